This design comes from an exercise in tuning for small area, a short achievable clock period and few clock cycles on the open sky130 flow, not from production work.
Only simulation tests tie the RTL to the original design; equivalence was not proved.
Order is by start time. A run may have started before the one above it ended, and the first run may already hold edits.
Some runs may be left out. An edit can pass the tests and still lose a function that they never use.

==> flow/design.v <==
`default_nettype none
package rcc_pkg;
  localparam int SAMPLE_BITS    = 11;
  localparam int CHANNEL_COUNT  = 16;
  localparam int STICK_COUNT    = 4;
  localparam int CH_BITS        = 4;
  localparam int PACK_BITS      = STICK_COUNT * SAMPLE_BITS;
  localparam int VALUE_BITS     = 16;
  localparam int THR_BITS       = 11;
  localparam int CFG_INDEX_BITS = 3;
  localparam int CFG_DATA_BITS  = PACK_BITS;
  localparam logic [VALUE_BITS-1:0] SCALE_LOW_RST  = 16'hff01;   
  localparam logic [VALUE_BITS-1:0] SCALE_HIGH_RST = 16'd255;
  localparam logic [THR_BITS-1:0]   THR_LOW_RST    = 11'd200;
  localparam logic [THR_BITS-1:0]   THR_HIGH_RST   = 11'd1100;
endpackage
`default_nettype wire
`default_nettype none
import rcc_pkg::*;
module rc_channel_conditioner (
  input  wire                                   clk_i,
  input  wire                                   rst_ni,
  input  wire                                   cfg_valid_i,
  output logic                                  cfg_ready_o,
  input  wire  [rcc_pkg::CFG_INDEX_BITS-1:0]    cfg_index_i,
  input  wire  [rcc_pkg::CFG_DATA_BITS-1:0]     cfg_data_i,
  input  wire                                   in_valid_i,
  output logic                                  in_ready_o,
  input  wire  [rcc_pkg::CH_BITS-1:0]           channel_index_i,
  input  wire  [rcc_pkg::SAMPLE_BITS-1:0]       raw_value_i,
  input  wire                                   fail_safe_i,
  output logic                                  out_valid_o,
  input  wire                                   out_ready_i,
  output logic signed [rcc_pkg::VALUE_BITS-1:0] conditioned_value_o,
  output logic                                  rising_edge_o,
  output logic                                  falling_edge_o,
  output logic                                  zero_span_o
);
  logic [3:0][10:0] lo_q, hi_q;
  logic [3:0]       inv_q;
  logic [15:0]      sl_q, sh_q;
  logic [10:0]      tl_q, th_q;
  assign cfg_ready_o = 1'b1;
  always_ff @(posedge clk_i or negedge rst_ni) begin
    if (!rst_ni) begin
      lo_q  <= '0;
      hi_q  <= '1;
      inv_q <= '0;
      sl_q  <= SCALE_LOW_RST;
      sh_q  <= SCALE_HIGH_RST;
      tl_q  <= THR_LOW_RST;
      th_q  <= THR_HIGH_RST;
    end else if (cfg_valid_i) begin
      case (cfg_index_i)
        3'd0: lo_q  <= cfg_data_i;
        3'd1: hi_q  <= cfg_data_i;
        3'd2: inv_q <= cfg_data_i[3:0];
        3'd3: sl_q  <= cfg_data_i[15:0];
        3'd4: sh_q  <= cfg_data_i[15:0];
        3'd5: tl_q  <= cfg_data_i[10:0];
        3'd6: th_q  <= cfg_data_i[10:0];
        default: ;
      endcase
    end
  end
  logic [15:0] s_q;        
  logic        spos_q;     
  logic [15:0] nsl_q;      
  logic [3:0]  neg_q;      
  logic [16:0] s_full;
  assign s_full = {sh_q[15], sh_q} - {sl_q[15], sl_q};
  always_ff @(posedge clk_i) begin
    s_q    <= s_full[15:0];
    spos_q <= !s_full[16] && (s_full[15:0] != 16'd0);
    nsl_q  <= 16'd0 - sl_q;
    for (int i = 0; i < 4; i++) neg_q[i] <= (hi_q[i] < lo_q[i]);
  end
  logic        in_v;
  logic [3:0]  in_ch;
  logic [10:0] in_raw;
  logic        in_fs;
  logic        dv, dstick, dfs, dzs, dbusy;
  logic [3:0]  dch;
  logic [2:0]  dcnt;
  logic [1:0]  bq;
  logic [10:0] rq, dq;
  logic [11:0] nnq, dmnq;
  logic [12:0] dm2nq;
  logic [15:0] aq, cq;
  logic        out_v;
  logic [15:0] oval;
  logic        orise, ofall, ozs;
  logic [15:0] zq;
  logic in_stick, out_free, head_rdy, fire, in_direct, div_free, in_to_div;
  assign in_stick   = (in_ch[3:2] == 2'b00);
  assign in_ready_o = !in_v || !dv;
  assign out_free   = !out_v || out_ready_i;
  assign head_rdy   = dv ? !dbusy : (in_v && !in_stick);
  assign fire       = head_rdy && out_free;
  assign in_direct  = !dv && in_v && !in_stick && out_free;
  assign div_free   = !dv || (!dbusy && out_free);
  assign in_to_div  = in_v && div_free && !in_direct;
  always_ff @(posedge clk_i or negedge rst_ni) begin
    if (!rst_ni) begin
      in_v <= 1'b0;
    end else begin
      in_v <= in_ready_o ? in_valid_i : (in_v && !in_to_div);
    end
  end
  always_ff @(posedge clk_i) begin
    if (in_ready_o) begin
      in_ch  <= channel_index_i;
      in_raw <= raw_value_i;
      in_fs  <= fail_safe_i;
    end
  end
  logic [1:0]  idx;
  logic [10:0] lo, hi, xr, ar, hr;
  logic        ng, zs;
  logic [11:0] dsg, nn, dmn;
  logic [12:0] dm2n;
  logic        ok, ok_div, ok_sat;
  logic [3:0]  msb;
  logic [2:0]  grp0;
  assign idx = in_ch[1:0];
  assign lo  = lo_q[idx];
  assign hi  = hi_q[idx];
  assign ng  = neg_q[idx];
  assign zs  = (lo == hi);
  assign xr  = in_raw ^ {11{ng}};
  assign ar  = lo ^ {11{ng}};
  assign hr  = hi ^ {11{ng}};
  assign dsg  = {1'b0, xr} - {1'b0, ar};                     
  assign nn   = {1'b0, ar} - {1'b0, hr};                     
  assign dmn  = {1'b0, xr} - {1'b0, hr};                     
  assign dm2n = {2'b0, xr} + {2'b0, ar} - {1'b0, hr, 1'b0};  
  assign ok     = spos_q && !zs && !dsg[11] && (dsg != 12'd0);
  assign ok_div = ok && dmn[11];
  assign ok_sat = ok && !dmn[11];
  always_comb begin
    msb = 4'd0;
    for (int i = 0; i < 16; i++) if (s_q[i]) msb = 4'(i);
  end
  assign grp0 = msb[0] ? msb[3:1] : (msb[3:1] - 3'd1);
  logic [2:0][10:0] r_s;
  logic [1:0]       dga, dgc;
  logic [1:0][13:0] t0, t1, t2;
  always_comb begin
    r_s[0] = rq;
    for (int k = 0; k < 2; k++) begin
      t0[k] = {2'b0, r_s[k], 1'b0} + (bq[1-k] ? {3'b0, dq} : 14'd0);
      t1[k] = {2'b0, r_s[k], 1'b0} + (bq[1-k] ? {{2{dmnq[11]}}, dmnq} : {{2{nnq[11]}}, nnq});
      t2[k] = {2'b0, r_s[k], 1'b0} + (bq[1-k] ? {dm2nq[12], dm2nq} : {nnq[11], nnq, 1'b0});
      dgc[k] = !t2[k][13];
      dga[k] = !t1[k][13] && t2[k][13];
      r_s[k+1] = dgc[k] ? t2[k][10:0] : (dga[k] ? t1[k][10:0] : t0[k][10:0]);
    end
  end
  always_ff @(posedge clk_i or negedge rst_ni) begin
    if (!rst_ni) begin
      dv    <= 1'b0;
      dbusy <= 1'b0;
    end else if (in_to_div) begin
      dv    <= 1'b1;
      dbusy <= in_stick && ok_div && (msb != 4'd0);
    end else if (dv && !dbusy && out_free) begin
      dv    <= 1'b0;
    end else if (dbusy) begin
      dbusy <= (dcnt != 3'd0);
    end
  end
  always_ff @(posedge clk_i) begin
    if (in_to_div) begin
      dstick <= in_stick;
      dch    <= in_ch;
      dfs    <= in_fs;
      dzs    <= zs;
      dcnt   <= grp0;
      bq     <= s_q[{grp0, 1'b0} +: 2];
      rq     <= msb[0] ? 11'd0 : dsg[10:0];
      dq     <= in_stick ? dsg[10:0] : in_raw;
      nnq    <= nn;
      dmnq   <= dmn;
      dm2nq  <= dm2n;
      aq     <= ok_sat ? s_q : 16'd0;
      cq     <= 16'd0;
    end else if (dbusy) begin
      dcnt   <= dcnt - 3'd1;
      bq     <= s_q[{dcnt - 3'd1, 1'b0} +: 2];
      rq     <= r_s[2];
      aq     <= {aq[13:0], dga[0], dga[1]};
      cq     <= {cq[13:0], dgc[0], dgc[1]};
    end
  end
  logic        dinv;
  logic [15:0] base, x2, x3, cs_s, cs_k, k2, ssum, stick_val;
  logic        stick_zero;
  assign dinv = inv_q[dch[1:0]];
  assign base = dinv ? nsl_q : sl_q;
  assign x2   = aq ^ {16{dinv}};
  assign x3   = {cq[14:0], 1'b0} ^ {16{dinv}};
  assign cs_s = base ^ x2 ^ x3;
  assign cs_k = (base & x2) | (base & x3) | (x2 & x3);
  assign k2   = {cs_k[14:0], dinv};
  assign ssum = cs_s + k2 + {15'd0, dinv};
  assign stick_zero = dfs || ((cs_s ^ k2) == {(cs_s[14:0] | k2[14:0]), dinv});
  assign stick_val  = dfs ? 16'd0 :
                      ((dinv && ssum == 16'h8000) ? 16'h7fff : ssum);
  logic [10:0] nraw;
  logic [3:0]  nch;
  logic        sw2, sw3, gt_th, lt_tl, gt_tl, zprev;
  logic [15:0] ns_val;
  logic        ns_zero, ns_keep;
  assign nraw  = dv ? dq : in_raw;
  assign nch   = dv ? dch : in_ch;
  assign sw2   = (nch == 4'd4) || (nch == 4'd6) || (nch == 4'd9);
  assign sw3   = (nch == 4'd5) || (nch == 4'd7) || (nch == 4'd8);
  assign gt_th = nraw > th_q;
  assign lt_tl = nraw < tl_q;
  assign gt_tl = nraw > tl_q;
  assign zprev = zq[nch];
  always_comb begin
    ns_keep = 1'b0;
    if (sw2) begin
      if (gt_th)      ns_val = 16'd1;
      else if (lt_tl) ns_val = 16'd0;
      else begin
        ns_val  = {15'd0, zprev};
        ns_keep = 1'b1;
      end
    end else if (sw3) begin
      if (gt_th)      ns_val = 16'd2;
      else if (gt_tl) ns_val = 16'd1;
      else            ns_val = 16'd0;
    end else begin
      ns_val = {5'd0, nraw};
    end
  end
  assign ns_zero = (ns_val == 16'd0);
  logic        e_stick, e_zero, e_keep;
  logic [15:0] e_val;
  assign e_stick = dv && dstick;
  assign e_val   = e_stick ? stick_val : ns_val;
  assign e_zero  = e_stick ? stick_zero : ns_zero;
  assign e_keep  = !e_stick && ns_keep;
  always_ff @(posedge clk_i or negedge rst_ni) begin
    if (!rst_ni) begin
      zq    <= '1;
      out_v <= 1'b0;
    end else begin
      if (fire && !e_keep) zq[nch] <= e_zero;
      out_v <= fire || (out_v && !out_ready_i);
    end
  end
  always_ff @(posedge clk_i) begin
    if (fire) begin
      oval  <= e_val;
      orise <= zprev && !e_zero;
      ofall <= !zprev && e_zero;
      ozs   <= e_stick && dzs;
    end
  end
  assign out_valid_o         = out_v;
  assign conditioned_value_o = oval;
  assign rising_edge_o       = orise;
  assign falling_edge_o      = ofall;
  assign zero_span_o         = ozs;
endmodule
`default_nettype wire
==> flow/run.sh <==
#!/bin/bash
# synth_recipe.tcl (not shown) runs the flow's synth.tcl, then flattens the netlist and writes it again
# the make line also repeats each setting of config.mk as NAME=value (left out here)
make -C /OpenROAD-flow-scripts/flow DESIGN_CONFIG=/design/flow/config.mk WORK_HOME=/design/flow/orfs CLKGATE_MAP_FILE= SYNTH_SCRIPT=/design/flow/synth_recipe.tcl finish
==> flow/config.mk <==
export PLATFORM = sky130hd
export DESIGN_NAME = rc_channel_conditioner
export DESIGN_NICKNAME = rc_channel_conditioner
export VERILOG_FILES = /design/flow/design.v
export SDC_FILE = /design/flow/constraint.sdc
export NUM_CORES = 4
export LEC_CHECK = 0
export CAP_MARGIN = 20
export CORE_MARGIN = 2
export CORE_UTILIZATION = 35
export SLEW_MARGIN = 20
==> flow/constraint.sdc <==
create_clock -name core_clock -period 11.0 [get_ports {clk_i}]
set_input_delay 2.2000 -clock core_clock [delete_from_list [all_inputs] [get_ports {clk_i}]]
set_output_delay 2.2000 -clock core_clock [all_outputs]
set_load 0.01 [all_outputs]
==> results of run 1 <==
state kept, by name, summed over array words and instances, names as in the netlist, 13 cells and up:
| signal | cells |
|---|---|
| hi_q | 44 |
| sh_q | 16 |
| nsl_q | 16 |
| zq | 16 |
| dm2nq | 13 |
| cq | 15 |
| s_q | 16 |
| lo_q | 44 |
| sl_q | 16 |
| oval | 16 |
| aq | 16 |
critical path, cell delays in order, from the launching register on:
cell and delay, ns:
sky130_fd_sc_hd__edfxtp_1 0.32, sky130_fd_sc_hd__buf_4 0.34, sky130_fd_sc_hd__nand2b_1 0.17, sky130_fd_sc_hd__nand2_1 0.06
sky130_fd_sc_hd__ha_1 0.20, sky130_fd_sc_hd__inv_1 0.07, sky130_fd_sc_hd__fa_1 0.17, sky130_fd_sc_hd__nor2b_1 0.07
sky130_fd_sc_hd__o31a_1 0.28, sky130_fd_sc_hd__o311a_4 0.35, sky130_fd_sc_hd__o21ai_4 0.47, sky130_fd_sc_hd__mux2i_1 0.23
sky130_fd_sc_hd__o21ai_0 0.09, sky130_fd_sc_hd__a22o_1 0.28, sky130_fd_sc_hd__ha_1 0.23, sky130_fd_sc_hd__fa_1 0.42
sky130_fd_sc_hd__a21oi_1 0.18, sky130_fd_sc_hd__nor2b_1 0.08, sky130_fd_sc_hd__a311oi_1 0.45, sky130_fd_sc_hd__a21oi_1 0.21
sky130_fd_sc_hd__a31o_2 0.33, sky130_fd_sc_hd__a21oi_2 0.51, sky130_fd_sc_hd__mux2i_1 0.28, sky130_fd_sc_hd__o221ai_1 0.13
cell families (layout without fill, tap and decap cells):
kind of cell    after synthesis  in the layout  synth area share [%]
simple gates                678            678                 13.42
compound gates              509            509                 13.91
flops                       340            340                 36.70
buf+inv                     304            407                 4.805
fa+ha+maj                   256            256                 14.19
mux                         206            206                 10.44
xor+xnor                    182            182                 6.527
other cells                   1              1               0.01535
per-layer routing:
metal	GRT usage (%)	up-vias	part of all wire [%]
met5	0	-	0.019
met2	31.57	440	46
li1	-	8951	-
met3	2.474	95	4.0
met1	27.05	9135	48
met4	5.300	2	2.5
placed cells by master (no fill, tap or decap), types with 10 or more instances in the layout:
| cell type | netlist | final |
|---|---|---|
| sky130_fd_sc_hd__clkbuf_16 | 0 | 39 |
| sky130_fd_sc_hd__o21a_1 | 24 | 24 |
| sky130_fd_sc_hd__or3_1 | 10 | 10 |
| sky130_fd_sc_hd__mux2i_1 | 53 | 52 |
| sky130_fd_sc_hd__a211o_1 | 10 | 10 |
| sky130_fd_sc_hd__xnor2_1 | 107 | 107 |
| sky130_fd_sc_hd__buf_4 | 3 | 22 |
| sky130_fd_sc_hd__a21oi_1 | 108 | 108 |
| sky130_fd_sc_hd__mux2_2 | 126 | 126 |
| sky130_fd_sc_hd__edfxtp_1 | 122 | 122 |
| sky130_fd_sc_hd__clkbuf_1 | 47 | 11 |
| sky130_fd_sc_hd__xor2_1 | 75 | 75 |
| sky130_fd_sc_hd__a22o_1 | 16 | 16 |
| sky130_fd_sc_hd__o211ai_1 | 21 | 21 |
| sky130_fd_sc_hd__nor2_1 | 152 | 152 |
| sky130_fd_sc_hd__and3_1 | 11 | 11 |
| sky130_fd_sc_hd__nand4_1 | 22 | 22 |
| sky130_fd_sc_hd__fa_1 | 35 | 35 |
| sky130_fd_sc_hd__dfstp_2 | 84 | 84 |
| sky130_fd_sc_hd__a211oi_1 | 23 | 23 |
| sky130_fd_sc_hd__nand2_1 | 224 | 224 |
| sky130_fd_sc_hd__clkdlybuf4s50_1 | 0 | 87 |
| sky130_fd_sc_hd__nand2b_1 | 56 | 56 |
| sky130_fd_sc_hd__dfxtp_1 | 52 | 52 |
| sky130_fd_sc_hd__mux4_2 | 25 | 25 |
| sky130_fd_sc_hd__a31oi_1 | 13 | 13 |
| sky130_fd_sc_hd__ha_1 | 221 | 221 |
| sky130_fd_sc_hd__a21o_1 | 39 | 39 |
| sky130_fd_sc_hd__nand3_1 | 26 | 26 |
| sky130_fd_sc_hd__nor4_1 | 16 | 16 |
| sky130_fd_sc_hd__and2_1 | 25 | 25 |
| sky130_fd_sc_hd__nor3_1 | 56 | 54 |
| sky130_fd_sc_hd__o21ai_0 | 142 | 142 |
| sky130_fd_sc_hd__inv_1 | 227 | 227 |
| sky130_fd_sc_hd__o41ai_1 | 11 | 11 |
| sky130_fd_sc_hd__dfrtp_1 | 82 | 82 |
| sky130_fd_sc_hd__nor2b_1 | 37 | 37 |
cell type report:
type                       instances  area share [%]
clock buffer                      51           3.743
clock inverter                    17          0.5951
inverter                         229           3.125
multi-input combinational       1832           51.96
sequential                       340           32.54
tap                              931           4.229
timing repair buffer             110           3.802
metrics by stage:
step | hold slack (ns) | instance area [sq um] | util, % | worst slack (ns) | instances
finish | 0.4678 | 27540 | 40.02 | 4.770 | 3510
global route | 0.4892 | 27540 | 40.02 | 4.290 | 3510
CTS | 0.4865 | 27540 | 40.02 | 4.746 | 3510
detailed placement | 0.4754 | 26350 | 38.28 | 4.756 | 3442
global placement | 0.4435 | 26340 | 38.28 | 4.849 | 3442
floorplan | 0.4003 | 24420 | - | 5.527 | 2476
worst max-delay path by stage:
stage	slack, ns	from	to	depth (start not counted)
2_1_floorplan	5.53	bq[1]	rq[10]	23
3_3_place_gp	4.85	bq[1]	rq[0]	24
3_5_place_dp	4.76	bq[1]	rq[1]	23
4_1_cts	4.75	bq[1]	rq[1]	23
5_1_grt	4.29	bq[1]	rq[3]	23
6_report	4.77	bq[1]	rq[1]	23
==> metrics.log, run 1 <==
[metrics] gpl congestion: 0.9261
[metrics] number of antenna repair diodes: 0
[metrics] post-DR vias/cell: 5.306
[metrics] Clock H-tree levels: 2
[metrics] antenna violations before repair: 1
[metrics] total number of vias: 18620
[metrics] first-pass iteration count of the detailed router: 6
[metrics] most instantiated flip-flop cell in the synthesis netlist: sky130_fd_sc_hd__edfxtp_1
[metrics] beginning of the worst hold path: in_fs
[metrics] max-capacitance violation count: 0
[metrics] data arrival at the endpoint of the critical path: 6.52 ns
[metrics] RR Endpoint: rq[1]
[metrics] synthesized instance count: 2476
[metrics] number of max-slew violations in the final report: 0
[metrics] max frequency: 160.5 MHz
[metrics] total gr overflow: 0
[metrics] master cell of the clock root buffer: sky130_fd_sc_hd__clkbuf_16
[metrics] share of the yosys chip area belonging to registers: 36.70%
[metrics] layout overhead on the synthesized area: 12.77%
[metrics] worst slew margin relative to its limit: 26.80%
[metrics] Total Nets Final: 2874
[metrics] wire length after detailed routing: 69310 um
[metrics] Worst-Margin Slew: 1.067 ns
[metrics] starting density of the core: 35.49%
[metrics] buffers from clock root to sink, at most: 3
[metrics] die area: 0.07191 sq mm
[metrics] average routed wire per standard cell: 19.75 um
[metrics] run status: timing/DRC/antenna clean
[metrics] worst-skew pair later-pin latency: 0.56 ns
[metrics] number of design rule violations left after detail routing: 0
[metrics] count of clock tree sinks: 340
[metrics] area of the placeable core: 0.06883 sq mm
[metrics] number of global-route vias before repair: 18650
[metrics] origin of the critical flop-to-flop path: bq[1]
[metrics] Reg2Reg Setup Slack: 4.77 ns
[metrics] hold path cells: 0
[metrics] destination of the worst hold path: dfs
[metrics] largest cells by area after synthesis: sky130_fd_sc_hd__edfxtp_1, sky130_fd_sc_hd__ha_1, sky130_fd_sc_hd__dfstp_2
[metrics] largest fanout on the critical path: 46
[metrics] count of unique library cells instantiated by Yosys: 98
[metrics] CP required: 11.29 ns
[metrics] worst hold path class: flop to flop
[metrics] clock buffers created by TritonCTS: 37
[metrics] combined area of all synthesized cells: 0.02442 sq mm
[metrics] gr usage total: 19.39%
[metrics] fraction of layout instances using a drive strength above 1: 13.30%
[metrics] die extent in y: 268.2 um
[metrics] Total Negative Setup Slacks: 0 ns
[metrics] Die X-Extent: 268.2 um
[metrics] clock tree from TritonCTS: done
[metrics] synthesized flop and latch total: 340
[metrics] Antenna Nets Post-Route: 0
[metrics] Syn Area/Cell: 9.864 sq um
[metrics] Setup Buffers After CTS: 0
[metrics] Post-synth EDFFs: 122
[metrics] CP endpoint kind: flop
[metrics] asr flop ratio synth: 48.82%
[metrics] initial DRC count: 1528
[metrics] pin count of the biggest net entering global routing: 96
[metrics] row count: 96
[metrics] minimum clock period: 6.230 ns
[metrics] # IOs: 90
[metrics] setup clock skew after layout: 0.01538 ns
[metrics] DP Wirelength: 54960 um
[metrics] count of input and output buffers: 88
[metrics] global-route wire length before repair: 108100 um
[metrics] quantity of gates resized following cts: 0
[metrics] setup repair after global routing missed its margin: no
[metrics] Post-CTS Hold Buffers: 0
[metrics] cell with the most instances after synthesis: sky130_fd_sc_hd__inv_1
[metrics] cell taking the most area after synthesis: sky130_fd_sc_hd__edfxtp_1
[metrics] Setup crit start kind: flop
[metrics] final clock period utilization by the worst path: 56.64%
[metrics] area taken by flip-flops and latches: 0.008964 sq mm
[metrics] post-synthesis net count: 2800
[metrics] combined area of the multi-input logic cells: 0.01431 sq mm
[metrics] top cells by instance count after synthesis: sky130_fd_sc_hd__inv_1, sky130_fd_sc_hd__nand2_1, sky130_fd_sc_hd__ha_1
[metrics] Final Hold Vio Count: 0
[metrics] Final Setup Violations: 0
[metrics] total of warnings raised by yosys: 1
[metrics] filler cell count: 6663
[metrics] Crit Path Class: flop to flop
[metrics] number of cell instances on the worst register-to-register path: 23
[metrics] share of Yosys cell area claimed by the top area cell type: 15.00%
[metrics] Worst-path clk slew: 0.06 ns
Testbench counts, summed over its fixed seeds: cycles 13,734.
Power of run 1 is left out: the tool's default activity adds up to more than one toggle a clock period on the data nets, which glitch-free logic cannot reach.
==> run 2, diff against run 1 <==
--- a/flow/config.mk
+++ b/flow/config.mk
@@ -9,3 +9,4 @@
 export CORE_MARGIN = 2
 export CORE_UTILIZATION = 35
+export SETUP_SLACK_MARGIN = 5
 export SLEW_MARGIN = 20
==> run 2 against run 1 <==
- register-to-register slack better by 0.57 ns
- hold slack improved by 0.026 ns
- count of clock-buffer cells in the layout unchanged
- critical path depth rose by 1
- global-route usage is 0.061 points higher
- area after synthesis did not move
- final area increased by 0.67%
- highest routed layer unchanged
- critical path type unchanged
- die area unchanged
- largest cell class unchanged
- sequential cell count is the same
- first-iteration DRC count is 6.0% higher
==> metrics.log, run 2 <==
[metrics] Clock H-tree levels: 2
[metrics] registers with the highest flip-flop counts: hi_q (44), lo_q (44)
[metrics] filler cell count: 6652
[metrics] gr usage total: 19.45%
[metrics] number of design rule violations left after detail routing: 0
[metrics] area taken by flip-flops and latches: 0.008964 sq mm
[metrics] count of unique library cells instantiated by Yosys: 98
[metrics] minimum clock period: 5.664 ns
[metrics] Syn Area/Cell: 9.864 sq um
[metrics] fraction of layout instances using a drive strength above 1: 14.03%
[metrics] initial DRC count: 1619
[metrics] cell taking the most area after synthesis: sky130_fd_sc_hd__edfxtp_1
[metrics] Setup crit start kind: flop
[metrics] top cells by instance count after synthesis: sky130_fd_sc_hd__inv_1, sky130_fd_sc_hd__nand2_1, sky130_fd_sc_hd__ha_1
[metrics] die extent in y: 268.2 um
[metrics] max-capacitance violation count: 0
[metrics] data arrival at the endpoint of the critical path: 6.05 ns
[metrics] Crit Path Class: flop to flop
[metrics] count of clock tree sinks: 340
[metrics] Final Hold Vio Count: 0
[metrics] share of the yosys chip area belonging to registers: 36.70%
[metrics] area post-placement: 0.02635 sq mm
[metrics] Reg2Reg Setup Slack: 5.34 ns
[metrics] cell with the most instances after synthesis: sky130_fd_sc_hd__inv_1
[metrics] die area: 0.07191 sq mm
[metrics] Die X-Extent: 268.2 um
[metrics] count of input and output buffers: 88
[metrics] wire length after detailed routing: 69660 um
[metrics] antenna violations before repair: 1
[metrics] master cell of the clock root buffer: sky130_fd_sc_hd__clkbuf_16
[metrics] final clock period utilization by the worst path: 51.49%
[metrics] Antenna Nets Post-Route: 0
[metrics] layout overhead on the synthesized area: 13.52%
[metrics] total of warnings raised by yosys: 1
[metrics] gpl congestion: 0.9261
[metrics] leading cell type in the layout, fill and taps excluded: sky130_fd_sc_hd__inv_1
[metrics] CP endpoint kind: flop
[metrics] clock tree from TritonCTS: done
[metrics] row count: 96
[metrics] Total Negative Setup Slacks: 0 ns
[metrics] synthesized instance count: 2476
[metrics] post-synthesis net count: 2800
[metrics] combined area of all synthesized cells: 0.02442 sq mm
[metrics] combined area of the multi-input logic cells: 0.01434 sq mm
[metrics] setup repair after global routing missed its margin: no
[metrics] Worst-path clk slew: 0.06 ns
[metrics] clock buffers created by TritonCTS: 37
[metrics] largest fanout on the critical path: 46
[metrics] Crit-path slowest cell: sky130_fd_sc_hd__fa_1
[metrics] worst-skew pair later-pin latency: 0.56 ns
[metrics] total gr overflow: 0
[metrics] Total Nets Final: 2890
[metrics] # IOs: 90
[metrics] list of cells traversed by the critical path: buf_8 > nor2b_1 > a21o_1 > ha_1 > inv_1 > fa_1 > nor2b_2 > o31a_1 > o21ai_1 > a21oi_1 > buf_6 > o21ai_0 > a22o_1 > ha_1 > fa_1 > a21oi_1 > nor2b_1 > a311oi_2 > a21oi_1 > a31o_2 > nor2_1 > a22oi_1 > a21o_1 > a41oi_1
[metrics] cell area after layout: 0.02773 sq mm
[metrics] Post-synth EDFFs: 122
[metrics] DP Wirelength: 54960 um
[metrics] first-pass iteration count of the detailed router: 6
[metrics] global-route wire length before repair: 108400 um
[metrics] worst path buffer plus inverter count: 3
[metrics] worst-case hold slack: 0.4935 ns
[metrics] highest-count cells in the layout ignoring fill and taps: sky130_fd_sc_hd__inv_1, sky130_fd_sc_hd__nand2_1, sky130_fd_sc_hd__ha_1, sky130_fd_sc_hd__nor2_1, sky130_fd_sc_hd__o21ai_0
[metrics] post-DR vias/cell: 5.301
[metrics] most instantiated flip-flop cell in the synthesis netlist: sky130_fd_sc_hd__edfxtp_1
[metrics] CP required: 11.39 ns
[metrics] Final Setup Violations: 0
[metrics] total number of vias: 18700
[metrics] max frequency: 176.6 MHz
[metrics] pin count of the biggest net entering global routing: 96
[metrics] CP most frequent cell: sky130_fd_sc_hd__a21oi_1
[metrics] kind of cell with the highest combined delay on the critical path: compound AO/OA/AOI/OAI gates
[metrics] Worst-Margin Slew: 1.083 ns
[metrics] worst slew margin relative to its limit: 25.77%
[metrics] setup clock skew after layout: 0.01635 ns
[metrics] number of max-slew violations in the final report: 0
[metrics] buffers from clock root to sink, at most: 3
[metrics] number of global-route vias before repair: 18640
[metrics] asr flop ratio synth: 48.82%
[metrics] starting density of the core: 35.49%
[metrics] worst hold path class: flop to flop
[metrics] run status: timing/DRC/antenna clean
[metrics] largest cells by area after synthesis: sky130_fd_sc_hd__edfxtp_1, sky130_fd_sc_hd__ha_1, sky130_fd_sc_hd__dfstp_2
[metrics] share of Yosys cell area claimed by the top area cell type: 15.00%
[metrics] largest incremental delay on the critical path: 0.44 ns
[metrics] average routed wire per standard cell: 19.75 um
[metrics] synthesized flop and latch total: 340
[metrics] area of the placeable core: 0.06883 sq mm
## run 2: worst paths after layout
path                              from        to  cells past startpoint
worst max-delay path             bq[1]     rq[7]                     24
worst min-delay path             in_fs       dfs                      0
worst max register to register   bq[1]     rq[7]                     24
worst min register to register   in_fs       dfs                      0
max in group asynchronous       rst_ni  lo_q[20]                      2
min in group asynchronous       rst_ni   sl_q[7]                      1
## run 2: area by class of cell
| class | count | area share, % |
|---|---|---|
| Multi-Input combinational cell | 1832 | 51.72 |
| Sequential cell | 340 | 32.33 |
| Timing Repair Buffer | 126 | 4.323 |
| Tap cell | 931 | 4.201 |
| Clock buffer | 51 | 3.718 |
| Inverter | 229 | 3.105 |
| Clock inverter | 17 | 0.5912 |
| Antenna cell | 1 | 0.009025 |
## run 2: logic make-up (layout without fill, tap and decap cells)
logic type | Yosys count | count (layout) | share of synthesized area [%]
and+or+nand+nor | 678 | 678 | 13.42
AOI/OAI and AO/OA | 509 | 509 | 13.91
DFF | 340 | 340 | 36.70
buffers and inverters | 304 | 423 | 4.805
adders and majority gates | 256 | 256 | 14.19
muxes | 206 | 206 | 10.44
xor gates and xnor gates | 182 | 182 | 6.527
other | 1 | 2 | 0.01535
## run 2: layer usage
| layer | track usage, % | vias up | wire length, um |
|---|---|---|---|
| met5 | 0 | - | 13 |
| met4 | 5.058 | 2 | 1639 |
| met3 | 2.474 | 90 | 3249 |
| met2 | 31.82 | 465 | 32190 |
| met1 | 27.12 | 9155 | 32570 |
| li1 | - | 8985 | - |
## run 2: metrics by stage
| step | util, % | setup WS (ns) | instances |
|---|---|---|---|
| after floorplan | - | 5.527 | 2476 |
| after global placement | 38.28 | 4.849 | 3442 |
| after detailed placement | 38.28 | 4.756 | 3442 |
| after CTS | 40.06 | 5.037 | 3513 |
| after global routing | 40.28 | 5.011 | 3526 |
| final | 40.29 | 5.336 | 3527 |
## run 2: what timing repair did
action                                  CTS  global route
hold buffers                              0             0
setup buffers                             3            13
pin swaps                                 1             2
hold endpoints to repair                  0             0
endpoints found under the setup margin   10            28
gates resized for setup                   1            12
Power of run 2 is left out for the same reason.
==> run 3, diff against run 2 <==
==> flow/design.v (replaced) <==
`default_nettype none
package rcc_pkg;
  localparam int SAMPLE_BITS    = 11;
  localparam int CHANNEL_COUNT  = 16;
  localparam int STICK_COUNT    = 4;
  localparam int CH_BITS        = 4;
  localparam int PACK_BITS      = STICK_COUNT * SAMPLE_BITS;
  localparam int VALUE_BITS     = 16;
  localparam int THR_BITS       = 11;
  localparam int CFG_INDEX_BITS = 3;
  localparam int CFG_DATA_BITS  = PACK_BITS;
  localparam logic [VALUE_BITS-1:0] SCALE_LOW_RST  = 16'hff01;   
  localparam logic [VALUE_BITS-1:0] SCALE_HIGH_RST = 16'd255;
  localparam logic [THR_BITS-1:0]   THR_LOW_RST    = 11'd200;
  localparam logic [THR_BITS-1:0]   THR_HIGH_RST   = 11'd1100;
endpackage
`default_nettype wire
`default_nettype none
import rcc_pkg::*;
module rc_channel_conditioner (
  input  wire                                   clk_i,
  input  wire                                   rst_ni,
  input  wire                                   cfg_valid_i,
  output logic                                  cfg_ready_o,
  input  wire  [rcc_pkg::CFG_INDEX_BITS-1:0]    cfg_index_i,
  input  wire  [rcc_pkg::CFG_DATA_BITS-1:0]     cfg_data_i,
  input  wire                                   in_valid_i,
  output logic                                  in_ready_o,
  input  wire  [rcc_pkg::CH_BITS-1:0]           channel_index_i,
  input  wire  [rcc_pkg::SAMPLE_BITS-1:0]       raw_value_i,
  input  wire                                   fail_safe_i,
  output logic                                  out_valid_o,
  input  wire                                   out_ready_i,
  output logic signed [rcc_pkg::VALUE_BITS-1:0] conditioned_value_o,
  output logic                                  rising_edge_o,
  output logic                                  falling_edge_o,
  output logic                                  zero_span_o
);
  logic [3:0][10:0] lo_q, hi_q;
  logic [3:0]       inv_q;
  logic [15:0]      sl_q, sh_q;
  logic [10:0]      tl_q, th_q;
  assign cfg_ready_o = 1'b1;
  always_ff @(posedge clk_i or negedge rst_ni) begin
    if (!rst_ni) begin
      lo_q  <= '0;
      hi_q  <= '1;
      inv_q <= '0;
      sl_q  <= SCALE_LOW_RST;
      sh_q  <= SCALE_HIGH_RST;
      tl_q  <= THR_LOW_RST;
      th_q  <= THR_HIGH_RST;
    end else if (cfg_valid_i) begin
      case (cfg_index_i)
        3'd0: lo_q  <= cfg_data_i;
        3'd1: hi_q  <= cfg_data_i;
        3'd2: inv_q <= cfg_data_i[3:0];
        3'd3: sl_q  <= cfg_data_i[15:0];
        3'd4: sh_q  <= cfg_data_i[15:0];
        3'd5: tl_q  <= cfg_data_i[10:0];
        3'd6: th_q  <= cfg_data_i[10:0];
        default: ;
      endcase
    end
  end
  logic [15:0] s_q;        
  logic        spos_q;     
  logic [15:0] nsl_q;      
  logic [3:0]  neg_q;      
  logic [3:0]  zs_q;       
  logic        cfg_hold;
  always_ff @(posedge clk_i or negedge rst_ni) begin
    if (!rst_ni) cfg_hold <= 1'b1;
    else         cfg_hold <= cfg_valid_i;
  end
  logic [16:0] s_full;
  assign s_full = {sh_q[15], sh_q} - {sl_q[15], sl_q};
  always_ff @(posedge clk_i) begin
    s_q    <= s_full[15:0];
    spos_q <= !s_full[16] && (s_full[15:0] != 16'd0);
    nsl_q  <= 16'd0 - sl_q;
    for (int i = 0; i < 4; i++) begin
      neg_q[i] <= (hi_q[i] < lo_q[i]);
      zs_q[i]  <= (hi_q[i] == lo_q[i]);
    end
  end
  logic [3:0] msb;
  logic [2:0] grp0;
  always_comb begin
    msb = 4'd0;
    for (int i = 0; i < 16; i++) if (s_q[i]) msb = 4'(i);
  end
  assign grp0 = msb[0] ? msb[3:1] : (msb[3:1] - 3'd1);
  logic        in_v, in_st, in_fs, in_zs, in_nz, in_go;
  logic [3:0]  in_ch;
  logic [11:0] in_d;       
  logic [11:0] in_nn;      
  logic [11:0] in_dmn;     
  logic [12:0] in_dm2n;    
  logic [2:0]  cnt;        
  logic [1:0]  bq;         
  logic [10:0] rq;
  logic [15:0] aq, cq;
  logic        pv, p_st, p_fs, p_zs;
  logic [3:0]  p_ch;
  logic        out_v;
  logic [15:0] oval;
  logic        orise, ofall, ozs;
  logic [15:0] zq;
  logic in_ng, in_sat, in_last, out_free, p_can, run, step, st_done;
  logic ns_direct, ns_hold, fire, in_leave;
  assign in_ng   = !in_fs && spos_q && !in_zs && in_nz && !in_d[11] && in_dmn[11] && (msb != 4'd0);
  assign in_sat  = spos_q && !in_zs && in_nz && !in_d[11] && !in_dmn[11];
  assign in_last = !in_ng || (cnt == 3'd0);
  assign out_free  = !out_v || out_ready_i;
  assign p_can     = !pv || out_free;
  assign run       = in_v && in_st && p_can;
  assign step      = run && in_ng;
  assign st_done   = run && in_last;
  assign ns_direct = in_v && !in_st && !pv && out_free;
  assign ns_hold   = in_v && !in_st && !pv && !out_free;
  assign fire      = (pv || (in_v && !in_st)) && out_free;
  assign in_leave  = st_done || ns_direct || ns_hold;
  assign in_ready_o = !cfg_hold && (!in_v || (!pv && (!in_st || in_last)));
  logic [1:0]  idx;
  logic [10:0] lo, hi, xr, ar, hr;
  logic        ng;
  logic [11:0] dsg, nn, dmn;
  logic [12:0] dm2n;
  assign idx = channel_index_i[1:0];
  assign lo  = lo_q[idx];
  assign hi  = hi_q[idx];
  assign ng  = neg_q[idx];
  assign xr   = raw_value_i ^ {11{ng}};
  assign ar   = lo ^ {11{ng}};
  assign hr   = hi ^ {11{ng}};
  assign dsg  = {1'b0, xr} - {1'b0, ar};                     
  assign nn   = {1'b0, ar} - {1'b0, hr};                     
  assign dmn  = {1'b0, xr} - {1'b0, hr};                     
  assign dm2n = {2'b0, xr} + {2'b0, ar} - {1'b0, hr, 1'b0};  
  always_ff @(posedge clk_i or negedge rst_ni) begin
    if (!rst_ni) begin
      in_v <= 1'b0;
    end else begin
      in_v <= in_ready_o ? in_valid_i : (in_v && !in_leave);
    end
  end
  always_ff @(posedge clk_i) begin
    if (in_ready_o) begin
      in_st   <= (channel_index_i[3:2] == 2'b00);
      in_ch   <= channel_index_i;
      in_fs   <= fail_safe_i;
      in_zs   <= zs_q[idx];
      in_nz   <= (raw_value_i != lo);
      in_d    <= (channel_index_i[3:2] == 2'b00) ? dsg : {1'b0, raw_value_i};
      in_nn   <= nn;
      in_dmn  <= dmn;
      in_dm2n <= dm2n;
      in_go   <= 1'b0;
      cnt     <= grp0;
      bq      <= s_q[{grp0, 1'b0} +: 2];
    end else if (step) begin
      in_go   <= 1'b1;
      cnt     <= cnt - 3'd1;
      bq      <= s_q[{cnt - 3'd1, 1'b0} +: 2];
    end
  end
  logic [2:0][10:0] r_s;
  logic [1:0]       dga, dgc;
  logic [1:0][10:0] t0;
  logic [1:0][12:0] t1, t2;
  always_comb begin
    r_s[0] = rq;
    for (int k = 0; k < 2; k++) begin
      t0[k] = {r_s[k][9:0], 1'b0} + (bq[1-k] ? in_d[10:0] : 11'd0);
      t1[k] = {1'b0, r_s[k], 1'b0} + (bq[1-k] ? {in_dmn[11], in_dmn} : {in_nn[11], in_nn});
      t2[k] = {1'b0, r_s[k], 1'b0} + (bq[1-k] ? in_dm2n : {in_nn, 1'b0});
      dgc[k] = !t2[k][12];
      dga[k] = !t1[k][12] && t2[k][12];
      r_s[k+1] = dgc[k] ? t2[k][10:0] : (dga[k] ? t1[k][10:0] : t0[k]);
    end
  end
  always_ff @(posedge clk_i) begin
    if (in_ready_o) begin
      rq <= msb[0] ? 11'd0 : dsg[10:0];
    end else if (step) begin
      rq <= r_s[2];
    end
    if (step) begin
      aq <= {(in_go ? aq[13:0] : 14'd0), dga[0], dga[1]};
      cq <= {(in_go ? cq[13:0] : 14'd0), dgc[0], dgc[1]};
    end else if (st_done) begin
      aq <= in_sat ? s_q : 16'd0;
      cq <= 16'd0;
    end else if (ns_hold) begin
      aq <= {4'd0, in_d};
    end
  end
  always_ff @(posedge clk_i or negedge rst_ni) begin
    if (!rst_ni) begin
      pv <= 1'b0;
    end else begin
      pv <= st_done || ns_hold || (pv && !out_free);
    end
  end
  always_ff @(posedge clk_i) begin
    if (st_done || ns_hold) begin
      p_st <= in_st;
      p_ch <= in_ch;
      p_fs <= in_fs;
      p_zs <= in_zs;
    end
  end
  logic        pinv;
  logic [15:0] base, x2, x3, cs_s, cs_k, k2, ssum, stick_val;
  logic        stick_zero;
  assign pinv = inv_q[p_ch[1:0]];
  assign base = pinv ? nsl_q : sl_q;
  assign x2   = aq ^ {16{pinv}};
  assign x3   = {cq[14:0], 1'b0} ^ {16{pinv}};
  assign cs_s = base ^ x2 ^ x3;
  assign cs_k = (base & x2) | (base & x3) | (x2 & x3);
  assign k2   = {cs_k[14:0], pinv};
  assign ssum = cs_s + k2 + {15'd0, pinv};
  assign stick_zero = p_fs || ((cs_s ^ k2) == {(cs_s[14:0] | k2[14:0]), pinv});
  assign stick_val  = p_fs ? 16'd0 :
                      ((pinv && ssum == 16'h8000) ? 16'h7fff : ssum);
  logic [10:0] nraw;
  logic [3:0]  nch;
  logic [11:0] dtl;
  logic        sw2, sw3, gt_th, lt_tl, gt_tl, zprev;
  logic [15:0] ns_val;
  logic        ns_zero, ns_keep;
  assign nraw  = pv ? aq[10:0] : in_d[10:0];
  assign nch   = pv ? p_ch : in_ch;
  assign sw2   = (nch == 4'd4) || (nch == 4'd6) || (nch == 4'd9);
  assign sw3   = (nch == 4'd5) || (nch == 4'd7) || (nch == 4'd8);
  assign gt_th = nraw > th_q;
  assign dtl   = {1'b0, nraw} - {1'b0, tl_q};
  assign lt_tl = dtl[11];
  assign gt_tl = !dtl[11] && (nraw != tl_q);
  assign zprev = zq[nch];
  always_comb begin
    ns_keep = 1'b0;
    if (sw2) begin
      if (gt_th)      ns_val = 16'd1;
      else if (lt_tl) ns_val = 16'd0;
      else begin
        ns_val  = {15'd0, zprev};
        ns_keep = 1'b1;
      end
    end else if (sw3) begin
      if (gt_th)      ns_val = 16'd2;
      else if (gt_tl) ns_val = 16'd1;
      else            ns_val = 16'd0;
    end else begin
      ns_val = {5'd0, nraw};
    end
  end
  assign ns_zero = (ns_val == 16'd0);
  logic        e_stick, e_zero, e_keep;
  logic [15:0] e_val;
  assign e_stick = pv && p_st;
  assign e_val   = e_stick ? stick_val : ns_val;
  assign e_zero  = e_stick ? stick_zero : ns_zero;
  assign e_keep  = !e_stick && ns_keep;
  always_ff @(posedge clk_i or negedge rst_ni) begin
    if (!rst_ni) begin
      zq    <= '1;
      out_v <= 1'b0;
    end else begin
      if (fire && !e_keep) zq[nch] <= e_zero;
      out_v <= fire || (out_v && !out_ready_i);
    end
  end
  always_ff @(posedge clk_i) begin
    if (fire) begin
      oval  <= e_val;
      orise <= zprev && !e_zero;
      ofall <= !zprev && e_zero;
      ozs   <= e_stick && p_zs;
    end
  end
  assign out_valid_o         = out_v;
  assign conditioned_value_o = oval;
  assign rising_edge_o       = orise;
  assign falling_edge_o      = ofall;
  assign zero_span_o         = ozs;
endmodule
`default_nettype wire
==> run 3 against run 2 <==
- final area up 0.80%
- synthesized cell count up 0.48%
- via count down 0.13%
- fmax down 2.6%
- utilization up 0.39 points
- die area down 0.31%
- sequential cell count down 2
==> metrics.log, run 3 <==
[metrics] run status: timing/DRC/antenna clean
[metrics] global-route wire length before repair: 106000 um
[metrics] number of global-route vias before repair: 18820
[metrics] share of the yosys chip area belonging to registers: 36.99%
[metrics] Post-CTS Hold Buffers: 0
[metrics] Antenna Nets Post-Route: 0
[metrics] max frequency: 172.0 MHz
[metrics] Crit Path Class: flop to output port
[metrics] gr usage total: 18.86%
[metrics] first-pass iteration count of the detailed router: 6
[metrics] setup clock skew after layout: 0.02199 ns
[metrics] number of max-slew violations in the final report: 0
[metrics] setup repair after global routing missed its margin: no
[metrics] hold path cells: 2
[metrics] combined area of the multi-input logic cells: 0.01436 sq mm
[metrics] Total Nets Final: 2906
[metrics] count of clock tree sinks: 338
[metrics] Syn Area/Cell: 9.785 sq um
[metrics] layout overhead on the synthesized area: 14.80%
[metrics] gpl congestion: 0.9341
[metrics] CP required: 8.80 ns
[metrics] top cells by instance count after synthesis: sky130_fd_sc_hd__nand2_1, sky130_fd_sc_hd__inv_1, sky130_fd_sc_hd__ha_1
[metrics] synthesized instance count: 2488
[metrics] largest cells by area after synthesis: sky130_fd_sc_hd__edfxtp_1, sky130_fd_sc_hd__ha_1, sky130_fd_sc_hd__dfstp_2
[metrics] area of the placeable core: 0.06871 sq mm
[metrics] post-synthesis adder-cell area fraction: 14.54%
[metrics] proportion of synthesized area in mux cells: 9.975%
[metrics] cell with the most instances after synthesis: sky130_fd_sc_hd__nand2_1
[metrics] synthesized flop and latch total: 338
[metrics] max-capacitance violation count: 0
[metrics] leading cell type in the layout, fill and taps excluded: sky130_fd_sc_hd__nand2_1
[metrics] clock buffers created by TritonCTS: 39
[metrics] master cell of the clock root buffer: sky130_fd_sc_hd__clkbuf_16
[metrics] simple logic cell fraction of the synthesized area: 13.29%
[metrics] Final Hold Vio Count: 0
[metrics] Clock H-tree levels: 2
[metrics] die area: 0.07168 sq mm
[metrics] largest fanout on the critical path: 28
[metrics] Worst-Margin Slew: 1.014 ns
[metrics] area taken by flip-flops and latches: 0.009006 sq mm
[metrics] worst-skew pair later-pin latency: 0.57 ns
[metrics] wire length after detailed routing: 67890 um
[metrics] highest-count cells in the layout ignoring fill and taps: sky130_fd_sc_hd__nand2_1, sky130_fd_sc_hd__inv_1, sky130_fd_sc_hd__ha_1, sky130_fd_sc_hd__o21ai_0, sky130_fd_sc_hd__nor2_1
[metrics] fraction of layout instances using a drive strength above 1: 14.77%
[metrics] data arrival at the endpoint of the critical path: 3.61 ns
[metrics] share of Yosys cell area claimed by the top area cell type: 16.03%
[metrics] initial DRC count: 1224
[metrics] Worst-path clk slew: 0.06 ns
[metrics] worst hold path class: flop to flop
[metrics] registers with the highest flip-flop counts: hi_q (44), lo_q (44)
[metrics] fraction of the mapped netlist area in compound gates: 12.87%
[metrics] cell taking the most area after synthesis: sky130_fd_sc_hd__edfxtp_1
[metrics] RR Endpoint: rq[0]
[metrics] combinational family with the most area after synthesis: adder cells
[metrics] number of cell instances on the worst register-to-register path: 25
[metrics] total number of vias: 18670
[metrics] die extent in y: 267.7 um
[metrics] Total Negative Setup Slacks: 0 ns
[metrics] minimum clock period: 5.812 ns
[metrics] final clock period utilization by the worst path: 52.84%
[metrics] number of design rule violations left after detail routing: 0
[metrics] origin of the critical flop-to-flop path: bq[1]
[metrics] post-synthesis net count: 2818
[metrics] count of unique library cells instantiated by Yosys: 82
[metrics] buffers from clock root to sink, at most: 3
[metrics] count of input and output buffers: 88
[metrics] clock tree from TritonCTS: done
[metrics] most instantiated flip-flop cell in the synthesis netlist: sky130_fd_sc_hd__edfxtp_1
[metrics] Setup crit start kind: flop
[metrics] combined area of all synthesized cells: 0.02435 sq mm
[metrics] DP Wirelength: 52170 um
[metrics] asr flop ratio synth: 49.11%
[metrics] starting density of the core: 35.43%
[metrics] worst slew margin relative to its limit: 32.16%
[metrics] total gr overflow: 0
[metrics] Post-synth EDFFs: 130
[metrics] beginning of the worst hold path: in_go
[metrics] destination of the worst hold path: in_go
[metrics] Critical path origin: s_q[6]
[metrics] Final Setup Violations: 0
[metrics] Reg2Reg Setup Slack: 5.38 ns
[metrics] average routed wire per standard cell: 19.18 um
[metrics] Die X-Extent: 267.7 um
[metrics] CP endpoint kind: output port
[metrics] post-DR vias/cell: 5.276
[metrics] # IOs: 90
[metrics] filler cell count: 6720
[metrics] antenna violations before repair: 1
[metrics] row count: 96
[metrics] total of warnings raised by yosys: 1
[metrics] fraction of synthesized cell area in xor and xnor cells: 7.339%
[metrics] pin count of the biggest net entering global routing: 85
run 3: worst max-delay path, cell delays in order (launching register included):
cell and delay [ns]:
sky130_fd_sc_hd__dfxtp_2 0.40, sky130_fd_sc_hd__inv_1 0.05, sky130_fd_sc_hd__a2111oi_1 0.38, sky130_fd_sc_hd__a21oi_1 0.17
sky130_fd_sc_hd__a21oi_1 0.17, sky130_fd_sc_hd__nor2_1 0.09, sky130_fd_sc_hd__nor2_4 0.13, sky130_fd_sc_hd__ha_1 0.16
sky130_fd_sc_hd__nand4_1 0.07, sky130_fd_sc_hd__and4bb_2 0.30, sky130_fd_sc_hd__a31o_2 0.24, sky130_fd_sc_hd__a21o_1 0.17
sky130_fd_sc_hd__buf_4 0.22, sky130_fd_sc_hd__inv_16 0.18, sky130_fd_sc_hd__clkdlybuf4s15_1 0.30
run 3: what timing repair did:
item,in CTS,in global routing
pin swaps,1,6
cloned,3,2
resized for setup,23,38
endpoints found under the setup margin,32,27
setup buffers,5,13
run 3: worst max path at each step:
stage	cells past startpoint	slack (ns)	to
after global routing	14	4.94	in_ready_o
final	14	5.19	in_ready_o
after detailed placement	16	3.76	in_dm2n[10]
after CTS	15	5.01	in_dm2n[11]
after global placement	16	3.87	in_dm2n[10]
after floorplan	17	5.02	in_dm2n[10]
run 3: area by class of cell:
type                       instances  area share, %
timing repair buffer             127          4.598
multi-input combinational       1834          51.37
clock buffer                      58          3.962
inverter                         236          3.228
clock inverter                    14         0.4387
antenna                            1       0.008954
tap                              931          4.168
sequential                       338          32.22
run 3: routing by layer:
layer  wire length, um  GRT usage, %  vias up
met5                 0             0        -
met4              2769         7.444        0
met3              2960         2.456      111
met2             32170         31.61      451
met1             29980         24.72     9192
li1                  -             -     8919
run 3: cells by family (layout without fill, tap and decap cells):
family,after synthesis,count (layout)
AOI/OAI and AO/OA,495,495
xor gates and xnor gates,204,204
adders and majority gates,262,262
buffers and inverters,318,435
DFF,338,338
muxes,191,193
other,1,2
and+or+nand+nor,679,679
run 3: metrics by stage:
step           worst slack [ns]  utilization (%)  area, sq um  cells  hold WS (ns)
2_1_floorplan             5.021                -        24390   2488        0.4181
3_3_place_gp              3.867            38.18        26230   3442        0.4593
3_5_place_dp              3.760            38.18        26230   3442        0.4750
4_1_cts                   5.006            40.26        27660   3522        0.4858
5_1_grt                   4.940            40.68        27950   3539        0.4954
6_report                  5.188            40.68        27950   3539        0.4872
Testbench counts for the RTL of run 3, summed over its fixed seeds: cycles 12,326.
Power of run 3 is left out for the same reason.
==> run 4, diff against run 3 <==
--- a/flow/config.mk
+++ b/flow/config.mk
@@ -8,5 +8,5 @@
 export CAP_MARGIN = 20
 export CORE_MARGIN = 2
-export CORE_UTILIZATION = 35
+export CORE_UTILIZATION = 60
 export SETUP_SLACK_MARGIN = 5
 export SLEW_MARGIN = 20
==> run 4 against run 3 <==
- fmax barely moved
- wire length fell by 3.5%
- clock skew rose by 0.0014 ns
- count of clock-buffer cells in the layout fell by 10
- synthesized cell count did not move
- sequential share of layout area rose by 0.64 points
- cell count fell by 12%
- area after synthesis did not move
- setup slack improved by 0.0046 ns
- largest cell class unchanged
==> metrics.log, run 4 <==
[metrics] run status: timing/DRC/antenna clean
[metrics] Total Negative Setup Slacks: 0 ns
[metrics] origin of the critical flop-to-flop path: bq[1]
[metrics] gpl congestion: 0.9221
[metrics] worst hold path class: flop to flop
[metrics] DP Wirelength: 49960 um
[metrics] # IOs: 90
[metrics] leading cell type in the layout, fill and taps excluded: sky130_fd_sc_hd__nand2_1
[metrics] number of max-slew violations in the final report: 0
[metrics] post-DR vias/cell: 6.021
[metrics] share of the yosys chip area belonging to registers: 36.99%
[metrics] total of warnings raised by yosys: 1
[metrics] starting density of the core: 60.99%
[metrics] count of clock tree sinks: 338
[metrics] cell taking the most area after synthesis: sky130_fd_sc_hd__edfxtp_1
[metrics] master cell of the clock root buffer: sky130_fd_sc_hd__clkbuf_16
[metrics] worst slew margin relative to its limit: 25.37%
[metrics] synthesized flop and latch total: 338
[metrics] registers with the highest flip-flop counts: hi_q (44), lo_q (44)
[metrics] post-synthesis net count: 2818
[metrics] combined area of all synthesized cells: 0.02435 sq mm
[metrics] number of global-route vias before repair: 18530
[metrics] cell area after layout: 0.02740 sq mm
[metrics] asr flop ratio synth: 49.11%
[metrics] setup clock skew after layout: 0.02335 ns
[metrics] max frequency: 172.2 MHz
[metrics] count of unique library cells instantiated by Yosys: 82
[metrics] Final Setup Violations: 0
[metrics] Cells after DPL: 3037
[metrics] die area: 0.04220 sq mm
[metrics] Critical path origin: channel_index_i[0]
[metrics] gr usage total: 31.20%
[metrics] area post-placement: 0.02574 sq mm
[metrics] buffers from clock root to sink, at most: 3
[metrics] total gr overflow: 0
[metrics] cell with the most instances after synthesis: sky130_fd_sc_hd__nand2_1
[metrics] layout overhead on the synthesized area: 12.56%
[metrics] Post-synth EDFFs: 130
[metrics] post-route non-filler standard cell count: 3125
[metrics] worst-skew pair later-pin latency: 0.57 ns
[metrics] synthesized instance count: 2488
[metrics] Crit-path slowest cell: sky130_fd_sc_hd__mux4_4
[metrics] clock buffers created by TritonCTS: 38
[metrics] number of design rule violations left after detail routing: 0
[metrics] number of antenna repair diodes: 0
[metrics] total number of vias: 18820
[metrics] global-route wire length before repair: 101000 um
[metrics] die extent in y: 205.4 um
[metrics] Final Hold Vio Count: 0
[metrics] kind of cell with the highest combined delay on the critical path: compound AO/OA/AOI/OAI gates
[metrics] first-pass iteration count of the detailed router: 6
[metrics] average routed wire per standard cell: 20.97 um
[metrics] largest cells by area after synthesis: sky130_fd_sc_hd__edfxtp_1, sky130_fd_sc_hd__ha_1, sky130_fd_sc_hd__dfstp_2
[metrics] Setup crit start kind: primary input
[metrics] share of Yosys cell area claimed by the top area cell type: 16.03%
[metrics] final clock period utilization by the worst path: 52.80%
[metrics] largest incremental delay on the critical path: 0.80 ns
[metrics] CP most frequent cell: sky130_fd_sc_hd__a21oi_1
[metrics] Die X-Extent: 205.4 um
[metrics] pin count of the biggest net entering global routing: 85
[metrics] area of the placeable core: 0.03991 sq mm
[metrics] minimum clock period: 5.808 ns
[metrics] list of cells traversed by the critical path: buf_2 > buf_12 > mux4_4 > xor2_4 > fa_1 > inv_1 > ha_1 > a21oi_1 > o21ai_0 > a21oi_1 > o21bai_1 > a21oi_1 > o21ai_0 > nand4b_1 > o311ai_0
[metrics] count of input and output buffers: 88
[metrics] Syn Area/Cell: 9.785 sq um
[metrics] top cells by instance count after synthesis: sky130_fd_sc_hd__nand2_1, sky130_fd_sc_hd__inv_1, sky130_fd_sc_hd__ha_1
[metrics] max-capacitance violation count: 0
[metrics] Worst-Margin Slew: 1.119 ns
[metrics] highest-count cells in the layout ignoring fill and taps: sky130_fd_sc_hd__nand2_1, sky130_fd_sc_hd__inv_1, sky130_fd_sc_hd__ha_1, sky130_fd_sc_hd__o21ai_0, sky130_fd_sc_hd__nor2_1
[metrics] Total Nets Final: 2902
[metrics] setup repair after global routing missed its margin: yes
[metrics] Worst-path clk slew: 0.06 ns
[metrics] initial DRC count: 1545
[metrics] final core occ: 68.66%
[metrics] fraction of layout instances using a drive strength above 1: 14.92%
[metrics] row count: 73
[metrics] largest fanout on the critical path: 12
[metrics] CP endpoint kind: flop
[metrics] clock tree from TritonCTS: done
[metrics] antenna violations before repair: 0
[metrics] CP required: 11.28 ns
[metrics] worst path buffer plus inverter count: 3
[metrics] Crit Path Class: primary input to flop
[metrics] Clock H-tree levels: 2
[metrics] data arrival at the endpoint of the critical path: 6.09 ns
[metrics] most instantiated flip-flop cell in the synthesis netlist: sky130_fd_sc_hd__edfxtp_1
[metrics] Antenna Nets Post-Route: 0
[metrics] wire length after detailed routing: 65530 um
[metrics] beginning of the worst hold path: sl_q[0]
-- run 4: cell count changes in the layout (fill, tap and decap cells not counted), moves of 3 or more --
cell,delta
sky130_fd_sc_hd__clkbuf_1,-9
sky130_fd_sc_hd__clkbuf_16,+3
sky130_fd_sc_hd__clkbuf_8,-3
sky130_fd_sc_hd__clkinv_2,+8
sky130_fd_sc_hd__o31ai_1,-3
sky130_fd_sc_hd__o31ai_2,+3
-- run 4: kinds of logic after synthesis --
| group | after synthesis | share of synthesized area [%] |
|---|---|---|
| AND/OR/NAND/NOR | 679 | 13.29 |
| adder cells (fa/ha/maj) | 262 | 14.54 |
| buffers and inverters | 318 | 4.985 |
| multiplexers | 191 | 9.975 |
| other | 1 | 0.01540 |
| XOR/XNOR | 204 | 7.339 |
| AO/OA/AOI/OAI | 495 | 12.87 |
| flip-flops | 338 | 36.99 |
-- run 4: per-layer routing --
layer  global-route usage, %  wire (um)
met2                   49.26      29560
met1                   44.71      29500
met5                       0          0
met4                   9.250       1784
met3                   4.577       4689
-- run 4: worst reg2reg max path, stage by stage, from the launching register on --
cell	delay, ns
sky130_fd_sc_hd__edfxtp_1	0.39
sky130_fd_sc_hd__buf_12	0.22
sky130_fd_sc_hd__nand2b_1	0.16
sky130_fd_sc_hd__and2_1	0.19
sky130_fd_sc_hd__inv_1	0.06
sky130_fd_sc_hd__ha_1	0.30
sky130_fd_sc_hd__a211oi_2	0.25
sky130_fd_sc_hd__o21ai_1	0.19
sky130_fd_sc_hd__a31oi_2	0.29
sky130_fd_sc_hd__o31ai_1	0.11
sky130_fd_sc_hd__xnor2_1	0.17
sky130_fd_sc_hd__buf_6	0.23
sky130_fd_sc_hd__mux2i_1	0.26
sky130_fd_sc_hd__a21oi_2	0.12
sky130_fd_sc_hd__buf_4	0.16
sky130_fd_sc_hd__ha_1	0.31
sky130_fd_sc_hd__a211oi_2	0.27
sky130_fd_sc_hd__o211a_1	0.27
sky130_fd_sc_hd__o31ai_2	0.12
sky130_fd_sc_hd__o31ai_2	0.26
sky130_fd_sc_hd__xnor2_2	0.08
sky130_fd_sc_hd__buf_4	0.23
sky130_fd_sc_hd__o311ai_0	0.44
sky130_fd_sc_hd__o21ai_0	0.15
sky130_fd_sc_hd__o21ai_0	0.27
-- run 4: final timing paths --
path,end,slack [ns],cells past startpoint
max in group asynchronous,hi_q[14],7.59,3
min,nsl_q[0],0.46,0
min in group asynchronous,tl_q[10],1.68,1
max reg2reg,rq[3],5.30,24
min reg2reg,nsl_q[0],0.46,0
max,in_dm2n[11],5.19,15
-- run 4: what timing repair did --
action | in CTS | in global routing
setup buffers | 2 | 13
hold buffers | 0 | 0
gates cloned | 2 | 2
endpoints found under the setup margin | 30 | 28
gates resized for setup | 23 | 34
pin swaps | 1 | 6
-- run 4: through the flow --
step	worst slack [ns]	hold slack, ns
after global placement	3.984	0.4599
after detailed placement	3.865	0.4634
after CTS	4.965	0.4609
after floorplan	5.021	0.4181
final	5.192	0.4591
after global routing	4.931	0.4755
-- run 4: layout make-up --
type	count	area, sq um
clock buffers	48	1082
flip-flops and latches	338	9006
repair buffers	124	1255
clock inverters	20	135.1
fillers	3126	12510
multi-input cells	1834	14370
well taps	525	656.9
inverters	236	898.4
Power of run 4 is left out for the same reason.
==> run 5, diff against run 4 <==
--- a/flow/design.v
+++ b/flow/design.v
@@ -64,9 +64,9 @@
     end
   end
+  logic        spos_q;     
+  logic        sdiv_q;     
+  logic [3:0]  neg_q;      
   logic [15:0] s_q;        
-  logic        spos_q;     
   logic [15:0] nsl_q;      
-  logic [3:0]  neg_q;      
-  logic [3:0]  zs_q;       
   logic        cfg_hold;
   always_ff @(posedge clk_i or negedge rst_ni) begin
@@ -76,12 +76,10 @@
   logic [16:0] s_full;
   assign s_full = {sh_q[15], sh_q} - {sl_q[15], sl_q};
-  always_ff @(posedge clk_i) begin
-    s_q    <= s_full[15:0];
+  assign s_q    = s_full[15:0];
+  assign nsl_q  = 16'd0 - sl_q;
+  always_ff @(posedge clk_i) begin
     spos_q <= !s_full[16] && (s_full[15:0] != 16'd0);
-    nsl_q  <= 16'd0 - sl_q;
-    for (int i = 0; i < 4; i++) begin
-      neg_q[i] <= (hi_q[i] < lo_q[i]);
-      zs_q[i]  <= (hi_q[i] == lo_q[i]);
-    end
+    sdiv_q <= !s_full[16] && (s_full[15:1] != 15'd0);
+    for (int i = 0; i < 4; i++) neg_q[i] <= (hi_q[i] < lo_q[i]);
   end
   logic [3:0] msb;
@@ -110,5 +108,5 @@
   logic in_ng, in_sat, in_last, out_free, p_can, run, step, st_done;
   logic ns_direct, ns_hold, fire, in_leave;
-  assign in_ng   = !in_fs && spos_q && !in_zs && in_nz && !in_d[11] && in_dmn[11] && (msb != 4'd0);
+  assign in_ng   = !in_fs && sdiv_q && !in_zs && in_nz && !in_d[11] && in_dmn[11];
   assign in_sat  = spos_q && !in_zs && in_nz && !in_d[11] && !in_dmn[11];
   assign in_last = !in_ng || (cnt == 3'd0);
@@ -151,5 +149,5 @@
       in_ch   <= channel_index_i;
       in_fs   <= fail_safe_i;
-      in_zs   <= zs_q[idx];
+      in_zs   <= (lo == hi);
       in_nz   <= (raw_value_i != lo);
       in_d    <= (channel_index_i[3:2] == 2'b00) ? dsg : {1'b0, raw_value_i};
--- a/flow/config.mk
+++ b/flow/config.mk
@@ -8,5 +8,5 @@
 export CAP_MARGIN = 20
 export CORE_MARGIN = 2
-export CORE_UTILIZATION = 60
+export CORE_UTILIZATION = 35
 export SETUP_SLACK_MARGIN = 5
 export SLEW_MARGIN = 20
==> run 5 against run 4 <==
- still clean on timing, DRC and antenna
- sequential cell count down 35
- fmax down 4.8%
- setup slack worse by 0.29 ns
- utilization down 27 points
- via count down 7.7%
- register-to-register slack worse by 0.40 ns
- sequential share of layout area down 2.0 points
- clock skew up 0.0072 ns
==> metrics.log, run 5 <==
[metrics] Post-synth EDFFs: 130
[metrics] Post-CTS Hold Buffers: 0
[metrics] most instantiated flip-flop cell in the synthesis netlist: sky130_fd_sc_hd__edfxtp_1
[metrics] average routed wire per standard cell: 19.49 um
[metrics] highest-count cells in the layout ignoring fill and taps: sky130_fd_sc_hd__nand2_1, sky130_fd_sc_hd__inv_1, sky130_fd_sc_hd__ha_1, sky130_fd_sc_hd__o21ai_0, sky130_fd_sc_hd__xnor2_1
[metrics] worst path buffer plus inverter count: 5
[metrics] fraction of the mapped netlist area in compound gates: 13.52%
[metrics] beginning of the worst hold path: in_ch[2]
[metrics] proportion of synthesized area in mux cells: 9.751%
[metrics] total gr overflow: 0
[metrics] top cells by instance count after synthesis: sky130_fd_sc_hd__nand2_1, sky130_fd_sc_hd__ha_1, sky130_fd_sc_hd__inv_1
[metrics] combined area of all synthesized cells: 0.02287 sq mm
[metrics] RR Endpoint: rq[1]
[metrics] gr usage total: 18.97%
[metrics] Final Setup Violations: 0
[metrics] number of global-route vias before repair: 17590
[metrics] Reg2Reg Setup Slack: 4.90 ns
[metrics] layout overhead on the synthesized area: 17.63%
[metrics] antenna violations before repair: 0
[metrics] post-synthesis adder-cell area fraction: 15.16%
[metrics] simple logic cell fraction of the synthesized area: 11.36%
[metrics] # IOs: 90
[metrics] max-capacitance violation count: 0
[metrics] run status: timing/DRC/antenna clean
[metrics] Syn Area/Cell: 9.942 sq um
[metrics] starting density of the core: 35.41%
[metrics] die extent in y: 259.6 um
[metrics] total number of vias: 17360
[metrics] first-pass iteration count of the detailed router: 5
[metrics] Total Negative Setup Slacks: 0 ns
[metrics] share of Yosys cell area claimed by the top area cell type: 17.07%
[metrics] Setup crit start kind: flop
[metrics] worst hold path class: flop to flop
[metrics] path length in cells of the critical path: 30
[metrics] fraction of layout instances using a drive strength above 1: 18.06%
[metrics] Die X-Extent: 259.6 um
[metrics] Critical path origin: bq[1]
[metrics] synthesized instance count: 2300
[metrics] setup repair after global routing missed its margin: yes
[metrics] final setup margin: 4.902 ns
[metrics] combinational family with the most area after synthesis: adder cells
[metrics] kind of cell with the highest combined delay on the critical path: compound AO/OA/AOI/OAI gates
[metrics] count of unique library cells instantiated by Yosys: 79
[metrics] leading cell type in the layout, fill and taps excluded: sky130_fd_sc_hd__nand2_1
[metrics] worst slack after detailed placement: 3.677 ns
[metrics] pin count of the biggest net entering global routing: 89
[metrics] fraction of synthesized cell area in xor and xnor cells: 8.958%
[metrics] Worst-Margin Slew: 1.009 ns
[metrics] buffers from clock root to sink, at most: 3
[metrics] final core occ: 41.65%
[metrics] worst slew margin relative to its limit: 32.74%
[metrics] Final Hold Vio Count: 0
[metrics] Crit-path slowest cell: sky130_fd_sc_hd__edfxtp_1
[metrics] Antenna Nets Post-Route: 0
[metrics] final clock period utilization by the worst path: 55.44%
[metrics] registers with the highest flip-flop counts: hi_q (44), lo_q (44)
[metrics] number of antenna repair diodes: 0
[metrics] CP required: 11.27 ns
[metrics] largest incremental delay on the critical path: 0.42 ns
[metrics] row count: 93
[metrics] area of the placeable core: 0.06458 sq mm
[metrics] die area: 0.06739 sq mm
[metrics] synthesized flop and latch total: 303
[metrics] number of design rule violations left after detail routing: 0
[metrics] wire length after detailed routing: 64360 um
[metrics] CP endpoint: rq[1]
[metrics] cell taking the most area after synthesis: sky130_fd_sc_hd__edfxtp_1
[metrics] number of cell instances on the worst register-to-register path: 30
[metrics] DP Wirelength: 48490 um
[metrics] Crit Path Class: flop to flop
[metrics] worst-skew pair later-pin latency: 0.56 ns
[metrics] clock tree from TritonCTS: done
[metrics] minimum clock period: 6.098 ns
[metrics] CP most frequent cell: sky130_fd_sc_hd__a21oi_2
[metrics] largest fanout on the critical path: 8
[metrics] master cell of the clock root buffer: sky130_fd_sc_hd__clkbuf_16
[metrics] filler cell count: 6117
[metrics] cell with the most instances after synthesis: sky130_fd_sc_hd__nand2_1
[metrics] gpl congestion: 0.9012
[metrics] max frequency: 164.0 MHz
[metrics] asr flop ratio synth: 54.79%
[metrics] CP endpoint kind: flop
[metrics] global-route wire length before repair: 99440 um
[metrics] count of clock tree sinks: 303
[metrics] largest cells by area after synthesis: sky130_fd_sc_hd__edfxtp_1, sky130_fd_sc_hd__ha_1, sky130_fd_sc_hd__dfstp_2
[metrics] Total Nets Final: 2742
[metrics] Worst-path clk slew: 0.06 ns
[metrics] post-DR vias/cell: 5.257
[metrics] origin of the critical flop-to-flop path: bq[1]
[metrics] number of max-slew violations in the final report: 0
[metrics] setup clock skew after layout: 0.03059 ns
[metrics] worst-case hold slack: 0.4362 ns
[metrics] clock buffers created by TritonCTS: 38
[metrics] initial DRC count: 1145
[metrics] total of warnings raised by yosys: 1
[metrics] share of the yosys chip area belonging to registers: 36.32%
[metrics] post-synthesis net count: 2624
[metrics] data arrival at the endpoint of the critical path: 6.36 ns
[metrics] count of input and output buffers: 88
[metrics] Clock H-tree levels: 2
==> run 5: changes by cell type in the layout (fill, tap and decap cells not counted), sizes merged, moves of 13 or more <==
cell   change
nor2      -63
a21o      +42
dfxtp     -35
nor3      -30
buf       +26
o21ai     -16
xor2      +16
inv       -15
xnor2     +13
==> run 5: how the worst min path moves through the flow <==
stage,to,slack [ns],cells past startpoint
final,p_ch[2],0.44,0
after global routing,p_ch[2],0.45,0
after CTS,p_ch[2],0.43,0
after detailed placement,p_ch[2],0.43,0
after global placement,p_ch[3],0.43,0
after floorplan,p_fs,0.42,0
==> run 5: final cells by class <==
type / instances / area (sq um) / share of cell area, %
clock inverter: 17 / 111.4 / 0.4140
clock buffer: 52 / 1055 / 3.921
tap: 855 / 1070 / 3.977
multi-input combinational: 1702 / 13970 / 51.94
inverter: 220 / 828.3 / 3.080
timing repair buffer: 153 / 1558 / 5.792
sequential: 303 / 8304 / 30.87
==> run 5: cells by family (layout without fill, tap and decap cells) <==
family                     Yosys count  after routing
DFF                                303            303
adders and majority gates          256            256
buffers and inverters              296            442
and+or+nand+nor                    544            544
other                                1              1
muxes                              176            177
xor gates and xnor gates           233            233
AOI/OAI and AO/OA                  491            491
==> run 5: per-stage QoR <==
step                      instances  instance area [sq um]
after detailed placement       3183                  24710
final                          3302                  26900
after CTS                      3283                  26400
after global routing           3302                  26900
after floorplan                2300                  22980
after global placement         3183                  24710
==> run 5: layer usage <==
metal / GRT usage [%] / vias to the layer above / wire length, um
met5: 0 / - / 0
met4: 7.950 / 0 / 2606
met3: 2.534 / 117 / 2820
met2: 30.17 / 435 / 29170
met1: 25.95 / 8547 / 29760
li1: - / 8261 / -
==> run 5: timing repair <==
item / CTS / global route
setup buffers: 24 / 18
gates resized for setup: 36 / 76
pin swaps: 16 / 38
endpoints found under the setup margin: 29 / 29
gates cloned: 7 / 1
Testbench counts for the RTL of run 5, summed over its fixed seeds: cycles 12,326.
Power of run 5 is left out for the same reason.
==> run 6, diff against run 5 <==
--- a/flow/design.v
+++ b/flow/design.v
@@ -64,9 +64,9 @@
     end
   end
+  logic [15:0] s_q;        
   logic        spos_q;     
-  logic        sdiv_q;     
+  logic [15:0] nsl_q;      
   logic [3:0]  neg_q;      
-  logic [15:0] s_q;        
-  logic [15:0] nsl_q;      
+  logic [3:0]  zs_q;       
   logic        cfg_hold;
   always_ff @(posedge clk_i or negedge rst_ni) begin
@@ -76,10 +76,12 @@
   logic [16:0] s_full;
   assign s_full = {sh_q[15], sh_q} - {sl_q[15], sl_q};
-  assign s_q    = s_full[15:0];
-  assign nsl_q  = 16'd0 - sl_q;
-  always_ff @(posedge clk_i) begin
+  always_ff @(posedge clk_i) begin
+    s_q    <= s_full[15:0];
     spos_q <= !s_full[16] && (s_full[15:0] != 16'd0);
-    sdiv_q <= !s_full[16] && (s_full[15:1] != 15'd0);
-    for (int i = 0; i < 4; i++) neg_q[i] <= (hi_q[i] < lo_q[i]);
+    nsl_q  <= 16'd0 - sl_q;
+    for (int i = 0; i < 4; i++) begin
+      neg_q[i] <= (hi_q[i] < lo_q[i]);
+      zs_q[i]  <= (hi_q[i] == lo_q[i]);
+    end
   end
   logic [3:0] msb;
@@ -108,5 +110,5 @@
   logic in_ng, in_sat, in_last, out_free, p_can, run, step, st_done;
   logic ns_direct, ns_hold, fire, in_leave;
-  assign in_ng   = !in_fs && sdiv_q && !in_zs && in_nz && !in_d[11] && in_dmn[11];
+  assign in_ng   = !in_fs && spos_q && !in_zs && in_nz && !in_d[11] && in_dmn[11] && (msb != 4'd0);
   assign in_sat  = spos_q && !in_zs && in_nz && !in_d[11] && !in_dmn[11];
   assign in_last = !in_ng || (cnt == 3'd0);
@@ -149,5 +151,5 @@
       in_ch   <= channel_index_i;
       in_fs   <= fail_safe_i;
-      in_zs   <= (lo == hi);
+      in_zs   <= zs_q[idx];
       in_nz   <= (raw_value_i != lo);
       in_d    <= (channel_index_i[3:2] == 2'b00) ? dsg : {1'b0, raw_value_i};
==> flow/flow/run.sh (new file) <==
#!/bin/bash
# The standard layout (standard.sh), with the input and output port
# buffers made of sky130_fd_sc_hd__buf_1 cells instead of the delay buffers
# the placer picks by default. Every port still gets its buffer.
set -euo pipefail
export BUFFER_PORTS_ARGS="-buffer_cell sky130_fd_sc_hd__buf_1"
bash standard.sh > standard.log 2>&1
==> flow/standard.sh (new file) <==
#!/bin/bash
# synth_recipe.tcl (not shown) runs the flow's synth.tcl, then flattens the netlist and writes it again
# the make line also repeats each setting of config.mk as NAME=value (left out here)
make -C /OpenROAD-flow-scripts/flow DESIGN_CONFIG=/design/flow/config.mk WORK_HOME=/design/flow/orfs CLKGATE_MAP_FILE= SYNTH_SCRIPT=/design/flow/synth_recipe.tcl "${@:-finish}"
removed: flow/run.sh
==> run 6 against run 5 <==
- via count is 6.4% higher
- utilization fell by 1.8 points
- register-to-register slack gained 0.48 ns
- critical path type is now primary input to flop
- largest cell class unchanged
==> metrics.log, run 6 <==
[metrics] number of antenna repair diodes: 0
[metrics] total of warnings raised by yosys: 1
[metrics] Final Setup Violations: 0
[metrics] total number of vias: 18470
[metrics] post-DR vias/cell: 5.235
[metrics] area of the placeable core: 0.06871 sq mm
[metrics] combined area of the multi-input logic cells: 0.01431 sq mm
[metrics] Syn Area/Cell: 9.785 sq um
[metrics] Worst-Margin Slew: 1.030 ns
[metrics] clock buffers created by TritonCTS: 39
[metrics] master cell of the clock root buffer: sky130_fd_sc_hd__clkbuf_16
[metrics] starting density of the core: 35.43%
[metrics] Total Negative Setup Slacks: 0 ns
[metrics] layout overhead on the synthesized area: 12.48%
[metrics] worst-skew pair later-pin latency: 0.56 ns
[metrics] top cells by instance count after synthesis: sky130_fd_sc_hd__nand2_1, sky130_fd_sc_hd__inv_1, sky130_fd_sc_hd__ha_1
[metrics] Antenna Nets Post-Route: 0
[metrics] post-route non-filler standard cell count: 3528
[metrics] die extent in y: 267.7 um
[metrics] Worst-path clk slew: 0.06 ns
[metrics] CP required: 11.29 ns
[metrics] filler cell count: 6782
[metrics] gpl congestion: 0.8745
[metrics] # IOs: 90
[metrics] Total Nets Final: 2896
[metrics] cell taking the most area after synthesis: sky130_fd_sc_hd__edfxtp_1
[metrics] CP endpoint kind: flop
[metrics] wire length after detailed routing: 66840 um
[metrics] count of input and output buffers: 88
[metrics] share of the yosys chip area belonging to registers: 36.99%
[metrics] Clock H-tree levels: 2
[metrics] Final Hold Vio Count: 0
[metrics] highest-count cells in the layout ignoring fill and taps: sky130_fd_sc_hd__nand2_1, sky130_fd_sc_hd__inv_1, sky130_fd_sc_hd__ha_1, sky130_fd_sc_hd__o21ai_0, sky130_fd_sc_hd__nor2_1
[metrics] die area: 0.07168 sq mm
[metrics] data arrival at the endpoint of the critical path: 6.08 ns
[metrics] final clock period utilization by the worst path: 52.66%
[metrics] max frequency: 172.6 MHz
[metrics] count of clock tree sinks: 338
[metrics] initial DRC count: 1401
[metrics] gr usage total: 18.49%
[metrics] asr flop ratio synth: 49.11%
[metrics] most instantiated flip-flop cell in the synthesis netlist: sky130_fd_sc_hd__edfxtp_1
[metrics] global-route wire length before repair: 103800 um
[metrics] clock tree from TritonCTS: done
[metrics] Die X-Extent: 267.7 um
[metrics] number of global-route vias before repair: 18700
[metrics] registers with the highest flip-flop counts: hi_q (44), lo_q (44)
[metrics] count of unique library cells instantiated by Yosys: 82
[metrics] largest cells by area after synthesis: sky130_fd_sc_hd__edfxtp_1, sky130_fd_sc_hd__ha_1, sky130_fd_sc_hd__dfstp_2
[metrics] first-pass iteration count of the detailed router: 5
[metrics] fraction of layout instances using a drive strength above 1: 14.79%
[metrics] Cells after DPL: 3443
[metrics] number of max-slew violations in the final report: 0
[metrics] largest fanout on the critical path: 7
[metrics] Post-synth EDFFs: 130
[metrics] area taken by flip-flops and latches: 0.009006 sq mm
[metrics] max-capacitance violation count: 0
[metrics] pin count of the biggest net entering global routing: 85
[metrics] setup repair after global routing missed its margin: yes
[metrics] share of Yosys cell area claimed by the top area cell type: 16.03%
[metrics] average routed wire per standard cell: 18.94 um
[metrics] Setup crit start kind: primary input
[metrics] antenna violations before repair: 0
[metrics] number of design rule violations left after detail routing: 0
[metrics] DP Wirelength: 52110 um
[metrics] combined area of all synthesized cells: 0.02435 sq mm
[metrics] synthesized instance count: 2488
[metrics] Post-CTS Hold Buffers: 0
[metrics] post-synthesis net count: 2818
[metrics] row count: 96
[metrics] buffers from clock root to sink, at most: 3
[metrics] synthesized flop and latch total: 338
[metrics] total gr overflow: 0
[metrics] worst hold path class: flop to flop
[metrics] leading cell type in the layout, fill and taps excluded: sky130_fd_sc_hd__nand2_1
[metrics] run status: timing/DRC/antenna clean
[metrics] cell with the most instances after synthesis: sky130_fd_sc_hd__nand2_1
[metrics] worst-case hold slack: 0.4828 ns
[metrics] minimum clock period: 5.793 ns
[metrics] Crit Path Class: primary input to flop
[metrics] setup clock skew after layout: 0.01655 ns
[metrics] worst slew margin relative to its limit: 31.06%
run 6: cell types whose count changed in the layout (fill, tap and decap cells not counted), moves of 11 or more:
cell and change:
sky130_fd_sc_hd__buf_1 +86, sky130_fd_sc_hd__nor2_1 +66, sky130_fd_sc_hd__dfxtp_1 +34, sky130_fd_sc_hd__ha_1 +13, sky130_fd_sc_hd__a22oi_1 -11, sky130_fd_sc_hd__xnor2_1 -11, sky130_fd_sc_hd__clkdlybuf4s50_1 -85, sky130_fd_sc_hd__buf_4 -27
sky130_fd_sc_hd__o21ai_0 +29, sky130_fd_sc_hd__a21o_1 -42, sky130_fd_sc_hd__inv_1 +17, sky130_fd_sc_hd__a221oi_1 +11, sky130_fd_sc_hd__nor3_1 +31
run 6: cell type report:
class / count / share of cell area, %
clock buffer: 53 / 4.162
clock inverter: 19 / 0.8042
inverter: 236 / 3.281
multi-input combinational: 1833 / 52.26
sequential: 338 / 32.89
tap: 931 / 4.254
timing repair buffer: 118 / 2.353
run 6: final timing paths:
path / startpoint / end / slack (ns) / cells after the start
min in group asynchronous: rst_ni / tl_q[1] / 1.67 / 1
max in group asynchronous: rst_ni / lo_q[21] / 7.23 / 3
worst max register to register: bq[1] / rq[10] / 5.38 / 25
worst min register to register: in_go / in_go / 0.48 / 2
worst min-delay path: in_go / in_go / 0.48 / 2
worst max-delay path: channel_index_i[0] / rq[10] / 5.21 / 17
run 6: per-stage QoR:
step / util, % / setup slack (ns) / instance area [sq um]
after floorplan: - / 5.021 / 24390
after global placement: 37.40 / 4.108 / 25700
after detailed placement: 37.40 / 4.016 / 25700
after CTS: 39.54 / 5.003 / 27170
after global routing: 39.86 / 4.981 / 27380
final: 39.86 / 5.207 / 27380
run 6: what timing repair did:
action,in CTS,in global routing
setup endpoints to repair,27,28
gates resized for setup,16,39
gates cloned,1,1
pin swaps,2,2
setup buffers,4,7
run 6: cells by family after synthesis:
kind of cell	Yosys count	synth area share (%)
AOI/OAI and AO/OA	495	12.87
xor gates and xnor gates	204	7.339
adders and majority gates	262	14.54
buffers and inverters	318	4.985
DFF	338	36.99
muxes	191	9.975
other	1	0.01540
and+or+nand+nor	679	13.29
run 6: routing by layer:
| metal | GRT usage (%) | vias to the layer above | share of wire (%) |
|---|---|---|---|
| met5 | 0 | - | 0 |
| met1 | 24.47 | 9058 | 44 |
| met2 | 31.52 | 423 | 48 |
| li1 | - | 8894 | - |
| met4 | 5.405 | 0 | 3.1 |
| met3 | 2.474 | 93 | 4.5 |
run 6: worst max-delay path, cell delays in order:
cell and delay (ns):
sky130_fd_sc_hd__clkbuf_4 0.21, sky130_fd_sc_hd__buf_12 0.16, sky130_fd_sc_hd__mux4_4 0.70, sky130_fd_sc_hd__buf_12 0.19
sky130_fd_sc_hd__xor2_2 0.23, sky130_fd_sc_hd__ha_1 0.20, sky130_fd_sc_hd__inv_1 0.05, sky130_fd_sc_hd__fa_1 0.42
sky130_fd_sc_hd__a21o_1 0.19, sky130_fd_sc_hd__a21oi_1 0.25, sky130_fd_sc_hd__nor2b_1 0.08, sky130_fd_sc_hd__o21a_1 0.20
sky130_fd_sc_hd__o41ai_2 0.30, sky130_fd_sc_hd__o21bai_1 0.12, sky130_fd_sc_hd__a21oi_1 0.20, sky130_fd_sc_hd__xor2_1 0.22
sky130_fd_sc_hd__o221ai_1 0.14
Testbench counts for the RTL of run 6, summed over its fixed seeds: cycles 12,326.
Power of run 6 is left out for the same reason.
==> run 7, diff against run 6 <==
--- a/flow/design.v
+++ b/flow/design.v
@@ -64,9 +64,9 @@
     end
   end
+  logic        spos_q;     
+  logic        sdiv_q;     
+  logic [3:0]  neg_q;      
   logic [15:0] s_q;        
-  logic        spos_q;     
   logic [15:0] nsl_q;      
-  logic [3:0]  neg_q;      
-  logic [3:0]  zs_q;       
   logic        cfg_hold;
   always_ff @(posedge clk_i or negedge rst_ni) begin
@@ -76,12 +76,10 @@
   logic [16:0] s_full;
   assign s_full = {sh_q[15], sh_q} - {sl_q[15], sl_q};
-  always_ff @(posedge clk_i) begin
-    s_q    <= s_full[15:0];
+  assign s_q    = s_full[15:0];
+  assign nsl_q  = 16'd0 - sl_q;
+  always_ff @(posedge clk_i) begin
     spos_q <= !s_full[16] && (s_full[15:0] != 16'd0);
-    nsl_q  <= 16'd0 - sl_q;
-    for (int i = 0; i < 4; i++) begin
-      neg_q[i] <= (hi_q[i] < lo_q[i]);
-      zs_q[i]  <= (hi_q[i] == lo_q[i]);
-    end
+    sdiv_q <= !s_full[16] && (s_full[15:1] != 15'd0);
+    for (int i = 0; i < 4; i++) neg_q[i] <= (hi_q[i] < lo_q[i]);
   end
   logic [3:0] msb;
@@ -110,5 +108,5 @@
   logic in_ng, in_sat, in_last, out_free, p_can, run, step, st_done;
   logic ns_direct, ns_hold, fire, in_leave;
-  assign in_ng   = !in_fs && spos_q && !in_zs && in_nz && !in_d[11] && in_dmn[11] && (msb != 4'd0);
+  assign in_ng   = !in_fs && sdiv_q && !in_zs && in_nz && !in_d[11] && in_dmn[11];
   assign in_sat  = spos_q && !in_zs && in_nz && !in_d[11] && !in_dmn[11];
   assign in_last = !in_ng || (cnt == 3'd0);
@@ -151,5 +149,5 @@
       in_ch   <= channel_index_i;
       in_fs   <= fail_safe_i;
-      in_zs   <= zs_q[idx];
+      in_zs   <= (lo == hi);
       in_nz   <= (raw_value_i != lo);
       in_d    <= (channel_index_i[3:2] == 2'b00) ? dsg : {1'b0, raw_value_i};
==> run 7 against run 6 <==
- area after synthesis decreased by 6.1%
- final area decreased by 3.6%
- still clean
- clock skew increased by 0.015 ns
- count of clock-buffer cells in the layout decreased by 5
- sequential share of layout area decreased by 1.4 points
==> metrics.log, run 7 <==
[metrics] run status: timing/DRC/antenna clean
[metrics] cell with the most instances after synthesis: sky130_fd_sc_hd__nand2_1
[metrics] total of warnings raised by yosys: 1
[metrics] largest fanout on the critical path: 7
[metrics] post-synthesis net count: 2624
[metrics] CP endpoint kind: flop
[metrics] worst hold path class: flop to flop
[metrics] die area: 0.06739 sq mm
[metrics] CP required: 11.28 ns
[metrics] master cell of the clock root buffer: sky130_fd_sc_hd__clkbuf_16
[metrics] asr flop ratio synth: 54.79%
[metrics] Clock H-tree levels: 2
[metrics] worst slack after detailed placement: 3.797 ns
[metrics] final setup margin: 5.043 ns
[metrics] gr usage total: 18.96%
[metrics] area post-placement: 0.02418 sq mm
[metrics] Post-synth EDFFs: 130
[metrics] buffers from clock root to sink, at most: 3
[metrics] number of cell instances on the worst register-to-register path: 30
[metrics] global-route wire length before repair: 99890 um
[metrics] Worst-path clk slew: 0.06 ns
[metrics] setup clock skew after layout: 0.03119 ns
[metrics] number of design rule violations left after detail routing: 0
[metrics] Antenna Nets Post-Route: 0
[metrics] kind of cell with the highest combined delay on the critical path: compound AO/OA/AOI/OAI gates
[metrics] die extent in y: 259.6 um
[metrics] count of input and output buffers: 88
[metrics] top cells by instance count after synthesis: sky130_fd_sc_hd__nand2_1, sky130_fd_sc_hd__ha_1, sky130_fd_sc_hd__inv_1
[metrics] count of clock tree sinks: 303
[metrics] Critical path origin: bq[1]
[metrics] RR Endpoint: rq[10]
[metrics] clock tree from TritonCTS: done
[metrics] leading cell type in the layout, fill and taps excluded: sky130_fd_sc_hd__nand2_1
[metrics] cell area after layout: 0.02641 sq mm
[metrics] total gr overflow: 0
[metrics] # IOs: 90
[metrics] origin of the critical flop-to-flop path: bq[1]
[metrics] fraction of layout instances using a drive strength above 1: 18.11%
[metrics] combined area of all synthesized cells: 0.02287 sq mm
[metrics] starting density of the core: 35.41%
[metrics] worst slew margin relative to its limit: 31.71%
[metrics] cell taking the most area after synthesis: sky130_fd_sc_hd__edfxtp_1
[metrics] share of the yosys chip area belonging to registers: 36.32%
[metrics] worst path buffer plus inverter count: 6
[metrics] row count: 93
[metrics] initial DRC count: 1374
[metrics] layout overhead on the synthesized area: 15.51%
[metrics] final clock period utilization by the worst path: 54.15%
[metrics] Final Setup Violations: 0
[metrics] CP most frequent cell: sky130_fd_sc_hd__a21oi_2
[metrics] post-DR vias/cell: 5.284
[metrics] Worst-Margin Slew: 1.019 ns
[metrics] minimum clock period: 5.957 ns
[metrics] DP Wirelength: 48650 um
[metrics] Reg2Reg Setup Slack: 5.04 ns
[metrics] Final Hold Vio Count: 0
[metrics] gpl congestion: 0.9055
[metrics] max frequency: 167.9 MHz
[metrics] total number of vias: 17510
[metrics] Post-CTS Hold Buffers: 0
[metrics] worst-skew pair later-pin latency: 0.56 ns
[metrics] first-pass iteration count of the detailed router: 5
[metrics] setup repair after global routing missed its margin: yes
[metrics] max-capacitance violation count: 0
[metrics] synthesized flop and latch total: 303
[metrics] Syn Area/Cell: 9.942 sq um
[metrics] CP endpoint: rq[10]
[metrics] Crit Path Class: flop to flop
[metrics] largest cells by area after synthesis: sky130_fd_sc_hd__edfxtp_1, sky130_fd_sc_hd__ha_1, sky130_fd_sc_hd__dfstp_2
[metrics] share of Yosys cell area claimed by the top area cell type: 17.07%
[metrics] Total Negative Setup Slacks: 0 ns
[metrics] area of the placeable core: 0.06458 sq mm
[metrics] wire length after detailed routing: 64810 um
[metrics] number of max-slew violations in the final report: 0
[metrics] number of global-route vias before repair: 17520
[metrics] registers with the highest flip-flop counts: hi_q (44), lo_q (44)
[metrics] Crit-path slowest cell: sky130_fd_sc_hd__edfxtp_1
[metrics] Setup crit start kind: flop
[metrics] Die X-Extent: 259.6 um
[metrics] path length in cells of the critical path: 30
[metrics] antenna violations before repair: 2
[metrics] final core occ: 40.90%
[metrics] highest-count cells in the layout ignoring fill and taps: sky130_fd_sc_hd__nand2_1, sky130_fd_sc_hd__inv_1, sky130_fd_sc_hd__ha_1, sky130_fd_sc_hd__o21ai_0, sky130_fd_sc_hd__xnor2_1
[metrics] clock buffers created by TritonCTS: 36
[metrics] beginning of the worst hold path: in_ch[3]
[metrics] count of unique library cells instantiated by Yosys: 79
[metrics] largest incremental delay on the critical path: 0.43 ns
[metrics] Total Nets Final: 2754
[metrics] most instantiated flip-flop cell in the synthesis netlist: sky130_fd_sc_hd__edfxtp_1
[metrics] synthesized instance count: 2300
[metrics] data arrival at the endpoint of the critical path: 6.24 ns
[metrics] pin count of the biggest net entering global routing: 85
[metrics] average routed wire per standard cell: 19.56 um
-- run 7: changes by cell type after synthesis, moves of 16 or more --
cell	delta
sky130_fd_sc_hd__a21o_1	+42
sky130_fd_sc_hd__dfxtp_1	-35
sky130_fd_sc_hd__inv_1	-16
sky130_fd_sc_hd__nor2_1	-63
sky130_fd_sc_hd__nor3_1	-30
sky130_fd_sc_hd__o21ai_0	-17
-- run 7: final cells by class --
cell class                      instances  area, sq um
Multi-Input combinational cell       1703        13930
Inverter                              220        828.3
Fill cell                            6241        38170
Sequential cell                       303         8304
Antenna cell                            1        2.502
Tap cell                              855         1070
Clock buffer                           48         1008
Clock inverter                         17        181.4
Timing Repair Buffer                  166         1086
-- run 7: repair_timing --
item	CTS	global route
setup endpoints to repair	27	30
setup buffers	33	19
cloned	11	0
gates resized for setup	39	69
pin swaps	23	40
-- run 7: kinds of logic (layout without fill, tap and decap cells) --
| family | after synthesis | after routing | share of synthesized area [%] |
|---|---|---|---|
| adders and majority gates | 256 | 256 | 15.16 |
| AOI/OAI and AO/OA | 491 | 491 | 13.52 |
| xor gates and xnor gates | 233 | 233 | 8.958 |
| buffers and inverters | 296 | 451 | 4.919 |
| other | 1 | 2 | 0.01640 |
| DFF | 303 | 303 | 36.32 |
| muxes | 176 | 178 | 9.751 |
| and+or+nand+nor | 544 | 544 | 11.36 |
-- run 7: per-stage QoR --
stage	instances	hold slack, ns
6_report	3313	0.4521
5_1_grt	3312	0.4817
3_3_place_gp	3184	0.4329
3_5_place_dp	3184	0.4354
2_1_floorplan	2300	0.4166
4_1_cts	3293	0.4504
-- run 7: worst min path at each step --
stage          endpoint  slack (ns)  cells past startpoint
6_report        p_ch[3]        0.45                      0
4_1_cts         p_ch[3]        0.45                      0
3_5_place_dp    p_ch[3]        0.44                      0
2_1_floorplan      p_fs        0.42                      0
3_3_place_gp    p_ch[3]        0.43                      0
5_1_grt         p_ch[3]        0.48                      0
-- run 7: per-layer routing --
metal  global-route usage (%)  up-vias  wire length (um)
li1                         -     8324                 -
met1                    25.54     8615             29360
met2                    30.80      449             29780
met3                    2.827      115              3365
met4                    7.120        2              2298
met5                        0        -                13
Testbench counts for the RTL of run 7, summed over its fixed seeds: cycles 12,326.
Power of run 7 is left out for the same reason.
==> run 8, diff against run 7 <==
--- a/flow/config.mk
+++ b/flow/config.mk
@@ -9,4 +9,6 @@
 export CORE_MARGIN = 2
 export CORE_UTILIZATION = 35
+export CTS_CLUSTER_DIAMETER = 60
+export CTS_CLUSTER_SIZE = 30
 export SETUP_SLACK_MARGIN = 5
 export SLEW_MARGIN = 20
==> run 8 against run 7 <==
- utilization decreased by 0.29 points
- area after synthesis unchanged
- register-to-register slack improved by 0.05 ns
- via count decreased by 0.47%
- count of clock-buffer cells in the layout decreased by 19
- global-route usage decreased by 0.47 points
- critical path type is now primary input to flop
- critical endpoint unchanged
- highest routed layer unchanged
==> metrics.log, run 8 <==
[metrics] run status: timing/DRC/antenna clean
[metrics] DP Wirelength: 48650 um
[metrics] count of input and output buffers: 88
[metrics] number of max-slew violations in the final report: 0
[metrics] number of design rule violations left after detail routing: 0
[metrics] worst slew margin relative to its limit: 30.70%
[metrics] wire length after detailed routing: 64160 um
[metrics] total of warnings raised by yosys: 1
[metrics] global-route wire length before repair: 98330 um
[metrics] number of cell instances on the worst register-to-register path: 28
[metrics] largest fanout on the critical path: 7
[metrics] buffers from clock root to sink, at most: 3
[metrics] Die X-Extent: 259.6 um
[metrics] first-pass iteration count of the detailed router: 5
[metrics] max frequency: 168.5 MHz
[metrics] Total Nets Final: 2745
[metrics] Final Setup Violations: 0
[metrics] Critical path origin: channel_index_i[0]
[metrics] fraction of layout instances using a drive strength above 1: 18.27%
[metrics] gr usage total: 18.50%
[metrics] setup repair after global routing missed its margin: yes
[metrics] Syn Area/Cell: 9.942 sq um
[metrics] worst hold path class: flop to flop
[metrics] master cell of the clock root buffer: sky130_fd_sc_hd__clkbuf_16
[metrics] area of the placeable core: 0.06458 sq mm
[metrics] registers with the highest flip-flop counts: hi_q (44), lo_q (44)
[metrics] Post-synth EDFFs: 130
[metrics] cell with the most instances after synthesis: sky130_fd_sc_hd__nand2_1
[metrics] number of global-route vias before repair: 17310
[metrics] filler cell count: 6255
[metrics] post-route non-filler standard cell count: 3297
[metrics] max-capacitance violation count: 0
[metrics] average routed wire per standard cell: 19.46 um
[metrics] share of Yosys cell area claimed by the top area cell type: 17.07%
[metrics] CP endpoint kind: flop
[metrics] Setup crit start kind: primary input
[metrics] Total Negative Setup Slacks: 0 ns
[metrics] Worst-path clk slew: 0.08 ns
[metrics] top cells by instance count after synthesis: sky130_fd_sc_hd__nand2_1, sky130_fd_sc_hd__ha_1, sky130_fd_sc_hd__inv_1
[metrics] count of clock tree sinks: 303
[metrics] worst-skew pair later-pin latency: 0.59 ns
[metrics] antenna violations before repair: 2
[metrics] setup clock skew after layout: 0.03385 ns
[metrics] combined area of the multi-input logic cells: 0.01395 sq mm
[metrics] die extent in y: 259.6 um
[metrics] clock buffers created by TritonCTS: 27
[metrics] cell taking the most area after synthesis: sky130_fd_sc_hd__edfxtp_1
[metrics] area taken by flip-flops and latches: 0.008304 sq mm
[metrics] RR Endpoint: rq[10]
[metrics] post-synthesis net count: 2624
[metrics] post-DR vias/cell: 5.285
[metrics] clock tree from TritonCTS: done
[metrics] most instantiated flip-flop cell in the synthesis netlist: sky130_fd_sc_hd__edfxtp_1
[metrics] Clock H-tree levels: 1
[metrics] Post-CTS Hold Buffers: 0
[metrics] share of the yosys chip area belonging to registers: 36.32%
[metrics] combined area of all synthesized cells: 0.02287 sq mm
[metrics] starting density of the core: 35.41%
[metrics] minimum clock period: 5.936 ns
[metrics] asr flop ratio synth: 54.79%
[metrics] Worst-Margin Slew: 1.039 ns
[metrics] final clock period utilization by the worst path: 53.96%
[metrics] layout overhead on the synthesized area: 14.68%
[metrics] pin count of the biggest net entering global routing: 85
[metrics] row count: 93
[metrics] initial DRC count: 1181
[metrics] # IOs: 90
[metrics] Final Hold Vio Count: 0
[metrics] CP endpoint: rq[10]
[metrics] leading cell type in the layout, fill and taps excluded: sky130_fd_sc_hd__nand2_1
[metrics] worst-case hold slack: 0.4584 ns
[metrics] total number of vias: 17420
[metrics] Reg2Reg Setup Slack: 5.09 ns
[metrics] Antenna Nets Post-Route: 0
[metrics] origin of the critical flop-to-flop path: bq[1]
[metrics] Crit Path Class: primary input to flop
[metrics] highest-count cells in the layout ignoring fill and taps: sky130_fd_sc_hd__nand2_1, sky130_fd_sc_hd__inv_1, sky130_fd_sc_hd__ha_1, sky130_fd_sc_hd__o21ai_0, sky130_fd_sc_hd__xnor2_1
[metrics] Cells after DPL: 3184
[metrics] largest cells by area after synthesis: sky130_fd_sc_hd__edfxtp_1, sky130_fd_sc_hd__ha_1, sky130_fd_sc_hd__dfstp_2
[metrics] count of unique library cells instantiated by Yosys: 79
[metrics] CP required: 11.31 ns
[metrics] synthesized flop and latch total: 303
[metrics] die area: 0.06739 sq mm
[metrics] data arrival at the endpoint of the critical path: 6.25 ns
[metrics] synthesized instance count: 2300
[metrics] hold path cells: 0
[metrics] total gr overflow: 0
[metrics] gpl congestion: 0.9055
[run 8: cell counts after synthesis]
No cell type changed its count.
[run 8: cell type report]
cell class                      count  share of cell area [%]
Tap cell                          855                   4.080
Multi-Input combinational cell   1703                   53.21
Antenna cell                        1                0.009543
Clock buffer                       29                   2.725
Sequential cell                   303                   31.67
Clock inverter                     20                   1.040
Timing Repair Buffer              166                   4.108
Inverter                          220                   3.159
[run 8: logic make-up (layout without fill, tap and decap cells)]
| family | count (synthesis) | count (layout) | share of synthesized area, % |
|---|---|---|---|
| flops | 303 | 303 | 36.32 |
| mux | 176 | 178 | 9.751 |
| xor+xnor | 233 | 233 | 8.958 |
| compound gates | 491 | 491 | 13.52 |
| fa+ha+maj | 256 | 256 | 15.16 |
| buf+inv | 296 | 435 | 4.919 |
| simple gates | 544 | 544 | 11.36 |
| other cells | 1 | 2 | 0.01640 |
[run 8: worst max-delay path: stages]
cell                       delay, ns
sky130_fd_sc_hd__buf_6          0.14
sky130_fd_sc_hd__buf_12         0.15
sky130_fd_sc_hd__mux4_4         0.81
sky130_fd_sc_hd__buf_4          0.21
sky130_fd_sc_hd__xor2_1         0.15
sky130_fd_sc_hd__inv_1          0.10
sky130_fd_sc_hd__ha_1           0.14
sky130_fd_sc_hd__inv_1          0.07
sky130_fd_sc_hd__fa_1           0.40
sky130_fd_sc_hd__a21o_1         0.17
sky130_fd_sc_hd__a21oi_1        0.24
sky130_fd_sc_hd__o21ai_0        0.13
sky130_fd_sc_hd__a21oi_1        0.22
sky130_fd_sc_hd__o21ai_0        0.11
sky130_fd_sc_hd__a21oi_1        0.22
sky130_fd_sc_hd__o21bai_1       0.08
sky130_fd_sc_hd__a21oi_1        0.17
sky130_fd_sc_hd__xnor2_1        0.13
sky130_fd_sc_hd__a221o_1        0.36
[run 8: layer usage]
layer,vias to the layer above,track usage (%),wire [um],part of all wire [%]
met5,-,0,15,0.023
met4,2,6.242,2393,3.7
met3,118,2.427,3497,5.5
met2,480,29.85,29200,46
met1,8519,25.56,29050,45
li1,8304,-,-,-
[run 8: what timing repair did]
| action | in CTS | in global routing |
|---|---|---|
| pin swaps | 22 | 43 |
| gates cloned | 10 | 2 |
| setup buffers | 26 | 25 |
| gates resized for setup | 40 | 74 |
| endpoints found under the setup margin | 24 | 31 |
| hold endpoints to repair | 0 | 0 |
[run 8: how the worst min path moves through the flow]
stage	slack, ns	end	from
2_1_floorplan	0.42	p_fs	in_fs
3_3_place_gp	0.43	p_ch[3]	in_ch[3]
3_5_place_dp	0.44	p_ch[3]	in_ch[3]
4_1_cts	0.45	p_ch[3]	in_ch[3]
5_1_grt	0.48	p_ch[3]	in_ch[3]
6_report	0.46	p_ch[3]	in_ch[3]
[run 8: per-stage QoR]
stage / setup WS [ns] / instance area (sq um) / utilization, %
global route: 4.798 / 26220 / 40.60
CTS: 5.007 / 25680 / 39.76
detailed placement: 3.797 / 24180 / 37.44
finish: 5.064 / 26220 / 40.60
floorplan: 4.960 / 22980 / -
global placement: 4.028 / 24180 / 37.44
Power of run 8 is left out for the same reason.
==> run 9, diff against run 8 <==
--- a/flow/design.v
+++ b/flow/design.v
@@ -64,9 +64,9 @@
     end
   end
+  logic [15:0] s_q;        
   logic        spos_q;     
-  logic        sdiv_q;     
+  logic [15:0] nsl_q;      
   logic [3:0]  neg_q;      
-  logic [15:0] s_q;        
-  logic [15:0] nsl_q;      
+  logic [3:0]  zs_q;       
   logic        cfg_hold;
   always_ff @(posedge clk_i or negedge rst_ni) begin
@@ -76,10 +76,12 @@
   logic [16:0] s_full;
   assign s_full = {sh_q[15], sh_q} - {sl_q[15], sl_q};
-  assign s_q    = s_full[15:0];
-  assign nsl_q  = 16'd0 - sl_q;
-  always_ff @(posedge clk_i) begin
+  always_ff @(posedge clk_i) begin
+    s_q    <= s_full[15:0];
     spos_q <= !s_full[16] && (s_full[15:0] != 16'd0);
-    sdiv_q <= !s_full[16] && (s_full[15:1] != 15'd0);
-    for (int i = 0; i < 4; i++) neg_q[i] <= (hi_q[i] < lo_q[i]);
+    nsl_q  <= 16'd0 - sl_q;
+    for (int i = 0; i < 4; i++) begin
+      neg_q[i] <= (hi_q[i] < lo_q[i]);
+      zs_q[i]  <= (hi_q[i] == lo_q[i]);
+    end
   end
   logic [3:0] msb;
@@ -108,5 +110,5 @@
   logic in_ng, in_sat, in_last, out_free, p_can, run, step, st_done;
   logic ns_direct, ns_hold, fire, in_leave;
-  assign in_ng   = !in_fs && sdiv_q && !in_zs && in_nz && !in_d[11] && in_dmn[11];
+  assign in_ng   = !in_fs && spos_q && !in_zs && in_nz && !in_d[11] && in_dmn[11] && (msb != 4'd0);
   assign in_sat  = spos_q && !in_zs && in_nz && !in_d[11] && !in_dmn[11];
   assign in_last = !in_ng || (cnt == 3'd0);
@@ -149,5 +151,5 @@
       in_ch   <= channel_index_i;
       in_fs   <= fail_safe_i;
-      in_zs   <= (lo == hi);
+      in_zs   <= zs_q[idx];
       in_nz   <= (raw_value_i != lo);
       in_d    <= (channel_index_i[3:2] == 2'b00) ? dsg : {1'b0, raw_value_i};
==> run 9 against run 8 <==
- clock skew fell by 0.0038 ns
- register-to-register slack better by 0.27 ns
- cell count grew 6.2%
- synthesized cell count is 8.2% higher
- setup slack better by 0.19 ns
==> metrics.log, run 9 <==
[metrics] fraction of layout instances using a drive strength above 1: 14.20%
[metrics] synthesized instance count: 2488
[metrics] combinational family with the most area after synthesis: adder cells
[metrics] clock buffers created by TritonCTS: 28
[metrics] fraction of the mapped netlist area in compound gates: 12.87%
[metrics] max frequency: 174.2 MHz
[metrics] total gr overflow: 0
[metrics] count of input and output buffers: 88
[metrics] gpl congestion: 0.8745
[metrics] Die X-Extent: 267.7 um
[metrics] final clock period utilization by the worst path: 52.20%
[metrics] worst hold path class: flop to flop
[metrics] leading cell type in the layout, fill and taps excluded: sky130_fd_sc_hd__nand2_1
[metrics] Worst-path clk slew: 0.09 ns
[metrics] total of warnings raised by yosys: 1
[metrics] count of unique library cells instantiated by Yosys: 82
[metrics] buffers from clock root to sink, at most: 3
[metrics] post-synthesis adder-cell area fraction: 14.54%
[metrics] filler cell count: 6843
[metrics] CP endpoint: in_ready_o
[metrics] data arrival at the endpoint of the critical path: 3.54 ns
[metrics] simple logic cell fraction of the synthesized area: 13.29%
[metrics] starting density of the core: 35.43%
[metrics] post-synthesis net count: 2818
[metrics] setup repair after global routing missed its margin: yes
[metrics] largest fanout on the critical path: 19
[metrics] die extent in y: 267.7 um
[metrics] layout overhead on the synthesized area: 10.84%
[metrics] asr flop ratio synth: 49.11%
[metrics] # IOs: 90
[metrics] CP required: 8.80 ns
[metrics] max-capacitance violation count: 0
[metrics] Final Hold Vio Count: 0
[metrics] CP endpoint kind: output port
[metrics] minimum clock period: 5.742 ns
[metrics] setup clock skew after layout: 0.03003 ns
[metrics] gr usage total: 18.23%
[metrics] registers with the highest flip-flop counts: hi_q (44), lo_q (44)
[metrics] cell taking the most area after synthesis: sky130_fd_sc_hd__edfxtp_1
[metrics] total number of vias: 18370
[metrics] highest-count cells in the layout ignoring fill and taps: sky130_fd_sc_hd__nand2_1, sky130_fd_sc_hd__inv_1, sky130_fd_sc_hd__ha_1, sky130_fd_sc_hd__o21ai_0, sky130_fd_sc_hd__nor2_1
[metrics] Total Nets Final: 2879
[metrics] largest cells by area after synthesis: sky130_fd_sc_hd__edfxtp_1, sky130_fd_sc_hd__ha_1, sky130_fd_sc_hd__dfstp_2
[metrics] Post-synth EDFFs: 130
[metrics] Final Setup Violations: 0
[metrics] Antenna Nets Post-Route: 0
[metrics] cell with the most instances after synthesis: sky130_fd_sc_hd__nand2_1
[metrics] global-route wire length before repair: 103100 um
[metrics] worst-skew pair later-pin latency: 0.60 ns
[metrics] worst slew margin relative to its limit: 29.52%
[metrics] combined area of all synthesized cells: 0.02435 sq mm
[metrics] post-DR vias/cell: 5.244
[metrics] run status: timing/DRC/antenna clean
[metrics] initial DRC count: 1363
[metrics] origin of the critical flop-to-flop path: bq[1]
[metrics] share of the yosys chip area belonging to registers: 36.99%
[metrics] average routed wire per standard cell: 18.90 um
[metrics] Crit Path Class: flop to output port
[metrics] share of Yosys cell area claimed by the top area cell type: 16.03%
[metrics] Post-CTS Hold Buffers: 0
[metrics] row count: 96
[metrics] die area: 0.07168 sq mm
[metrics] pin count of the biggest net entering global routing: 85
[metrics] proportion of synthesized area in mux cells: 9.975%
[metrics] top cells by instance count after synthesis: sky130_fd_sc_hd__nand2_1, sky130_fd_sc_hd__inv_1, sky130_fd_sc_hd__ha_1
[metrics] clock tree from TritonCTS: done
[metrics] number of antenna repair diodes: 0
[metrics] Worst-Margin Slew: 1.053 ns
[metrics] number of cell instances on the worst register-to-register path: 25
[metrics] Syn Area/Cell: 9.785 sq um
[metrics] Clock H-tree levels: 1
[metrics] fraction of synthesized cell area in xor and xnor cells: 7.339%
[metrics] number of max-slew violations in the final report: 0
[metrics] Setup crit start kind: flop
[metrics] Reg2Reg Setup Slack: 5.36 ns
[metrics] area of the placeable core: 0.06871 sq mm
[metrics] Total Negative Setup Slacks: 0 ns
[metrics] first-pass iteration count of the detailed router: 5
[metrics] number of design rule violations left after detail routing: 0
[metrics] DP Wirelength: 52110 um
[metrics] number of global-route vias before repair: 18630
[metrics] final core occ: 39.28%
[metrics] wire length after detailed routing: 66170 um
[metrics] most instantiated flip-flop cell in the synthesis netlist: sky130_fd_sc_hd__edfxtp_1
[metrics] master cell of the clock root buffer: sky130_fd_sc_hd__clkbuf_16
[metrics] antenna violations before repair: 0
[metrics] synthesized flop and latch total: 338
[metrics] count of clock tree sinks: 338
[metrics] RR Endpoint: rq[9]
[metrics] Critical path origin: s_q[6]
==> run 9: routing by layer <==
layer / share of wire (%) / vias to the layer above / track usage (%)
li1: - / 8870 / -
met2: 48 / 402 / 31.32
met3: 4.6 / 86 / 2.089
met1: 45 / 9007 / 24.47
met4: 2.3 / 0 / 4.530
met5: 0 / - / 0
==> run 9: critical path, cell delays in order (launching register included) <==
cell and delay, ns:
sky130_fd_sc_hd__dfxtp_2 0.40, sky130_fd_sc_hd__inv_1 0.07, sky130_fd_sc_hd__a2111oi_2 0.38, sky130_fd_sc_hd__a21oi_1 0.16, sky130_fd_sc_hd__a21oi_1 0.18, sky130_fd_sc_hd__nor2_1 0.09
sky130_fd_sc_hd__nor2_4 0.14, sky130_fd_sc_hd__ha_1 0.16, sky130_fd_sc_hd__nand4_1 0.07, sky130_fd_sc_hd__and4bb_2 0.32, sky130_fd_sc_hd__a31o_2 0.25, sky130_fd_sc_hd__a21o_1 0.17
sky130_fd_sc_hd__buf_4 0.22, sky130_fd_sc_hd__clkinv_8 0.17, sky130_fd_sc_hd__clkbuf_2 0.17
==> run 9: cell type report <==
type | count | area, sq um | share of cell area, %
inverters | 236 | 898.4 | 3.329
multi-input cells | 1834 | 14350 | 53.18
well taps | 931 | 1165 | 4.317
flip-flops and latches | 338 | 9006 | 33.37
repair buffers | 111 | 556.8 | 2.063
clock buffers | 30 | 739.5 | 2.740
clock inverters | 22 | 270.3 | 1.001
==> run 9: per-stage QoR <==
| stage | instance area, sq um | std cells | hold slack [ns] | setup slack (ns) |
|---|---|---|---|---|
| 2_1_floorplan | 24390 | 2488 | 0.4181 | 5.021 |
| 3_3_place_gp | 25700 | 3443 | 0.4571 | 4.108 |
| 4_1_cts | 26810 | 3500 | 0.4855 | 5.008 |
| 5_1_grt | 26990 | 3502 | 0.4978 | 4.959 |
| 3_5_place_dp | 25700 | 3443 | 0.4701 | 4.016 |
| 6_report | 26990 | 3502 | 0.4858 | 5.258 |
==> run 9: what timing repair did <==
action,4_1_cts,5_1_grt
setup buffers,4,1
resized for setup,16,39
setup endpoints to repair,27,27
endpoints found under the hold margin,0,0
gates cloned,1,1
pin swaps,2,4
==> run 9: worst min-delay path by stage <==
stage            end  slack (ns)   from  cells after the start
6_report       in_go        0.49  in_go                      2
4_1_cts        in_go        0.49  in_go                      2
5_1_grt        in_go        0.50  in_go                      2
2_1_floorplan   p_fs        0.42  in_fs                      0
3_5_place_dp   in_go        0.47  in_go                      2
3_3_place_gp   in_go        0.46  in_go                      2
==> run 9: cells by family after synthesis <==
group,after synthesis
flops,338
simple gates,679
mux,191
fa+ha+maj,262
xor+xnor,204
buf+inv,318
other cells,1
compound gates,495
Testbench counts for the RTL of run 9, summed over its fixed seeds: cycles 12,326.
Power of run 9 is left out for the same reason.
==> run 10, diff against run 9 <==
--- a/flow/design.v
+++ b/flow/design.v
@@ -66,7 +66,7 @@
   logic [15:0] s_q;        
   logic        spos_q;     
-  logic [15:0] nsl_q;      
+  logic        sdiv_q;     
   logic [3:0]  neg_q;      
-  logic [3:0]  zs_q;       
+  logic [15:0] nsl;        
   logic        cfg_hold;
   always_ff @(posedge clk_i or negedge rst_ni) begin
@@ -76,12 +76,10 @@
   logic [16:0] s_full;
   assign s_full = {sh_q[15], sh_q} - {sl_q[15], sl_q};
+  assign nsl  = 16'd0 - sl_q;
   always_ff @(posedge clk_i) begin
     s_q    <= s_full[15:0];
     spos_q <= !s_full[16] && (s_full[15:0] != 16'd0);
-    nsl_q  <= 16'd0 - sl_q;
-    for (int i = 0; i < 4; i++) begin
-      neg_q[i] <= (hi_q[i] < lo_q[i]);
-      zs_q[i]  <= (hi_q[i] == lo_q[i]);
-    end
+    sdiv_q <= !s_full[16] && (s_full[15:1] != 15'd0);
+    for (int i = 0; i < 4; i++) neg_q[i] <= (hi_q[i] < lo_q[i]);
   end
   logic [3:0] msb;
@@ -110,5 +108,5 @@
   logic in_ng, in_sat, in_last, out_free, p_can, run, step, st_done;
   logic ns_direct, ns_hold, fire, in_leave;
-  assign in_ng   = !in_fs && spos_q && !in_zs && in_nz && !in_d[11] && in_dmn[11] && (msb != 4'd0);
+  assign in_ng   = !in_fs && sdiv_q && !in_zs && in_nz && !in_d[11] && in_dmn[11];
   assign in_sat  = spos_q && !in_zs && in_nz && !in_d[11] && !in_dmn[11];
   assign in_last = !in_ng || (cnt == 3'd0);
@@ -151,5 +149,5 @@
       in_ch   <= channel_index_i;
       in_fs   <= fail_safe_i;
-      in_zs   <= zs_q[idx];
+      in_zs   <= (lo == hi);
       in_nz   <= (raw_value_i != lo);
       in_d    <= (channel_index_i[3:2] == 2'b00) ? dsg : {1'b0, raw_value_i};
@@ -216,5 +214,5 @@
   logic        stick_zero;
   assign pinv = inv_q[p_ch[1:0]];
-  assign base = pinv ? nsl_q : sl_q;
+  assign base = pinv ? nsl : sl_q;
   assign x2   = aq ^ {16{pinv}};
   assign x3   = {cq[14:0], 1'b0} ^ {16{pinv}};
==> run 10 against run 9 <==
- via count is 1.7% lower
- global-route usage is 0.55 points higher
- critical path depth is 3 higher
- critical endpoint is now in_dm2n[11]
- sequential share of layout area is 0.87 points lower
- setup slack worse by 0.012 ns
- area after synthesis is 2.6% lower
- hold slack better by 0.026 ns
- clock skew is 0.012 ns higher
==> metrics.log, run 10 <==
[metrics] starting density of the core: 35.32%
[metrics] pin count of the biggest net entering global routing: 85
[metrics] destination of the worst hold path: tl_q[9]
[metrics] Die X-Extent: 264.3 um
[metrics] most instantiated flip-flop cell in the synthesis netlist: sky130_fd_sc_hd__edfxtp_1
[metrics] asr flop ratio synth: 52.04%
[metrics] hold path cells: 1
[metrics] final clock period utilization by the worst path: 52.31%
[metrics] RR Endpoint: rq[0]
[metrics] Syn Area/Cell: 9.842 sq um
[metrics] Reg2Reg Setup Slack: 5.28 ns
[metrics] origin of the critical flop-to-flop path: bq[1]
[metrics] Setup crit start kind: primary input
[metrics] highest-count cells in the layout ignoring fill and taps: sky130_fd_sc_hd__nand2_1, sky130_fd_sc_hd__ha_1, sky130_fd_sc_hd__inv_1, sky130_fd_sc_hd__mux2_2, sky130_fd_sc_hd__nor2_1
[metrics] run status: timing/DRC/antenna clean
[metrics] number of antenna repair diodes: 0
[metrics] count of unique library cells instantiated by Yosys: 80
[metrics] beginning of the worst hold path: tl_q[9]
[metrics] Post-synth EDFFs: 130
[metrics] area of the placeable core: 0.06716 sq mm
[metrics] layout overhead on the synthesized area: 11.86%
[metrics] total gr overflow: 0
[metrics] number of max-slew violations in the final report: 0
[metrics] initial DRC count: 1307
[metrics] Antenna Nets Post-Route: 0
[metrics] Final Hold Vio Count: 0
[metrics] data arrival at the endpoint of the critical path: 6.08 ns
[metrics] largest cells by area after synthesis: sky130_fd_sc_hd__edfxtp_1, sky130_fd_sc_hd__ha_1, sky130_fd_sc_hd__dfstp_2
[metrics] post-synthesis net count: 2734
[metrics] worst-skew pair later-pin latency: 0.62 ns
[metrics] Worst-path clk slew: 0.09 ns
[metrics] first-pass iteration count of the detailed router: 6
[metrics] row count: 95
[metrics] wire length after detailed routing: 66560 um
[metrics] count of input and output buffers: 88
[metrics] number of design rule violations left after detail routing: 0
[metrics] Final Setup Violations: 0
[metrics] antenna violations before repair: 1
[metrics] gr usage total: 18.79%
[metrics] synthesized instance count: 2410
[metrics] average routed wire per standard cell: 19.68 um
[metrics] leading cell type in the layout, fill and taps excluded: sky130_fd_sc_hd__nand2_1
[metrics] share of Yosys cell area claimed by the top area cell type: 16.46%
[metrics] die extent in y: 264.3 um
[metrics] Crit Path Class: primary input to flop
[metrics] Total Negative Setup Slacks: 0 ns
[metrics] gpl congestion: 0.8929
[metrics] final core occ: 39.51%
[metrics] Worst-Margin Slew: 1.084 ns
[metrics] die area: 0.06987 sq mm
[metrics] cell taking the most area after synthesis: sky130_fd_sc_hd__edfxtp_1
[metrics] DP Wirelength: 52970 um
[metrics] worst hold path class: flop to flop
[metrics] master cell of the clock root buffer: sky130_fd_sc_hd__clkbuf_16
[metrics] count of clock tree sinks: 319
[metrics] fraction of layout instances using a drive strength above 1: 15.46%
[metrics] CP required: 11.32 ns
[metrics] # IOs: 90
[metrics] synthesized flop and latch total: 319
[metrics] CP endpoint kind: flop
[metrics] max-capacitance violation count: 0
[metrics] setup repair after global routing missed its margin: yes
[metrics] registers with the highest flip-flop counts: hi_q (44), lo_q (44)
[metrics] cell with the most instances after synthesis: sky130_fd_sc_hd__nand2_1
[metrics] top cells by instance count after synthesis: sky130_fd_sc_hd__nand2_1, sky130_fd_sc_hd__ha_1, sky130_fd_sc_hd__inv_1
[metrics] Clock H-tree levels: 1
[metrics] total number of vias: 18060
[metrics] combined area of all synthesized cells: 0.02372 sq mm
[metrics] clock buffers created by TritonCTS: 29
[metrics] number of global-route vias before repair: 18230
[metrics] share of the yosys chip area belonging to registers: 36.36%
[metrics] worst slew margin relative to its limit: 26.27%
[metrics] post-DR vias/cell: 5.339
[metrics] number of cell instances on the worst register-to-register path: 26
[metrics] largest fanout on the critical path: 33
[metrics] max frequency: 173.8 MHz
[metrics] total of warnings raised by yosys: 1
[metrics] minimum clock period: 5.754 ns
[metrics] buffers from clock root to sink, at most: 3
[metrics] filler cell count: 6532
[metrics] global-route wire length before repair: 103600 um
[metrics] clock tree from TritonCTS: done
[metrics] setup clock skew after layout: 0.04185 ns
[metrics] Total Nets Final: 2810
-- run 10: how the worst max path moves through the flow --
stage,from,endpoint,slack [ns],cells past startpoint
2_1_floorplan,channel_index_i[0],in_dm2n[11],5.00,16
4_1_cts,bq[1],rq[2],5.04,26
3_5_place_dp,bq[1],rq[7],3.99,24
6_report,channel_index_i[0],in_dm2n[11],5.25,17
3_3_place_gp,bq[1],rq[7],4.14,24
5_1_grt,bq[1],rq[0],4.96,26
-- run 10: timing repair --
item	4_1_cts	5_1_grt
gates resized for setup	18	21
setup buffers	5	11
setup endpoints to repair	17	22
pin swaps	3	4
hold buffers	0	0
-- run 10: cell type report --
type,instances,area (sq um),area share (%)
clock inverters,25,491.7,1.853
inverters,215,807.0,3.042
repair buffers,120,620.6,2.339
well taps,873,1092,4.117
clock buffers,29,725.7,2.735
flip-flops and latches,319,8625,32.51
multi-input cells,1801,14170,53.41
-- run 10: cell families (layout without fill, tap and decap cells) --
group	count (synthesis)	after routing	synth area share, %
xor+xnor	222	222	8.197
flops	319	319	36.36
compound gates	478	478	12.93
buf+inv	290	389	4.679
simple gates	653	653	13.05
fa+ha+maj	256	256	14.61
other cells	1	1	0.01581
mux	191	191	10.15
-- run 10: routing by layer --
metal / track usage [%] / part of all wire (%)
met1: 25.63 / 46
met2: 31.47 / 47
met3: 2.079 / 4.9
met4: 5.359 / 2.9
met5: 0 / 0.017
-- run 10: through the flow --
stage / area (sq um) / std cells / hold slack, ns / setup slack, ns
6_report: 26530 / 3382 / 0.5119 / 5.246
3_5_place_dp: 25020 / 3312 / 0.4941 / 3.993
5_1_grt: 26530 / 3382 / 0.5239 / 4.958
4_1_cts: 26370 / 3371 / 0.5151 / 5.039
3_3_place_gp: 25000 / 3312 / 0.4916 / 4.143
2_1_floorplan: 23750 / 2410 / 0.4193 / 5.003
-- run 10: critical path, stage by stage --
cell and delay (ns):
sky130_fd_sc_hd__clkbuf_2 0.11, sky130_fd_sc_hd__buf_12 0.21, sky130_fd_sc_hd__mux4_2 0.53, sky130_fd_sc_hd__buf_6 0.25, sky130_fd_sc_hd__xor2_2 0.28, sky130_fd_sc_hd__fa_1 0.57, sky130_fd_sc_hd__inv_1 0.04, sky130_fd_sc_hd__ha_1 0.33
sky130_fd_sc_hd__a21oi_2 0.17, sky130_fd_sc_hd__o21ai_0 0.10, sky130_fd_sc_hd__a21oi_1 0.23, sky130_fd_sc_hd__nand2b_1 0.13, sky130_fd_sc_hd__a21boi_0 0.14, sky130_fd_sc_hd__o41ai_2 0.24, sky130_fd_sc_hd__buf_4 0.17, sky130_fd_sc_hd__mux2i_1 0.20
sky130_fd_sc_hd__nand4_1 0.11
Testbench counts for the RTL of run 10, summed over its fixed seeds: cycles 12,326.
Power of run 10 is left out for the same reason.
==> run 11, diff against run 10 <==
--- a/flow/design.v
+++ b/flow/design.v
@@ -64,8 +64,8 @@
     end
   end
-  logic [15:0] s_q;        
   logic        spos_q;     
   logic        sdiv_q;     
   logic [3:0]  neg_q;      
+  logic [15:0] sdiff;      
   logic [15:0] nsl;        
   logic        cfg_hold;
@@ -76,7 +76,7 @@
   logic [16:0] s_full;
   assign s_full = {sh_q[15], sh_q} - {sl_q[15], sl_q};
-  assign nsl  = 16'd0 - sl_q;
-  always_ff @(posedge clk_i) begin
-    s_q    <= s_full[15:0];
+  assign sdiff    = s_full[15:0];
+  assign nsl    = 16'd0 - sl_q;
+  always_ff @(posedge clk_i) begin
     spos_q <= !s_full[16] && (s_full[15:0] != 16'd0);
     sdiv_q <= !s_full[16] && (s_full[15:1] != 15'd0);
@@ -87,5 +87,5 @@
   always_comb begin
     msb = 4'd0;
-    for (int i = 0; i < 16; i++) if (s_q[i]) msb = 4'(i);
+    for (int i = 0; i < 16; i++) if (sdiff[i]) msb = 4'(i);
   end
   assign grp0 = msb[0] ? msb[3:1] : (msb[3:1] - 3'd1);
@@ -157,9 +157,9 @@
       in_go   <= 1'b0;
       cnt     <= grp0;
-      bq      <= s_q[{grp0, 1'b0} +: 2];
+      bq      <= sdiff[{grp0, 1'b0} +: 2];
     end else if (step) begin
       in_go   <= 1'b1;
       cnt     <= cnt - 3'd1;
-      bq      <= s_q[{cnt - 3'd1, 1'b0} +: 2];
+      bq      <= sdiff[{cnt - 3'd1, 1'b0} +: 2];
     end
   end
@@ -189,5 +189,5 @@
       cq <= {(in_go ? cq[13:0] : 14'd0), dgc[0], dgc[1]};
     end else if (st_done) begin
-      aq <= in_sat ? s_q : 16'd0;
+      aq <= in_sat ? sdiff : 16'd0;
       cq <= 16'd0;
     end else if (ns_hold) begin
==> run 11 against run 10 <==
- still clean on timing, DRC and antenna
- synthesized cell count down 4.6%
- global-route usage down 0.29 points
- wire length down 3.6%
- fmax down 3.1%
- final area down 1.2%
- highest routed layer unchanged
==> metrics.log, run 11 <==
[metrics] setup clock skew after layout: 0.03385 ns
[metrics] Post-CTS Hold Buffers: 0
[metrics] hold path cells: 0
[metrics] worst hold path class: flop to flop
[metrics] Crit-path slowest cell: sky130_fd_sc_hd__mux4_4
[metrics] synthesized flop and latch total: 303
[metrics] Total Nets Final: 2745
[metrics] highest-count cells in the layout ignoring fill and taps: sky130_fd_sc_hd__nand2_1, sky130_fd_sc_hd__inv_1, sky130_fd_sc_hd__ha_1, sky130_fd_sc_hd__o21ai_0, sky130_fd_sc_hd__xnor2_1
[metrics] worst slew margin relative to its limit: 30.70%
[metrics] Worst-Margin Slew: 1.039 ns
[metrics] Post-synth EDFFs: 130
[metrics] share of the yosys chip area belonging to registers: 36.32%
[metrics] number of design rule violations left after detail routing: 0
[metrics] post-DR vias/cell: 5.285
[metrics] clock buffers created by TritonCTS: 27
[metrics] Clock H-tree levels: 1
[metrics] row count: 93
[metrics] Total Negative Setup Slacks: 0 ns
[metrics] # IOs: 90
[metrics] largest incremental delay on the critical path: 0.81 ns
[metrics] leading cell type in the layout, fill and taps excluded: sky130_fd_sc_hd__nand2_1
[metrics] Antenna Nets Post-Route: 0
[metrics] max frequency: 168.5 MHz
[metrics] count of input and output buffers: 88
[metrics] CP most frequent cell: sky130_fd_sc_hd__a21oi_1
[metrics] global-route wire length before repair: 98330 um
[metrics] minimum clock period: 5.936 ns
[metrics] number of global-route vias before repair: 17310
[metrics] asr flop ratio synth: 54.79%
[metrics] clock tree from TritonCTS: done
[metrics] antenna violations before repair: 2
[metrics] Worst-path clk slew: 0.08 ns
[metrics] total of warnings raised by yosys: 1
[metrics] master cell of the clock root buffer: sky130_fd_sc_hd__clkbuf_16
[metrics] layout overhead on the synthesized area: 14.68%
[metrics] total number of vias: 17420
[metrics] Setup crit start kind: primary input
[metrics] kind of cell with the highest combined delay on the critical path: compound AO/OA/AOI/OAI gates
[metrics] area of the placeable core: 0.06458 sq mm
[metrics] registers with the highest flip-flop counts: hi_q (44), lo_q (44)
[metrics] number of max-slew violations in the final report: 0
[metrics] starting density of the core: 35.41%
[metrics] largest fanout on the critical path: 7
[metrics] die area: 0.06739 sq mm
[metrics] origin of the critical flop-to-flop path: bq[1]
[metrics] gpl congestion: 0.9055
[metrics] DP Wirelength: 48650 um
[metrics] largest cells by area after synthesis: sky130_fd_sc_hd__edfxtp_1, sky130_fd_sc_hd__ha_1, sky130_fd_sc_hd__dfstp_2
[metrics] count of unique library cells instantiated by Yosys: 79
[metrics] die extent in y: 259.6 um
[metrics] share of Yosys cell area claimed by the top area cell type: 17.07%
[metrics] synthesized instance count: 2300
[metrics] buffers from clock root to sink, at most: 3
[metrics] most instantiated flip-flop cell in the synthesis netlist: sky130_fd_sc_hd__edfxtp_1
[metrics] CP required: 11.31 ns
[metrics] Final Setup Violations: 0
[metrics] filler cell count: 6255
[metrics] average routed wire per standard cell: 19.46 um
[metrics] first-pass iteration count of the detailed router: 5
[metrics] Final Hold Vio Count: 0
[metrics] initial DRC count: 1181
[metrics] gr usage total: 18.50%
[metrics] Reg2Reg Setup Slack: 5.09 ns
[metrics] Syn Area/Cell: 9.942 sq um
[metrics] wire length after detailed routing: 64160 um
[metrics] top cells by instance count after synthesis: sky130_fd_sc_hd__nand2_1, sky130_fd_sc_hd__ha_1, sky130_fd_sc_hd__inv_1
[metrics] cell taking the most area after synthesis: sky130_fd_sc_hd__edfxtp_1
[metrics] pin count of the biggest net entering global routing: 85
[metrics] final clock period utilization by the worst path: 53.96%
[metrics] fraction of layout instances using a drive strength above 1: 18.27%
[metrics] total gr overflow: 0
[metrics] cell with the most instances after synthesis: sky130_fd_sc_hd__nand2_1
[metrics] CP endpoint kind: flop
[metrics] list of cells traversed by the critical path: buf_6 > buf_12 > mux4_4 > buf_4 > xor2_1 > inv_1 > ha_1 > inv_1 > fa_1 > a21o_1 > a21oi_1 > o21ai_0 > a21oi_1 > o21ai_0 > a21oi_1 > o21bai_1 > a21oi_1 > xnor2_1 > a221o_1
[metrics] max-capacitance violation count: 0
[metrics] Die X-Extent: 259.6 um
[metrics] post-synthesis net count: 2624
[metrics] number of cell instances on the worst register-to-register path: 28
[metrics] worst-skew pair later-pin latency: 0.59 ns
[metrics] data arrival at the endpoint of the critical path: 6.25 ns
[metrics] destination of the worst hold path: p_ch[3]
[metrics] setup repair after global routing missed its margin: yes
[metrics] worst path buffer plus inverter count: 5
[metrics] beginning of the worst hold path: in_ch[3]
[metrics] Crit Path Class: primary input to flop
[metrics] RR Endpoint: rq[10]
[metrics] combined area of all synthesized cells: 0.02287 sq mm
[metrics] run status: timing/DRC/antenna clean
[metrics] count of clock tree sinks: 303
==> run 11: changes by cell type in the layout (fill, tap and decap cells not counted), moves of 10 or more <==
| cell | delta |
|---|---|
| sky130_fd_sc_hd__a21o_1 | +37 |
| sky130_fd_sc_hd__nor2_1 | -65 |
| sky130_fd_sc_hd__a21oi_2 | +11 |
| sky130_fd_sc_hd__dfxtp_1 | -16 |
| sky130_fd_sc_hd__mux2_2 | -24 |
| sky130_fd_sc_hd__a221o_1 | -10 |
| sky130_fd_sc_hd__buf_6 | +10 |
| sky130_fd_sc_hd__and2_1 | +11 |
| sky130_fd_sc_hd__buf_4 | +30 |
| sky130_fd_sc_hd__and3_1 | -27 |
| sky130_fd_sc_hd__nor3_1 | -24 |
==> run 11: logic make-up after synthesis <==
kind of cell	share of synthesized area (%)
buffers and inverters	4.919
muxes	9.751
xor gates and xnor gates	8.958
AOI/OAI and AO/OA	13.52
other	0.01640
adders and majority gates	15.16
and+or+nand+nor	11.36
DFF	36.32
==> run 11: worst max path at each step <==
stage / depth (start not counted) / to / startpoint
final: 19 / rq[10] / channel_index_i[0]
after global routing: 31 / rq[10] / bq[1]
after CTS: 31 / rq[10] / bq[1]
after detailed placement: 29 / rq[10] / bq[1]
after global placement: 18 / in_dm2n[11] / channel_index_i[0]
after floorplan: 19 / in_dm2n[12] / channel_index_i[0]
==> run 11: layout make-up <==
type	instances	area (sq um)	area share, %
clock inverters	20	272.8	1.040
well taps	855	1070	4.080
inverters	220	828.3	3.159
flip-flops and latches	303	8304	31.67
clock buffers	29	714.4	2.725
repair buffers	166	1077	4.108
multi-input cells	1703	13950	53.21
diodes	1	2.502	0.009543
==> run 11: through the flow <==
stage | setup WS (ns) | hold WS, ns | util, % | instances | cell area [sq um]
after detailed placement | 3.797 | 0.4354 | 37.44 | 3184 | 24180
after global routing | 4.798 | 0.4848 | 40.60 | 3296 | 26220
after global placement | 4.028 | 0.4329 | 37.44 | 3184 | 24180
after floorplan | 4.960 | 0.4166 | - | 2300 | 22980
final | 5.064 | 0.4584 | 40.60 | 3297 | 26220
after CTS | 5.007 | 0.4535 | 39.76 | 3269 | 25680
==> run 11: timing repair <==
action,CTS,global route
pin swaps,22,43
setup endpoints to repair,24,31
setup buffers,26,25
resized for setup,40,74
cloned,10,2
==> run 11: metal layers <==
metal  part of all wire (%)  GRT usage, %  vias to the layer above
met2                     46         29.85                      480
met5                  0.023             0                        -
li1                       -             -                     8304
met3                    5.5         2.427                      118
met4                    3.7         6.242                        2
met1                     45         25.56                     8519
Testbench counts for the RTL of run 11, summed over its fixed seeds: cycles 12,326.
Power of run 11 is left out for the same reason.
==> run 12, diff against run 11 <==
--- a/flow/design.v
+++ b/flow/design.v
@@ -64,8 +64,8 @@
     end
   end
+  logic [15:0] s_q;        
   logic        spos_q;     
   logic        sdiv_q;     
   logic [3:0]  neg_q;      
-  logic [15:0] sdiff;      
   logic [15:0] nsl;        
   logic        cfg_hold;
@@ -76,7 +76,7 @@
   logic [16:0] s_full;
   assign s_full = {sh_q[15], sh_q} - {sl_q[15], sl_q};
-  assign sdiff    = s_full[15:0];
-  assign nsl    = 16'd0 - sl_q;
-  always_ff @(posedge clk_i) begin
+  assign nsl  = 16'd0 - sl_q;
+  always_ff @(posedge clk_i) begin
+    s_q    <= s_full[15:0];
     spos_q <= !s_full[16] && (s_full[15:0] != 16'd0);
     sdiv_q <= !s_full[16] && (s_full[15:1] != 15'd0);
@@ -87,5 +87,5 @@
   always_comb begin
     msb = 4'd0;
-    for (int i = 0; i < 16; i++) if (sdiff[i]) msb = 4'(i);
+    for (int i = 0; i < 16; i++) if (s_q[i]) msb = 4'(i);
   end
   assign grp0 = msb[0] ? msb[3:1] : (msb[3:1] - 3'd1);
@@ -157,9 +157,9 @@
       in_go   <= 1'b0;
       cnt     <= grp0;
-      bq      <= sdiff[{grp0, 1'b0} +: 2];
+      bq      <= s_q[{grp0, 1'b0} +: 2];
     end else if (step) begin
       in_go   <= 1'b1;
       cnt     <= cnt - 3'd1;
-      bq      <= sdiff[{cnt - 3'd1, 1'b0} +: 2];
+      bq      <= s_q[{cnt - 3'd1, 1'b0} +: 2];
     end
   end
@@ -189,5 +189,5 @@
       cq <= {(in_go ? cq[13:0] : 14'd0), dgc[0], dgc[1]};
     end else if (st_done) begin
-      aq <= in_sat ? sdiff : 16'd0;
+      aq <= in_sat ? s_q : 16'd0;
       cq <= 16'd0;
     end else if (ns_hold) begin
==> flow/flow/run.sh (replaced) <==
#!/bin/bash
# The standard layout (standard.sh) with two changes to how it is built:
#  - the input and output port buffers are sky130_fd_sc_hd__buf_1 cells
#    instead of the delay buffers the placer picks by default (every port
#    still gets its buffer);
#  - clock tree synthesis clusters up to 30 sinks within 60 um per buffer and
#    adds no dummy loads.
set -euo pipefail
export BUFFER_PORTS_ARGS="-buffer_cell sky130_fd_sc_hd__buf_1"
export CTS_ARGS="-sink_clustering_enable -repair_clock_nets -sink_clustering_size 30 -sink_clustering_max_diameter 60 -dont_use_dummy_load"
bash standard.sh > standard.log 2>&1
==> run 12 against run 11 <==
- still clean
- synthesized cell count rose by 4.8%
- critical path depth down 2
- cell count rose by 1.8%
- utilization decreased by 1.8 points
- final area decreased by 0.66%
- fmax grew 2.6%
- setup slack gained 0.15 ns
- sequential cell count is 16 higher
- first-iteration DRC count increased by 6.7%
- die area up 3.7%
- area after synthesis is 3.7% higher
- hold slack better by 0.035 ns
- critical path type unchanged
==> metrics.log, run 12 <==
[metrics] Post-synth EDFFs: 130
[metrics] Total Nets Final: 2809
[metrics] list of cells traversed by the critical path: clkbuf_2 > buf_12 > mux4_2 > buf_6 > xor2_4 > fa_1 > inv_1 > ha_1 > a21oi_2 > o21ai_0 > a21oi_1 > nand2b_1 > a21boi_0 > o41ai_2 > buf_4 > mux2i_1 > nand4_1
[metrics] worst slew margin relative to its limit: 27.93%
[metrics] Crit-path slowest cell: sky130_fd_sc_hd__fa_1
[metrics] asr flop ratio synth: 52.04%
[metrics] combined area of all synthesized cells: 0.02372 sq mm
[metrics] worst hold path class: flop to flop
[metrics] Final Hold Vio Count: 0
[metrics] top cells by instance count after synthesis: sky130_fd_sc_hd__nand2_1, sky130_fd_sc_hd__ha_1, sky130_fd_sc_hd__inv_1
[metrics] number of max-slew violations in the final report: 0
[metrics] Final Setup Violations: 0
[metrics] initial DRC count: 1260
[metrics] count of unique library cells instantiated by Yosys: 80
[metrics] Syn Area/Cell: 9.842 sq um
[metrics] WL met3: 3261 um
[metrics] cell with the most instances after synthesis: sky130_fd_sc_hd__nand2_1
[metrics] layout overhead on the synthesized area: 9.822%
[metrics] Critical path origin: channel_index_i[0]
[metrics] largest cells by area after synthesis: sky130_fd_sc_hd__edfxtp_1, sky130_fd_sc_hd__ha_1, sky130_fd_sc_hd__dfstp_2
[metrics] worst-skew pair later-pin latency: 0.61 ns
[metrics] synthesized instance count: 2410
[metrics] total gr overflow: 0
[metrics] Crit Path Class: primary input to flop
[metrics] setup repair after global routing missed its margin: yes
[metrics] Cells after DPL: 3312
[metrics] Worst-Margin Slew: 1.060 ns
[metrics] total of warnings raised by yosys: 1
[metrics] post-synthesis net count: 2734
[metrics] highest-count cells in the layout ignoring fill and taps: sky130_fd_sc_hd__nand2_1, sky130_fd_sc_hd__ha_1, sky130_fd_sc_hd__inv_1, sky130_fd_sc_hd__mux2_2, sky130_fd_sc_hd__nor2_1
[metrics] post-route non-filler standard cell count: 3356
[metrics] Total Negative Setup Slacks: 0 ns
[metrics] Reg2Reg Setup Slack: 5.34 ns
[metrics] final clock period utilization by the worst path: 52.58%
[metrics] # IOs: 90
[metrics] kind of cell with the highest combined delay on the critical path: adder cells
[metrics] post-DR vias/cell: 5.331
[metrics] share of Yosys cell area claimed by the top area cell type: 16.46%
[metrics] fraction of layout instances using a drive strength above 1: 14.62%
[metrics] Worst-path clk slew: 0.08 ns
[metrics] pin count of the biggest net entering global routing: 85
[metrics] RR Endpoint: rq[0]
[metrics] registers with the highest flip-flop counts: hi_q (44), lo_q (44)
[metrics] largest fanout on the critical path: 33
[metrics] minimum clock period: 5.784 ns
[metrics] final setup margin: 5.216 ns
[metrics] count of input and output buffers: 88
[metrics] CP endpoint: in_dm2n[11]
[metrics] CP endpoint kind: flop
[metrics] run status: timing/DRC/antenna clean
[metrics] Post-CTS Hold Buffers: 0
[metrics] gpl congestion: 0.8929
[metrics] wire length after detailed routing: 66290 um
[metrics] gr usage total: 18.75%
[metrics] clock buffers created by TritonCTS: 29
[metrics] routed wl met2: 30820 um
[metrics] global-route wire length before repair: 103300 um
[metrics] top layer in use: met5
[metrics] number of design rule violations left after detail routing: 0
[metrics] Antenna Nets Post-Route: 0
[metrics] worst path buffer plus inverter count: 5
[metrics] met1 WL: 30220 um
[metrics] origin of the critical flop-to-flop path: bq[1]
[metrics] path length in cells of the critical path: 17
[metrics] clock tree from TritonCTS: done
[metrics] Clock H-tree levels: 1
[metrics] master cell of the clock root buffer: sky130_fd_sc_hd__clkbuf_16
[metrics] number of global-route vias before repair: 18170
[metrics] leading cell type in the layout, fill and taps excluded: sky130_fd_sc_hd__nand2_1
[metrics] buffers from clock root to sink, at most: 3
[metrics] max-capacitance violation count: 0
[metrics] synthesized flop and latch total: 319
[metrics] data arrival at the endpoint of the critical path: 6.06 ns
[metrics] share of the yosys chip area belonging to registers: 36.36%
[metrics] DP Wirelength: 52970 um
[metrics] number of cell instances on the worst register-to-register path: 25
[metrics] most instantiated flip-flop cell in the synthesis netlist: sky130_fd_sc_hd__edfxtp_1
[metrics] total number of vias: 17890
[metrics] Setup crit start kind: primary input
[metrics] die extent in y: 264.3 um
[metrics] die area: 0.06987 sq mm
[metrics] number of antenna repair diodes: 0
[metrics] setup clock skew after layout: 0.07254 ns
[metrics] first-pass iteration count of the detailed router: 5
[metrics] max frequency: 172.9 MHz
[metrics] count of clock tree sinks: 319
[metrics] CP required: 11.28 ns
[metrics] Die X-Extent: 264.3 um
[metrics] largest incremental delay on the critical path: 0.57 ns
[metrics] row count: 95
[metrics] average routed wire per standard cell: 19.75 um
[metrics] area of the placeable core: 0.06716 sq mm
[metrics] antenna violations before repair: 1
[metrics] cell taking the most area after synthesis: sky130_fd_sc_hd__edfxtp_1
[metrics] starting density of the core: 35.32%
[metrics] worst slack after detailed placement: 3.993 ns
[run 12: timing repair]
action | in CTS | in global routing
pin swaps | 3 | 5
endpoints found under the hold margin | 0 | 0
endpoints found under the setup margin | 19 | 26
cloned | 0 | 0
setup buffers | 5 | 10
resized for setup | 18 | 23
[run 12: through the flow]
step / hold slack, ns / instance area [sq um] / util (%)
after global routing: 0.5029 / 26050 / 38.79
after global placement: 0.4916 / 25000 / 37.23
final: 0.4935 / 26050 / 38.79
after floorplan: 0.4193 / 23750 / -
after detailed placement: 0.4941 / 25020 / 37.25
after CTS: 0.4937 / 25870 / 38.52
[run 12: layer usage]
metal / up-vias / GRT usage [%]
met4: 2 / 5.421
li1: 8621 / -
met5: - / 0
met2: 460 / 31.49
met3: 93 / 1.911
met1: 8716 / 25.59
[run 12: cell families (layout without fill, tap and decap cells)]
group                    after synthesis  after routing  share of synthesized area, %
AO/OA/AOI/OAI                        478            478                         12.93
XOR/XNOR                             222            222                         8.197
other                                  1              1                       0.01581
buffers and inverters                290            363                         4.679
adder cells (fa/ha/maj)              256            256                         14.61
flip-flops                           319            319                         36.36
AND/OR/NAND/NOR                      653            653                         13.05
multiplexers                         191            191                         10.15
[run 12: final cells by class]
class / count / area [sq um]
Fill cell: 6580 / 41110
Clock buffer: 29 / 725.7
Multi-Input combinational cell: 1801 / 14190
Sequential cell: 319 / 8625
Tap cell: 873 / 1092
Inverter: 215 / 807.0
Timing Repair Buffer: 119 / 608.1
[run 12: worst min path at each step]
stage / from / to / slack [ns] / cells after the start
global route: in_ch[0] / p_ch[0] / 0.50 / 0
finish: in_ch[0] / p_ch[0] / 0.49 / 0
detailed placement: th_q[7] / th_q[7] / 0.49 / 1
CTS: in_ch[0] / p_ch[0] / 0.49 / 0
floorplan: in_fs / p_fs / 0.42 / 0
global placement: tl_q[4] / tl_q[4] / 0.49 / 1
Testbench counts for the RTL of run 12, summed over its fixed seeds: cycles 12,326.
Power of run 12 is left out for the same reason.
==> run 13, diff against run 12 <==
==> flow/flow/run.sh (replaced) <==
#!/bin/bash
# The standard layout (standard.sh) with two changes to how it is built:
#  - the input and output port buffers are sky130_fd_sc_hd__buf_1 cells
#    instead of the delay buffers the placer picks by default (every port
#    still gets its buffer);
#  - clock tree synthesis builds the tree of sky130_fd_sc_hd__clkbuf_8 cells,
#    clusters up to 20 sinks within 50 um per buffer and adds no dummy loads.
set -euo pipefail
export BUFFER_PORTS_ARGS="-buffer_cell sky130_fd_sc_hd__buf_1"
export CTS_ARGS="-sink_clustering_enable -repair_clock_nets -sink_clustering_size 20 -sink_clustering_max_diameter 50 -dont_use_dummy_load -buf_list sky130_fd_sc_hd__clkbuf_8"
bash standard.sh > standard.log 2>&1
--- a/flow/config.mk
+++ b/flow/config.mk
@@ -9,6 +9,4 @@
 export CORE_MARGIN = 2
 export CORE_UTILIZATION = 35
-export CTS_CLUSTER_DIAMETER = 60
-export CTS_CLUSTER_SIZE = 30
 export SETUP_SLACK_MARGIN = 5
 export SLEW_MARGIN = 20
==> run 13 against run 12 <==
- via count is 0.45% higher
- synthesized cell count stayed put
- utilization is 0.32 points lower
- global-route usage is 0.13 points higher
- count of clock-buffer cells in the layout is 10 higher
- clock skew is 0.010 ns higher
- area after synthesis stayed put
- die area stayed put
- cell count is 0.33% higher
- register-to-register slack better by 0.02 ns
- hold slack better by 0.013 ns
- fmax is 0.91% lower
==> metrics.log, run 13 <==
[metrics] run status: timing/DRC/antenna clean
[metrics] total gr overflow: 0
[metrics] top cells by instance count after synthesis: sky130_fd_sc_hd__nand2_1, sky130_fd_sc_hd__ha_1, sky130_fd_sc_hd__inv_1
[metrics] Worst-Margin Slew: 1.114 ns
[metrics] count of input and output buffers: 88
[metrics] leading cell type in the layout, fill and taps excluded: sky130_fd_sc_hd__nand2_1
[metrics] largest fanout on the critical path: 33
[metrics] combined area of the multi-input logic cells: 0.01416 sq mm
[metrics] Cells after DPL: 3312
[metrics] Total Negative Setup Slacks: 0 ns
[metrics] gpl congestion: 0.8929
[metrics] worst-case hold slack: 0.5064 ns
[metrics] setup repair after global routing missed its margin: yes
[metrics] minimum clock period: 5.837 ns
[metrics] layout overhead on the synthesized area: 8.904%
[metrics] Clock H-tree levels: 2
[metrics] most instantiated flip-flop cell in the synthesis netlist: sky130_fd_sc_hd__edfxtp_1
[metrics] antenna violations before repair: 2
[metrics] Total Nets Final: 2819
[metrics] number of cell instances on the worst register-to-register path: 26
[metrics] DP Wirelength: 52970 um
[metrics] highest-count cells in the layout ignoring fill and taps: sky130_fd_sc_hd__nand2_1, sky130_fd_sc_hd__ha_1, sky130_fd_sc_hd__inv_1, sky130_fd_sc_hd__mux2_2, sky130_fd_sc_hd__nor2_1
[metrics] asr flop ratio synth: 52.04%
[metrics] post-DR vias/cell: 5.338
[metrics] hold path cells: 1
[metrics] origin of the critical flop-to-flop path: bq[1]
[metrics] # IOs: 90
[metrics] Crit-path slowest cell: sky130_fd_sc_hd__a2111oi_0
[metrics] total number of vias: 17970
[metrics] cell taking the most area after synthesis: sky130_fd_sc_hd__edfxtp_1
[metrics] filler cell count: 6614
[metrics] CP required: 11.29 ns
[metrics] Reg2Reg Setup Slack: 5.36 ns
[metrics] count of unique library cells instantiated by Yosys: 80
[metrics] Antenna Nets Post-Route: 0
[metrics] synthesized instance count: 2410
[metrics] initial DRC count: 1190
[metrics] synthesized flop and latch total: 319
[metrics] global-route wire length before repair: 103200 um
[metrics] Post-CTS Hold Buffers: 0
[metrics] die area: 0.06987 sq mm
[metrics] CP most frequent cell: sky130_fd_sc_hd__o21ai_0
[metrics] clock tree from TritonCTS: done
[metrics] Post-synth EDFFs: 130
[metrics] CP endpoint kind: flop
[metrics] share of Yosys cell area claimed by the top area cell type: 16.46%
[metrics] post-synthesis net count: 2734
[metrics] Critical path origin: channel_index_i[0]
[metrics] area of the placeable core: 0.06716 sq mm
[metrics] wire length after detailed routing: 66520 um
[metrics] largest cells by area after synthesis: sky130_fd_sc_hd__edfxtp_1, sky130_fd_sc_hd__ha_1, sky130_fd_sc_hd__dfstp_2
[metrics] share of the yosys chip area belonging to registers: 36.36%
[metrics] setup clock skew after layout: 0.08260 ns
[metrics] path length in cells of the critical path: 15
[metrics] number of max-slew violations in the final report: 0
[metrics] row count: 95
[metrics] total of warnings raised by yosys: 1
[metrics] worst path buffer plus inverter count: 4
[metrics] starting density of the core: 35.32%
[metrics] max-capacitance violation count: 0
[metrics] count of clock tree sinks: 319
[metrics] number of design rule violations left after detail routing: 0
[metrics] worst slew margin relative to its limit: 25.76%
[metrics] Worst-path clk slew: 0.08 ns
[metrics] worst hold path class: flop to flop
[metrics] Syn Area/Cell: 9.842 sq um
[metrics] final clock period utilization by the worst path: 53.06%
[metrics] clock buffers created by TritonCTS: 39
[metrics] Final Hold Vio Count: 0
[metrics] master cell of the clock root buffer: sky130_fd_sc_hd__clkbuf_8
[metrics] fraction of layout instances using a drive strength above 1: 14.92%
[metrics] buffers from clock root to sink, at most: 3
[metrics] combined area of all synthesized cells: 0.02372 sq mm
[metrics] Crit Path Class: primary input to flop
[metrics] Setup crit start kind: primary input
[metrics] worst-skew pair later-pin latency: 0.63 ns
[metrics] data arrival at the endpoint of the critical path: 6.12 ns
[metrics] Die X-Extent: 264.3 um
[metrics] average routed wire per standard cell: 19.76 um
[metrics] largest incremental delay on the critical path: 0.76 ns
[metrics] number of global-route vias before repair: 18180
[metrics] die extent in y: 264.3 um
[metrics] pin count of the biggest net entering global routing: 85
[metrics] post-route non-filler standard cell count: 3367
[metrics] gr usage total: 18.88%
[metrics] first-pass iteration count of the detailed router: 6
[metrics] area taken by flip-flops and latches: 0.008625 sq mm
[metrics] registers with the highest flip-flop counts: hi_q (44), lo_q (44)
[metrics] cell with the most instances after synthesis: sky130_fd_sc_hd__nand2_1
[metrics] kind of cell with the highest combined delay on the critical path: compound AO/OA/AOI/OAI gates
[metrics] Final Setup Violations: 0
[metrics] list of cells traversed by the critical path: clkbuf_2 > buf_12 > mux4_2 > buf_6 > xor2_1 > inv_1 > ha_1 > nor2b_1 > o21ai_0 > a21boi_0 > o21ai_0 > a21oi_1 > a31oi_1 > o21bai_1 > a2111oi_0
[metrics] max frequency: 171.3 MHz
[metrics] beginning of the worst hold path: sh_q[8]
## run 13: cell counts after synthesis
No cell type changed its count.
## run 13: what timing repair did
| item | 4_1_cts | 5_1_grt |
|---|---|---|
| setup buffers | 5 | 10 |
| gates resized for setup | 16 | 21 |
| pin swaps | 3 | 5 |
| setup endpoints to repair | 18 | 24 |
## run 13: cell type report
class	count	share of cell area [%]
Sequential cell	319	33.39
Clock buffer	39	2.078
Inverter	215	3.124
Antenna cell	1	0.009688
Timing Repair Buffer	119	2.354
Multi-Input combinational cell	1801	54.82
Tap cell	873	4.229
## run 13: path summary, 6_finish.rpt
| path | to |
|---|---|
| worst max register to register | rq[10] |
| worst max-delay path | in_d[11] |
| min in group asynchronous | th_q[4] |
| worst min register to register | sh_q[8] |
| worst min-delay path | sh_q[8] |
| max in group asynchronous | lo_q[15] |
## run 13: per-layer routing
layer / wire length, um / track usage (%) / vias up / share of wire (%)
met2: 31070 / 31.47 / 451 / 47
met1: 30520 / 25.46 / 8801 / 46
met3: 2993 / 2.405 / 85 / 4.5
li1: - / - / 8634 / -
met5: 11 / 0 / - / 0.017
met4: 1927 / 5.958 / 2 / 2.9
## run 13: worst register-to-register path: stages (launching register included)
cell,delay [ns]
sky130_fd_sc_hd__edfxtp_1,0.40
sky130_fd_sc_hd__buf_12,0.20
sky130_fd_sc_hd__nand2b_1,0.16
sky130_fd_sc_hd__and2_1,0.17
sky130_fd_sc_hd__inv_1,0.05
sky130_fd_sc_hd__ha_1,0.30
sky130_fd_sc_hd__a211oi_2,0.30
sky130_fd_sc_hd__o21ai_1,0.16
sky130_fd_sc_hd__a41oi_2,0.26
sky130_fd_sc_hd__o21bai_1,0.10
sky130_fd_sc_hd__a21oi_2,0.19
sky130_fd_sc_hd__xor2_2,0.19
sky130_fd_sc_hd__buf_8,0.21
sky130_fd_sc_hd__nand2_1,0.08
sky130_fd_sc_hd__o211ai_1,0.10
sky130_fd_sc_hd__o21ai_1,0.15
sky130_fd_sc_hd__ha_1,0.28
sky130_fd_sc_hd__a211oi_2,0.24
sky130_fd_sc_hd__nor2_1,0.13
sky130_fd_sc_hd__o41ai_2,0.37
sky130_fd_sc_hd__o21ai_1,0.17
sky130_fd_sc_hd__o31ai_2,0.27
sky130_fd_sc_hd__buf_4,0.19
sky130_fd_sc_hd__xnor2_4,0.15
sky130_fd_sc_hd__inv_2,0.16
sky130_fd_sc_hd__nor2_1,0.06
sky130_fd_sc_hd__a221o_1,0.31
## run 13: cell families (layout without fill, tap and decap cells)
group / Yosys count / after routing / synth area share [%]
buffers and inverters: 290 / 373 / 4.679
multiplexers: 191 / 191 / 10.15
AO/OA/AOI/OAI: 478 / 478 / 12.93
XOR/XNOR: 222 / 222 / 8.197
AND/OR/NAND/NOR: 653 / 653 / 13.05
other: 1 / 2 / 0.01581
flip-flops: 319 / 319 / 36.36
adder cells (fa/ha/maj): 256 / 256 / 14.61
## run 13: stage by stage
| stage | cell area [sq um] | worst slack (ns) | utilization, % |
|---|---|---|---|
| 2_1_floorplan | 23750 | 5.003 | - |
| 3_3_place_gp | 25000 | 4.143 | 37.23 |
| 3_5_place_dp | 25020 | 3.993 | 37.25 |
| 4_1_cts | 25680 | 5.007 | 38.23 |
| 5_1_grt | 25830 | 4.980 | 38.46 |
| 6_report | 25830 | 5.163 | 38.46 |
Power of run 13 is left out for the same reason.

[what the ideal ports hide]
In the flow no input, the clock included, has a driving cell. The finished layouts below were timed again as built, in two steps.
Step 1: set_driving_cell puts a clkbuf_16 on clk_i and a buf_2 on each other input, an assumption about the parent block.
Step 2 adds t to the input delays and takes it off the output delays; t is the mean of the earliest and latest rising clock arrival at the registers after step 1. Input paths then give back, and output paths get back, about the clock's delay inside the block.
a / b / c = ideal / step 1 / step 2; a / b = the first two.
| run | t, ns | setup WS [ns] | cell pins on the clock port's net |
|---|---|---|---|
| run 1 | 0.605 | 4.770 / 4.770 / 4.770 | 1 |
| run 2 | 0.607 | 5.336 / 5.336 / 5.191 | 1 |
| run 3 | 0.615 | 5.188 / 5.127 / 4.570 | 1 |
| run 4 | 0.617 | 5.192 / 5.230 / 4.613 | 1 |
| run 5 | 0.601 | 4.902 / 4.902 / 4.552 | 1 |
| run 6 | 0.609 | 5.207 / 5.183 / 4.626 | 1 |
| run 7 | 0.602 | 5.043 / 5.043 / 4.491 | 1 |
| run 8 | 0.625 | 5.064 / 5.078 / 4.453 | 1 |
| run 9 | 0.639 | 5.258 / 5.206 / 4.696 | 1 |
| run 10 | 0.657 | 5.246 / 5.274 / 4.617 | 1 |
| run 11 | 0.625 | 5.064 / 5.078 / 4.453 | 1 |
| run 12 | 0.636 | 5.216 / 5.244 / 4.608 | 1 |
| run 13 | 0.647 | 5.163 / 5.191 / 4.544 | 1 |
After both steps every run listed still meets setup and hold. For run 10, which loses most, drivers alone change the setup slack by +0.028 ns; drivers and shift together by -0.629 ns.
